From an optimization exercise on the open Yosys and OpenROAD flow, aimed at small area, a short achievable clock period and few clock cycles per item; shortcuts taken in it are not production practice.
RTL that was checked went through simulation tests only; none was proved equivalent to the original.
Runs are listed by start time; runs that overlapped did not see each other's results, and the first one shown may already differ from the original design.
The series may have gaps, and a smaller design here may also do less where the tests do not look.
Function not checked in runs 1 to 3, 19 and 20: the RTL went through the layout flow alone.
Power and IR drop assume default switching activity.

==> design/flow/design.v <==
`default_nettype none
package nccPkg;
	parameter int FracBits = 5;
	parameter int PipeBits = 69;
endpackage
`default_nettype wire
`timescale 1ns/1ps
`default_nettype none
module logDecode (
	input logic [7:0] mag,
	output logic zero,
	output logic [2:0] exp,
	output logic [nccPkg::FracBits-1:0] frac
);
	logic [3:0] upper4;
	logic [1:0] upper2;
	logic [7:0] justified;
	always_comb begin
		exp[2] = |mag[7:4];
		upper4 = exp[2] ? mag[7:4] : mag[3:0];
		exp[1] = |upper4[3:2];
		upper2 = exp[1] ? upper4[3:2] : upper4[1:0];
		exp[0] = upper2[1];
	end
	assign justified = mag << (3'd7 - exp);
	assign frac = justified[6 -: nccPkg::FracBits];
	assign zero = (mag == 8'd0);
endmodule
`default_nettype wire
`timescale 1ns/1ps
`default_nettype none
module logTap (
	input logic [4:0] frac,
	input logic [3:0] expSum,
	input logic live,
	input logic descNeg,
	output logic [14:0] term,
	output logic neg
);
	logic [5:0] mant;
	logic [20:0] shifted;
	always_comb begin
		mant = {live, frac & {5{live}}};
		shifted = {15'd0, mant} << expSum;
		neg = descNeg && live;
		term = shifted[19:5] ^ {15{neg}};
	end
endmodule
`default_nettype wire
`timescale 1ns/1ps
`default_nettype none
module tapArray (
	input logic clk,
	input logic rst,
	input logic shiftDesc,
	input logic shiftWin,
	input logic decNeg,
	input logic decZero,
	input logic [2:0] decExp,
	input logic [4:0] decFrac,
	input logic pipeLoad,
	output logic [nccPkg::PipeBits-1:0] pipe
);
	localparam int NumTaps = 8;
	localparam int PipeBits = nccPkg::PipeBits;
	logic [7:0] log0;
	logic [NumTaps-2:0][8:0] logStep;
	logic [NumTaps-1:0] dNeg;
	logic [NumTaps-1:0] dZero;
	logic [NumTaps-1:0] wZero;
	logic [NumTaps-1:0][8:0] logSum;
	logic [NumTaps-1:0][8:0] logNext;
	logic [NumTaps-1:0] wZeroNext;
	logic [NumTaps-1:0] negNext;
	logic [3:0] negCountNext;
	logic [3:0] negCount;
	logic [NumTaps-1:0][14:0] terms;
	logic [NumTaps-1:0] negs;
	logic [4:0] negHigh;
	logic [19:0] corr;
	logic [PipeBits-1:0] pipeNext;
	always_ff @(posedge clk or posedge rst) begin
		if (rst) begin
			log0 <= '0;
			logStep <= '0;
			dNeg <= '0;
			dZero <= '0;
		end else if (shiftDesc) begin
			log0 <= {decExp, decFrac};
			logStep <= {logStep[NumTaps-3:0], {1'b0, log0} - {1'b0, decExp, decFrac}};
			dNeg <= {dNeg[NumTaps-2:0], decNeg};
			dZero <= {dZero[NumTaps-2:0], decZero};
		end
	end
	always_comb begin
		wZeroNext = {wZero[NumTaps-2:0], decZero};
		negNext = dNeg & ~dZero & ~wZeroNext;
	end
	popCount8 negPop (.bits(negNext), .count(negCountNext));
	always_comb begin
		logNext[0] = {1'b0, log0} + {1'b0, decExp, decFrac};
		for (int i = 1; i < NumTaps; i++) logNext[i] = logSum[i-1] + logStep[i-1];
	end
	always_ff @(posedge clk) begin
		if (shiftWin) begin
			wZero <= wZeroNext;
			negCount <= negCountNext;
			logSum <= logNext;
		end
	end
	for (genvar i = 0; i < NumTaps; i++) begin : gTap
		logTap tap (.frac(logSum[i][4:0]), .expSum(logSum[i][8:5]),
			.live(!dZero[i] && !wZero[i]), .descNeg(dNeg[i]),
			.term(terms[i]), .neg(negs[i]));
	end
	always_comb begin
		negHigh = 5'd0 - {1'b0, negCount};
		corr = {negHigh, 11'd0, negCount};
	end
	logic s0, c0, s1, c1, s2, c2, s3, c3, s4, c4, s5, c5, s6, c6, s7, c7, s8, c8, s9, c9, s10, c10, s11, c11, s12, c12, s13, c13, s14, c14, s15, c15, s16, c16, s17, c17, s18, c18, s19, c19, s20, c20, s21, c21, s22, c22, s23, c23, s24, c24, s25, c25, s26, c26, s27, c27, s28, c28, s29, c29, s30, c30, s31, c31, s32, c32, s33, c33, s34, c34, s35, c35, s36, c36, s37, c37, s38, c38, s39, c39, s40, c40, s41, c41, s42, c42, s43, c43, s44, c44, s45, c45, s46, c46, s47, c47, s48, c48, s49, c49, s50, c50, s51, c51, s52, c52, s53, c53, s54, c54, s55, c55, s56, c56, s57, c57, s58, c58, s59, c59, s60, c60, s61, c61, s62, c62, s63, c63, s64, c64, s65, c65, s66, c66, s67, c67, s68, c68, s69, c69, s70, c70, s71, c71, s72, c72, s73, c73;
	assign s0 = terms[0][0] ^ terms[1][0] ^ terms[2][0];
	assign c0 = (terms[0][0] & terms[1][0]) | (terms[0][0] & terms[2][0]) | (terms[1][0] & terms[2][0]);
	assign s1 = terms[3][0] ^ terms[4][0];
	assign c1 = terms[3][0] & terms[4][0];
	assign s2 = terms[0][1] ^ terms[1][1] ^ terms[2][1];
	assign c2 = (terms[0][1] & terms[1][1]) | (terms[0][1] & terms[2][1]) | (terms[1][1] & terms[2][1]);
	assign s3 = terms[3][1] ^ terms[4][1] ^ terms[5][1];
	assign c3 = (terms[3][1] & terms[4][1]) | (terms[3][1] & terms[5][1]) | (terms[4][1] & terms[5][1]);
	assign s4 = terms[6][1] ^ terms[7][1];
	assign c4 = terms[6][1] & terms[7][1];
	assign s5 = terms[0][2] ^ terms[1][2] ^ terms[2][2];
	assign c5 = (terms[0][2] & terms[1][2]) | (terms[0][2] & terms[2][2]) | (terms[1][2] & terms[2][2]);
	assign s6 = terms[3][2] ^ terms[4][2] ^ terms[5][2];
	assign c6 = (terms[3][2] & terms[4][2]) | (terms[3][2] & terms[5][2]) | (terms[4][2] & terms[5][2]);
	assign s7 = terms[6][2] ^ terms[7][2] ^ corr[2];
	assign c7 = (terms[6][2] & terms[7][2]) | (terms[6][2] & corr[2]) | (terms[7][2] & corr[2]);
	assign s8 = terms[0][3] ^ terms[1][3] ^ terms[2][3];
	assign c8 = (terms[0][3] & terms[1][3]) | (terms[0][3] & terms[2][3]) | (terms[1][3] & terms[2][3]);
	assign s9 = terms[3][3] ^ terms[4][3] ^ terms[5][3];
	assign c9 = (terms[3][3] & terms[4][3]) | (terms[3][3] & terms[5][3]) | (terms[4][3] & terms[5][3]);
	assign s10 = terms[6][3] ^ terms[7][3] ^ corr[3];
	assign c10 = (terms[6][3] & terms[7][3]) | (terms[6][3] & corr[3]) | (terms[7][3] & corr[3]);
	assign s11 = terms[0][4] ^ terms[1][4] ^ terms[2][4];
	assign c11 = (terms[0][4] & terms[1][4]) | (terms[0][4] & terms[2][4]) | (terms[1][4] & terms[2][4]);
	assign s12 = terms[3][4] ^ terms[4][4] ^ terms[5][4];
	assign c12 = (terms[3][4] & terms[4][4]) | (terms[3][4] & terms[5][4]) | (terms[4][4] & terms[5][4]);
	assign s13 = terms[6][4] ^ terms[7][4];
	assign c13 = terms[6][4] & terms[7][4];
	assign s14 = terms[0][5] ^ terms[1][5] ^ terms[2][5];
	assign c14 = (terms[0][5] & terms[1][5]) | (terms[0][5] & terms[2][5]) | (terms[1][5] & terms[2][5]);
	assign s15 = terms[3][5] ^ terms[4][5] ^ terms[5][5];
	assign c15 = (terms[3][5] & terms[4][5]) | (terms[3][5] & terms[5][5]) | (terms[4][5] & terms[5][5]);
	assign s16 = terms[6][5] ^ terms[7][5];
	assign c16 = terms[6][5] & terms[7][5];
	assign s17 = terms[0][6] ^ terms[1][6] ^ terms[2][6];
	assign c17 = (terms[0][6] & terms[1][6]) | (terms[0][6] & terms[2][6]) | (terms[1][6] & terms[2][6]);
	assign s18 = terms[3][6] ^ terms[4][6] ^ terms[5][6];
	assign c18 = (terms[3][6] & terms[4][6]) | (terms[3][6] & terms[5][6]) | (terms[4][6] & terms[5][6]);
	assign s19 = terms[6][6] ^ terms[7][6];
	assign c19 = terms[6][6] & terms[7][6];
	assign s20 = terms[0][7] ^ terms[1][7] ^ terms[2][7];
	assign c20 = (terms[0][7] & terms[1][7]) | (terms[0][7] & terms[2][7]) | (terms[1][7] & terms[2][7]);
	assign s21 = terms[3][7] ^ terms[4][7] ^ terms[5][7];
	assign c21 = (terms[3][7] & terms[4][7]) | (terms[3][7] & terms[5][7]) | (terms[4][7] & terms[5][7]);
	assign s22 = terms[6][7] ^ terms[7][7];
	assign c22 = terms[6][7] & terms[7][7];
	assign s23 = terms[0][8] ^ terms[1][8] ^ terms[2][8];
	assign c23 = (terms[0][8] & terms[1][8]) | (terms[0][8] & terms[2][8]) | (terms[1][8] & terms[2][8]);
	assign s24 = terms[3][8] ^ terms[4][8] ^ terms[5][8];
	assign c24 = (terms[3][8] & terms[4][8]) | (terms[3][8] & terms[5][8]) | (terms[4][8] & terms[5][8]);
	assign s25 = terms[6][8] ^ terms[7][8];
	assign c25 = terms[6][8] & terms[7][8];
	assign s26 = terms[0][9] ^ terms[1][9] ^ terms[2][9];
	assign c26 = (terms[0][9] & terms[1][9]) | (terms[0][9] & terms[2][9]) | (terms[1][9] & terms[2][9]);
	assign s27 = terms[3][9] ^ terms[4][9] ^ terms[5][9];
	assign c27 = (terms[3][9] & terms[4][9]) | (terms[3][9] & terms[5][9]) | (terms[4][9] & terms[5][9]);
	assign s28 = terms[6][9] ^ terms[7][9];
	assign c28 = terms[6][9] & terms[7][9];
	assign s29 = terms[0][10] ^ terms[1][10] ^ terms[2][10];
	assign c29 = (terms[0][10] & terms[1][10]) | (terms[0][10] & terms[2][10]) | (terms[1][10] & terms[2][10]);
	assign s30 = terms[3][10] ^ terms[4][10] ^ terms[5][10];
	assign c30 = (terms[3][10] & terms[4][10]) | (terms[3][10] & terms[5][10]) | (terms[4][10] & terms[5][10]);
	assign s31 = terms[6][10] ^ terms[7][10];
	assign c31 = terms[6][10] & terms[7][10];
	assign s32 = terms[0][11] ^ terms[1][11] ^ terms[2][11];
	assign c32 = (terms[0][11] & terms[1][11]) | (terms[0][11] & terms[2][11]) | (terms[1][11] & terms[2][11]);
	assign s33 = terms[3][11] ^ terms[4][11] ^ terms[5][11];
	assign c33 = (terms[3][11] & terms[4][11]) | (terms[3][11] & terms[5][11]) | (terms[4][11] & terms[5][11]);
	assign s34 = terms[6][11] ^ terms[7][11];
	assign c34 = terms[6][11] & terms[7][11];
	assign s35 = terms[0][12] ^ terms[1][12] ^ terms[2][12];
	assign c35 = (terms[0][12] & terms[1][12]) | (terms[0][12] & terms[2][12]) | (terms[1][12] & terms[2][12]);
	assign s36 = terms[3][12] ^ terms[4][12] ^ terms[5][12];
	assign c36 = (terms[3][12] & terms[4][12]) | (terms[3][12] & terms[5][12]) | (terms[4][12] & terms[5][12]);
	assign s37 = terms[6][12] ^ terms[7][12];
	assign c37 = terms[6][12] & terms[7][12];
	assign s38 = terms[0][13] ^ terms[1][13] ^ terms[2][13];
	assign c38 = (terms[0][13] & terms[1][13]) | (terms[0][13] & terms[2][13]) | (terms[1][13] & terms[2][13]);
	assign s39 = terms[3][13] ^ terms[4][13] ^ terms[5][13];
	assign c39 = (terms[3][13] & terms[4][13]) | (terms[3][13] & terms[5][13]) | (terms[4][13] & terms[5][13]);
	assign s40 = terms[6][13] ^ terms[7][13];
	assign c40 = terms[6][13] & terms[7][13];
	assign s41 = terms[0][14] ^ terms[1][14] ^ terms[2][14];
	assign c41 = (terms[0][14] & terms[1][14]) | (terms[0][14] & terms[2][14]) | (terms[1][14] & terms[2][14]);
	assign s42 = terms[3][14] ^ terms[4][14] ^ terms[5][14];
	assign c42 = (terms[3][14] & terms[4][14]) | (terms[3][14] & terms[5][14]) | (terms[4][14] & terms[5][14]);
	assign s43 = terms[6][14] ^ terms[7][14];
	assign c43 = terms[6][14] & terms[7][14];
	assign s44 = terms[5][0] ^ terms[6][0] ^ terms[7][0];
	assign c44 = (terms[5][0] & terms[6][0]) | (terms[5][0] & terms[7][0]) | (terms[6][0] & terms[7][0]);
	assign s45 = corr[1] ^ s2 ^ s3;
	assign c45 = (corr[1] & s2) | (corr[1] & s3) | (s2 & s3);
	assign s46 = s4 ^ c0;
	assign c46 = s4 & c0;
	assign s47 = s5 ^ s6 ^ s7;
	assign c47 = (s5 & s6) | (s5 & s7) | (s6 & s7);
	assign s48 = c2 ^ c3 ^ c4;
	assign c48 = (c2 & c3) | (c2 & c4) | (c3 & c4);
	assign s49 = s8 ^ s9 ^ s10;
	assign c49 = (s8 & s9) | (s8 & s10) | (s9 & s10);
	assign s50 = c5 ^ c6 ^ c7;
	assign c50 = (c5 & c6) | (c5 & c7) | (c6 & c7);
	assign s51 = s11 ^ s12 ^ s13;
	assign c51 = (s11 & s12) | (s11 & s13) | (s12 & s13);
	assign s52 = c8 ^ c9 ^ c10;
	assign c52 = (c8 & c9) | (c8 & c10) | (c9 & c10);
	assign s53 = s14 ^ s15 ^ s16;
	assign c53 = (s14 & s15) | (s14 & s16) | (s15 & s16);
	assign s54 = c11 ^ c12 ^ c13;
	assign c54 = (c11 & c12) | (c11 & c13) | (c12 & c13);
	assign s55 = s17 ^ s18 ^ s19;
	assign c55 = (s17 & s18) | (s17 & s19) | (s18 & s19);
	assign s56 = c14 ^ c15 ^ c16;
	assign c56 = (c14 & c15) | (c14 & c16) | (c15 & c16);
	assign s57 = s20 ^ s21 ^ s22;
	assign c57 = (s20 & s21) | (s20 & s22) | (s21 & s22);
	assign s58 = c17 ^ c18 ^ c19;
	assign c58 = (c17 & c18) | (c17 & c19) | (c18 & c19);
	assign s59 = s23 ^ s24 ^ s25;
	assign c59 = (s23 & s24) | (s23 & s25) | (s24 & s25);
	assign s60 = c20 ^ c21 ^ c22;
	assign c60 = (c20 & c21) | (c20 & c22) | (c21 & c22);
	assign s61 = s26 ^ s27 ^ s28;
	assign c61 = (s26 & s27) | (s26 & s28) | (s27 & s28);
	assign s62 = c23 ^ c24 ^ c25;
	assign c62 = (c23 & c24) | (c23 & c25) | (c24 & c25);
	assign s63 = s29 ^ s30 ^ s31;
	assign c63 = (s29 & s30) | (s29 & s31) | (s30 & s31);
	assign s64 = c26 ^ c27 ^ c28;
	assign c64 = (c26 & c27) | (c26 & c28) | (c27 & c28);
	assign s65 = s32 ^ s33 ^ s34;
	assign c65 = (s32 & s33) | (s32 & s34) | (s33 & s34);
	assign s66 = c29 ^ c30 ^ c31;
	assign c66 = (c29 & c30) | (c29 & c31) | (c30 & c31);
	assign s67 = s35 ^ s36 ^ s37;
	assign c67 = (s35 & s36) | (s35 & s37) | (s36 & s37);
	assign s68 = c32 ^ c33 ^ c34;
	assign c68 = (c32 & c33) | (c32 & c34) | (c33 & c34);
	assign s69 = s38 ^ s39 ^ s40;
	assign c69 = (s38 & s39) | (s38 & s40) | (s39 & s40);
	assign s70 = c35 ^ c36 ^ c37;
	assign c70 = (c35 & c36) | (c35 & c37) | (c36 & c37);
	assign s71 = s41 ^ s42 ^ s43;
	assign c71 = (s41 & s42) | (s41 & s43) | (s42 & s43);
	assign s72 = c38 ^ c39 ^ c40;
	assign c72 = (c38 & c39) | (c38 & c40) | (c39 & c40);
	assign s73 = corr[15] ^ c41 ^ c42;
	assign c73 = (corr[15] & c41) | (corr[15] & c42) | (c41 & c42);
	assign pipeNext = {corr[19], corr[18], corr[17], c73, corr[16], c72, c71, s73, c43, c70, c69, s72, s71, c68, c67, s70, s69, c66, c65, s68, s67, c64, c63, s66, s65, c62, c61, s64, s63, c60, c59, s62, s61, c58, c57, s60, s59, c56, c55, s58, s57, c54, c53, s56, s55, c52, c51, s54, s53, c50, c49, s52, s51, c48, c47, s50, s49, c46, c45, s48, s47, c44, s46, s45, c1, s44, s1, s0, corr[0]};
	always_ff @(posedge clk) begin
		if (pipeLoad) pipe <= pipeNext;
	end
endmodule
`default_nettype wire
`timescale 1ns/1ps
`default_nettype none
module popCount8 (
	input logic [7:0] bits,
	output logic [3:0] count
);
	logic [2:0] s1;
	logic [2:0] c1;
	logic s2;
	logic c2;
	logic s3;
	logic c3;
	logic c4;
	always_comb begin
		s1[0] = bits[0] ^ bits[1] ^ bits[2];
		c1[0] = (bits[0] & bits[1]) | (bits[0] & bits[2]) | (bits[1] & bits[2]);
		s1[1] = bits[3] ^ bits[4] ^ bits[5];
		c1[1] = (bits[3] & bits[4]) | (bits[3] & bits[5]) | (bits[4] & bits[5]);
		s1[2] = bits[6] ^ bits[7];
		c1[2] = bits[6] & bits[7];
		count[0] = s1[0] ^ s1[1] ^ s1[2];
		c2 = (s1[0] & s1[1]) | (s1[0] & s1[2]) | (s1[1] & s1[2]);
		s2 = c1[0] ^ c1[1] ^ c1[2];
		c3 = (c1[0] & c1[1]) | (c1[0] & c1[2]) | (c1[1] & c1[2]);
		count[1] = s2 ^ c2;
		c4 = s2 & c2;
		count[2] = c3 ^ c4;
		count[3] = c3 & c4;
	end
endmodule
`default_nettype wire
`timescale 1ns/1ps
`default_nettype none
module scoreResult (
	input logic clk,
	input logic rst,
	input logic advance,
	input logic [nccPkg::PipeBits-1:0] pipe,
	input logic sumValid,
	output logic [19:0] score,
	output logic scoreValid
);
	logic [19:0] rowA;
	logic [19:0] rowB;
	logic [19:0] sum;
	logic s74, c74, s75, c75, s76, c76, s77, c77, s78, c78, s79, c79, s80, c80, s81, c81, s82, c82, s83, c83, s84, c84, s85, c85, s86, c86, s87, c87, s88, c88, s89, c89, s90, c90, s91, c91, s92, c92, s93, c93, s94, c94, s95, c95, s96, c96, s97, c97, s98, c98, s99, c99, s100, c100, s101, c101, s102, c102, s103, c103, s104, c104, s105, c105, s106, c106;
	assign s74 = pipe[0] ^ pipe[1];
	assign c74 = pipe[0] & pipe[1];
	assign s75 = pipe[4] ^ pipe[5] ^ pipe[6];
	assign c75 = (pipe[4] & pipe[5]) | (pipe[4] & pipe[6]) | (pipe[5] & pipe[6]);
	assign s76 = pipe[8] ^ pipe[9] ^ pipe[10];
	assign c76 = (pipe[8] & pipe[9]) | (pipe[8] & pipe[10]) | (pipe[9] & pipe[10]);
	assign s77 = pipe[12] ^ pipe[13] ^ pipe[14];
	assign c77 = (pipe[12] & pipe[13]) | (pipe[12] & pipe[14]) | (pipe[13] & pipe[14]);
	assign s78 = pipe[16] ^ pipe[17] ^ pipe[18];
	assign c78 = (pipe[16] & pipe[17]) | (pipe[16] & pipe[18]) | (pipe[17] & pipe[18]);
	assign s79 = pipe[20] ^ pipe[21] ^ pipe[22];
	assign c79 = (pipe[20] & pipe[21]) | (pipe[20] & pipe[22]) | (pipe[21] & pipe[22]);
	assign s80 = pipe[24] ^ pipe[25] ^ pipe[26];
	assign c80 = (pipe[24] & pipe[25]) | (pipe[24] & pipe[26]) | (pipe[25] & pipe[26]);
	assign s81 = pipe[28] ^ pipe[29] ^ pipe[30];
	assign c81 = (pipe[28] & pipe[29]) | (pipe[28] & pipe[30]) | (pipe[29] & pipe[30]);
	assign s82 = pipe[32] ^ pipe[33] ^ pipe[34];
	assign c82 = (pipe[32] & pipe[33]) | (pipe[32] & pipe[34]) | (pipe[33] & pipe[34]);
	assign s83 = pipe[36] ^ pipe[37] ^ pipe[38];
	assign c83 = (pipe[36] & pipe[37]) | (pipe[36] & pipe[38]) | (pipe[37] & pipe[38]);
	assign s84 = pipe[40] ^ pipe[41] ^ pipe[42];
	assign c84 = (pipe[40] & pipe[41]) | (pipe[40] & pipe[42]) | (pipe[41] & pipe[42]);
	assign s85 = pipe[44] ^ pipe[45] ^ pipe[46];
	assign c85 = (pipe[44] & pipe[45]) | (pipe[44] & pipe[46]) | (pipe[45] & pipe[46]);
	assign s86 = pipe[48] ^ pipe[49] ^ pipe[50];
	assign c86 = (pipe[48] & pipe[49]) | (pipe[48] & pipe[50]) | (pipe[49] & pipe[50]);
	assign s87 = pipe[52] ^ pipe[53] ^ pipe[54];
	assign c87 = (pipe[52] & pipe[53]) | (pipe[52] & pipe[54]) | (pipe[53] & pipe[54]);
	assign s88 = pipe[56] ^ pipe[57] ^ pipe[58];
	assign c88 = (pipe[56] & pipe[57]) | (pipe[56] & pipe[58]) | (pipe[57] & pipe[58]);
	assign s89 = pipe[60] ^ pipe[61] ^ pipe[62];
	assign c89 = (pipe[60] & pipe[61]) | (pipe[60] & pipe[62]) | (pipe[61] & pipe[62]);
	assign s90 = pipe[2] ^ pipe[3];
	assign c90 = pipe[2] & pipe[3];
	assign s91 = pipe[7] ^ s75 ^ c74;
	assign c91 = (pipe[7] & s75) | (pipe[7] & c74) | (s75 & c74);
	assign s92 = pipe[11] ^ s76 ^ c75;
	assign c92 = (pipe[11] & s76) | (pipe[11] & c75) | (s76 & c75);
	assign s93 = pipe[15] ^ s77 ^ c76;
	assign c93 = (pipe[15] & s77) | (pipe[15] & c76) | (s77 & c76);
	assign s94 = pipe[19] ^ s78 ^ c77;
	assign c94 = (pipe[19] & s78) | (pipe[19] & c77) | (s78 & c77);
	assign s95 = pipe[23] ^ s79 ^ c78;
	assign c95 = (pipe[23] & s79) | (pipe[23] & c78) | (s79 & c78);
	assign s96 = pipe[27] ^ s80 ^ c79;
	assign c96 = (pipe[27] & s80) | (pipe[27] & c79) | (s80 & c79);
	assign s97 = pipe[31] ^ s81 ^ c80;
	assign c97 = (pipe[31] & s81) | (pipe[31] & c80) | (s81 & c80);
	assign s98 = pipe[35] ^ s82 ^ c81;
	assign c98 = (pipe[35] & s82) | (pipe[35] & c81) | (s82 & c81);
	assign s99 = pipe[39] ^ s83 ^ c82;
	assign c99 = (pipe[39] & s83) | (pipe[39] & c82) | (s83 & c82);
	assign s100 = pipe[43] ^ s84 ^ c83;
	assign c100 = (pipe[43] & s84) | (pipe[43] & c83) | (s84 & c83);
	assign s101 = pipe[47] ^ s85 ^ c84;
	assign c101 = (pipe[47] & s85) | (pipe[47] & c84) | (s85 & c84);
	assign s102 = pipe[51] ^ s86 ^ c85;
	assign c102 = (pipe[51] & s86) | (pipe[51] & c85) | (s86 & c85);
	assign s103 = pipe[55] ^ s87 ^ c86;
	assign c103 = (pipe[55] & s87) | (pipe[55] & c86) | (s87 & c86);
	assign s104 = pipe[59] ^ s88 ^ c87;
	assign c104 = (pipe[59] & s88) | (pipe[59] & c87) | (s88 & c87);
	assign s105 = pipe[63] ^ s89 ^ c88;
	assign c105 = (pipe[63] & s89) | (pipe[63] & c88) | (s89 & c88);
	assign s106 = pipe[64] ^ pipe[65] ^ c89;
	assign c106 = (pipe[64] & pipe[65]) | (pipe[64] & c89) | (pipe[65] & c89);
	assign rowA = {pipe[68], pipe[67], pipe[66], s106, s105, s104, s103, s102, s101, s100, s99, s98, s97, s96, s95, s94, s93, s92, s91, s74};
	assign rowB = {1'b0, 1'b0, c106, c105, c104, c103, c102, c101, c100, c99, c98, c97, c96, c95, c94, c93, c92, c91, c90, s90};
	assign sum = rowA + rowB;
	always_ff @(posedge clk) begin
		if (advance) score <= sum;
	end
	always_ff @(posedge clk or posedge rst) begin
		if (rst) begin
			scoreValid <= 1'b0;
		end else if (advance) begin
			scoreValid <= sumValid;
		end
	end
endmodule
`default_nettype wire
`timescale 1ns/1ps
`default_nettype none
module nccLogTop (
	input logic clk,
	input logic rst,
	input logic [8:0] inBeat,
	input logic inValid,
	output logic inReady,
	output logic signed [19:0] score,
	output logic scoreValid,
	input logic scoreReady
);
	logic advance;
	logic [8:0] beatQ;
	logic beatValid;
	logic [8:0] skidBeat;
	logic skidValid;
	logic beatLoad;
	logic beatZero;
	logic [2:0] beatExp;
	logic [4:0] beatFrac;
	logic [3:0] fill;
	logic chainScore;
	logic pipeScore;
	logic shiftDesc;
	logic shiftWin;
	logic [nccPkg::PipeBits-1:0] pipe;
	assign advance = !scoreValid || scoreReady;
	assign beatLoad = advance || !beatValid;
	always_ff @(posedge clk) begin
		if (beatLoad) beatQ <= skidValid ? skidBeat : inBeat;
		if (!skidValid) skidBeat <= inBeat;
	end
	always_ff @(posedge clk or posedge rst) begin
		if (rst) begin
			beatValid <= 1'b0;
			skidValid <= 1'b0;
			inReady <= 1'b1;
		end else if (beatLoad) begin
			beatValid <= skidValid || inValid;
			skidValid <= 1'b0;
			inReady <= 1'b1;
		end else if (inValid && !skidValid) begin
			skidValid <= 1'b1;
			inReady <= 1'b0;
		end
	end
	logDecode decode (
		.mag(beatQ[8] ? {1'b0, beatQ[6:0]} : beatQ[7:0]),
		.zero(beatZero), .exp(beatExp), .frac(beatFrac));
	assign shiftDesc = advance && beatValid && beatQ[8];
	assign shiftWin = advance && beatValid && !beatQ[8];
	always_ff @(posedge clk or posedge rst) begin
		if (rst) begin
			fill <= '0;
			chainScore <= 1'b0;
			pipeScore <= 1'b0;
		end else if (advance) begin
			chainScore <= shiftWin && (fill >= 4'd7);
			pipeScore <= chainScore;
			if (shiftDesc) begin
				fill <= '0;
			end else if (shiftWin && fill != 4'd8) begin
				fill <= fill + 1'b1;
			end
		end
	end
	tapArray taps (.clk, .rst, .shiftDesc, .shiftWin, .decNeg(beatQ[7]), .decZero(beatZero),
		.decExp(beatExp), .decFrac(beatFrac), .pipeLoad(advance), .pipe);
	scoreResult result (.clk, .rst, .advance, .pipe, .sumValid(pipeScore),
		.score, .scoreValid);
endmodule
`default_nettype wire
==> design/flow/flow/run.sh <==
#!/bin/bash
# The standard layout, with the port buffers made from buf_4 cells instead
# of the delay buffers buffer_ports picks by default, and timing repair
# asked to leave a setup margin.
set -euo pipefail
bash standard.sh BUFFER_PORTS_ARGS="-buffer_cell sky130_fd_sc_hd__buf_4" SETUP_SLACK_MARGIN=6.9 finish > standard.log 2>&1
==> design/flow/standard.sh <==
#!/bin/bash
# synth_recipe.tcl (not shown) runs the flow's synth.tcl, then flattens the netlist and writes it again
# the make line also repeats each setting of config.mk as NAME=value (left out here)
make -C /OpenROAD-flow-scripts/flow DESIGN_CONFIG=/design/flow/config.mk WORK_HOME=/design/flow/orfs CLKGATE_MAP_FILE= SYNTH_SCRIPT=/design/flow/synth_recipe.tcl "${@:-finish}"
==> design/flow/config.mk <==
export PLATFORM = sky130hd
export DESIGN_NAME = nccLogTop
export DESIGN_NICKNAME = nccLogTop
export VERILOG_FILES = /design/flow/design.v
export SDC_FILE = /design/flow/constraint.sdc
export NUM_CORES = 4
export LEC_CHECK = 0
export ABC_AREA = 1
export CAP_MARGIN = 20
export CORE_MARGIN = 2
export CORE_UTILIZATION = 40
export SLEW_MARGIN = 20
==> design/flow/constraint.sdc <==
create_clock -name core_clock -period 10.0 [get_ports {clk}]
set_input_delay 2.0000 -clock core_clock [delete_from_list [all_inputs] [get_ports {clk}]]
set_output_delay 2.0000 -clock core_clock [all_outputs]
set_load 0.01 [all_outputs]
==> results.py, run 1 <==
metrics = {
    "outcome": {
        "status": "complete, no violations",
    },
    "clock_tree": {
        "clk_path_buf_depth": 3,
        "htreeDepth": 2,
        "cts_tree": "built",
        "cts_made_buffers": 36,
        "clock_latency_ps": 570,
        "clock_sinks": 288,
        "path_clk_slew_ps": 60,
        "clk_root_buffer_cell": "clkbuf_16",
        "postCtsHoldBufs": 0,
    },
    "setup_path": {
        "crit_family": "flip-flops",
        "critPathCaptureType": "output port",
        "arrival_ps": 1200,
        "crit_buf_inv": 1,
        "cp-start-kind": "flop",
        "worstPathMaxFanout": 2,
        "cp.required_ps": 8000,
        "cpPeakStageDelay_ps": 530,
        "cpMaxStageDelayCell": "dfstp_2",
        "path_cells": "buf_6",
        "critical_path_class": "reg2out",
    },
    "route": {
        "routedWlPerCell_um": 16.4,
        "via_count": 15800,
        "dr.pass1.iters": 8,
        "drc": 0,
        "postRouteAntennaNets": 0,
        "drt-initial-drc-count": 939,
        "via_per_inst": 5.05,
        "wirelength_mm": 51.1,
    },
    "die": {
        "rows": 82,
        "io_pins": 35,
        "die_x_um": 230,
        "die_h_um": 230,
        "initial_core_util_pct": 40.6,
        "dieArea_um2": 52800,
        "core-area_um2": 50300,
    },
    "hold_path": {
        "hold_path.class": "reg2reg",
    },
    "logic_synthesis": {
        "yosys_most_used_dff": "edfxtp_1",
        "synth-seq-cells": 288,
        "syn_area_um2": 20400,
        "synth_fp_nets": 2567,
        "ys_warn_count": 6,
        "ys_top_cells_by_area": "edfxtp_1 (27%), dfrtp_1 (12%), fa_1 (10%)",
        "netlist-cell-type-count": 53,
        "synth_top_area_share_pct": 26.8,
        "synth_area_per_cell_um2": 8.73,
        "synth-edff-count": 182,
        "ys_seq_area_share_pct": 39.6,
        "synth.largest_area_cell": "edfxtp_1",
        "yosysMostFrequentCell": "nand2_1",
        "netlist_top_cells_count": "nand2_1 (557), inv_1 (324), edfxtp_1 (182), o21ai_0 (156), nor2_1 (150)",
        "syn_inst": 2337,
        "synthArstFlopShare_pct": 33.7,
    },
    "job": {
        "drv_cap": 0,
    },
    "sta": {
        "fin_tns_setup_ps": 0,
        "setup_viol": 0,
        "worst_slew_pin_slew_ps": 665,
        "rsz0062_at_grt": "yes",
        "max_slew_margin_pct": 55.7,
        "final.period_utilization_pct": 32.0,
        "fmax_mhz": 313,
        "finClkSkew_ps": 24.5,
        "hold_viol_final": 0,
        "fin_crit_ps": 3200,
        "drv_slew": 0,
    },
    "cells_and_area": {
        "final_area_um2": 23600,
        "syn_to_final_growth_pct": 15.7,
        "diodes": 0,
        "nNetsFinal": 2650,
        "n_fill_cell": 4822,
        "drive_above_1_share_pct": 13.0,
        "instances_no_fill": 3120,
    },
    "global_routing": {
        "antenna_found_initial": 0,
        "grt_max_degree": 105,
        "grt.total_usage_pct": 19.1,
        "grt_pass1_vias": 15400,
        "grt_pass1_wl_mm": 80.6,
        "grt.overflow.total": 0,
    },
    "placed_design": {
        "gp_congestion": 0.891,
        "dp_cells": 2992,
        "postPlaceCellArea_um2": 21300,
        "place_hpwl_mm": 38.4,
        "portBuffers": 34,
    },
}
==> final timing paths <==
| check | startpoint | to | slack, ps | cells past startpoint |
|---|---|---|---|---|
| min reg2reg | skidBeat[3]$_DFF_P_ | skidBeat[3]$_DFF_P_ | 470 | 1 |
| max reg2reg | taps.wZero[0]$_DFFE_PP_ | taps.pipe[44]$_DFFE_PP_ | 6880 | 12 |
| min | skidBeat[3]$_DFF_P_ | skidBeat[3]$_DFF_P_ | 470 | 1 |
| min in group asynchronous | rst | chainScore$_DFFE_PP0P_ | 1330 | 2 |
| max | inReady$_DFFE_PP1P_ | inReady | 6800 | 1 |
| max in group asynchronous | rst | taps.logStep[48]$_DFFE_PP0P_ | 7190 | 4 |
==> per-stage QoR <==
step	setup slack, ps	utilization [%]	hold WS [ps]
after floorplan	5970	-	426
after global placement	5250	42.4	456
after detailed placement	5240	42.4	462
after CTS	6760	45.2	475
after global routing	6750	46.9	488
final	6800	46.9	473
==> sequential cells by signal, indices dropped and copies added, names as in the netlist <==
register,cells
taps.dZero,8
taps.logSum,72
pipeScore,1
inReady,1
result.score,20
chainScore,1
fill,4
taps.negCount,4
beatQ,9
taps.wZero,8
taps.log0,8
taps.logStep,63
taps.pipe,69
beatValid,1
result.scoreValid,1
taps.dNeg,8
skidBeat,9
skidValid,1
==> routing by layer <==
metal	track usage, %	routed length [µm]
met1	25.7	23300
met2	32.3	24600
met3	2.48	2050
met4	5.73	1190
met5	0	0
==> cell usage in the layout (no fill, tap or decap), types with 15 or more instances in the layout <==
master | synthesis | routed
fa_1 | 105 | 96
nand3_1 | 128 | 126
nor2_4 | 4 | 16
o21ai_1 | 21 | 29
o211ai_1 | 32 | 32
nor3_1 | 16 | 15
edfxtp_1 | 182 | 182
nor2_1 | 150 | 129
o21ai_0 | 156 | 130
xnor2_1 | 21 | 21
xor2_1 | 145 | 135
o21ai_2 | 1 | 17
buf_4 | 1 | 83
dfrtp_1 | 96 | 96
nand4_1 | 25 | 25
buf_6 | 0 | 18
nand2_1 | 557 | 545
ha_1 | 112 | 105
clkbuf_16 | 0 | 38
a21oi_1 | 100 | 85
inv_1 | 324 | 316
==> cells by family (layout without fill, tap and decap cells) <==
| kind of cell | after synthesis | in the layout | synth area share (%) |
|---|---|---|---|
| AOI/OAI and AO/OA | 345 | 345 | 9.36 |
| xor gates and xnor gates | 166 | 166 | 7.13 |
| adders and majority gates | 217 | 217 | 17.2 |
| buffers and inverters | 404 | 515 | 7.60 |
| DFF | 288 | 288 | 39.6 |
| muxes | 12 | 12 | 0.644 |
| and+or+nand+nor | 905 | 905 | 18.5 |
==> area by class of cell <==
class / instances / area [µm²] / share of cell area (%)
tap: 672 / 841 / 3.56
timing repair inverter: 3 / 22.5 / 0.0955
timing repair buffer: 103 / 871 / 3.69
multi-input combinational: 1645 / 11300 / 47.8
clock inverter: 20 / 216 / 0.918
sequential: 288 / 8070 / 34.2
clock buffer: 46 / 970 / 4.11
inverter: 343 / 1330 / 5.64
==> repair_timing <==
action / CTS / global route
endpoints found under the setup margin: 257 / 157
cloned: 2 / 4
gates resized for setup: 41 / 139
pin swaps: 2 / 47
setup buffers: 6 / 50
Power of run 1 is not shown: the default activity estimate is doubtful for this run.
==> run 2: changes to the inputs <==
--- a/design/flow/design.v
+++ b/design/flow/design.v
@@ -416,6 +416,7 @@
 	logic beatValid;
 	logic [8:0] skidBeat;
 	logic skidValid;
+	logic inStall;
 	logic beatLoad;
 	logic beatZero;
 	logic [2:0] beatExp;
@@ -436,16 +437,17 @@
 		if (rst) begin
 			beatValid <= 1'b0;
 			skidValid <= 1'b0;
-			inReady <= 1'b1;
+			inStall <= 1'b0;
 		end else if (beatLoad) begin
 			beatValid <= skidValid || inValid;
 			skidValid <= 1'b0;
-			inReady <= 1'b1;
+			inStall <= 1'b0;
 		end else if (inValid && !skidValid) begin
 			skidValid <= 1'b1;
-			inReady <= 1'b0;
+			inStall <= 1'b1;
 		end
 	end
+	assign inReady = !inStall;
 	logDecode decode (
 		.mag(beatQ[8] ? {1'b0, beatQ[6:0]} : beatQ[7:0]),
 		.zero(beatZero), .exp(beatExp), .frac(beatFrac));
==> results.py, run 2 <==
metrics = {
    "logic_synthesis": {
        "ys_seq_area_share_pct": 39.7,
        "netlist_top_cells_count": "nand2_1 (547), inv_1 (322), edfxtp_1 (182), o21ai_0 (154), xor2_1 (152)",
        "yosys_most_used_dff": "edfxtp_1",
        "synth.largest_area_cell": "edfxtp_1",
        "ys_warn_count": 6,
        "synth_fp_nets": 2542,
        "synth-seq-cells": 287,
        "yosysMostFrequentCell": "nand2_1",
        "synth-edff-count": 182,
        "synth_area_per_cell_um2": 8.77,
        "synth_top_area_share_pct": 27.0,
        "syn_inst": 2312,
        "ys_top_cells_by_area": "edfxtp_1 (27%), dfrtp_1 (12%), fa_1 (10%)",
        "netlist-cell-type-count": 48,
        "syn_area_um2": 20300,
        "synthArstFlopShare_pct": 33.4,
    },
    "cells_and_area": {
        "layout_common_cells": "nand2_1 (541), inv_1 (317), edfxtp_1 (182)",
        "largest_register_ffs": 72,
        "drive_above_1_share_pct": 11.7,
        "diodes": 0,
        "nNetsFinal": 2615,
        "final_util_pct": 46.6,
        "final_common_cell": "nand2_1",
        "syn_to_final_growth_pct": 15.1,
        "reg_top3": "taps.logSum (72), taps.pipe (69), taps.logStep (63)",
        "max_flop_register": "taps.logSum",
        "final_area_um2": 23300,
    },
    "hold_path": {
        "min_path_cells": 2,
        "hold_path.class": "reg2reg",
    },
    "setup_path": {
        "cp-start-kind": "flop",
        "arrival_ps": 1160,
        "critPathCaptureType": "output port",
        "worstPathMaxFanout": 3,
        "critical_path_class": "reg2out",
        "reg2reg_depth": 19,
        "cp.required_ps": 8000,
    },
    "sta": {
        "setup_viol": 0,
        "fin_crit_ps": 3160,
        "final.period_utilization_pct": 31.6,
        "fmax_mhz": 317,
        "max_slew_margin_pct": 52.8,
        "fin_tns_setup_ps": 0,
        "rsz0062_at_grt": "yes",
        "worst_slew_pin_slew_ps": 707,
        "drv_slew": 0,
        "hold_viol_final": 0,
        "finClkSkew_ps": 22.7,
        "holdWs_ps": 454,
    },
    "placed_design": {
        "place_hpwl_mm": 37.6,
        "gp_congestion": 0.911,
        "postPlaceCellArea_um2": 21200,
        "portBuffers": 34,
    },
    "die": {
        "rows": 82,
        "dieArea_um2": 52500,
        "die_h_um": 229,
        "die_x_um": 229,
        "io_pins": 35,
        "core-area_um2": 50100,
        "initial_core_util_pct": 40.5,
    },
    "clock_tree": {
        "clk_root_buffer_cell": "clkbuf_16",
        "cts_tree": "built",
        "cts_made_buffers": 35,
        "clk_path_buf_depth": 3,
        "clock_sinks": 287,
        "postCtsHoldBufs": 0,
        "htreeDepth": 2,
        "clock_latency_ps": 560,
        "path_clk_slew_ps": 60,
    },
    "global_routing": {
        "grt_max_degree": 79,
        "grt.overflow.total": 0,
        "grt_pass1_wl_mm": 80.9,
        "grt_pass1_vias": 15000,
        "grt.total_usage_pct": 19.5,
        "antenna_found_initial": 0,
    },
    "route": {
        "dr.pass1.iters": 5,
        "via_count": 15500,
        "wirelength_mm": 50.8,
        "via_per_inst": 5.01,
        "drt-initial-drc-count": 1053,
        "routedWlPerCell_um": 16.5,
        "drc": 0,
        "postRouteAntennaNets": 0,
    },
    "outcome": {
        "status": "complete, no violations",
    },
    "job": {
        "drv_cap": 0,
    },
}
[run 2: changes by cell type after synthesis, sizes merged, moves of 2 or more]
cell | previous run | this run
xor2 | 145 | 152
a22oi | 5 | 3
mux2 | 9 | 0
o31ai | 6 | 8
o21a | 2 | 0
buf | 24 | 18
xnor2 | 21 | 24
o21ai | 179 | 168
a31oi | 3 | 5
clkbuf | 37 | 42
nand2 | 564 | 556
nor3 | 16 | 14
nand4 | 25 | 23
[run 2: timing repair]
| item | in CTS | in global routing |
|---|---|---|
| pin swaps | 6 | 36 |
| gates resized for setup | 44 | 103 |
| setup endpoints to repair | 233 | 160 |
| gates cloned | 3 | 0 |
| setup buffers | 16 | 37 |
[run 2: final timing paths]
path / startpoint / endpoint / slack (ps)
worst max register to register: beatQ[8]$_DFFE_PN_ / taps.logSum[8]$_DFFE_PP_ / 6980
max in group asynchronous: rst / taps.dZero[2]$_DFFE_PP0P_ / 7360
worst max-delay path: inStall$_DFFE_PP0P_ / inReady / 6840
worst min-delay path: skidBeat[5]$_DFF_P_ / skidBeat[5]$_DFF_P_ / 450
worst min register to register: skidBeat[5]$_DFF_P_ / skidBeat[5]$_DFF_P_ / 450
min in group asynchronous: rst / taps.logStep[61]$_DFFE_PP0P_ / 1540
[run 2: cell type report]
type,instances,area [µm²]
fillers,4814,26700
multi-input cells,1624,11100
flip-flops and latches,287,8050
inverters,341,1320
clock buffers,46,957
well taps,672,841
repair buffers,95,823
clock inverters,18,206
repair inverters,1,8.76
[run 2: per-stage QoR]
stage	worst slack (ps)	instances
global placement	5480	2964
floorplan	5920	2312
CTS	6810	3047
global route	6750	3084
detailed placement	5470	2964
finish	6840	3084
[run 2: metal layers]
| layer | vias up | global-route usage, % | wire length, µm |
|---|---|---|---|
| li1 | 7666 | - | - |
| met1 | 7401 | 26.7 | 23500 |
| met2 | 322 | 32.3 | 23900 |
| met3 | 69 | 2.35 | 2000 |
| met4 | 0 | 6.19 | 1330 |
| met5 | - | 0 | 0 |
[run 2: kinds of logic (layout without fill, tap and decap cells)]
logic type	after synthesis	after routing	synth area share (%)
buf+inv	401	501	7.56
compound gates	336	336	9.22
xor+xnor	176	176	7.61
mux	3	3	0.148
fa+ha+maj	217	217	17.3
simple gates	892	892	18.5
flops	287	287	39.7
[run 2: critical path, stage by stage (launching register included)]
cell     delay [ps]
dfrtp_2         430
inv_4            70
buf_6           100
Power of run 2 is not shown: the default activity estimate is doubtful for this run.
==> run 3: changes to the inputs <==
--- a/design/flow/design.v
+++ b/design/flow/design.v
@@ -424,6 +424,8 @@
 	logic [3:0] fill;
 	logic chainScore;
 	logic pipeScore;
+	logic descBeat;
+	logic winBeat;
 	logic shiftDesc;
 	logic shiftWin;
 	logic [nccPkg::PipeBits-1:0] pipe;
@@ -451,19 +453,21 @@
 	logDecode decode (
 		.mag(beatQ[8] ? {1'b0, beatQ[6:0]} : beatQ[7:0]),
 		.zero(beatZero), .exp(beatExp), .frac(beatFrac));
-	assign shiftDesc = advance && beatValid && beatQ[8];
-	assign shiftWin = advance && beatValid && !beatQ[8];
+	assign descBeat = beatValid && beatQ[8];
+	assign winBeat = beatValid && !beatQ[8];
+	assign shiftDesc = advance && descBeat;
+	assign shiftWin = advance && winBeat;
 	always_ff @(posedge clk or posedge rst) begin
 		if (rst) begin
 			fill <= '0;
 			chainScore <= 1'b0;
 			pipeScore <= 1'b0;
 		end else if (advance) begin
-			chainScore <= shiftWin && (fill >= 4'd7);
+			chainScore <= winBeat && (fill >= 4'd7);
 			pipeScore <= chainScore;
-			if (shiftDesc) begin
+			if (descBeat) begin
 				fill <= '0;
-			end else if (shiftWin && fill != 4'd8) begin
+			end else if (winBeat && fill != 4'd8) begin
 				fill <= fill + 1'b1;
 			end
 		end
--- a/design/flow/config.mk
+++ b/design/flow/config.mk
@@ -8,5 +8,5 @@
 export ABC_AREA = 1
 export CAP_MARGIN = 20
 export CORE_MARGIN = 2
-export CORE_UTILIZATION = 40
+export CORE_UTILIZATION = 60
 export SLEW_MARGIN = 20
==> results.py, run 3 <==
metrics = {
    "outcome": {
        "status": "complete, no violations",
    },
    "cells_and_area": {
        "final_common_cell": "nand2_1",
        "seq_area_um2": 8050,
        "max_flop_register": "taps.logSum",
        "multi_input_area_um2": 11000,
        "layout_common_cells": "nand2_1 (530), inv_1 (305), edfxtp_1 (182)",
        "syn_to_final_growth_pct": 13.8,
        "drive_above_1_share_pct": 11.0,
        "n_fill_cell": 2644,
        "largest_register_ffs": 72,
        "reg_top3": "taps.logSum (72), taps.pipe (69), taps.logStep (63)",
        "diodes": 0,
        "nNetsFinal": 2565,
    },
    "global_routing": {
        "grt_pass1_wl_mm": 77.2,
        "grt.total_usage_pct": 27.9,
        "antenna_found_initial": 0,
        "grt_max_degree": 109,
        "grt.overflow.total": 0,
        "grt_pass1_vias": 14600,
    },
    "sta": {
        "drv_slew": 0,
        "fmax_mhz": 322,
        "fin_crit_ps": 3100,
        "rsz0062_at_grt": "yes",
        "max_slew_margin_pct": 41.8,
        "fin_tns_setup_ps": 0,
        "hold_viol_final": 0,
        "final.period_utilization_pct": 31.0,
        "setup_viol": 0,
        "timing.final.ws_setup_ps": 6900,
        "worst_slew_pin_slew_ps": 872,
        "finClkSkew_ps": 24.0,
    },
    "logic_synthesis": {
        "syn_inst": 2264,
        "synth_fp_nets": 2494,
        "yosys_most_used_dff": "edfxtp_1",
        "syn_area_um2": 20000,
        "ys_seq_area_share_pct": 40.2,
        "synth-seq-cells": 287,
        "netlist-cell-type-count": 50,
        "synth_area_per_cell_um2": 8.85,
        "ys_top_cells_by_area": "edfxtp_1 (27%), dfrtp_1 (12%), fa_1 (10%)",
        "synth_top_area_share_pct": 27.3,
        "netlist_top_cells_count": "nand2_1 (541), inv_1 (316), edfxtp_1 (182), xor2_1 (160), nor2_1 (145)",
        "synthArstFlopShare_pct": 33.4,
        "yosysMostFrequentCell": "nand2_1",
        "synth.largest_area_cell": "edfxtp_1",
        "ys_warn_count": 6,
        "synth-edff-count": 182,
    },
    "route": {
        "routedWlPerCell_um": 17.2,
        "drc": 0,
        "dr.pass1.iters": 6,
        "drt-initial-drc-count": 1062,
        "via_per_inst": 5.43,
        "postRouteAntennaNets": 0,
        "via_count": 15200,
        "wirelength_mm": 48.1,
    },
    "setup_path": {
        "cpMaxStageDelayCell": "dfrtp_2",
        "crit_buf_inv": 2,
        "cp-start-kind": "flop",
        "critical_path_class": "reg2out",
        "worstPathMaxFanout": 2,
        "critPathCaptureType": "output port",
        "rrSetupSlack_ps": 6910,
        "cpPeakStageDelay_ps": 420,
        "crit_family": "flip-flops",
        "cp.required_ps": 8000,
        "path_cells": "inv_4 -> buf_6",
        "arrival_ps": 1100,
    },
    "placed_design": {
        "gp_congestion": 0.915,
        "portBuffers": 34,
        "dp_slack_ps": 5630,
        "place_hpwl_mm": 37.0,
    },
    "clock_tree": {
        "clk_path_buf_depth": 3,
        "clock_latency_ps": 530,
        "cts_made_buffers": 34,
        "clk_root_buffer_cell": "clkbuf_16",
        "cts_tree": "built",
        "path_clk_slew_ps": 60,
        "clock_sinks": 287,
        "htreeDepth": 2,
    },
    "job": {
        "drv_cap": 0,
    },
    "die": {
        "die_h_um": 187,
        "io_pins": 35,
        "dieArea_um2": 34900,
        "core-area_um2": 32700,
        "initial_core_util_pct": 61.3,
        "rows": 66,
        "die_x_um": 187,
    },
    "hold_path": {
        "hold_path.class": "reg2reg",
    },
}
run 3: final cells by class:
| cell class | instances | area share [%] |
|---|---|---|
| clock inverter | 14 | 1.03 |
| inverter | 331 | 5.63 |
| sequential | 287 | 35.3 |
| tap | 442 | 2.42 |
| multi-input combinational | 1594 | 48.3 |
| timing repair buffer | 87 | 3.06 |
| clock buffer | 46 | 4.29 |
run 3: final timing paths:
check	cells past startpoint	start	endpoint
worst max-delay path	2	inStall$_DFFE_PP0P_	inReady
worst min-delay path	2	skidBeat[8]$_DFF_P_	skidBeat[8]$_DFF_P_
worst max register to register	17	beatQ[7]$_DFFE_PN_	taps.logSum[8]$_DFFE_PP_
worst min register to register	2	skidBeat[8]$_DFF_P_	skidBeat[8]$_DFF_P_
max in group asynchronous	3	rst	taps.logStep[1]$_DFFE_PP0P_
min in group asynchronous	2	rst	taps.logStep[54]$_DFFE_PP0P_
run 3: worst register-to-register path, stage by stage (launching register included):
cell and delay, ps:
edfxtp_1 460, nand2_4 160, nand3_4 120, o21ai_4 200, clkinv_4 150, nand2_8 140, nand3_4 90, a21oi_4 160
ha_2 200, inv_2 60, fa_2 390, o31ai_4 190, nand2_1 80, nand2_1 80, a21oi_2 70, nor2_1 110
nor2_1 50, o21bai_1 190
run 3: cells by family after synthesis:
logic type               synth area share, %
AND/OR/NAND/NOR                         18.3
buffers and inverters                   7.29
AO/OA/AOI/OAI                           8.59
flip-flops                              40.2
adder cells (fa/ha/maj)                 17.5
XOR/XNOR                                7.91
multiplexers                           0.250
run 3: layer usage:
metal  vias to the layer above  share of wire [%]  GRT usage (%)
met5                         -                  0              0
met4                         0                2.8           8.24
met3                        77                4.6           2.97
met2                       395                 48           46.5
met1                      7245                 45           39.0
li1                       7500                  -              -
run 3: per-stage QoR:
stage               hold WS, ps  util, %  cells  area (µm²)
global route                479     69.8   2801       22800
finish                      452     69.8   2801       22800
CTS                         453     67.7   2765       22100
detailed placement          436     63.3   2693       20700
global placement            430     63.3   2693       20700
floorplan                   418        -   2264       20100
run 3: repair_timing:
item | in CTS | in global routing
setup endpoints to repair | 161 | 276
gates resized for setup | 37 | 104
cloned | 1 | 0
pin swaps | 6 | 30
hold buffers | 0 | 0
setup buffers | 11 | 36
Power of run 3 is not shown: the default activity estimate is doubtful for this run.
==> run 4: changes to the inputs <==
--- a/design/flow/design.v
+++ b/design/flow/design.v
@@ -37,13 +37,11 @@
 	output logic [14:0] term,
 	output logic neg
 );
-	logic [5:0] mant;
 	logic [20:0] shifted;
 	always_comb begin
-		mant = {live, frac & {5{live}}};
-		shifted = {15'd0, mant} << expSum;
+		shifted = {15'd0, 1'b1, frac} << expSum;
 		neg = descNeg && live;
-		term = shifted[19:5] ^ {15{neg}};
+		term = (shifted[19:5] & {15{live}}) ^ {15{neg}};
 	end
 endmodule
 `default_nettype wire
--- a/design/flow/config.mk
+++ b/design/flow/config.mk
@@ -8,5 +8,5 @@
 export ABC_AREA = 1
 export CAP_MARGIN = 20
 export CORE_MARGIN = 2
-export CORE_UTILIZATION = 60
+export CORE_UTILIZATION = 40
 export SLEW_MARGIN = 20
==> results.py, run 4 <==
metrics = {
    "cells_and_area": {
        "syn_to_final_growth_pct": 15.4,
        "reg_top3": "taps.logSum (72), taps.pipe (69), taps.logStep (63)",
        "final_common_cell": "nand2_1",
        "largest_register_ffs": 72,
        "n_fill_cell": 4671,
        "diodes": 0,
        "layout_common_cells": "nand2_1 (536), inv_1 (307), edfxtp_1 (182)",
        "drive_above_1_share_pct": 11.6,
        "max_flop_register": "taps.logSum",
        "nNetsFinal": 2569,
    },
    "logic_synthesis": {
        "synth-edff-count": 182,
        "ys_warn_count": 6,
        "synthArstFlopShare_pct": 33.4,
        "netlist-cell-type-count": 50,
        "yosys_most_used_dff": "edfxtp_1",
        "syn_area_um2": 19900,
        "syn_inst": 2259,
        "synth-seq-cells": 287,
        "synth_area_per_cell_um2": 8.79,
        "synth_fp_nets": 2489,
        "synth_top_area_share_pct": 27.5,
        "synth.largest_area_cell": "edfxtp_1",
        "ys_top_cells_by_area": "edfxtp_1 (28%), dfrtp_1 (12%), fa_1 (11%)",
        "yosysMostFrequentCell": "nand2_1",
        "netlist_top_cells_count": "nand2_1 (538), inv_1 (321), o21ai_0 (205), edfxtp_1 (182), nor2_1 (155)",
        "ys_seq_area_share_pct": 40.5,
    },
    "hold_path": {
        "hold_path.class": "reg2reg",
        "hold_path_startpoint": "skidBeat[3]$_DFF_P_",
    },
    "die": {
        "rows": 81,
        "dieArea_um2": 51400,
        "core-area_um2": 49000,
        "die_x_um": 227,
        "die_h_um": 227,
        "initial_core_util_pct": 40.6,
        "io_pins": 35,
    },
    "setup_path": {
        "worstPathMaxFanout": 2,
        "critPathCaptureType": "output port",
        "cp.required_ps": 8000,
        "cp-start-kind": "flop",
        "startpoint": "inStall$_DFFE_PP0P_",
        "arrival_ps": 1180,
        "r2r_start": "beatQ[7]$_DFFE_PN_",
        "critical_path_class": "reg2out",
    },
    "outcome": {
        "status": "complete, no violations",
    },
    "global_routing": {
        "antenna_found_initial": 0,
        "grt.total_usage_pct": 20.9,
        "grt_max_degree": 104,
        "grt_pass1_wl_mm": 82.3,
        "grt_pass1_vias": 14800,
        "grt.overflow.total": 0,
    },
    "sta": {
        "hold_viol_final": 0,
        "fin_tns_setup_ps": 0,
        "rsz0062_at_grt": "yes",
        "finClkSkew_ps": 14.7,
        "worst_slew_pin_slew_ps": 821,
        "fmax_mhz": 315,
        "setup_viol": 0,
        "final.period_utilization_pct": 31.8,
        "max_slew_margin_pct": 45.2,
        "drv_slew": 0,
        "fin_crit_ps": 3180,
    },
    "clock_tree": {
        "htreeDepth": 2,
        "postCtsHoldBufs": 0,
        "path_clk_slew_ps": 60,
        "cts_made_buffers": 36,
        "clk_root_buffer_cell": "clkbuf_16",
        "clk_path_buf_depth": 3,
        "clock_latency_ps": 560,
        "cts_tree": "built",
        "clock_sinks": 287,
    },
    "route": {
        "wirelength_mm": 52.5,
        "via_per_inst": 5.06,
        "via_count": 15300,
        "routedWlPerCell_um": 17.3,
        "drc": 0,
        "drt-initial-drc-count": 1112,
        "postRouteAntennaNets": 0,
        "dr.pass1.iters": 7,
    },
    "placed_design": {
        "gp_congestion": 0.944,
        "portBuffers": 34,
        "place_hpwl_mm": 40.4,
    },
    "job": {
        "drv_cap": 0,
    },
}
==> run 4: cell types whose count changed in the layout (fill, tap and decap cells not counted), moves of 10 or more <==
cell / previous run / this run
a21oi_2: 7 / 17
a21oi_1: 83 / 106
nand3_1: 121 / 67
buf_6: 6 / 16
xor2_1: 151 / 110
o21ai_0: 114 / 170
==> run 4: worst max-delay path, cell delays in order (launching register included) <==
cell	delay, ps
dfrtp_2	380
clkinvlp_4	110
buf_6	130
==> run 4: metrics by stage <==
| stage | hold slack [ps] | cell area [µm²] | cells | utilization (%) | setup slack, ps |
|---|---|---|---|---|---|
| 6_report | 453 | 22900 | 3028 | 46.8 | 6820 |
| 5_1_grt | 488 | 22900 | 3028 | 46.8 | 6700 |
| 4_1_cts | 453 | 22200 | 2985 | 45.3 | 6800 |
| 3_5_place_dp | 440 | 20800 | 2913 | 42.5 | 5710 |
| 3_3_place_gp | 433 | 20800 | 2913 | 42.5 | 5760 |
| 2_1_floorplan | 418 | 19900 | 2259 | - | 5890 |
==> run 4: cells by family (layout without fill, tap and decap cells) <==
| family | count (synthesis) | after routing | synth area share (%) |
|---|---|---|---|
| and+or+nand+nor | 828 | 828 | 17.1 |
| AOI/OAI and AO/OA | 401 | 401 | 10.9 |
| DFF | 287 | 287 | 40.5 |
| muxes | 2 | 2 | 0.101 |
| buffers and inverters | 382 | 487 | 7.39 |
| xor gates and xnor gates | 142 | 142 | 6.26 |
| adders and majority gates | 217 | 217 | 17.6 |
==> run 4: final timing paths <==
check	endpoint	slack, ps	cells after the start
max in group asynchronous	inStall$_DFFE_PP0P_	7400	3
hold reg to reg	skidBeat[3]$_DFF_P_	450	2
setup / recovery	inReady	6820	2
hold / removal	skidBeat[3]$_DFF_P_	450	2
min in group asynchronous	taps.log0[4]$_DFFE_PP0P_	1540	2
setup reg to reg	taps.logStep[6]$_DFFE_PP0P_	6890	21
==> run 4: per-layer routing <==
metal | up-vias | wire length [µm] | global-route usage (%)
li1 | 7557 | - | -
met1 | 7311 | 23900 | 28.7
met2 | 377 | 24500 | 34.4
met3 | 80 | 2590 | 2.84
met4 | 0 | 1460 | 6.09
met5 | - | 0 | 0
==> run 4: layout make-up <==
| cell class | count | area (µm²) | area share, % |
|---|---|---|---|
| multi-input cells | 1590 | 10800 | 47.1 |
| flip-flops and latches | 287 | 8050 | 35.1 |
| inverters | 332 | 1280 | 5.60 |
| clock buffers | 41 | 960 | 4.19 |
| well taps | 664 | 831 | 3.63 |
| repair buffers | 92 | 796 | 3.47 |
| clock inverters | 22 | 195 | 0.852 |
==> run 4: repair_timing <==
action	in CTS	in global routing
cloned	1	0
setup buffers	8	43
pin swaps	4	25
gates resized for setup	45	129
setup endpoints to repair	164	188
Testbench counts for the RTL of run 4, summed over its fixed seeds: cycles 3,360, items 2,848.
Power of run 4 is not shown: the default activity estimate is doubtful for this run.
==> run 5: changes to the inputs <==
--- a/design/flow/config.mk
+++ b/design/flow/config.mk
@@ -8,5 +8,5 @@
 export ABC_AREA = 1
 export CAP_MARGIN = 20
 export CORE_MARGIN = 2
-export CORE_UTILIZATION = 40
+export CORE_UTILIZATION = 60
 export SLEW_MARGIN = 20
==> results.py, run 5 <==
metrics = {
    "outcome": {
        "status": "complete, no violations",
    },
    "global_routing": {
        "grt.met1_usage_pct": 39.1,
        "grt_use_met2_pct": 52.8,
        "grt.overflow.total": 0,
        "antenna_found_initial": 0,
        "grt.total_usage_pct": 30.4,
        "grtUsageMet3_pct": 3.52,
        "grt_max_degree": 104,
        "gr-max-usage-layer": "met2",
        "grt_pass1_wl_mm": 79.2,
        "grt_pass1_vias": 14700,
    },
    "die": {
        "io_pins": 35,
        "die_x_um": 186,
        "dieArea_um2": 34600,
        "rows": 66,
        "initial_core_util_pct": 61.0,
        "core-area_um2": 32500,
        "die_h_um": 186,
    },
    "logic_synthesis": {
        "ys_seq_area_share_pct": 40.5,
        "synth_top_area_share_pct": 27.5,
        "synth-seq-cells": 287,
        "synth-edff-count": 182,
        "syn_area_um2": 19900,
        "netlist-cell-type-count": 50,
        "yosys_most_used_dff": "edfxtp_1",
        "synth_area_per_cell_um2": 8.79,
        "netlist_top_cells_count": "nand2_1 (538), inv_1 (321), o21ai_0 (205), edfxtp_1 (182), nor2_1 (155)",
        "ys_warn_count": 6,
        "ys_top_cells_by_area": "edfxtp_1 (28%), dfrtp_1 (12%), fa_1 (11%)",
        "yosysMostFrequentCell": "nand2_1",
        "synthArstFlopShare_pct": 33.4,
        "synth_fp_nets": 2489,
        "synth.largest_area_cell": "edfxtp_1",
        "syn_inst": 2259,
    },
    "route": {
        "dr.pass1.iters": 5,
        "drc": 0,
        "routedWlPerCell_um": 18.8,
        "via_count": 15500,
        "via_per_inst": 5.53,
        "drt-initial-drc-count": 1113,
        "wirelength_mm": 52.9,
        "postRouteAntennaNets": 0,
    },
    "cells_and_area": {
        "syn_to_final_growth_pct": 14.2,
        "n_fill_cell": 2625,
        "largest_register_ffs": 72,
        "multi_input_area_um2": 10800,
        "seq_area_um2": 8050,
        "nNetsFinal": 2577,
        "drive_above_1_share_pct": 11.6,
        "instances_no_fill": 2812,
        "max_flop_register": "taps.logSum",
        "final_common_cell": "nand2_1",
        "diodes": 0,
        "reg_top3": "taps.logSum (72), taps.pipe (69), taps.logStep (63)",
        "layout_common_cells": "nand2_1 (530), inv_1 (313), edfxtp_1 (182)",
    },
    "placed_design": {
        "dp_cells": 2691,
        "place_hpwl_mm": 38.7,
        "portBuffers": 34,
        "gp_congestion": 0.921,
        "dp_slack_ps": 5730,
    },
    "clock_tree": {
        "cts_tree": "built",
        "postCtsHoldBufs": 0,
        "path_clk_slew_ps": 60,
        "cts_made_buffers": 34,
        "htreeDepth": 2,
        "clock_latency_ps": 520,
        "clk_path_buf_depth": 3,
        "clock_sinks": 287,
        "clk_root_buffer_cell": "clkbuf_16",
    },
    "hold_path": {
        "min_path_cells": 2,
        "hold_path_startpoint": "skidBeat[8]$_DFF_P_",
        "hold_end": "skidBeat[8]$_DFF_P_",
        "hold_path.class": "reg2reg",
    },
    "setup_path": {
        "timing.rr.end": "taps.logSum[6]$_DFFE_PP_",
        "arrival_ps": 3370,
        "r2r_start": "beatQ[4]$_DFFE_PN_",
        "critPathCaptureType": "flop",
        "worstPathMaxFanout": 7,
        "cpPeakStageDelay_ps": 460,
        "cp.required_ps": 10260,
        "critical_path_class": "reg2reg",
        "cp-start-kind": "flop",
        "cpMaxStageDelayCell": "edfxtp_1",
        "reg2reg_depth": 16,
        "rrSetupSlack_ps": 6890,
        "path_cells": "nor2_4 -> nand3_4 -> o21ai_4 -> clkinv_4 -> nand2_8 -> buf_4 -> nand3_4 -> a21oi_4 -> ha_1 -> inv_1 -> fa_2 -> o31ai_2 -> nand2_1 -> nand2_1 -> a21oi_1 -> xor2_1",
    },
    "sta": {
        "timing.final.ws_setup_ps": 6890,
        "max_slew_margin_pct": 49.1,
        "drv_slew": 0,
        "finClkSkew_ps": 19.7,
        "rsz0062_at_grt": "yes",
        "hold_viol_final": 0,
        "fin_tns_setup_ps": 0,
        "setup_viol": 0,
        "worst_slew_pin_slew_ps": 763,
        "fin_crit_ps": 3110,
        "holdWs_ps": 453,
        "final.period_utilization_pct": 31.1,
        "fmax_mhz": 322,
    },
    "job": {
        "drv_cap": 0,
    },
}
-- run 5: cell counts after synthesis --
Identical to the previous run, type by type.
-- run 5: per-stage QoR --
stage / area, µm² / utilization (%)
finish: 22700 / 69.7
global placement: 20500 / 63.1
floorplan: 19900 / -
CTS: 21900 / 67.3
detailed placement: 20500 / 63.1
global route: 22700 / 69.7
-- run 5: layout make-up --
| class | count | share of cell area, % |
|---|---|---|
| clock buffers | 43 | 4.21 |
| clock inverters | 16 | 0.645 |
| inverters | 332 | 5.66 |
| multi-input cells | 1591 | 47.7 |
| flip-flops and latches | 287 | 35.5 |
| well taps | 442 | 2.44 |
| repair buffers | 101 | 3.83 |
-- run 5: critical path: cells and delay by family (launching register included) --
family / cells / cell delay (ps)
and+or+nand+nor: 6 / 670
buffers and inverters: 3 / 320
xor gates and xnor gates: 1 / 150
AOI/OAI and AO/OA: 4 / 720
adders and majority gates: 2 / 540
DFF: 1 / 460
-- run 5: logic make-up (layout without fill, tap and decap cells) --
| logic type | count (synthesis) | after routing | share of synthesized area [%] |
|---|---|---|---|
| DFF | 287 | 287 | 40.5 |
| buffers and inverters | 382 | 492 | 7.39 |
| AOI/OAI and AO/OA | 401 | 401 | 10.9 |
| and+or+nand+nor | 828 | 829 | 17.1 |
| adders and majority gates | 217 | 217 | 17.6 |
| xor gates and xnor gates | 142 | 142 | 6.26 |
| muxes | 2 | 2 | 0.101 |
-- run 5: worst max path at each step --
| stage | to | startpoint | depth (start not counted) | slack [ps] |
|---|---|---|---|---|
| floorplan | fill[3]$_DFFE_PP0P_ | scoreReady | 7 | 5890 |
| global placement | fill[3]$_DFFE_PP0P_ | scoreReady | 10 | 5780 |
| detailed placement | fill[3]$_DFFE_PP0P_ | scoreReady | 10 | 5730 |
| CTS | taps.wZero[4]$_DFFE_PP_ | scoreReady | 4 | 6710 |
| global route | taps.logStep[5]$_DFFE_PP0P_ | beatQ[8]$_DFFE_PN_ | 23 | 6660 |
| finish | taps.logSum[6]$_DFFE_PP_ | beatQ[4]$_DFFE_PN_ | 16 | 6890 |
-- run 5: metal layers --
| metal | routed length [µm] | vias to the layer above |
|---|---|---|
| met5 | 0 | - |
| met4 | 2200 | 0 |
| met3 | 2500 | 100 |
| met2 | 25800 | 442 |
| met1 | 22400 | 7420 |
| li1 | - | 7578 |
-- run 5: what timing repair did --
item	in CTS	in global routing
endpoints found under the setup margin	241	122
setup buffers	12	46
pin swaps	4	24
cloned	2	2
gates resized for setup	42	125
Power of run 5 is not shown: the default activity estimate is doubtful for this run.
==> run 6: changes to the inputs <==
--- a/design/flow/config.mk
+++ b/design/flow/config.mk
@@ -5,7 +5,6 @@
 export SDC_FILE = /design/flow/constraint.sdc
 export NUM_CORES = 4
 export LEC_CHECK = 0
-export ABC_AREA = 1
 export CAP_MARGIN = 20
 export CORE_MARGIN = 2
 export CORE_UTILIZATION = 60
==> results.py, run 6 <==
metrics = {
    "logic_synthesis": {
        "netlist_top_cells_count": "nand2_1 (307), inv_1 (206), edfxtp_1 (182), nor2_1 (161), xnor2_1 (118)",
        "yosysMostFrequentCell": "nand2_1",
        "ys_top_cells_by_area": "edfxtp_1 (27%), dfrtp_1 (12%), fa_1 (10%)",
        "synth_fp_nets": 2270,
        "syn_inst": 2040,
        "ys_seq_area_share_pct": 39.7,
        "synth_top_area_share_pct": 26.9,
        "yosys_most_used_dff": "edfxtp_1",
        "synth-seq-cells": 287,
        "syn_area_um2": 20300,
        "synth.largest_area_cell": "edfxtp_1",
        "netlist-cell-type-count": 72,
        "synth-edff-count": 182,
        "synth_area_per_cell_um2": 9.94,
        "ys_warn_count": 6,
        "synthArstFlopShare_pct": 33.4,
    },
    "setup_path": {
        "critical_path_class": "reg2reg",
        "cp-start-kind": "flop",
        "cpMaxStageDelayCell": "fa_1",
        "cpPeakStageDelay_ps": 520,
        "cp.required_ps": 10280,
        "path_cells": "inv_1 -> fa_1 -> fa_1 -> inv_2 -> fa_2 -> a211o_1 -> a211oi_2 -> nor3_2 -> a211oi_2 -> o21bai_1 -> xor2_1",
        "arrival_ps": 3580,
        "critPathCaptureType": "flop",
        "worstPathMaxFanout": 4,
    },
    "route": {
        "drt-initial-drc-count": 1066,
        "postRouteAntennaNets": 0,
        "via_per_inst": 5.59,
        "wirelength_mm": 49.6,
        "drc": 0,
        "via_count": 14600,
        "dr.pass1.iters": 5,
        "routedWlPerCell_um": 19.0,
    },
    "global_routing": {
        "grt_pass1_vias": 14100,
        "grt_max_degree": 90,
        "grt.total_usage_pct": 27.9,
        "grt.overflow.total": 0,
        "antenna_found_initial": 0,
        "grt_pass1_wl_mm": 76.8,
    },
    "sta": {
        "timing.final.ws_setup_ps": 6710,
        "rsz0062_at_grt": "yes",
        "final.period_utilization_pct": 32.9,
        "fmax_mhz": 304,
        "finClkSkew_ps": 18.5,
        "fin_tns_setup_ps": 0,
        "drv_slew": 0,
        "fin_crit_ps": 3290,
        "worst_slew_pin_slew_ps": 984,
        "setup_viol": 0,
        "holdWs_ps": 474,
        "max_slew_margin_pct": 34.4,
        "hold_viol_final": 0,
    },
    "power_and_ir_drop": {
        "power_switching_share_pct": 40.7,
        "leakage_nw": 10.5,
        "p_sw_mw": 3.11,
        "p_seq_share_pct": 29.1,
        "p_int_mw": 4.52,
        "irDropWorstVdd_v": 0.000232,
        "power.density_nw_per_um2": 327,
        "combPwrFrac_pct": 54.4,
        "pwr-share-clk_pct": 16.6,
    },
    "outcome": {
        "status": "complete, no violations",
    },
    "clock_tree": {
        "cts_tree": "built",
        "postCtsHoldBufs": 0,
        "clk_root_buffer_cell": "clkbuf_16",
        "path_clk_slew_ps": 60,
        "htreeDepth": 2,
        "cts_made_buffers": 34,
        "clock_latency_ps": 540,
        "clk_path_buf_depth": 3,
        "clock_sinks": 287,
    },
    "placed_design": {
        "portBuffers": 34,
        "place_hpwl_mm": 35.2,
        "dp_slack_ps": 5740,
        "gp_congestion": 0.914,
    },
    "cells_and_area": {
        "max_flop_register": "taps.logSum",
        "layout_common_cells": "nand2_1 (305), inv_1 (197), edfxtp_1 (182)",
        "reg_top3": "taps.logSum (72), taps.pipe (69), taps.logStep (63)",
        "largest_register_ffs": 72,
        "nNetsFinal": 2371,
        "drive_above_1_share_pct": 17.0,
        "n_fill_cell": 2547,
        "final_common_cell": "nand2_1",
        "syn_to_final_growth_pct": 15.2,
        "diodes": 0,
    },
    "die": {
        "io_pins": 35,
        "dieArea_um2": 35300,
        "die_h_um": 188,
        "rows": 67,
        "initial_core_util_pct": 60.7,
        "core-area_um2": 33400,
        "die_x_um": 188,
    },
    "job": {
        "drv_cap": 0,
    },
    "hold_path": {
        "hold_path.class": "reg2reg",
    },
}
==> run 6: path summary, 6_finish.rpt <==
| check | end | startpoint | slack, ps | cells after the start |
|---|---|---|---|---|
| min in group asynchronous | taps.logStep[40]$_DFFE_PP0P_ | rst | 1670 | 2 |
| setup / recovery | result.score[16]$_DFFE_PN_ | taps.pipe[6]$_DFFE_PN_ | 6710 | 11 |
| hold / removal | taps.wZero[7]$_DFFE_PP_ | taps.wZero[6]$_DFFE_PP_ | 470 | 0 |
| hold reg to reg | taps.wZero[7]$_DFFE_PP_ | taps.wZero[6]$_DFFE_PP_ | 470 | 0 |
| max in group asynchronous | result.scoreValid$_DFFE_PP0N_ | rst | 7160 | 3 |
| setup reg to reg | result.score[16]$_DFFE_PN_ | taps.pipe[6]$_DFFE_PN_ | 6710 | 11 |
==> run 6: worst max-delay path: cells and delay by family (launching register included) <==
kind	cells	cell delay [ps]
fa+ha+maj	3	1290
compound gates	4	960
flops	1	360
xor+xnor	1	160
buf+inv	2	130
simple gates	1	130
==> run 6: cells by family after synthesis <==
family / Yosys count / synth area share (%)
AND/OR/NAND/NOR: 663 / 14.7
multiplexers: 92 / 5.14
flip-flops: 287 / 39.7
XOR/XNOR: 193 / 8.33
adder cells (fa/ha/maj): 217 / 17.3
buffers and inverters: 301 / 5.75
AO/OA/AOI/OAI: 287 / 9.09
==> run 6: cell type report <==
cell class,count,area (µm²),share of cell area [%]
clock buffer,52,1030,4.42
clock inverter,10,110,0.471
inverter,210,796,3.41
multi-input combinational,1453,11600,49.6
sequential,287,8050,34.5
tap,448,561,2.40
timing repair buffer,154,1220,5.22
timing repair inverter,1,7.51,0.0321
==> run 6: timing repair <==
action / in CTS / in global routing
pin swaps: 24 / 42
setup buffers: 69 / 46
endpoints found under the setup margin: 173 / 213
cloned: 1 / 1
resized for setup: 51 / 87
==> run 6: power groups by stage <==
stage / logic [mW] / clock network (mW) / registers [mW]
detailed placement: 3.63 / 0 / 2.30
floorplan: 2.87 / 0 / 2.05
CTS: 3.92 / 1.29 / 2.23
global placement: 3.55 / 0 / 2.29
finish: 4.15 / 1.26 / 2.22
global route: 4.61 / 1.34 / 2.26
==> run 6: metrics by stage <==
step                      instance area (µm²)  power [mW]  std cells  util, %
after CTS                               22700        7.44       2568     67.8
after global placement                  20800        5.85       2436     62.2
final                                   23400        7.63       2615     69.9
after floorplan                         20300        4.92       2040        -
after detailed placement                20800        5.93       2436     62.2
after global routing                    23400        8.21       2615     69.9
==> run 6: per-layer routing <==
metal | routed length (µm) | GRT usage (%) | up-vias
met5 | 0 | 0 | -
met3 | 2300 | 3.05 | 84
met1 | 21800 | 38.3 | 7137
met4 | 1850 | 10.1 | 0
met2 | 23700 | 46.3 | 386
li1 | - | - | 7016
==> run 7: changes to the inputs <==
--- a/design/flow/config.mk
+++ b/design/flow/config.mk
@@ -5,7 +5,9 @@
 export SDC_FILE = /design/flow/constraint.sdc
 export NUM_CORES = 4
 export LEC_CHECK = 0
+export ABC_AREA = 1
 export CAP_MARGIN = 20
 export CORE_MARGIN = 2
 export CORE_UTILIZATION = 60
+export CTS_BUF_LIST = sky130_fd_sc_hd__clkbuf_8
 export SLEW_MARGIN = 20
==> results.py, run 7 <==
metrics = {
    "logic_synthesis": {
        "netlist_top_cells_count": "nand2_1 (538), inv_1 (321), o21ai_0 (205), edfxtp_1 (182), nor2_1 (155)",
        "yosys_most_used_dff": "edfxtp_1",
        "syn_area_um2": 19900,
        "synth-edff-count": 182,
        "ys_warn_count": 6,
        "synth-seq-cells": 287,
        "netlist-cell-type-count": 50,
        "yosysMostFrequentCell": "nand2_1",
        "syn_inst": 2259,
        "synth_fp_nets": 2489,
        "synth_area_per_cell_um2": 8.79,
        "synth.largest_area_cell": "edfxtp_1",
        "ys_top_cells_by_area": "edfxtp_1 (28%), dfrtp_1 (12%), fa_1 (11%)",
        "synthArstFlopShare_pct": 33.4,
        "ys_seq_area_share_pct": 40.5,
        "synth_top_area_share_pct": 27.5,
    },
    "route": {
        "via_per_inst": 5.52,
        "drt-initial-drc-count": 1259,
        "dr.pass1.iters": 6,
        "routedWlPerCell_um": 19.0,
        "wirelength_mm": 54.6,
        "postRouteAntennaNets": 0,
        "drc": 0,
        "via_count": 15900,
    },
    "clock_tree": {
        "htreeDepth": 2,
        "clock_sinks": 287,
        "clock_latency_ps": 620,
        "path_clk_slew_ps": 70,
        "clk_root_buffer_cell": "clkbuf_8",
        "cts_made_buffers": 49,
        "clk_path_buf_depth": 3,
        "cts_tree": "built",
    },
    "global_routing": {
        "grt_max_degree": 104,
        "grt.overflow.total": 0,
        "antenna_found_initial": 0,
        "grt_pass1_wl_mm": 79.6,
        "grt_pass1_vias": 14900,
        "grt.total_usage_pct": 30.7,
    },
    "sta": {
        "finClkSkew_ps": 34.4,
        "fmax_mhz": 295,
        "max_slew_margin_pct": 48.5,
        "timing.final.ws_setup_ps": 6610,
        "holdWs_ps": 468,
        "drv_slew": 0,
        "fin_tns_setup_ps": 0,
        "rsz0062_at_grt": "yes",
        "setup_viol": 0,
        "worst_slew_pin_slew_ps": 772,
        "hold_viol_final": 0,
        "fin_crit_ps": 3390,
        "final.period_utilization_pct": 33.9,
    },
    "die": {
        "dieArea_um2": 34600,
        "die_x_um": 186,
        "io_pins": 35,
        "core-area_um2": 32500,
        "initial_core_util_pct": 61.0,
        "die_h_um": 186,
        "rows": 66,
    },
    "cells_and_area": {
        "syn_to_final_growth_pct": 16.1,
        "nNetsFinal": 2626,
        "n_fill_cell": 2526,
        "largest_register_ffs": 72,
        "final_common_cell": "nand2_1",
        "layout_common_cells": "nand2_1 (515), inv_1 (329), edfxtp_1 (182)",
        "reg_top3": "taps.logSum (72), taps.pipe (69), taps.logStep (63)",
        "max_flop_register": "taps.logSum",
        "diodes": 0,
        "drive_above_1_share_pct": 14.1,
    },
    "setup_path": {
        "r2r_start": "inStall$_DFFE_PP0P_",
        "timing.rr.end": "beatQ[1]$_DFFE_PN_",
        "cp-start-kind": "flop",
        "reg2reg_depth": 24,
        "worstPathMaxFanout": 6,
        "critical_path_class": "reg2reg",
        "arrival_ps": 3760,
        "critPathCaptureType": "flop",
        "rrSetupSlack_ps": 6610,
        "cp.required_ps": 10370,
    },
    "placed_design": {
        "dp_slack_ps": 5730,
        "place_hpwl_mm": 38.7,
        "portBuffers": 34,
        "gp_congestion": 0.921,
    },
    "hold_path": {
        "min_path_cells": 2,
        "hold_end": "skidBeat[6]$_DFF_P_",
        "hold_path_startpoint": "skidBeat[6]$_DFF_P_",
        "hold_path.class": "reg2reg",
    },
    "outcome": {
        "status": "complete, no violations",
    },
    "job": {
        "drv_cap": 0,
    },
}
run 7: metrics by stage:
step | instances | area, µm² | utilization, %
floorplan | 2259 | 19900 | -
global placement | 2691 | 20500 | 63.1
detailed placement | 2691 | 20500 | 63.1
CTS | 2816 | 22000 | 67.6
global route | 2877 | 23100 | 70.9
finish | 2877 | 23100 | 70.9
run 7: critical path, cell delays in order (launching register included):
cell	delay (ps)
dfrtp_2	390
clkinvlp_4	100
buf_4	140
buf_6	100
buf_4	120
buf_4	120
buf_4	120
buf_6	100
buf_6	100
buf_6	100
buf_4	120
buf_4	120
buf_4	120
buf_4	130
buf_4	130
buf_4	120
buf_4	120
buf_4	130
buf_4	120
buf_6	110
buf_6	110
buf_6	120
buf_12	140
nand2_4	60
nand2_2	70
run 7: how the worst max path moves through the flow:
stage                   startpoint  slack (ps)             endpoint
6_report       inStall$_DFFE_PP0P_        6610   beatQ[1]$_DFFE_PN_
5_1_grt        inStall$_DFFE_PP0P_        6580   beatQ[0]$_DFFE_PN_
4_1_cts        inStall$_DFFE_PP0P_        6740              inReady
3_5_place_dp            scoreReady        5730  fill[3]$_DFFE_PP0P_
3_3_place_gp            scoreReady        5780  fill[3]$_DFFE_PP0P_
2_1_floorplan           scoreReady        5890  fill[3]$_DFFE_PP0P_
run 7: layer usage:
| layer | part of all wire, % | routed length (µm) | global-route usage, % | vias up |
|---|---|---|---|---|
| met4 | 5.1 | 2770 | 13.4 | 0 |
| met2 | 49 | 26600 | 53.0 | 494 |
| li1 | - | - | - | 7688 |
| met1 | 41 | 22300 | 38.8 | 7549 |
| met3 | 5.2 | 2830 | 3.93 | 144 |
| met5 | 0 | 0 | 0 | - |
run 7: what timing repair did:
action,4_1_cts,5_1_grt
pin swaps,4,33
hold buffers,0,0
endpoints found under the setup margin,264,207
hold endpoints to repair,0,0
gates cloned,1,3
gates resized for setup,53,156
setup buffers,34,58
run 7: layout make-up:
cell class | instances | area, µm² | area share (%)
multi-input combinational | 1591 | 10900 | 47.3
sequential | 287 | 8050 | 34.9
inverter | 332 | 1280 | 5.57
timing repair buffer | 135 | 1230 | 5.35
clock buffer | 60 | 826 | 3.58
tap | 442 | 553 | 2.40
clock inverter | 30 | 200 | 0.868
run 7: cells by family after synthesis:
group | count (synthesis) | synth area share (%)
adder cells (fa/ha/maj) | 217 | 17.6
flip-flops | 287 | 40.5
AO/OA/AOI/OAI | 401 | 10.9
XOR/XNOR | 142 | 6.26
multiplexers | 2 | 0.101
buffers and inverters | 382 | 7.39
AND/OR/NAND/NOR | 828 | 17.1
Power of run 7 is not shown: the default activity estimate is doubtful for this run.
==> run 8: changes to the inputs <==
--- a/design/flow/design.v
+++ b/design/flow/design.v
@@ -437,13 +437,19 @@
 		if (rst) begin
 			beatValid <= 1'b0;
 			skidValid <= 1'b0;
-			inStall <= 1'b0;
 		end else if (beatLoad) begin
 			beatValid <= skidValid || inValid;
 			skidValid <= 1'b0;
-			inStall <= 1'b0;
 		end else if (inValid && !skidValid) begin
 			skidValid <= 1'b1;
+		end
+	end
+	always_ff @(posedge clk or posedge rst) begin
+		if (rst) begin
+			inStall <= 1'b0;
+		end else if (beatLoad) begin
+			inStall <= 1'b0;
+		end else if (inValid) begin
 			inStall <= 1'b1;
 		end
 	end
--- a/design/flow/config.mk
+++ b/design/flow/config.mk
@@ -9,5 +9,4 @@
 export CAP_MARGIN = 20
 export CORE_MARGIN = 2
 export CORE_UTILIZATION = 60
-export CTS_BUF_LIST = sky130_fd_sc_hd__clkbuf_8
 export SLEW_MARGIN = 20
==> results.py, run 8 <==
metrics = {
    "logic_synthesis": {
        "synth_fp_nets": 2487,
        "netlist_top_cells_count": "nand2_1 (534), inv_1 (320), o21ai_0 (202), edfxtp_1 (182), nor2_1 (155)",
        "syn_inst": 2257,
        "ys_warn_count": 6,
        "yosys_most_used_dff": "edfxtp_1",
        "synthArstFlopShare_pct": 33.7,
        "ys_seq_area_share_pct": 40.5,
        "synth_area_per_cell_um2": 8.83,
        "yosysMostFrequentCell": "nand2_1",
        "syn_area_um2": 19900,
        "synth-seq-cells": 288,
        "synth_top_area_share_pct": 27.4,
        "netlist-cell-type-count": 50,
        "synth-edff-count": 182,
        "synth.largest_area_cell": "edfxtp_1",
        "ys_top_cells_by_area": "edfxtp_1 (27%), dfrtp_1 (12%), fa_1 (11%)",
    },
    "outcome": {
        "status": "complete, no violations",
    },
    "job": {
        "drv_cap": 0,
    },
    "setup_path": {
        "cpPeakStageDelay_ps": 440,
        "cp-start-kind": "flop",
        "cpMaxStageDelayCell": "edfxtp_1",
        "critical_path_class": "reg2reg",
        "critPathCaptureType": "flop",
        "path_common_cell": "nand3_4",
        "startpoint": "beatQ[4]$_DFFE_PN_",
        "arrival_ps": 3390,
        "rrSetupSlack_ps": 6940,
        "path_cells": "nor2_4 -> nand3_4 -> o21ai_4 -> inv_6 -> buf_6 -> nand3_4 -> nand3_4 -> a21oi_4 -> ha_2 -> inv_2 -> fa_2 -> o31ai_4 -> nand2_1 -> nand2_1 -> a21oi_2 -> nor2_1 -> nor2_1 -> o21bai_2",
        "worstPathMaxFanout": 6,
        "r2r_start": "beatQ[4]$_DFFE_PN_",
        "cp.required_ps": 10330,
    },
    "sta": {
        "final.period_utilization_pct": 30.6,
        "fmax_mhz": 326,
        "max_slew_margin_pct": 27.2,
        "fin_crit_ps": 3060,
        "worst_slew_pin_slew_ps": 1090,
        "drv_slew": 0,
        "fin_tns_setup_ps": 0,
        "finClkSkew_ps": 16.7,
        "hold_viol_final": 0,
        "holdWs_ps": 447,
        "rsz0062_at_grt": "yes",
        "setup_viol": 0,
    },
    "clock_tree": {
        "htreeDepth": 2,
        "clk_path_buf_depth": 3,
        "cts_made_buffers": 34,
        "clk_root_buffer_cell": "clkbuf_16",
        "path_clk_slew_ps": 60,
        "cts_tree": "built",
        "clock_sinks": 288,
        "clock_latency_ps": 510,
    },
    "cells_and_area": {
        "diodes": 0,
        "n_fill_cell": 2608,
        "final_common_cell": "nand2_1",
        "reg_top3": "taps.logSum (72), taps.pipe (69), taps.logStep (63)",
        "nNetsFinal": 2567,
        "max_flop_register": "taps.logSum",
        "layout_common_cells": "nand2_1 (529), inv_1 (313), edfxtp_1 (182)",
        "final_util_pct": 69.0,
        "syn_to_final_growth_pct": 12.9,
        "drive_above_1_share_pct": 10.4,
        "largest_register_ffs": 72,
    },
    "die": {
        "die_h_um": 186,
        "rows": 66,
        "io_pins": 35,
        "die_x_um": 186,
        "core-area_um2": 32600,
        "initial_core_util_pct": 61.1,
        "dieArea_um2": 34700,
    },
    "route": {
        "drc": 0,
        "postRouteAntennaNets": 0,
        "routedWlPerCell_um": 17.9,
        "drt-initial-drc-count": 1260,
        "via_count": 15500,
        "wirelength_mm": 50.1,
        "dr.pass1.iters": 6,
        "via_per_inst": 5.52,
    },
    "global_routing": {
        "grt.total_usage_pct": 28.6,
        "antenna_found_initial": 0,
        "grt_pass1_vias": 14600,
        "grt_pass1_wl_mm": 76.3,
        "grt_max_degree": 78,
        "grt.overflow.total": 0,
    },
    "placed_design": {
        "gp_congestion": 0.928,
        "portBuffers": 34,
        "place_hpwl_mm": 37.0,
    },
    "hold_path": {
        "hold_path.class": "reg2reg",
        "hold_path_startpoint": "skidBeat[5]$_DFF_P_",
    },
}
run 8: cell count changes after synthesis, moves of 2 or more:
cell	change
nand2_2	+3
o21ai_1	+2
clkbuf_1	+5
o22ai_1	-2
o21ai_0	-3
a31oi_1	+2
nand3_2	+4
buf_1	-4
nor3_1	+3
nand3_1	-10
nand2_1	-4
buf_2	-2
run 8: cell type report:
type	count	area [µm²]	share of cell area, %
Clock inverter	14	97.6	0.434
Clock buffer	46	968	4.30
Multi-Input combinational cell	1591	10800	47.9
Timing Repair inverter	3	17.5	0.0778
Sequential cell	288	8070	35.9
Tap cell	442	553	2.46
Inverter	332	1270	5.64
Timing Repair Buffer	87	747	3.32
run 8: cells by family (layout without fill, tap and decap cells):
logic type,Yosys count,in the layout,synth area share (%)
compound gates,403,403,11.0
fa+ha+maj,217,217,17.6
simple gates,824,827,17.2
xor+xnor,142,142,6.24
mux,2,2,0.100
buf+inv,381,482,7.36
flops,288,288,40.5
run 8: worst paths after layout:
| kind | end | cells past startpoint |
|---|---|---|
| worst max-delay path | taps.logSum[8]$_DFFE_PP_ | 18 |
| worst min-delay path | skidBeat[5]$_DFF_P_ | 2 |
| worst max register to register | taps.logSum[8]$_DFFE_PP_ | 18 |
| worst min register to register | skidBeat[5]$_DFF_P_ | 2 |
| max in group asynchronous | taps.log0[0]$_DFFE_PP0P_ | 3 |
| min in group asynchronous | taps.logStep[56]$_DFFE_PP0P_ | 2 |
run 8: per-stage QoR:
stage	area, µm²	setup slack [ps]	std cells
global placement	20600	5630	2689
detailed placement	20600	5550	2689
floorplan	20000	5890	2257
finish	22500	6940	2803
CTS	22000	6760	2771
global route	22500	6780	2803
run 8: worst max-delay path, delay by kind of cell (launching register included):
kind,cells,cell delay [ps]
compound gates,5,830
simple gates,8,770
fa+ha+maj,2,570
buf+inv,3,260
flops,1,440
run 8: routing by layer:
| layer | global-route usage (%) | share of wire [%] |
|---|---|---|
| met5 | 0 | 0 |
| met4 | 9.39 | 3.3 |
| met2 | 51.3 | 51 |
| met1 | 36.6 | 41 |
| met3 | 2.80 | 4.5 |
run 8: repair_timing:
item / CTS / global route
hold buffers: 0 / 0
setup buffers: 16 / 31
cloned: 6 / 1
pin swaps: 13 / 24
endpoints found under the setup margin: 248 / 138
gates resized for setup: 38 / 77
Testbench counts for the RTL of run 8, summed over its fixed seeds: cycles 3,360, items 2,848.
Power of run 8 is not shown: the default activity estimate is doubtful for this run.
==> run 9: changes to the inputs <==
==> design/flow/flow/run.sh (replaced) <==
#!/bin/bash
# The standard layout, with the port buffers made from buf_4 cells instead
# of the delay buffers buffer_ports picks by default, and timing repair
# asked to leave a setup margin.
set -euo pipefail
bash standard.sh BUFFER_PORTS_ARGS="-buffer_cell sky130_fd_sc_hd__buf_4" SETUP_SLACK_MARGIN=7.0 finish > standard.log 2>&1
==> results.py, run 9 <==
metrics = {
    "sta": {
        "rsz0062_at_grt": "yes",
        "drv_slew": 0,
        "final.period_utilization_pct": 30.9,
        "fmax_mhz": 324,
        "finClkSkew_ps": 18.4,
        "fin_tns_setup_ps": 0,
        "fin_crit_ps": 3090,
        "max_slew_margin_pct": 48.9,
        "hold_viol_final": 0,
        "worst_slew_pin_slew_ps": 766,
        "setup_viol": 0,
    },
    "setup_path": {
        "cpPeakStageDelay_ps": 410,
        "crit_buf_inv": 3,
        "crit_family": "compound AO/OA/AOI/OAI gates",
        "critical_path_class": "reg2reg",
        "cpMaxStageDelayCell": "edfxtp_1",
        "reg2reg_depth": 17,
        "worstPathMaxFanout": 7,
        "critPathCaptureType": "flop",
        "arrival_ps": 3420,
        "cp.required_ps": 10330,
        "cp.depth": 17,
        "cp-start-kind": "flop",
        "rrSetupSlack_ps": 6910,
        "path_cells": "nor2_4 -> buf_4 -> a31oi_4 -> nand2_8 -> inv_6 -> nand3_2 -> a21oi_4 -> ha_2 -> inv_2 -> fa_2 -> o31ai_4 -> nand2_1 -> nand2_1 -> a21oi_2 -> nor2_1 -> nor2_1 -> o21bai_2",
    },
    "global_routing": {
        "grt.overflow.total": 0,
        "antenna_found_initial": 0,
        "grt.total_usage_pct": 28.8,
        "grt_pass1_vias": 14800,
        "grt_pass1_wl_mm": 76.8,
        "grt_max_degree": 78,
    },
    "logic_synthesis": {
        "ys_warn_count": 6,
        "netlist_top_cells_count": "nand2_1 (534), inv_1 (320), o21ai_0 (202), edfxtp_1 (182), nor2_1 (155)",
        "synth.largest_area_cell": "edfxtp_1",
        "synth_area_per_cell_um2": 8.83,
        "yosys_most_used_dff": "edfxtp_1",
        "ys_top_cells_by_area": "edfxtp_1 (27%), dfrtp_1 (12%), fa_1 (11%)",
        "synth_top_area_share_pct": 27.4,
        "syn_area_um2": 19900,
        "synthArstFlopShare_pct": 33.7,
        "netlist-cell-type-count": 50,
        "yosysMostFrequentCell": "nand2_1",
        "syn_inst": 2257,
        "ys_seq_area_share_pct": 40.5,
        "synth_fp_nets": 2487,
        "synth-edff-count": 182,
        "synth-seq-cells": 288,
    },
    "route": {
        "dr.pass1.iters": 5,
        "routedWlPerCell_um": 18.1,
        "postRouteAntennaNets": 0,
        "drc": 0,
        "wirelength_mm": 51.3,
        "via_count": 15700,
        "drt-initial-drc-count": 1179,
        "via_per_inst": 5.56,
    },
    "clock_tree": {
        "clk_root_buffer_cell": "clkbuf_16",
        "cts_tree": "built",
        "htreeDepth": 2,
        "postCtsHoldBufs": 0,
        "cts_made_buffers": 34,
        "clock_sinks": 288,
        "path_clk_slew_ps": 60,
        "clock_latency_ps": 510,
        "clk_path_buf_depth": 3,
    },
    "placed_design": {
        "place_hpwl_mm": 37.0,
        "portBuffers": 34,
        "gp_congestion": 0.928,
    },
    "cells_and_area": {
        "layout_common_cells": "nand2_1 (526), inv_1 (302), edfxtp_1 (182)",
        "diodes": 0,
        "syn_to_final_growth_pct": 16.1,
        "largest_register_ffs": 72,
        "seq_area_um2": 8070,
        "final_common_cell": "nand2_1",
        "max_flop_register": "taps.logSum",
        "reg_top3": "taps.logSum (72), taps.pipe (69), taps.logStep (63)",
        "multi_input_area_um2": 11100,
        "nNetsFinal": 2596,
        "n_fill_cell": 2521,
        "drive_above_1_share_pct": 14.1,
    },
    "die": {
        "die_h_um": 186,
        "rows": 66,
        "dieArea_um2": 34700,
        "core-area_um2": 32600,
        "initial_core_util_pct": 61.1,
        "io_pins": 35,
        "die_x_um": 186,
    },
    "hold_path": {
        "hold_path.class": "reg2reg",
        "min_path_cells": 2,
    },
    "job": {
        "drv_cap": 0,
    },
    "outcome": {
        "status": "complete, no violations",
    },
}
## run 9: per-stage QoR
stage          util, %  instance area (µm²)  std cells  hold slack (ps)  setup WS (ps)
4_1_cts           68.2                22200       2786              452           6910
2_1_floorplan        -                20000       2257              418           5890
3_3_place_gp      63.1                20600       2689              430           5630
5_1_grt           71.0                23100       2832              472           6790
3_5_place_dp      63.1                20600       2689              434           5550
6_report          71.0                23100       2832              448           6910
## run 9: cells by family (layout without fill, tap and decap cells)
group           after synthesis  after routing  share of synthesized area, %
compound gates              403            403                          11.0
xor+xnor                    142            142                          6.24
fa+ha+maj                   217            217                          17.6
buf+inv                     381            511                          7.36
flops                       288            288                          40.5
mux                           2              2                         0.100
simple gates                824            827                          17.2
## run 9: layer usage
layer | up-vias | GRT usage (%) | routed length, µm
met2 | 484 | 51.7 | 25800
met3 | 127 | 3.52 | 2570
met1 | 7528 | 35.8 | 20600
met5 | - | 0 | 0
li1 | 7603 | - | -
met4 | 0 | 10.4 | 2300
## run 9: what timing repair did
item | in CTS | in global routing
pin swaps | 14 | 24
gates resized for setup | 76 | 163
gates cloned | 5 | 5
setup buffers | 32 | 41
setup endpoints to repair | 344 | 133
## run 9: final cells by class
type                       count  share of cell area, %
clock inverter                14                  0.422
multi-input combinational   1591                   48.0
tap                          442                   2.39
timing repair buffer         115                   4.45
sequential                   288                   34.9
inverter                     332                   5.57
clock buffer                  46                   4.18
timing repair inverter         4                  0.119
## run 9: worst min-delay path, cell delays in order (launching register included)
cell and delay [ps]:
dfxtp_1 300, nand2_1 50, nand2_1 70
## run 9: path summary, 6_finish.rpt
path | to | startpoint
max | taps.logSum[8]$_DFFE_PP_ | beatQ[5]$_DFFE_PN_
min reg2reg | skidBeat[5]$_DFF_P_ | skidBeat[5]$_DFF_P_
min in group asynchronous | taps.logStep[52]$_DFFE_PP0P_ | rst
min | skidBeat[5]$_DFF_P_ | skidBeat[5]$_DFF_P_
max in group asynchronous | taps.log0[0]$_DFFE_PP0P_ | rst
max reg2reg | taps.logSum[8]$_DFFE_PP_ | beatQ[5]$_DFFE_PN_
Power of run 9 is not shown: the default activity estimate is doubtful for this run.
==> run 10: changes to the inputs <==
--- a/design/flow/design.v
+++ b/design/flow/design.v
@@ -1,7 +1,7 @@
 `default_nettype none
 package nccPkg;
 	parameter int FracBits = 5;
-	parameter int PipeBits = 69;
+	parameter int PipeBits = 68;
 endpackage
 `default_nettype wire
 `timescale 1ns/1ps
@@ -74,8 +74,8 @@
 	logic [3:0] negCount;
 	logic [NumTaps-1:0][14:0] terms;
 	logic [NumTaps-1:0] negs;
-	logic [4:0] negHigh;
-	logic [19:0] corr;
+	logic [3:0] negHigh;
+	logic [18:0] corr;
 	logic [PipeBits-1:0] pipeNext;
 	always_ff @(posedge clk or posedge rst) begin
 		if (rst) begin
@@ -112,7 +112,7 @@
 			.term(terms[i]), .neg(negs[i]));
 	end
 	always_comb begin
-		negHigh = 5'd0 - {1'b0, negCount};
+		negHigh = 4'd0 - negCount;
 		corr = {negHigh, 11'd0, negCount};
 	end
 	logic s0, c0, s1, c1, s2, c2, s3, c3, s4, c4, s5, c5, s6, c6, s7, c7, s8, c8, s9, c9, s10, c10, s11, c11, s12, c12, s13, c13, s14, c14, s15, c15, s16, c16, s17, c17, s18, c18, s19, c19, s20, c20, s21, c21, s22, c22, s23, c23, s24, c24, s25, c25, s26, c26, s27, c27, s28, c28, s29, c29, s30, c30, s31, c31, s32, c32, s33, c33, s34, c34, s35, c35, s36, c36, s37, c37, s38, c38, s39, c39, s40, c40, s41, c41, s42, c42, s43, c43, s44, c44, s45, c45, s46, c46, s47, c47, s48, c48, s49, c49, s50, c50, s51, c51, s52, c52, s53, c53, s54, c54, s55, c55, s56, c56, s57, c57, s58, c58, s59, c59, s60, c60, s61, c61, s62, c62, s63, c63, s64, c64, s65, c65, s66, c66, s67, c67, s68, c68, s69, c69, s70, c70, s71, c71, s72, c72, s73, c73;
@@ -264,7 +264,7 @@
 	assign c72 = (c38 & c39) | (c38 & c40) | (c39 & c40);
 	assign s73 = corr[15] ^ c41 ^ c42;
 	assign c73 = (corr[15] & c41) | (corr[15] & c42) | (c41 & c42);
-	assign pipeNext = {corr[19], corr[18], corr[17], c73, corr[16], c72, c71, s73, c43, c70, c69, s72, s71, c68, c67, s70, s69, c66, c65, s68, s67, c64, c63, s66, s65, c62, c61, s64, s63, c60, c59, s62, s61, c58, c57, s60, s59, c56, c55, s58, s57, c54, c53, s56, s55, c52, c51, s54, s53, c50, c49, s52, s51, c48, c47, s50, s49, c46, c45, s48, s47, c44, s46, s45, c1, s44, s1, s0, corr[0]};
+	assign pipeNext = {corr[18], corr[17], c73, corr[16], c72, c71, s73, c43, c70, c69, s72, s71, c68, c67, s70, s69, c66, c65, s68, s67, c64, c63, s66, s65, c62, c61, s64, s63, c60, c59, s62, s61, c58, c57, s60, s59, c56, c55, s58, s57, c54, c53, s56, s55, c52, c51, s54, s53, c50, c49, s52, s51, c48, c47, s50, s49, c46, c45, s48, s47, c44, s46, s45, c1, s44, s1, s0, corr[0]};
 	always_ff @(posedge clk) begin
 		if (pipeLoad) pipe <= pipeNext;
 	end
@@ -312,9 +312,10 @@
 	output logic [19:0] score,
 	output logic scoreValid
 );
-	logic [19:0] rowA;
-	logic [19:0] rowB;
-	logic [19:0] sum;
+	logic [18:0] rowA;
+	logic [18:0] rowB;
+	logic [18:0] sum;
+	logic [18:0] scoreQ;
 	logic s74, c74, s75, c75, s76, c76, s77, c77, s78, c78, s79, c79, s80, c80, s81, c81, s82, c82, s83, c83, s84, c84, s85, c85, s86, c86, s87, c87, s88, c88, s89, c89, s90, c90, s91, c91, s92, c92, s93, c93, s94, c94, s95, c95, s96, c96, s97, c97, s98, c98, s99, c99, s100, c100, s101, c101, s102, c102, s103, c103, s104, c104, s105, c105, s106, c106;
 	assign s74 = pipe[0] ^ pipe[1];
 	assign c74 = pipe[0] & pipe[1];
@@ -382,12 +383,13 @@
 	assign c105 = (pipe[63] & s89) | (pipe[63] & c88) | (s89 & c88);
 	assign s106 = pipe[64] ^ pipe[65] ^ c89;
 	assign c106 = (pipe[64] & pipe[65]) | (pipe[64] & c89) | (pipe[65] & c89);
-	assign rowA = {pipe[68], pipe[67], pipe[66], s106, s105, s104, s103, s102, s101, s100, s99, s98, s97, s96, s95, s94, s93, s92, s91, s74};
-	assign rowB = {1'b0, 1'b0, c106, c105, c104, c103, c102, c101, c100, c99, c98, c97, c96, c95, c94, c93, c92, c91, c90, s90};
+	assign rowA = {pipe[67], pipe[66], s106, s105, s104, s103, s102, s101, s100, s99, s98, s97, s96, s95, s94, s93, s92, s91, s74};
+	assign rowB = {1'b0, c106, c105, c104, c103, c102, c101, c100, c99, c98, c97, c96, c95, c94, c93, c92, c91, c90, s90};
 	assign sum = rowA + rowB;
 	always_ff @(posedge clk) begin
-		if (advance) score <= sum;
+		if (advance) scoreQ <= sum;
 	end
+	assign score = {scoreQ[18], scoreQ};
 	always_ff @(posedge clk or posedge rst) begin
 		if (rst) begin
 			scoreValid <= 1'b0;
==> design/flow/flow/run.sh (replaced) <==
#!/bin/bash
# The standard layout, with the port buffers made from buf_4 cells instead
# of the delay buffers buffer_ports picks by default, and timing repair
# asked to leave a setup margin.
set -euo pipefail
bash standard.sh BUFFER_PORTS_ARGS="-buffer_cell sky130_fd_sc_hd__buf_4" SETUP_SLACK_MARGIN=6.8 finish > standard.log 2>&1
==> results.py, run 10 <==
metrics = {
    "outcome": {
        "status": "complete, no violations",
    },
    "job": {
        "drv_cap": 0,
    },
    "setup_path": {
        "cp-start-kind": "input pin",
        "cpPeakStageDelay_ps": 460,
        "cp.required_ps": 10390,
        "path_common_cell": "nor2_4",
        "path_cells": "buf_4 -> nor2_4 -> nor2_4 -> inv_2 -> buf_6 -> a21oi_1 -> o21ai_0 -> nand2_1",
        "critical_path_class": "in2reg",
        "r2r_start": "taps.dNeg[0]$_DFFE_PP0P_",
        "critPathCaptureType": "flop",
        "crit_buf_inv": 3,
        "crit_family": "buffers and inverters",
        "reg2reg_depth": 6,
        "arrival_ps": 3490,
        "timing.rr.end": "taps.negCount[2]$_DFFE_PP_",
        "rrSetupSlack_ps": 6920,
        "worstPathMaxFanout": 73,
        "cpMaxStageDelayCell": "buf_6",
    },
    "cells_and_area": {
        "nNetsFinal": 2536,
        "final_common_cell": "nand2_1",
        "drive_above_1_share_pct": 7.63,
        "max_flop_register": "taps.logSum",
        "n_fill_cell": 2675,
        "layout_common_cells": "nand2_1 (536), inv_1 (324), o21ai_0 (189)",
        "largest_register_ffs": 72,
        "syn_to_final_growth_pct": 11.4,
        "diodes": 0,
        "reg_top3": "taps.logSum (72), taps.pipe (68), taps.logStep (63)",
    },
    "die": {
        "io_pins": 35,
        "initial_core_util_pct": 61.0,
        "core-area_um2": 32500,
        "die_x_um": 186,
        "dieArea_um2": 34500,
        "die_h_um": 186,
        "rows": 66,
    },
    "sta": {
        "holdWs_ps": 454,
        "drv_slew": 0,
        "worst_slew_pin_slew_ps": 995,
        "final.period_utilization_pct": 31.0,
        "fin_crit_ps": 3100,
        "finClkSkew_ps": 13.8,
        "hold_viol_final": 0,
        "fin_tns_setup_ps": 0,
        "max_slew_margin_pct": 33.6,
        "setup_viol": 0,
        "fmax_mhz": 322,
        "rsz0062_at_grt": "yes",
        "timing.final.ws_setup_ps": 6900,
    },
    "global_routing": {
        "grt_max_degree": 86,
        "antenna_found_initial": 0,
        "grt.total_usage_pct": 27.9,
        "grt.overflow.total": 0,
        "grt_pass1_vias": 14300,
        "grt_pass1_wl_mm": 74.1,
    },
    "hold_path": {
        "hold_path.class": "reg2reg",
        "hold_end": "skidBeat[0]$_DFF_P_",
        "hold_path_startpoint": "skidBeat[0]$_DFF_P_",
        "min_path_cells": 2,
    },
    "logic_synthesis": {
        "synthArstFlopShare_pct": 33.9,
        "synth.largest_area_cell": "edfxtp_1",
        "synth_area_per_cell_um2": 8.78,
        "synth_fp_nets": 2490,
        "yosys_most_used_dff": "edfxtp_1",
        "synth_top_area_share_pct": 27.2,
        "syn_inst": 2260,
        "ys_seq_area_share_pct": 40.4,
        "netlist-cell-type-count": 49,
        "ys_top_cells_by_area": "edfxtp_1 (27%), dfrtp_1 (12%), fa_1 (11%)",
        "synth-seq-cells": 286,
        "netlist_top_cells_count": "nand2_1 (539), inv_1 (328), o21ai_0 (198), edfxtp_1 (180), nor2_1 (159)",
        "ys_warn_count": 6,
        "syn_area_um2": 19800,
        "synth-edff-count": 180,
        "yosysMostFrequentCell": "nand2_1",
    },
    "clock_tree": {
        "path_clk_slew_ps": 60,
        "clock_sinks": 286,
        "clk_path_buf_depth": 3,
        "cts_made_buffers": 34,
        "clk_root_buffer_cell": "clkbuf_16",
        "htreeDepth": 2,
        "cts_tree": "built",
        "clock_latency_ps": 510,
        "postCtsHoldBufs": 0,
    },
    "route": {
        "postRouteAntennaNets": 0,
        "drc": 0,
        "dr.pass1.iters": 7,
        "wirelength_mm": 47.6,
        "via_per_inst": 5.45,
        "via_count": 15100,
        "routedWlPerCell_um": 17.2,
        "drt-initial-drc-count": 1183,
    },
    "placed_design": {
        "dp_slack_ps": 6100,
        "gp_congestion": 0.942,
        "place_hpwl_mm": 36.7,
        "portBuffers": 34,
    },
}
==> run 10: what timing repair did <==
item	CTS	global route
cloned	1	0
pin swaps	1	10
setup buffers	3	17
gates resized for setup	5	38
setup endpoints to repair	80	188
==> run 10: final cells by class <==
class                      count  area, µm²  share of cell area (%)
clock buffer                  43        988                    4.47
tap                          442        553                    2.50
inverter                     342       1290                    5.86
sequential                   286       8010                    36.3
multi-input combinational   1583      10500                    47.3
timing repair buffer          59        462                    2.09
clock inverter                19        330                    1.49
==> run 10: worst max-delay path by stage <==
stage | cells past startpoint | slack, ps | end | start
after floorplan | 7 | 5870 | fill[3]$_DFFE_PP0P_ | scoreReady
after global placement | 6 | 6140 | taps.log0[0]$_DFFE_PP0P_ | scoreReady
after detailed placement | 6 | 6100 | taps.log0[0]$_DFFE_PP0P_ | scoreReady
after CTS | 8 | 6710 | taps.negCount[2]$_DFFE_PP_ | beatQ[4]$_DFFE_PN_
after global routing | 16 | 6670 | taps.logSum[8]$_DFFE_PP_ | beatQ[4]$_DFFE_PN_
final | 8 | 6900 | taps.logStep[5]$_DFFE_PP0P_ | scoreReady
==> run 10: worst min-delay path: cells and delay by family, from the launching register on <==
| family | cells | cell delay [ps] |
|---|---|---|
| AND/OR/NAND/NOR | 2 | 120 |
| flip-flops | 1 | 310 |
==> run 10: cells by family after synthesis <==
logic type / share of synthesized area [%]
simple gates: 17.0
compound gates: 10.7
mux: 0.202
flops: 40.4
buf+inv: 7.69
xor+xnor: 6.36
fa+ha+maj: 17.7
==> run 10: per-layer routing <==
layer	GRT usage (%)	part of all wire (%)	vias up
met4	9.67	3.3	0
met5	0	0	-
met1	37.0	43	7183
li1	-	-	7480
met2	47.9	49	389
met3	3.19	4.5	80
==> run 10: through the flow <==
| stage | cell area [µm²] | std cells | util [%] |
|---|---|---|---|
| floorplan | 19900 | 2260 | - |
| global placement | 20500 | 2691 | 62.9 |
| detailed placement | 20500 | 2691 | 62.9 |
| CTS | 21800 | 2757 | 67.1 |
| global route | 22100 | 2774 | 67.9 |
| finish | 22100 | 2774 | 67.9 |
Testbench counts for the RTL of run 10, summed over its fixed seeds: cycles 3,360, items 2,848.
Power of run 10 is not shown: the default activity estimate is doubtful for this run.
==> run 11: changes to the inputs <==
==> design/flow/flow/run.sh (replaced) <==
#!/bin/bash
# The standard layout, with the port buffers made from buf_4 cells instead
# of the delay buffers buffer_ports picks by default, and timing repair
# asked to leave a setup margin.
set -euo pipefail
bash standard.sh BUFFER_PORTS_ARGS="-buffer_cell sky130_fd_sc_hd__buf_4" SETUP_SLACK_MARGIN=6.9 finish > standard.log 2>&1
==> results.py, run 11 <==
metrics = {
    "setup_path": {
        "critPathCaptureType": "output port",
        "cp.required_ps": 8000,
        "arrival_ps": 1050,
        "path_cells": "inv_2 -> buf_4",
        "crit_family": "flip-flops",
        "crit_buf_inv": 2,
        "worstPathMaxFanout": 2,
        "critical_path_class": "reg2out",
        "cpMaxStageDelayCell": "dfrtp_1",
        "cp-start-kind": "flop",
        "cpPeakStageDelay_ps": 380,
    },
    "logic_synthesis": {
        "synth-seq-cells": 286,
        "yosysMostFrequentCell": "nand2_1",
        "synth_fp_nets": 2490,
        "synth_top_area_share_pct": 27.2,
        "synth-edff-count": 180,
        "synth_comb_area_leader": "adder cells",
        "synth-simple-area-share_pct": 17.0,
        "synth_mux_area_share_pct": 0.202,
        "netlist_top_cells_count": "nand2_1 (539), inv_1 (328), o21ai_0 (198), edfxtp_1 (180), nor2_1 (159)",
        "synth_area_per_cell_um2": 8.78,
        "synthArstFlopShare_pct": 33.9,
        "ys_top_cells_by_area": "edfxtp_1 (27%), dfrtp_1 (12%), fa_1 (11%)",
        "synthXorXnorAreaFrac_pct": 6.36,
        "syn_area_um2": 19800,
        "synthAdderAreaFrac_pct": 17.7,
        "ys_warn_count": 6,
        "netlist-cell-type-count": 49,
        "ys_seq_area_share_pct": 40.4,
        "synth.largest_area_cell": "edfxtp_1",
        "syn_inst": 2260,
        "synth_compound_area_share_pct": 10.7,
        "yosys_most_used_dff": "edfxtp_1",
    },
    "die": {
        "initial_core_util_pct": 61.0,
        "dieArea_um2": 34500,
        "die_h_um": 186,
        "io_pins": 35,
        "rows": 66,
        "die_x_um": 186,
        "core-area_um2": 32500,
    },
    "sta": {
        "setup_viol": 0,
        "worst_slew_pin_slew_ps": 769,
        "fmax_mhz": 328,
        "max_slew_margin_pct": 48.7,
        "drv_slew": 0,
        "final.period_utilization_pct": 30.5,
        "fin_crit_ps": 3050,
        "fin_tns_setup_ps": 0,
        "rsz0062_at_grt": "yes",
        "hold_viol_final": 0,
        "finClkSkew_ps": 18.3,
    },
    "job": {
        "drv_cap": 0,
    },
    "global_routing": {
        "grt_pass1_vias": 14500,
        "antenna_found_initial": 0,
        "grt.total_usage_pct": 28.3,
        "grt.overflow.total": 0,
        "grt_max_degree": 103,
        "grt_pass1_wl_mm": 75.3,
    },
    "route": {
        "via_count": 15300,
        "dr.pass1.iters": 5,
        "wirelength_mm": 48.6,
        "drc": 0,
        "via_per_inst": 5.47,
        "postRouteAntennaNets": 0,
        "routedWlPerCell_um": 17.4,
        "drt-initial-drc-count": 966,
    },
    "cells_and_area": {
        "diodes": 0,
        "largest_register_ffs": 72,
        "final_util_pct": 68.9,
        "final_common_cell": "nand2_1",
        "drive_above_1_share_pct": 10.7,
        "reg_top3": "taps.logSum (72), taps.pipe (68), taps.logStep (63)",
        "max_flop_register": "taps.logSum",
        "nNetsFinal": 2564,
        "syn_to_final_growth_pct": 13.0,
        "layout_common_cells": "nand2_1 (530), inv_1 (318), edfxtp_1 (180)",
        "final_area_um2": 22400,
    },
    "clock_tree": {
        "path_clk_slew_ps": 50,
        "clk_root_buffer_cell": "clkbuf_16",
        "clock_sinks": 286,
        "clk_path_buf_depth": 3,
        "clock_latency_ps": 510,
        "htreeDepth": 2,
        "cts_made_buffers": 34,
        "cts_tree": "built",
    },
    "placed_design": {
        "place_hpwl_mm": 37.1,
        "portBuffers": 34,
        "postPlaceCellArea_um2": 20500,
        "gp_congestion": 0.926,
    },
    "outcome": {
        "status": "complete, no violations",
    },
    "hold_path": {
        "hold_path.class": "reg2reg",
    },
}
[run 11: cell types whose count changed in the layout (fill, tap and decap cells not counted), moves of 5 or more]
cell and change:
a21oi_1 -8, a21oi_2 +6, buf_4 +26, bufinv_16 -8
clkbuf_1 +7, clkinvlp_4 +6, ha_1 -9, ha_4 +6
inv_1 -6, nand2_1 -6, nor2_1 -10, nor2_2 +5
o21ai_0 -10, o21ai_1 +9
[run 11: logic make-up (layout without fill, tap and decap cells)]
| group | count (synthesis) | count (layout) |
|---|---|---|
| buffers and inverters | 392 | 491 |
| adders and majority gates | 217 | 217 |
| AOI/OAI and AO/OA | 392 | 392 |
| xor gates and xnor gates | 144 | 144 |
| DFF | 286 | 286 |
| and+or+nand+nor | 825 | 825 |
| muxes | 4 | 4 |
[run 11: path summary, 6_finish.rpt]
check	from	to	slack, ps	cells after the start
setup reg to reg	beatQ[4]$_DFFE_PN_	taps.negCount[2]$_DFFE_PP_	6970	8
hold reg to reg	skidBeat[4]$_DFF_P_	skidBeat[4]$_DFF_P_	450	2
setup / recovery	inStall$_DFFE_PP0P_	inReady	6950	2
max in group asynchronous	rst	taps.dNeg[1]$_DFFE_PP0P_	7520	3
hold / removal	skidBeat[4]$_DFF_P_	skidBeat[4]$_DFF_P_	450	2
min in group asynchronous	rst	result.scoreValid$_DFFE_PP0N_	1460	2
[run 11: layout make-up]
class	instances	area, µm²
tap	442	553
sequential	286	8010
clock inverter	11	101
clock buffer	50	1000
timing repair buffer	88	687
inverter	342	1310
fill	2610	10100
multi-input combinational	1582	10800
[run 11: through the flow]
stage	hold slack (ps)	setup WS, ps	std cells
after global routing	472	6780	2801
after floorplan	418	5890	2260
after detailed placement	442	6270	2692
after CTS	456	6730	2759
after global placement	432	6300	2692
final	450	6950	2801
[run 11: worst min-delay path, delay by kind of cell, from the launching register on]
kind	cells	cell delay [ps]
simple gates	2	120
flops	1	300
[run 11: timing repair]
item / in CTS / in global routing
hold buffers: 0 / 0
setup buffers: 6 / 41
gates resized for setup: 16 / 113
pin swaps: 3 / 31
endpoints found under the setup margin: 74 / 141
[run 11: per-layer routing]
metal / vias up / routed length (µm) / part of all wire [%] / track usage [%]
met3: 88 / 2250 / 4.6 / 3.11
li1: 7521 / - / - / -
met5: - / 0 / 0 / 0
met4: 0 / 1610 / 3.3 / 9.64
met1: 7297 / 20300 / 42 / 36.3
met2: 411 / 24500 / 50 / 50.1
Power of run 11 is not shown: the default activity estimate is doubtful for this run.
==> run 12: changes to the inputs <==
--- a/design/flow/config.mk
+++ b/design/flow/config.mk
@@ -9,4 +9,5 @@
 export CAP_MARGIN = 20
 export CORE_MARGIN = 2
 export CORE_UTILIZATION = 60
+export PLACE_DENSITY = 0.75
 export SLEW_MARGIN = 20
==> results.py, run 12 <==
metrics = {
    "placed_design": {
        "dp_slack_ps": 5540,
        "gp_congestion": 0.963,
        "portBuffers": 34,
        "place_hpwl_mm": 37.3,
    },
    "sta": {
        "max_slew_margin_pct": 50.0,
        "fin_crit_ps": 3130,
        "final.period_utilization_pct": 31.3,
        "fin_tns_setup_ps": 0,
        "rsz0062_at_grt": "yes",
        "setup_viol": 0,
        "finClkSkew_ps": 31.7,
        "holdWs_ps": 453,
        "drv_slew": 0,
        "worst_slew_pin_slew_ps": 749,
        "fmax_mhz": 319,
        "timing.final.ws_setup_ps": 6870,
        "hold_viol_final": 0,
    },
    "setup_path": {
        "critPathCaptureType": "output port",
        "arrival_ps": 1130,
        "r2r_start": "taps.logSum[41]$_DFFE_PP_",
        "cp.required_ps": 8000,
        "crit_family": "flip-flops",
        "cpPeakStageDelay_ps": 420,
        "worstPathMaxFanout": 2,
        "path_cells": "buf_6",
        "cpMaxStageDelayCell": "edfxtp_1",
        "cp-start-kind": "flop",
        "crit_buf_inv": 1,
        "critical_path_class": "reg2out",
        "startpoint": "result.scoreQ[18]$_DFFE_PN_",
    },
    "route": {
        "dr.pass1.iters": 6,
        "via_per_inst": 5.54,
        "routedWlPerCell_um": 17.7,
        "drc": 0,
        "wirelength_mm": 49.3,
        "via_count": 15400,
        "postRouteAntennaNets": 0,
        "drt-initial-drc-count": 1322,
    },
    "global_routing": {
        "grt_max_degree": 104,
        "grt_pass1_wl_mm": 76.5,
        "antenna_found_initial": 0,
        "grt.total_usage_pct": 28.6,
        "grt_pass1_vias": 14300,
        "grt.overflow.total": 0,
    },
    "logic_synthesis": {
        "yosys_most_used_dff": "edfxtp_1",
        "synthAdderAreaFrac_pct": 17.7,
        "ys_warn_count": 6,
        "netlist_top_cells_count": "nand2_1 (539), inv_1 (328), o21ai_0 (198), edfxtp_1 (180), nor2_1 (159)",
        "synth_compound_area_share_pct": 10.7,
        "netlist-cell-type-count": 49,
        "synth_area_per_cell_um2": 8.78,
        "synth.largest_area_cell": "edfxtp_1",
        "synthArstFlopShare_pct": 33.9,
        "yosysMostFrequentCell": "nand2_1",
        "synth_mux_area_share_pct": 0.202,
        "synth-seq-cells": 286,
        "synth_top_area_share_pct": 27.2,
        "ys_top_cells_by_area": "edfxtp_1 (27%), dfrtp_1 (12%), fa_1 (11%)",
        "syn_inst": 2260,
        "synthXorXnorAreaFrac_pct": 6.36,
        "ys_seq_area_share_pct": 40.4,
        "synth_fp_nets": 2490,
        "synth_comb_area_leader": "adder cells",
        "synth-simple-area-share_pct": 17.0,
        "syn_area_um2": 19800,
        "synth-edff-count": 180,
    },
    "die": {
        "die_h_um": 186,
        "dieArea_um2": 34500,
        "core-area_um2": 32500,
        "die_x_um": 186,
        "rows": 66,
        "io_pins": 35,
        "initial_core_util_pct": 61.0,
    },
    "cells_and_area": {
        "final_util_pct": 68.8,
        "diodes": 0,
        "layout_common_cells": "nand2_1 (538), inv_1 (322), edfxtp_1 (180)",
        "max_flop_register": "taps.logSum",
        "final_common_cell": "nand2_1",
        "nNetsFinal": 2550,
        "reg_top3": "taps.logSum (72), taps.pipe (68), taps.logStep (63)",
        "n_fill_cell": 2609,
        "drive_above_1_share_pct": 9.64,
        "syn_to_final_growth_pct": 12.8,
        "largest_register_ffs": 72,
    },
    "clock_tree": {
        "htreeDepth": 1,
        "clk_root_buffer_cell": "clkbuf_16",
        "path_clk_slew_ps": 60,
        "clock_latency_ps": 590,
        "cts_made_buffers": 31,
        "clock_sinks": 286,
        "clk_path_buf_depth": 3,
        "cts_tree": "built",
    },
    "outcome": {
        "status": "complete, no violations",
    },
    "hold_path": {
        "hold_path.class": "reg2reg",
        "hold_path_startpoint": "skidBeat[8]$_DFF_P_",
    },
    "job": {
        "drv_cap": 0,
    },
}
run 12: layout make-up:
class / count / area [µm²] / share of cell area (%)
inverter: 342 / 1310 / 5.86
clock inverter: 27 / 332 / 1.48
tap: 442 / 553 / 2.47
timing repair buffer: 76 / 749 / 3.35
multi-input combinational: 1583 / 10600 / 47.6
sequential: 286 / 8010 / 35.8
clock buffer: 31 / 776 / 3.47
run 12: path summary, 6_finish.rpt:
check                                               end  slack [ps]  cells past startpoint
max                                           score[19]        6870                      1
min                                 skidBeat[8]$_DFF_P_         450                      2
max reg2reg                     taps.pipe[40]$_DFFE_PN_        6930                     11
min reg2reg                         skidBeat[8]$_DFF_P_         450                      2
max in group asynchronous  taps.logStep[18]$_DFFE_PP0P_        7430                      3
min in group asynchronous  taps.logStep[49]$_DFFE_PP0P_        1500                      2
run 12: cell families after synthesis:
logic type | after synthesis
compound gates | 392
xor+xnor | 144
fa+ha+maj | 217
buf+inv | 392
flops | 286
mux | 4
simple gates | 825
run 12: what timing repair did:
| action | 4_1_cts | 5_1_grt |
|---|---|---|
| endpoints found under the setup margin | 152 | 149 |
| pin swaps | 5 | 13 |
| gates cloned | 1 | 1 |
| hold buffers | 0 | 0 |
| setup buffers | 10 | 24 |
| gates resized for setup | 36 | 97 |
run 12: layer usage:
layer | vias to the layer above | share of wire, % | GRT usage, %
li1 | 7495 | - | -
met1 | 7345 | 42 | 38.0
met2 | 476 | 50 | 49.8
met3 | 111 | 4.4 | 2.70
met4 | 0 | 3.8 | 9.10
met5 | - | 0 | 0
run 12: per-stage QoR:
| stage | cell area [µm²] | std cells |
|---|---|---|
| 2_1_floorplan | 19900 | 2260 |
| 3_3_place_gp | 20500 | 2691 |
| 3_5_place_dp | 20500 | 2691 |
| 4_1_cts | 21800 | 2760 |
| 5_1_grt | 22400 | 2787 |
| 6_report | 22400 | 2787 |
Power of run 12 is not shown: the default activity estimate is doubtful for this run.
==> run 13: changes to the inputs <==
--- a/design/flow/config.mk
+++ b/design/flow/config.mk
@@ -8,6 +8,5 @@
 export ABC_AREA = 1
 export CAP_MARGIN = 20
 export CORE_MARGIN = 2
-export CORE_UTILIZATION = 60
-export PLACE_DENSITY = 0.75
+export CORE_UTILIZATION = 50
 export SLEW_MARGIN = 20
==> results.py, run 13 <==
metrics = {
    "logic_synthesis": {
        "synthArstFlopShare_pct": 33.9,
        "ys_warn_count": 6,
        "ys_top_cells_by_area": "edfxtp_1 (27%), dfrtp_1 (12%), fa_1 (11%)",
        "ys_seq_area_share_pct": 40.4,
        "yosysMostFrequentCell": "nand2_1",
        "synth-edff-count": 180,
        "netlist-cell-type-count": 49,
        "synth.largest_area_cell": "edfxtp_1",
        "netlist_top_cells_count": "nand2_1 (539), inv_1 (328), o21ai_0 (198), edfxtp_1 (180), nor2_1 (159)",
        "synth_area_per_cell_um2": 8.78,
        "syn_inst": 2260,
        "syn_area_um2": 19800,
        "synth_fp_nets": 2490,
        "synth_top_area_share_pct": 27.2,
        "yosys_most_used_dff": "edfxtp_1",
        "synth-seq-cells": 286,
    },
    "clock_tree": {
        "htreeDepth": 2,
        "clock_latency_ps": 540,
        "clk_path_buf_depth": 3,
        "clock_sinks": 286,
        "postCtsHoldBufs": 0,
        "clk_root_buffer_cell": "clkbuf_16",
        "cts_made_buffers": 35,
        "path_clk_slew_ps": 60,
        "cts_tree": "built",
    },
    "setup_path": {
        "cp-start-kind": "input pin",
        "arrival_ps": 3320,
        "rrSetupSlack_ps": 6900,
        "worstPathMaxFanout": 48,
        "critical_path_class": "in2reg",
        "timing.rr.end": "taps.pipe[36]$_DFFE_PN_",
        "critPathCaptureType": "flop",
        "reg2reg_depth": 9,
        "critPathCapture": "taps.pipe[21]$_DFFE_PN_",
        "path_common_cell": "buf_4",
        "startpoint": "scoreReady",
        "path_cells": "buf_4 -> nor2_4 -> clkinvlp_4 -> buf_4",
        "cp.required_ps": 10200,
        "cpPeakStageDelay_ps": 550,
        "r2r_start": "taps.logSum[50]$_DFFE_PP_",
        "cpMaxStageDelayCell": "buf_4",
    },
    "cells_and_area": {
        "final_util_pct": 57.6,
        "layout_common_cells": "nand2_1 (536), inv_1 (319), edfxtp_1 (180)",
        "drive_above_1_share_pct": 10.0,
        "nNetsFinal": 2564,
        "largest_register_ffs": 72,
        "syn_to_final_growth_pct": 13.0,
        "final_common_cell": "nand2_1",
        "diodes": 0,
        "reg_top3": "taps.logSum (72), taps.pipe (68), taps.logStep (63)",
        "max_flop_register": "taps.logSum",
    },
    "sta": {
        "rsz0062_at_grt": "yes",
        "fin_crit_ps": 3130,
        "fmax_mhz": 320,
        "hold_viol_final": 0,
        "final.period_utilization_pct": 31.3,
        "finClkSkew_ps": 24.7,
        "worst_slew_pin_slew_ps": 733,
        "fin_tns_setup_ps": 0,
        "setup_viol": 0,
        "max_slew_margin_pct": 51.1,
        "drv_slew": 0,
    },
    "route": {
        "drt-initial-drc-count": 1034,
        "via_per_inst": 5.22,
        "dr.pass1.iters": 5,
        "wirelength_mm": 49.3,
        "via_count": 15000,
        "routedWlPerCell_um": 17.1,
        "postRouteAntennaNets": 0,
        "drc": 0,
    },
    "global_routing": {
        "grt_pass1_wl_mm": 78.9,
        "grt_max_degree": 76,
        "antenna_found_initial": 0,
        "grt_pass1_vias": 14600,
        "grt.overflow.total": 0,
        "grt.total_usage_pct": 24.5,
    },
    "die": {
        "io_pins": 35,
        "dieArea_um2": 41300,
        "die_h_um": 203,
        "initial_core_util_pct": 51.0,
        "rows": 72,
        "die_x_um": 203,
        "core-area_um2": 38900,
    },
    "placed_design": {
        "portBuffers": 34,
        "place_hpwl_mm": 37.7,
        "gp_congestion": 0.934,
    },
    "job": {
        "drv_cap": 0,
    },
    "hold_path": {
        "hold_path.class": "reg2reg",
    },
    "outcome": {
        "status": "complete, no violations",
    },
}
## run 13: how the worst min path moves through the flow
stage | start | end | slack (ps) | cells after the start
3_3_place_gp | skidBeat[2]$_DFF_P_ | skidBeat[2]$_DFF_P_ | 430 | 2
4_1_cts | skidBeat[8]$_DFF_P_ | skidBeat[8]$_DFF_P_ | 450 | 2
5_1_grt | skidBeat[7]$_DFF_P_ | skidBeat[7]$_DFF_P_ | 470 | 2
6_report | skidBeat[8]$_DFF_P_ | skidBeat[8]$_DFF_P_ | 450 | 2
2_1_floorplan | skidBeat[0]$_DFF_P_ | skidBeat[0]$_DFF_P_ | 420 | 2
3_5_place_dp | skidBeat[8]$_DFF_P_ | skidBeat[8]$_DFF_P_ | 440 | 2
## run 13: routing by layer
layer	vias to the layer above	wire length [µm]	track usage, %
li1	7520	-	-
met1	7053	21800	32.6
met2	364	23700	41.2
met3	85	2260	3.34
met4	0	1550	8.55
met5	-	0	0
## run 13: cell families (layout without fill, tap and decap cells)
| family | after synthesis | count (layout) | share of synthesized area (%) |
|---|---|---|---|
| buffers and inverters | 392 | 489 | 7.69 |
| multiplexers | 4 | 4 | 0.202 |
| AND/OR/NAND/NOR | 825 | 827 | 17.0 |
| XOR/XNOR | 144 | 144 | 6.36 |
| adder cells (fa/ha/maj) | 217 | 217 | 17.7 |
| AO/OA/AOI/OAI | 392 | 392 | 10.7 |
| flip-flops | 286 | 286 | 40.4 |
## run 13: final cells by class
class | instances | area (µm²)
fillers | 3441 | 16500
multi-input cells | 1584 | 10600
clock buffers | 47 | 1020
repair buffers | 84 | 672
clock inverters | 15 | 151
inverters | 342 | 1300
flip-flops and latches | 286 | 8010
repair inverters | 1 | 7.51
well taps | 518 | 648
## run 13: stage by stage
| step | hold WS (ps) | cell area (µm²) | setup WS [ps] | cells |
|---|---|---|---|---|
| 3_5_place_dp | 436 | 20600 | 5770 | 2767 |
| 5_1_grt | 467 | 22400 | 6800 | 2877 |
| 3_3_place_gp | 431 | 20600 | 5800 | 2767 |
| 4_1_cts | 453 | 21900 | 6850 | 2845 |
| 2_1_floorplan | 418 | 19900 | 5890 | 2260 |
| 6_report | 449 | 22400 | 6870 | 2877 |
## run 13: critical path: cells and delay by family
family / cells / cell delay [ps]
simple gates: 1 / 120
buf+inv: 3 / 1160
## run 13: repair_timing
action                                  CTS  global route
resized for setup                        25            92
setup buffers                            13            32
endpoints found under the setup margin  250           214
gates cloned                              3             0
pin swaps                                 4            13
Power of run 13 is not shown: the default activity estimate is doubtful for this run.
==> run 14: changes to the inputs <==
--- a/design/flow/config.mk
+++ b/design/flow/config.mk
@@ -8,5 +8,6 @@
 export ABC_AREA = 1
 export CAP_MARGIN = 20
 export CORE_MARGIN = 2
-export CORE_UTILIZATION = 50
+export CORE_UTILIZATION = 60
+export CTS_BUF_LIST = sky130_fd_sc_hd__clkbuf_4 sky130_fd_sc_hd__clkbuf_16
 export SLEW_MARGIN = 20
==> results.py, run 14 <==
metrics = {
    "setup_path": {
        "rrSetupSlack_ps": 6970,
        "critical_path_class": "reg2out",
        "cp.required_ps": 8000,
        "worstPathMaxFanout": 2,
        "critPathCaptureType": "output port",
        "arrival_ps": 1050,
        "cp-start-kind": "flop",
    },
    "hold_path": {
        "hold_path.class": "reg2reg",
    },
    "cells_and_area": {
        "final_common_cell": "nand2_1",
        "drive_above_1_share_pct": 10.9,
        "n_fill_cell": 2627,
        "final_util_pct": 68.9,
        "syn_to_final_growth_pct": 12.9,
        "layout_common_cells": "nand2_1 (530), inv_1 (318), edfxtp_1 (180)",
        "diodes": 0,
        "max_flop_register": "taps.logSum",
        "reg_top3": "taps.logSum (72), taps.pipe (68), taps.logStep (63)",
        "nNetsFinal": 2564,
        "largest_register_ffs": 72,
    },
    "logic_synthesis": {
        "synth.largest_area_cell": "edfxtp_1",
        "ys_warn_count": 6,
        "synth-edff-count": 180,
        "synth-seq-cells": 286,
        "ys_top_cells_by_area": "edfxtp_1 (27%), dfrtp_1 (12%), fa_1 (11%)",
        "syn_area_um2": 19800,
        "synth_fp_nets": 2490,
        "syn_inst": 2260,
        "yosysMostFrequentCell": "nand2_1",
        "ys_seq_area_share_pct": 40.4,
        "yosys_most_used_dff": "edfxtp_1",
        "netlist_top_cells_count": "nand2_1 (539), inv_1 (328), o21ai_0 (198), edfxtp_1 (180), nor2_1 (159)",
        "netlist-cell-type-count": 49,
        "synth_area_per_cell_um2": 8.78,
        "synthArstFlopShare_pct": 33.9,
        "synth_top_area_share_pct": 27.2,
    },
    "clock_tree": {
        "clock_latency_ps": 510,
        "htreeDepth": 2,
        "cts_tree": "built",
        "cts_made_buffers": 34,
        "clk_root_buffer_cell": "clkbuf_16",
        "clock_sinks": 286,
        "path_clk_slew_ps": 50,
        "clk_path_buf_depth": 3,
    },
    "global_routing": {
        "grt.total_usage_pct": 28.3,
        "grt_pass1_vias": 14600,
        "grt_pass1_wl_mm": 75.3,
        "grt_max_degree": 103,
        "antenna_found_initial": 0,
        "grt.overflow.total": 0,
    },
    "route": {
        "routedWlPerCell_um": 17.4,
        "wirelength_mm": 48.8,
        "via_per_inst": 5.46,
        "postRouteAntennaNets": 0,
        "drt-initial-drc-count": 1014,
        "dr.pass1.iters": 5,
        "via_count": 15300,
        "drc": 0,
    },
    "sta": {
        "setup_viol": 0,
        "fin_tns_setup_ps": 0,
        "holdWs_ps": 450,
        "final.period_utilization_pct": 30.5,
        "max_slew_margin_pct": 47.9,
        "fmax_mhz": 328,
        "fin_crit_ps": 3050,
        "drv_slew": 0,
        "finClkSkew_ps": 15.1,
        "rsz0062_at_grt": "yes",
        "worst_slew_pin_slew_ps": 781,
        "hold_viol_final": 0,
    },
    "placed_design": {
        "place_hpwl_mm": 37.1,
        "gp_congestion": 0.926,
        "portBuffers": 34,
    },
    "die": {
        "die_h_um": 186,
        "dieArea_um2": 34500,
        "initial_core_util_pct": 61.0,
        "io_pins": 35,
        "die_x_um": 186,
        "core-area_um2": 32500,
        "rows": 66,
    },
    "outcome": {
        "status": "complete, no violations",
    },
    "job": {
        "drv_cap": 0,
    },
}
## run 14: cell type report
cell class / count / area, µm² / area share (%)
clock inverters: 16 / 120 / 0.536
well taps: 442 / 553 / 2.47
clock buffers: 45 / 968 / 4.32
flip-flops and latches: 286 / 8010 / 35.8
multi-input cells: 1582 / 10700 / 48.0
inverters: 342 / 1320 / 5.88
repair buffers: 88 / 687 / 3.07
## run 14: logic make-up after synthesis
group                    synth area share, %
buffers and inverters                   7.69
adder cells (fa/ha/maj)                 17.7
flip-flops                              40.4
XOR/XNOR                                6.36
multiplexers                           0.202
AND/OR/NAND/NOR                         17.0
AO/OA/AOI/OAI                           10.7
## run 14: path summary, 6_finish.rpt
path	start	to	cells after the start
worst max-delay path	inStall$_DFFE_PP0P_	inReady	2
worst min-delay path	skidBeat[4]$_DFF_P_	skidBeat[4]$_DFF_P_	2
worst max register to register	beatQ[4]$_DFFE_PN_	taps.logSum[8]$_DFFE_PP_	17
worst min register to register	skidBeat[4]$_DFF_P_	skidBeat[4]$_DFF_P_	2
max in group asynchronous	rst	taps.dNeg[1]$_DFFE_PP0P_	3
min in group asynchronous	rst	result.scoreValid$_DFFE_PP0N_	2
## run 14: routing by layer
layer,track usage [%],part of all wire (%)
met5,0,0
met4,9.83,3.4
met3,2.99,4.4
met2,50.1,50
met1,36.3,42
## run 14: stage by stage
stage | worst slack [ps] | cells | area, µm²
global route | 6780 | 2801 | 22400
global placement | 6300 | 2692 | 20500
detailed placement | 6270 | 2692 | 20500
floorplan | 5890 | 2260 | 19900
finish | 6950 | 2801 | 22400
CTS | 6730 | 2759 | 21700
## run 14: what timing repair did
action,CTS,global route
pin swaps,3,31
setup endpoints to repair,74,140
setup buffers,6,41
hold buffers,0,0
resized for setup,16,111
## run 14: worst max-delay path, cell delays in order, from the launching register on
cell     delay [ps]
dfrtp_1         380
inv_2            60
buf_4           110
Power of run 14 is not shown: the default activity estimate is doubtful for this run.
==> run 15: changes to the inputs <==
--- a/design/flow/config.mk
+++ b/design/flow/config.mk
@@ -9,5 +9,5 @@
 export CAP_MARGIN = 20
 export CORE_MARGIN = 2
 export CORE_UTILIZATION = 60
-export CTS_BUF_LIST = sky130_fd_sc_hd__clkbuf_4 sky130_fd_sc_hd__clkbuf_16
 export SLEW_MARGIN = 20
+export TNS_END_PERCENT = 0
==> results.py, run 15 <==
metrics = {
    "route": {
        "via_per_inst": 5.45,
        "via_count": 15100,
        "routedWlPerCell_um": 17.1,
        "dr.pass1.iters": 6,
        "wirelength_mm": 47.4,
        "postRouteAntennaNets": 0,
        "drt-initial-drc-count": 1152,
        "drc": 0,
    },
    "logic_synthesis": {
        "synthArstFlopShare_pct": 33.9,
        "synth_compound_area_share_pct": 10.7,
        "synth_mux_area_share_pct": 0.202,
        "syn_area_um2": 19800,
        "synth-simple-area-share_pct": 17.0,
        "synthXorXnorAreaFrac_pct": 6.36,
        "synth_top_area_share_pct": 27.2,
        "ys_seq_area_share_pct": 40.4,
        "ys_top_cells_by_area": "edfxtp_1 (27%), dfrtp_1 (12%), fa_1 (11%)",
        "synth_fp_nets": 2490,
        "yosysMostFrequentCell": "nand2_1",
        "netlist-cell-type-count": 49,
        "netlist_top_cells_count": "nand2_1 (539), inv_1 (328), o21ai_0 (198), edfxtp_1 (180), nor2_1 (159)",
        "synth-edff-count": 180,
        "syn_inst": 2260,
        "synth-seq-cells": 286,
        "synth_area_per_cell_um2": 8.78,
        "synthAdderAreaFrac_pct": 17.7,
        "yosys_most_used_dff": "edfxtp_1",
        "synth.largest_area_cell": "edfxtp_1",
        "ys_warn_count": 6,
        "synth_comb_area_leader": "adder cells",
    },
    "die": {
        "die_h_um": 186,
        "rows": 66,
        "die_x_um": 186,
        "initial_core_util_pct": 61.0,
        "dieArea_um2": 34500,
        "core-area_um2": 32500,
        "io_pins": 35,
    },
    "cells_and_area": {
        "nNetsFinal": 2528,
        "largest_register_ffs": 72,
        "layout_common_cells": "nand2_1 (539), inv_1 (325), o21ai_0 (194)",
        "drive_above_1_share_pct": 6.46,
        "final_common_cell": "nand2_1",
        "max_flop_register": "taps.logSum",
        "diodes": 0,
        "syn_to_final_growth_pct": 9.62,
        "reg_top3": "taps.logSum (72), taps.pipe (68), taps.logStep (63)",
    },
    "sta": {
        "drv_slew": 0,
        "setup_viol": 0,
        "finClkSkew_ps": 19.3,
        "final.period_utilization_pct": 31.7,
        "fin_tns_setup_ps": 0,
        "rsz0062_at_grt": "yes",
        "fin_crit_ps": 3170,
        "worst_slew_pin_slew_ps": 871,
        "fmax_mhz": 316,
        "hold_viol_final": 0,
        "max_slew_margin_pct": 41.9,
    },
    "global_routing": {
        "grt.overflow.total": 0,
        "grt_pass1_wl_mm": 75.0,
        "grt_pass1_vias": 14500,
        "grt_max_degree": 87,
        "grt.total_usage_pct": 28.1,
        "antenna_found_initial": 0,
    },
    "placed_design": {
        "gp_congestion": 0.943,
        "place_hpwl_mm": 37.4,
        "portBuffers": 34,
    },
    "setup_path": {
        "cp-start-kind": "flop",
        "arrival_ps": 3480,
        "r2r_start": "beatQ[4]$_DFFE_PN_",
        "timing.rr.end": "taps.negCount[2]$_DFFE_PP_",
        "critPathCaptureType": "flop",
        "cpMaxStageDelayCell": "fa_1",
        "worstPathMaxFanout": 7,
        "startpoint": "beatQ[4]$_DFFE_PN_",
        "rrSetupSlack_ps": 6830,
        "path_cells": "nor2_2 -> nand3_1 -> nor4_4 -> nor3_1 -> fa_1 -> fa_1 -> ha_1 -> ha_1",
        "critPathCapture": "taps.negCount[2]$_DFFE_PP_",
        "cp.required_ps": 10310,
        "critical_path_class": "reg2reg",
        "reg2reg_depth": 8,
        "cpPeakStageDelay_ps": 520,
    },
    "clock_tree": {
        "clock_sinks": 286,
        "cts_made_buffers": 31,
        "clk_root_buffer_cell": "clkbuf_16",
        "path_clk_slew_ps": 60,
        "clock_latency_ps": 580,
        "clk_path_buf_depth": 3,
        "htreeDepth": 1,
        "cts_tree": "built",
    },
    "outcome": {
        "status": "complete, no violations",
    },
    "hold_path": {
        "hold_path.class": "reg2reg",
    },
    "job": {
        "drv_cap": 0,
    },
}
==> run 15: worst max-delay path, delay by kind of cell (launching register included) <==
kind                       cells  cell delay, ps
and+or+nand+nor                4             930
adders and majority gates      4            1510
DFF                            1             460
==> run 15: stage by stage <==
stage	instances	setup slack (ps)	util, %	instance area, µm²	hold slack [ps]
floorplan	2260	5880	-	19900	418
global placement	2692	5590	62.9	20500	432
detailed placement	2692	5530	62.9	20500	443
CTS	2751	6700	66.3	21600	457
global route	2765	6700	66.8	21700	476
finish	2765	6830	66.8	21700	450
==> run 15: cells by family after synthesis <==
group	count (synthesis)
buffers and inverters	392
muxes	4
adders and majority gates	217
and+or+nand+nor	825
AOI/OAI and AO/OA	392
DFF	286
xor gates and xnor gates	144
==> run 15: final cells by class <==
type,instances,area [µm²]
sequential,286,8010
inverter,342,1300
tap,442,553
clock buffer,38,843
fill,2737,10800
multi-input combinational,1583,10400
clock inverter,20,223
timing repair buffer,54,433
==> run 15: metal layers <==
metal | wire length (µm) | track usage, % | up-vias
met5 | 0 | 0 | -
met4 | 2030 | 10.7 | 0
met3 | 2400 | 3.68 | 96
met2 | 22500 | 47.1 | 403
met1 | 20500 | 37.3 | 7137
li1 | - | - | 7440
==> run 15: how the worst min path moves through the flow <==
| stage | start | end | slack, ps | cells after the start |
|---|---|---|---|---|
| floorplan | skidBeat[0]$_DFF_P_ | skidBeat[0]$_DFF_P_ | 420 | 2 |
| global placement | skidBeat[7]$_DFF_P_ | skidBeat[7]$_DFF_P_ | 430 | 2 |
| detailed placement | skidBeat[3]$_DFF_P_ | skidBeat[3]$_DFF_P_ | 440 | 2 |
| CTS | skidBeat[3]$_DFF_P_ | skidBeat[3]$_DFF_P_ | 460 | 2 |
| global route | skidBeat[2]$_DFF_P_ | skidBeat[2]$_DFF_P_ | 480 | 2 |
| finish | skidBeat[2]$_DFF_P_ | skidBeat[2]$_DFF_P_ | 450 | 2 |
==> run 15: timing repair <==
item / CTS / global route
endpoints found under the setup margin: 242 / 185
pin swaps: 1 / 1
cloned: 1 / 0
gates resized for setup: 6 / 16
hold buffers: 0 / 0
setup buffers: 0 / 13
Power of run 15 is not shown: the default activity estimate is doubtful for this run.
==> run 16: changes to the inputs <==
--- a/design/flow/config.mk
+++ b/design/flow/config.mk
@@ -10,4 +10,4 @@
 export CORE_MARGIN = 2
 export CORE_UTILIZATION = 60
 export SLEW_MARGIN = 20
-export TNS_END_PERCENT = 0
+export TNS_END_PERCENT = 20
==> results.py, run 16 <==
metrics = {
    "outcome": {
        "status": "complete, no violations",
    },
    "cells_and_area": {
        "layout_common_cells": "nand2_1 (537), inv_1 (321), o21ai_0 (182)",
        "nNetsFinal": 2543,
        "final_common_cell": "nand2_1",
        "largest_register_ffs": 72,
        "final_area_um2": 22200,
        "diodes": 0,
        "syn_to_final_growth_pct": 11.6,
        "reg_top3": "taps.logSum (72), taps.pipe (68), taps.logStep (63)",
        "drive_above_1_share_pct": 8.77,
        "n_fill_cell": 2693,
        "max_flop_register": "taps.logSum",
    },
    "clock_tree": {
        "path_clk_slew_ps": 50,
        "clk_root_buffer_cell": "clkbuf_16",
        "clock_sinks": 286,
        "cts_tree": "built",
        "cts_made_buffers": 34,
        "clock_latency_ps": 520,
        "clk_path_buf_depth": 3,
        "htreeDepth": 2,
    },
    "route": {
        "postRouteAntennaNets": 0,
        "wirelength_mm": 49.0,
        "dr.pass1.iters": 7,
        "via_per_inst": 5.51,
        "via_count": 15300,
        "routedWlPerCell_um": 17.6,
        "drc": 0,
        "drt-initial-drc-count": 1220,
    },
    "hold_path": {
        "hold_path.class": "reg2reg",
    },
    "logic_synthesis": {
        "syn_area_um2": 19800,
        "synth_area_per_cell_um2": 8.78,
        "yosysMostFrequentCell": "nand2_1",
        "synth-edff-count": 180,
        "netlist-cell-type-count": 49,
        "yosys_most_used_dff": "edfxtp_1",
        "ys_seq_area_share_pct": 40.4,
        "synth.largest_area_cell": "edfxtp_1",
        "synthArstFlopShare_pct": 33.9,
        "netlist_top_cells_count": "nand2_1 (539), inv_1 (328), o21ai_0 (198), edfxtp_1 (180), nor2_1 (159)",
        "syn_inst": 2260,
        "ys_top_cells_by_area": "edfxtp_1 (27%), dfrtp_1 (12%), fa_1 (11%)",
        "synth_top_area_share_pct": 27.2,
        "ys_warn_count": 6,
        "synth-seq-cells": 286,
        "synth_fp_nets": 2490,
    },
    "setup_path": {
        "worstPathMaxFanout": 43,
        "critical_path_class": "in2reg",
        "arrival_ps": 3230,
        "critPathCaptureType": "flop",
        "cp-start-kind": "input pin",
        "cp.required_ps": 10160,
    },
    "sta": {
        "fin_tns_setup_ps": 0,
        "fin_crit_ps": 3070,
        "fmax_mhz": 325,
        "finClkSkew_ps": 22.3,
        "max_slew_margin_pct": 27.6,
        "hold_viol_final": 0,
        "worst_slew_pin_slew_ps": 1090,
        "setup_viol": 0,
        "rsz0062_at_grt": "yes",
        "drv_slew": 0,
        "final.period_utilization_pct": 30.7,
    },
    "global_routing": {
        "gr-max-usage-layer": "met2",
        "grt_use_met2_pct": 48.1,
        "grt_max_degree": 103,
        "grt.met1_usage_pct": 39.2,
        "grt.overflow.total": 0,
        "grt_pass1_vias": 14500,
        "grtUsageMet3_pct": 3.68,
        "grt.total_usage_pct": 28.8,
        "grt_pass1_wl_mm": 76.3,
        "antenna_found_initial": 0,
    },
    "die": {
        "dieArea_um2": 34500,
        "core-area_um2": 32500,
        "die_x_um": 186,
        "initial_core_util_pct": 61.0,
        "die_h_um": 186,
        "io_pins": 35,
        "rows": 66,
    },
    "placed_design": {
        "gp_congestion": 0.946,
        "postPlaceCellArea_um2": 20500,
        "place_hpwl_mm": 37.9,
        "portBuffers": 34,
    },
    "job": {
        "drv_cap": 0,
    },
}
run 16: per-stage QoR:
stage          cells  hold slack (ps)  util, %  setup WS, ps
6_report        2780              450     68.1          6930
5_1_grt         2780              477     68.1          6810
4_1_cts         2756              453     66.7          6750
3_5_place_dp    2693              437     63.0          6230
3_3_place_gp    2693              428     63.0          6260
2_1_floorplan   2260              418        -          5890
run 16: final cells by class:
type	count	area (µm²)	area share, %
repair buffers	67	527	2.38
well taps	442	553	2.50
inverters	342	1300	5.86
multi-input cells	1582	10600	47.9
clock inverters	11	161	0.729
clock buffers	50	993	4.49
flip-flops and latches	286	8010	36.2
run 16: critical path: stages:
cell    delay, ps
buf_4          90
nor2_4         60
nor2_4        120
buf_4         490
buf_6         440
run 16: metal layers:
layer / vias to the layer above / share of wire [%]
met5: - / 0
met4: 0 / 3.1
met3: 79 / 5.5
met2: 473 / 48
met1: 7300 / 43
li1: 7470 / -
run 16: path summary, 6_finish.rpt:
check	from	to	slack, ps	cells past startpoint
max in group asynchronous	rst	taps.log0[1]$_DFFE_PP0P_	7340	3
worst max-delay path	scoreReady	taps.logSum[3]$_DFFE_PP_	6930	5
worst min register to register	skidBeat[2]$_DFF_P_	skidBeat[2]$_DFF_P_	450	2
worst max register to register	taps.dZero[5]$_DFFE_PP0P_	taps.pipe[56]$_DFFE_PN_	6960	10
worst min-delay path	skidBeat[2]$_DFF_P_	skidBeat[2]$_DFF_P_	450	2
min in group asynchronous	rst	taps.logStep[39]$_DFFE_PP0P_	1590	2
run 16: cells by family after synthesis:
family	share of synthesized area, %
compound gates	10.7
xor+xnor	6.36
fa+ha+maj	17.7
buf+inv	7.69
flops	40.4
mux	0.202
simple gates	17.0
run 16: what timing repair did:
item,in CTS,in global routing
setup buffers,2,24
pin swaps,3,13
gates resized for setup,8,77
hold buffers,0,0
setup endpoints to repair,82,253
Power of run 16 is not shown: the default activity estimate is doubtful for this run.
==> run 17: changes to the inputs <==
--- a/design/flow/config.mk
+++ b/design/flow/config.mk
@@ -8,6 +8,5 @@
 export ABC_AREA = 1
 export CAP_MARGIN = 20
 export CORE_MARGIN = 2
-export CORE_UTILIZATION = 60
+export CORE_UTILIZATION = 70
 export SLEW_MARGIN = 20
-export TNS_END_PERCENT = 20
==> results.py, run 17 <==
metrics = {
    "global_routing": {
        "grt.total_usage_pct": 33.5,
        "antenna_found_initial": 0,
        "gr-max-usage-layer": "met2",
        "grt_use_met2_pct": 59.8,
        "grt_pass1_vias": 14900,
        "grt_max_degree": 101,
        "grt_pass1_wl_mm": 77.1,
        "grtUsageMet3_pct": 3.91,
        "grt.overflow.total": 0,
        "grt.met1_usage_pct": 42.0,
    },
    "die": {
        "dieArea_um2": 29700,
        "initial_core_util_pct": 71.2,
        "die_x_um": 172,
        "rows": 61,
        "core-area_um2": 27900,
        "io_pins": 35,
        "die_h_um": 172,
    },
    "logic_synthesis": {
        "synth_fp_nets": 2490,
        "synth-simple-area-share_pct": 17.0,
        "netlist-cell-type-count": 49,
        "ys_seq_area_share_pct": 40.4,
        "synth_mux_area_share_pct": 0.202,
        "synth_top_area_share_pct": 27.2,
        "syn_area_um2": 19800,
        "synth-edff-count": 180,
        "synthXorXnorAreaFrac_pct": 6.36,
        "syn_inst": 2260,
        "synthArstFlopShare_pct": 33.9,
        "synth.largest_area_cell": "edfxtp_1",
        "synthAdderAreaFrac_pct": 17.7,
        "synth_compound_area_share_pct": 10.7,
        "netlist_top_cells_count": "nand2_1 (539), inv_1 (328), o21ai_0 (198), edfxtp_1 (180), nor2_1 (159)",
        "ys_top_cells_by_area": "edfxtp_1 (27%), dfrtp_1 (12%), fa_1 (11%)",
        "yosys_most_used_dff": "edfxtp_1",
        "ys_warn_count": 6,
        "synth_comb_area_leader": "adder cells",
        "yosysMostFrequentCell": "nand2_1",
        "synth_area_per_cell_um2": 8.78,
        "synth-seq-cells": 286,
    },
    "cells_and_area": {
        "nNetsFinal": 2566,
        "drive_above_1_share_pct": 11.2,
        "reg_top3": "taps.logSum (72), taps.pipe (68), taps.logStep (63)",
        "diodes": 0,
        "layout_common_cells": "nand2_1 (530), inv_1 (316), edfxtp_1 (180)",
        "max_flop_register": "taps.logSum",
        "largest_register_ffs": 72,
        "final_common_cell": "nand2_1",
        "syn_to_final_growth_pct": 13.3,
    },
    "setup_path": {
        "cpMaxStageDelayCell": "fa_2",
        "crit_family": "adder cells",
        "rrSetupSlack_ps": 6820,
        "reg2reg_depth": 11,
        "crit_buf_inv": 3,
        "worstPathMaxFanout": 3,
        "arrival_ps": 3480,
        "cp.required_ps": 10300,
        "cpPeakStageDelay_ps": 610,
        "timing.rr.end": "result.scoreQ[14]$_DFFE_PN_",
        "critPathCaptureType": "flop",
        "critical_path_class": "reg2reg",
        "cp-start-kind": "flop",
        "path_cells": "inv_1 -> fa_1 -> fa_2 -> inv_1 -> fa_2 -> nand3_1 -> nand3_2 -> a21oi_4 -> buf_4 -> o221ai_1 -> xor2_1",
        "r2r_start": "taps.pipe[6]$_DFFE_PN_",
    },
    "clock_tree": {
        "clk_root_buffer_cell": "clkbuf_16",
        "htreeDepth": 1,
        "clock_sinks": 286,
        "clk_path_buf_depth": 3,
        "clock_latency_ps": 580,
        "path_clk_slew_ps": 60,
        "cts_made_buffers": 31,
        "cts_tree": "built",
        "postCtsHoldBufs": 0,
    },
    "route": {
        "postRouteAntennaNets": 0,
        "wirelength_mm": 50.5,
        "drc": 0,
        "via_count": 15900,
        "dr.pass1.iters": 5,
        "routedWlPerCell_um": 18.4,
        "drt-initial-drc-count": 1417,
        "via_per_inst": 5.81,
    },
    "placed_design": {
        "gp_congestion": 1.01,
        "portBuffers": 34,
        "place_hpwl_mm": 36.7,
    },
    "sta": {
        "drv_slew": 0,
        "worst_slew_pin_slew_ps": 1020,
        "fmax_mhz": 314,
        "hold_viol_final": 0,
        "fin_tns_setup_ps": 0,
        "max_slew_margin_pct": 31.7,
        "finClkSkew_ps": 28.6,
        "final.period_utilization_pct": 31.8,
        "setup_viol": 0,
        "fin_crit_ps": 3180,
        "rsz0062_at_grt": "yes",
    },
    "job": {
        "drv_cap": 0,
    },
    "hold_path": {
        "hold_end": "skidBeat[2]$_DFF_P_",
        "hold_path.class": "reg2reg",
        "hold_path_startpoint": "skidBeat[2]$_DFF_P_",
        "min_path_cells": 2,
    },
    "outcome": {
        "status": "complete, no violations",
    },
}
## run 17: final cells by class
class | instances | area [µm²]
multi-input combinational | 1582 | 10700
tap | 378 | 473
timing repair buffer | 93 | 798
clock inverter | 9 | 80.1
inverter | 342 | 1300
sequential | 286 | 8010
fill | 1808 | 5380
clock buffer | 49 | 1060
## run 17: worst max-delay path by stage
| stage | startpoint | to | slack, ps | depth (start not counted) |
|---|---|---|---|---|
| floorplan | scoreReady | fill[3]$_DFFE_PP0P_ | 5890 | 7 |
| global placement | scoreReady | taps.logSum[0]$_DFFE_PP_ | 6310 | 5 |
| detailed placement | scoreReady | taps.logSum[6]$_DFFE_PP_ | 6280 | 5 |
| CTS | beatQ[4]$_DFFE_PN_ | taps.negCount[2]$_DFFE_PP_ | 6860 | 8 |
| global route | beatQ[6]$_DFFE_PN_ | taps.logSum[8]$_DFFE_PP_ | 6750 | 18 |
| finish | taps.pipe[6]$_DFFE_PN_ | result.scoreQ[14]$_DFFE_PN_ | 6820 | 11 |
## run 17: per-layer routing
metal | part of all wire (%) | wire length (µm)
met3 | 5.6 | 2840
met1 | 39 | 19900
met2 | 50 | 25400
met4 | 4.7 | 2360
met5 | 0 | 0
## run 17: repair_timing
action,CTS,global route
setup endpoints to repair,92,138
resized for setup,21,123
pin swaps,2,30
setup buffers,10,42
hold endpoints to repair,0,0
cloned,0,0
## run 17: logic make-up after synthesis
family                   Yosys count
buffers and inverters            392
adder cells (fa/ha/maj)          217
multiplexers                       4
XOR/XNOR                         144
AO/OA/AOI/OAI                    392
flip-flops                       286
AND/OR/NAND/NOR                  825
## run 17: worst reg2reg max path: stages (launching register included)
cell and delay [ps]:
edfxtp_1 340, inv_1 60, fa_1 550, fa_2 620, inv_1 100, fa_2 380
nand3_1 120, nand3_2 130, a21oi_4 190, buf_4 140, o221ai_1 120, xor2_1 170
## run 17: metrics by stage
step | instances | area (µm²) | hold slack (ps) | worst slack [ps] | utilization [%]
2_1_floorplan | 2260 | 19900 | 418 | 5890 | -
3_3_place_gp | 2628 | 20400 | 431 | 6310 | 73.3
3_5_place_dp | 2628 | 20400 | 443 | 6280 | 73.3
4_1_cts | 2696 | 21700 | 458 | 6860 | 77.9
5_1_grt | 2739 | 22500 | 474 | 6750 | 80.7
6_report | 2739 | 22500 | 456 | 6820 | 80.7
Power of run 17 is not shown: the default activity estimate is doubtful for this run.
==> run 18: changes to the inputs <==
--- a/design/flow/config.mk
+++ b/design/flow/config.mk
@@ -8,5 +8,6 @@
 export ABC_AREA = 1
 export CAP_MARGIN = 20
 export CORE_MARGIN = 2
-export CORE_UTILIZATION = 70
+export CORE_UTILIZATION = 60
+export GPL_ROUTABILITY_DRIVEN = 0
 export SLEW_MARGIN = 20
==> results.py, run 18 <==
metrics = {
    "outcome": {
        "status": "complete, no violations",
    },
    "placed_design": {
        "place_hpwl_mm": 36.6,
        "portBuffers": 34,
        "postPlaceCellArea_um2": 20500,
    },
    "logic_synthesis": {
        "synthAdderAreaFrac_pct": 17.7,
        "yosysMostFrequentCell": "nand2_1",
        "synth_area_per_cell_um2": 8.78,
        "synth_compound_area_share_pct": 10.7,
        "synth_fp_nets": 2490,
        "synth_comb_area_leader": "adder cells",
        "synth-edff-count": 180,
        "syn_inst": 2260,
        "synth_top_area_share_pct": 27.2,
        "ys_seq_area_share_pct": 40.4,
        "yosys_most_used_dff": "edfxtp_1",
        "syn_area_um2": 19800,
        "synthArstFlopShare_pct": 33.9,
        "synth_mux_area_share_pct": 0.202,
        "synth.largest_area_cell": "edfxtp_1",
        "synth-simple-area-share_pct": 17.0,
        "synth-seq-cells": 286,
        "ys_warn_count": 6,
        "synthXorXnorAreaFrac_pct": 6.36,
        "netlist_top_cells_count": "nand2_1 (539), inv_1 (328), o21ai_0 (198), edfxtp_1 (180), nor2_1 (159)",
        "netlist-cell-type-count": 49,
        "ys_top_cells_by_area": "edfxtp_1 (27%), dfrtp_1 (12%), fa_1 (11%)",
    },
    "job": {
        "drv_cap": 0,
    },
    "cells_and_area": {
        "reg_top3": "taps.logSum (72), taps.pipe (68), taps.logStep (63)",
        "largest_register_ffs": 72,
        "layout_common_cells": "nand2_1 (534), inv_1 (320), o21ai_0 (182)",
        "max_flop_register": "taps.logSum",
        "n_fill_cell": 2670,
        "drive_above_1_share_pct": 10.2,
        "diodes": 0,
        "final_area_um2": 22400,
        "final_common_cell": "nand2_1",
        "nNetsFinal": 2561,
        "syn_to_final_growth_pct": 12.8,
    },
    "sta": {
        "setup_viol": 0,
        "fin_crit_ps": 3060,
        "finClkSkew_ps": 25.4,
        "fmax_mhz": 327,
        "hold_viol_final": 0,
        "drv_slew": 0,
        "worst_slew_pin_slew_ps": 1080,
        "max_slew_margin_pct": 27.8,
        "final.period_utilization_pct": 30.6,
        "fin_tns_setup_ps": 0,
        "rsz0062_at_grt": "yes",
    },
    "setup_path": {
        "timing.rr.end": "taps.logStep[6]$_DFFE_PP0P_",
        "critical_path_class": "reg2out",
        "reg2reg_depth": 20,
        "crit_family": "flip-flops",
        "worstPathMaxFanout": 2,
        "cp-start-kind": "flop",
        "path_cells": "inv_2 -> buf_4",
        "arrival_ps": 1060,
        "r2r_start": "beatQ[4]$_DFFE_PN_",
        "rrSetupSlack_ps": 6960,
        "cp.required_ps": 8000,
        "startpoint": "inStall$_DFFE_PP0P_",
        "critPathCaptureType": "output port",
        "cpMaxStageDelayCell": "dfrtp_1",
        "cpPeakStageDelay_ps": 370,
        "crit_buf_inv": 2,
    },
    "hold_path": {
        "hold_path_startpoint": "skidBeat[3]$_DFF_P_",
        "hold_path.class": "reg2reg",
        "hold_end": "skidBeat[3]$_DFF_P_",
        "min_path_cells": 2,
    },
    "route": {
        "postRouteAntennaNets": 0,
        "via_per_inst": 5.49,
        "via_count": 15400,
        "routedWlPerCell_um": 17.2,
        "drc": 0,
        "wirelength_mm": 48.2,
        "drt-initial-drc-count": 1116,
        "dr.pass1.iters": 5,
    },
    "global_routing": {
        "grt_pass1_wl_mm": 75.2,
        "grt.total_usage_pct": 28.1,
        "grt_max_degree": 87,
        "antenna_found_initial": 0,
        "grt.overflow.total": 0,
        "grt_pass1_vias": 14600,
    },
    "clock_tree": {
        "path_clk_slew_ps": 60,
        "clk_root_buffer_cell": "clkbuf_16",
        "clk_path_buf_depth": 3,
        "cts_tree": "built",
        "cts_made_buffers": 34,
        "htreeDepth": 2,
        "clock_latency_ps": 520,
        "clock_sinks": 286,
    },
    "die": {
        "die_h_um": 186,
        "initial_core_util_pct": 61.0,
        "die_x_um": 186,
        "core-area_um2": 32500,
        "dieArea_um2": 34500,
        "rows": 66,
        "io_pins": 35,
    },
}
[run 18: cell count changes in the layout (fill, tap and decap cells not counted), sizes merged]
cell	change
clkbuf	-5
clkinv	+3
buf	-11
inv	-2
nor2	+2
bufinv	+5
dlymetal6s2s	-1
clkinvlp	+4
[run 18: worst max path at each step]
| stage | end | slack (ps) | depth (start not counted) |
|---|---|---|---|
| floorplan | fill[3]$_DFFE_PP0P_ | 5890 | 7 |
| global placement | taps.logStep[5]$_DFFE_PP0P_ | 5780 | 8 |
| detailed placement | taps.logStep[5]$_DFFE_PP0P_ | 5690 | 8 |
| CTS | taps.pipe[2]$_DFFE_PN_ | 6840 | 4 |
| global route | taps.logStep[6]$_DFFE_PP0P_ | 6790 | 20 |
| finish | inReady | 6940 | 2 |
[run 18: area by class of cell]
cell class / instances / area [µm²] / share of cell area, %
Inverter: 342 / 1310 / 5.84
Timing Repair inverter: 1 / 7.51 / 0.0335
Clock buffer: 43 / 946 / 4.23
Multi-Input combinational cell: 1584 / 10600 / 47.5
Timing Repair Buffer: 82 / 673 / 3.01
Sequential cell: 286 / 8010 / 35.8
Clock inverter: 18 / 254 / 1.13
Tap cell: 442 / 553 / 2.47
[run 18: worst min-delay path, cell delays in order, from the launching register on]
cell	delay, ps
dfxtp_1	300
nand2_1	50
nand2_1	70
[run 18: cells by family after synthesis]
group	count (synthesis)
compound gates	392
xor+xnor	144
fa+ha+maj	217
buf+inv	392
flops	286
mux	4
simple gates	825
[run 18: routing by layer]
metal | wire length (µm) | global-route usage [%] | up-vias
met2 | 24300 | 50.4 | 439
met1 | 20300 | 36.3 | 7323
met4 | 1330 | 7.65 | 0
met5 | 0 | 0 | -
li1 | - | - | 7520
met3 | 2230 | 2.92 | 73
[run 18: stage by stage]
stage	hold slack (ps)	util [%]	setup WS, ps	cells
2_1_floorplan	418	-	5890	2260
3_3_place_gp	430	62.9	5780	2691
3_5_place_dp	438	63.0	5690	2692
4_1_cts	454	67.1	6840	2765
5_1_grt	481	68.8	6790	2798
6_report	450	68.8	6940	2798
[run 18: what timing repair did]
action / CTS / global route
gates cloned: 2 / 1
endpoints found under the hold margin: 0 / 0
resized for setup: 16 / 82
pin swaps: 7 / 21
setup buffers: 10 / 30
setup endpoints to repair: 103 / 162
hold buffers: 0 / 0
Power of run 18 is not shown: the default activity estimate is doubtful for this run.
==> run 19: changes to the inputs <==
--- a/design/flow/design.v
+++ b/design/flow/design.v
@@ -33,14 +33,14 @@
 	input logic [4:0] frac,
 	input logic [3:0] expSum,
 	input logic live,
-	input logic descNeg,
+	input logic negIn,
 	output logic [14:0] term,
 	output logic neg
 );
 	logic [20:0] shifted;
 	always_comb begin
 		shifted = {15'd0, 1'b1, frac} << expSum;
-		neg = descNeg && live;
+		neg = negIn;
 		term = (shifted[19:5] & {15{live}}) ^ {15{neg}};
 	end
 endmodule
@@ -72,6 +72,7 @@
 	logic [NumTaps-1:0] negNext;
 	logic [3:0] negCountNext;
 	logic [3:0] negCount;
+	logic [NumTaps-1:0] negQ;
 	logic [NumTaps-1:0][14:0] terms;
 	logic [NumTaps-1:0] negs;
 	logic [3:0] negHigh;
@@ -103,12 +104,13 @@
 		if (shiftWin) begin
 			wZero <= wZeroNext;
 			negCount <= negCountNext;
+			negQ <= negNext;
 			logSum <= logNext;
 		end
 	end
 	for (genvar i = 0; i < NumTaps; i++) begin : gTap
 		logTap tap (.frac(logSum[i][4:0]), .expSum(logSum[i][8:5]),
-			.live(!dZero[i] && !wZero[i]), .descNeg(dNeg[i]),
+			.live(!dZero[i] && !wZero[i]), .negIn(negQ[i]),
 			.term(terms[i]), .neg(negs[i]));
 	end
 	always_comb begin
--- a/design/flow/config.mk
+++ b/design/flow/config.mk
@@ -9,5 +9,4 @@
 export CAP_MARGIN = 20
 export CORE_MARGIN = 2
 export CORE_UTILIZATION = 60
-export GPL_ROUTABILITY_DRIVEN = 0
 export SLEW_MARGIN = 20
==> results.py, run 19 <==
metrics = {
    "cells_and_area": {
        "nNetsFinal": 2497,
        "max_flop_register": "taps.logSum",
        "final_common_cell": "nand2_1",
        "layout_common_cells": "nand2_1 (496), inv_1 (318), edfxtp_1 (188)",
        "diodes": 0,
        "reg_top3": "taps.logSum (72), taps.pipe (68), taps.logStep (63)",
        "syn_to_final_growth_pct": 13.7,
        "largest_register_ffs": 72,
        "drive_above_1_share_pct": 10.2,
    },
    "placed_design": {
        "place_hpwl_mm": 36.3,
        "portBuffers": 34,
        "gp_congestion": 0.960,
    },
    "global_routing": {
        "grt_pass1_wl_mm": 72.7,
        "grt_max_degree": 99,
        "grt_pass1_vias": 13800,
        "grt.overflow.total": 0,
        "grt.total_usage_pct": 27.5,
        "antenna_found_initial": 0,
    },
    "route": {
        "drt-initial-drc-count": 1161,
        "via_per_inst": 5.44,
        "postRouteAntennaNets": 0,
        "drc": 0,
        "wirelength_mm": 48.0,
        "routedWlPerCell_um": 17.5,
        "dr.pass1.iters": 5,
        "via_count": 14900,
    },
    "hold_path": {
        "hold_path.class": "reg2reg",
        "min_path_cells": 2,
        "hold_path_startpoint": "skidBeat[7]$_DFF_P_",
        "hold_end": "skidBeat[7]$_DFF_P_",
    },
    "setup_path": {
        "arrival_ps": 3530,
        "r2r_start": "beatQ[7]$_DFFE_PN_",
        "startpoint": "beatQ[7]$_DFFE_PN_",
        "critPathCaptureType": "flop",
        "cpPeakStageDelay_ps": 430,
        "path_common_cell": "nand2_1",
        "cpMaxStageDelayCell": "edfxtp_1",
        "reg2reg_depth": 21,
        "timing.rr.end": "taps.logStep[6]$_DFFE_PP0P_",
        "cp-start-kind": "flop",
        "worstPathMaxFanout": 7,
        "crit_family": "simple AND/OR/NAND/NOR gates",
        "crit_buf_inv": 3,
        "rrSetupSlack_ps": 6880,
        "cp.required_ps": 10400,
        "critical_path_class": "reg2reg",
        "path_cells": "nand2_4 -> nand3_4 -> o21ai_4 -> clkinv_4 -> nand2_8 -> nand2_4 -> nand3_4 -> a21oi_4 -> buf_4 -> ha_1 -> fa_2 -> inv_1 -> a21oi_1 -> o21ai_2 -> nand2_1 -> nand2_1 -> nand2_1 -> nand2_1 -> a21oi_1 -> o21ai_0 -> nand2_1",
    },
    "clock_tree": {
        "cts_tree": "built",
        "clk_path_buf_depth": 3,
        "cts_made_buffers": 35,
        "clock_sinks": 294,
        "htreeDepth": 2,
        "path_clk_slew_ps": 50,
        "clk_root_buffer_cell": "clkbuf_16",
        "clock_latency_ps": 530,
    },
    "die": {
        "io_pins": 35,
        "die_h_um": 186,
        "dieArea_um2": 34600,
        "die_x_um": 186,
        "core-area_um2": 32500,
        "initial_core_util_pct": 61.0,
        "rows": 66,
    },
    "logic_synthesis": {
        "synthArstFlopShare_pct": 33.0,
        "ys_seq_area_share_pct": 41.6,
        "synth-seq-cells": 294,
        "ys_warn_count": 6,
        "yosysMostFrequentCell": "nand2_1",
        "syn_inst": 2175,
        "netlist-cell-type-count": 44,
        "synth_top_area_share_pct": 28.4,
        "synth_fp_nets": 2405,
        "syn_area_um2": 19900,
        "yosys_most_used_dff": "edfxtp_1",
        "synth.largest_area_cell": "edfxtp_1",
        "synth-edff-count": 188,
        "ys_top_cells_by_area": "edfxtp_1 (28%), dfrtp_1 (12%), fa_1 (11%)",
        "synth_area_per_cell_um2": 9.13,
        "netlist_top_cells_count": "nand2_1 (501), inv_1 (324), edfxtp_1 (188), xor2_1 (182), o21ai_0 (166)",
    },
    "sta": {
        "finClkSkew_ps": 18.9,
        "worst_slew_pin_slew_ps": 774,
        "rsz0062_at_grt": "yes",
        "setup_viol": 0,
        "final.period_utilization_pct": 31.2,
        "fin_tns_setup_ps": 0,
        "hold_viol_final": 0,
        "fmax_mhz": 320,
        "max_slew_margin_pct": 48.4,
        "drv_slew": 0,
        "fin_crit_ps": 3120,
    },
    "outcome": {
        "status": "complete, no violations",
    },
    "job": {
        "drv_cap": 0,
    },
}
==> run 19: worst min-delay path: stages, from the launching register on <==
cell     delay (ps)
dfxtp_1         300
nand2_1          50
nand2_1          50
==> run 19: layout make-up <==
cell class	count	area (µm²)
Clock buffer	41	930
Timing Repair Buffer	96	802
Tap cell	442	553
Sequential cell	294	8250
Fill cell	2638	9960
Multi-Input combinational cell	1498	10500
Clock inverter	22	223
Inverter	342	1340
==> run 19: kinds of logic after synthesis <==
group,Yosys count,synth area share (%)
flip-flops,294,41.6
buffers and inverters,383,7.34
AND/OR/NAND/NOR,751,15.5
XOR/XNOR,202,8.91
multiplexers,2,0.101
adder cells (fa/ha/maj),217,17.6
AO/OA/AOI/OAI,326,8.96
==> run 19: worst max path at each step <==
| stage | slack (ps) | depth (start not counted) | endpoint |
|---|---|---|---|
| 5_1_grt | 6670 | 20 | taps.logStep[6]$_DFFE_PP0P_ |
| 4_1_cts | 6790 | 10 | fill[3]$_DFFE_PP0P_ |
| 2_1_floorplan | 5700 | 7 | fill[3]$_DFFE_PP0P_ |
| 6_report | 6880 | 21 | taps.logStep[6]$_DFFE_PP0P_ |
| 3_3_place_gp | 5610 | 10 | fill[3]$_DFFE_PP0P_ |
| 3_5_place_dp | 5540 | 10 | fill[3]$_DFFE_PP0P_ |
==> run 19: what timing repair did <==
| action | CTS | global route |
|---|---|---|
| hold buffers | 0 | 0 |
| hold endpoints to repair | 0 | 0 |
| gates cloned | 0 | 2 |
| resized for setup | 22 | 88 |
| setup endpoints to repair | 69 | 203 |
| pin swaps | 5 | 16 |
| setup buffers | 8 | 46 |
==> run 19: per-layer routing <==
layer | share of wire, % | track usage (%) | routed length, µm
met1 | 44 | 37.7 | 21100
met2 | 48 | 45.4 | 23000
met3 | 4.9 | 3.56 | 2340
met4 | 3.3 | 9.48 | 1570
met5 | 0 | 0 | 0
==> run 19: metrics by stage <==
step           setup WS [ps]  hold WS (ps)  instances  util, %  instance area [µm²]
3_5_place_dp            5540           434       2616     63.2                20600
2_1_floorplan           5700           414       2175        -                19900
4_1_cts                 6790           448       2687     67.2                21900
3_3_place_gp            5610           427       2616     63.2                20600
5_1_grt                 6670           468       2735     69.4                22600
6_report                6880           444       2735     69.4                22600
Power of run 19 is not shown: the default activity estimate is doubtful for this run.
==> run 20: changes to the inputs <==
--- a/design/flow/design.v
+++ b/design/flow/design.v
@@ -9,12 +9,10 @@
 module logDecode (
 	input logic [7:0] mag,
 	output logic zero,
-	output logic [2:0] exp,
-	output logic [nccPkg::FracBits-1:0] frac
+	output logic [2:0] exp
 );
 	logic [3:0] upper4;
 	logic [1:0] upper2;
-	logic [7:0] justified;
 	always_comb begin
 		exp[2] = |mag[7:4];
 		upper4 = exp[2] ? mag[7:4] : mag[3:0];
@@ -22,8 +20,6 @@
 		upper2 = exp[1] ? upper4[3:2] : upper4[1:0];
 		exp[0] = upper2[1];
 	end
-	assign justified = mag << (3'd7 - exp);
-	assign frac = justified[6 -: nccPkg::FracBits];
 	assign zero = (mag == 8'd0);
 endmodule
 `default_nettype wire
@@ -33,14 +29,14 @@
 	input logic [4:0] frac,
 	input logic [3:0] expSum,
 	input logic live,
-	input logic negIn,
+	input logic descNeg,
 	output logic [14:0] term,
 	output logic neg
 );
 	logic [20:0] shifted;
 	always_comb begin
 		shifted = {15'd0, 1'b1, frac} << expSum;
-		neg = negIn;
+		neg = descNeg && live;
 		term = (shifted[19:5] & {15{live}}) ^ {15{neg}};
 	end
 endmodule
@@ -72,7 +68,6 @@
 	logic [NumTaps-1:0] negNext;
 	logic [3:0] negCountNext;
 	logic [3:0] negCount;
-	logic [NumTaps-1:0] negQ;
 	logic [NumTaps-1:0][14:0] terms;
 	logic [NumTaps-1:0] negs;
 	logic [3:0] negHigh;
@@ -104,13 +99,12 @@
 		if (shiftWin) begin
 			wZero <= wZeroNext;
 			negCount <= negCountNext;
-			negQ <= negNext;
 			logSum <= logNext;
 		end
 	end
 	for (genvar i = 0; i < NumTaps; i++) begin : gTap
 		logTap tap (.frac(logSum[i][4:0]), .expSum(logSum[i][8:5]),
-			.live(!dZero[i] && !wZero[i]), .negIn(negQ[i]),
+			.live(!dZero[i] && !wZero[i]), .descNeg(dNeg[i]),
 			.term(terms[i]), .neg(negs[i]));
 	end
 	always_comb begin
@@ -414,7 +408,14 @@
 	input logic scoreReady
 );
 	logic advance;
-	logic [8:0] beatQ;
+	logic [8:0] inSel;
+	logic [7:0] inMag;
+	logic inZero;
+	logic [2:0] inExp;
+	logic beatDesc;
+	logic beatSign;
+	logic [7:0] beatMag;
+	logic [7:0] beatJust;
 	logic beatValid;
 	logic [8:0] skidBeat;
 	logic skidValid;
@@ -433,8 +434,17 @@
 	logic [nccPkg::PipeBits-1:0] pipe;
 	assign advance = !scoreValid || scoreReady;
 	assign beatLoad = advance || !beatValid;
+	assign inSel = skidValid ? skidBeat : inBeat;
+	assign inMag = inSel[8] ? {1'b0, inSel[6:0]} : inSel[7:0];
+	logDecode decode (.mag(inMag), .zero(inZero), .exp(inExp));
 	always_ff @(posedge clk) begin
-		if (beatLoad) beatQ <= skidValid ? skidBeat : inBeat;
+		if (beatLoad) begin
+			beatDesc <= inSel[8];
+			beatSign <= inSel[7];
+			beatMag <= inMag;
+			beatZero <= inZero;
+			beatExp <= inExp;
+		end
 		if (!skidValid) skidBeat <= inBeat;
 	end
 	always_ff @(posedge clk or posedge rst) begin
@@ -458,11 +468,10 @@
 		end
 	end
 	assign inReady = !inStall;
-	logDecode decode (
-		.mag(beatQ[8] ? {1'b0, beatQ[6:0]} : beatQ[7:0]),
-		.zero(beatZero), .exp(beatExp), .frac(beatFrac));
-	assign descBeat = beatValid && beatQ[8];
-	assign winBeat = beatValid && !beatQ[8];
+	assign beatJust = beatMag << (3'd7 - beatExp);
+	assign beatFrac = beatJust[6 -: nccPkg::FracBits];
+	assign descBeat = beatValid && beatDesc;
+	assign winBeat = beatValid && !beatDesc;
 	assign shiftDesc = advance && descBeat;
 	assign shiftWin = advance && winBeat;
 	always_ff @(posedge clk or posedge rst) begin
@@ -480,7 +489,7 @@
 			end
 		end
 	end
-	tapArray taps (.clk, .rst, .shiftDesc, .shiftWin, .decNeg(beatQ[7]), .decZero(beatZero),
+	tapArray taps (.clk, .rst, .shiftDesc, .shiftWin, .decNeg(beatSign), .decZero(beatZero),
 		.decExp(beatExp), .decFrac(beatFrac), .pipeLoad(advance), .pipe);
 	scoreResult result (.clk, .rst, .advance, .pipe, .sumValid(pipeScore),
 		.score, .scoreValid);
==> results.py, run 20 <==
metrics = {
    "clock_tree": {
        "cts_made_buffers": 35,
        "clock_latency_ps": 530,
        "clock_sinks": 290,
        "path_clk_slew_ps": 60,
        "htreeDepth": 2,
        "clk_root_buffer_cell": "clkbuf_16",
        "cts_tree": "built",
        "clk_path_buf_depth": 3,
    },
    "logic_synthesis": {
        "synth_mux_area_share_pct": 0,
        "syn_area_um2": 21100,
        "yosys_most_used_dff": "edfxtp_1",
        "synth-seq-cells": 290,
        "ys_top_cells_by_area": "edfxtp_1 (26%), nand2_1 (15%), dfrtp_1 (11%)",
        "synth.largest_area_cell": "edfxtp_1",
        "synth_fp_nets": 2783,
        "synthAdderAreaFrac_pct": 16.6,
        "synth_area_per_cell_um2": 8.27,
        "netlist_top_cells_count": "nand2_1 (835), inv_1 (318), nand3_1 (242), edfxtp_1 (184), ha_1 (112)",
        "syn_inst": 2553,
        "synthXorXnorAreaFrac_pct": 3.53,
        "synth_compound_area_share_pct": 6.81,
        "synth_top_area_share_pct": 26.2,
        "synth-simple-area-share_pct": 26.5,
        "ys_seq_area_share_pct": 38.5,
        "yosysMostFrequentCell": "nand2_1",
        "synth-edff-count": 184,
        "synth_comb_area_leader": "simple AND/OR/NAND/NOR gates",
        "synthArstFlopShare_pct": 33.4,
        "ys_warn_count": 6,
        "netlist-cell-type-count": 48,
    },
    "global_routing": {
        "antenna_found_initial": 0,
        "grt.overflow.total": 0,
        "grt_pass1_wl_mm": 83.4,
        "grt.total_usage_pct": 29.5,
        "grt_pass1_vias": 15600,
        "grt_max_degree": 98,
    },
    "setup_path": {
        "cpPeakStageDelay_ps": 370,
        "critPathCaptureType": "output port",
        "cpMaxStageDelayCell": "dfrtp_1",
        "critical_path_class": "reg2out",
        "worstPathMaxFanout": 2,
        "cp-start-kind": "flop",
        "arrival_ps": 1060,
        "path_cells": "inv_2 -> buf_4",
        "cp.required_ps": 8000,
    },
    "placed_design": {
        "place_hpwl_mm": 40.8,
        "portBuffers": 34,
        "gp_congestion": 0.977,
        "postPlaceCellArea_um2": 21600,
    },
    "cells_and_area": {
        "largest_register_ffs": 72,
        "diodes": 0,
        "drive_above_1_share_pct": 8.04,
        "seq_area_um2": 8130,
        "layout_common_cells": "nand2_1 (833), inv_1 (313), nand3_1 (240)",
        "syn_to_final_growth_pct": 9.06,
        "multi_input_area_um2": 11300,
        "reg_top3": "taps.logSum (72), taps.pipe (68), taps.logStep (63)",
        "nNetsFinal": 2816,
        "n_fill_cell": 2898,
        "max_flop_register": "taps.logSum",
        "final_common_cell": "nand2_1",
        "final_area_um2": 23000,
    },
    "sta": {
        "final.period_utilization_pct": 30.6,
        "max_slew_margin_pct": 45.1,
        "setup_viol": 0,
        "fin_crit_ps": 3060,
        "holdWs_ps": 469,
        "drv_slew": 0,
        "worst_slew_pin_slew_ps": 823,
        "hold_viol_final": 0,
        "fin_tns_setup_ps": 0,
        "fmax_mhz": 326,
        "finClkSkew_ps": 20.0,
        "rsz0062_at_grt": "yes",
    },
    "die": {
        "dieArea_um2": 36700,
        "die_h_um": 192,
        "die_x_um": 192,
        "rows": 68,
        "io_pins": 35,
        "core-area_um2": 34600,
        "initial_core_util_pct": 61.0,
    },
    "route": {
        "drt-initial-drc-count": 1450,
        "wl_met3_mm": 2.96,
        "drc": 0,
        "via_count": 17000,
        "postRouteAntennaNets": 0,
        "wl_met1_mm": 23.8,
        "wl_met2_mm": 24.3,
        "routed.top_layer": "met4",
        "routedWlPerCell_um": 17.2,
        "dr.pass1.iters": 5,
        "wirelength_mm": 52.7,
        "via_per_inst": 5.55,
    },
    "outcome": {
        "status": "complete, no violations",
    },
    "hold_path": {
        "hold_path.class": "reg2reg",
    },
    "job": {
        "drv_cap": 0,
    },
}
-- run 20: cell type report --
type / count / share of cell area (%)
clock buffers: 44 / 4.17
clock inverters: 20 / 1.20
inverters: 347 / 5.76
multi-input cells: 1859 / 49.2
flip-flops and latches: 290 / 35.3
well taps: 455 / 2.47
repair buffers: 52 / 1.85
repair inverters: 1 / 0.0326
-- run 20: timing repair --
| item | CTS | global route |
|---|---|---|
| resized for setup | 8 | 15 |
| cloned | 1 | 0 |
| pin swaps | 1 | 2 |
| setup buffers | 3 | 10 |
| hold buffers | 0 | 0 |
| setup endpoints to repair | 207 | 40 |
-- run 20: path summary, 6_finish.rpt --
| path | start | endpoint | slack [ps] | cells after the start |
|---|---|---|---|---|
| setup reg to reg | taps.wZero[3]$_DFFE_PP_ | taps.pipe[12]$_DFFE_PN_ | 7010 | 10 |
| hold / removal | pipeScore$_DFFE_PP0N_ | result.scoreValid$_DFFE_PP0N_ | 470 | 1 |
| setup / recovery | inStall$_DFFE_PP0P_ | inReady | 6940 | 2 |
| hold reg to reg | pipeScore$_DFFE_PP0N_ | result.scoreValid$_DFFE_PP0N_ | 470 | 1 |
| max in group asynchronous | rst | taps.logStep[53]$_DFFE_PP0P_ | 7440 | 3 |
| min in group asynchronous | rst | taps.logStep[13]$_DFFE_PP0P_ | 1480 | 2 |
-- run 20: metrics by stage --
stage,util [%],std cells,worst slack (ps)
2_1_floorplan,-,2553,4650
3_3_place_gp,62.4,2990,5780
3_5_place_dp,62.4,2990,5730
4_1_cts,66.1,3058,6900
5_1_grt,66.5,3068,6890
6_report,66.5,3068,6940
-- run 20: layer usage --
metal,global-route usage (%),up-vias
met2,47.2,498
li1,-,8382
met1,42.0,8065
met5,0,-
met3,3.91,81
met4,9.26,0
-- run 20: critical path: cells and delay by family (launching register included) --
| family | cells | cell delay, ps |
|---|---|---|
| DFF | 1 | 370 |
| buffers and inverters | 2 | 170 |
-- run 20: logic make-up (layout without fill, tap and decap cells) --
kind of cell             count (synthesis)  count (layout)
buffers and inverters                  404             464
adder cells (fa/ha/maj)                217             217
AND/OR/NAND/NOR                       1298            1298
flip-flops                             290             290
XOR/XNOR                                85              85
AO/OA/AOI/OAI                          259             259
Power of run 20 is not shown: the default activity estimate is doubtful for this run.
==> run 21: changes to the inputs <==
==> design/flow/design.v: back to that of run 10 <==
==> design/flow/flow/run.sh (replaced) <==
#!/bin/bash
# The standard layout, with the port buffers made from buf_4 cells instead
# of the delay buffers buffer_ports picks by default, and timing repair
# asked to leave a setup margin.
set -euo pipefail
bash standard.sh BUFFER_PORTS_ARGS="-buffer_cell sky130_fd_sc_hd__buf_4" SETUP_SLACK_MARGIN=6.95 finish > standard.log 2>&1
==> results.py, run 21 <==
metrics = {
    "outcome": {
        "status": "complete, no violations",
    },
    "placed_design": {
        "portBuffers": 34,
        "gp_congestion": 0.926,
        "postPlaceCellArea_um2": 20500,
        "place_hpwl_mm": 37.1,
    },
    "sta": {
        "fin_tns_setup_ps": 0,
        "hold_viol_final": 0,
        "fmax_mhz": 328,
        "rsz0062_at_grt": "yes",
        "setup_viol": 0,
        "drv_slew": 0,
        "finClkSkew_ps": 21.5,
        "fin_crit_ps": 3050,
        "max_slew_margin_pct": 47.2,
        "final.period_utilization_pct": 30.5,
        "worst_slew_pin_slew_ps": 791,
    },
    "setup_path": {
        "cp.required_ps": 8000,
        "cp-start-kind": "flop",
        "critical_path_class": "reg2out",
        "worstPathMaxFanout": 2,
        "cpMaxStageDelayCell": "edfxtp_1",
        "crit_buf_inv": 1,
        "cpPeakStageDelay_ps": 410,
        "crit_family": "flip-flops",
        "arrival_ps": 1050,
        "path_cells": "buf_6",
        "critPathCaptureType": "output port",
    },
    "logic_synthesis": {
        "syn_area_um2": 19800,
        "ys_seq_area_share_pct": 40.4,
        "synth_top_area_share_pct": 27.2,
        "synth_area_per_cell_um2": 8.78,
        "synth-seq-cells": 286,
        "synth_fp_nets": 2490,
        "synth.largest_area_cell": "edfxtp_1",
        "yosys_most_used_dff": "edfxtp_1",
        "synthArstFlopShare_pct": 33.9,
        "synth-edff-count": 180,
        "yosysMostFrequentCell": "nand2_1",
        "syn_inst": 2260,
        "netlist-cell-type-count": 49,
        "netlist_top_cells_count": "nand2_1 (539), inv_1 (328), o21ai_0 (198), edfxtp_1 (180), nor2_1 (159)",
        "ys_top_cells_by_area": "edfxtp_1 (27%), dfrtp_1 (12%), fa_1 (11%)",
        "ys_warn_count": 6,
    },
    "clock_tree": {
        "clock_sinks": 286,
        "cts_tree": "built",
        "clk_root_buffer_cell": "clkbuf_16",
        "htreeDepth": 2,
        "clock_latency_ps": 510,
        "cts_made_buffers": 34,
        "clk_path_buf_depth": 3,
        "path_clk_slew_ps": 60,
        "postCtsHoldBufs": 0,
    },
    "route": {
        "routedWlPerCell_um": 17.5,
        "drc": 0,
        "wirelength_mm": 49.2,
        "dr.pass1.iters": 5,
        "via_count": 15300,
        "postRouteAntennaNets": 0,
        "drt-initial-drc-count": 1059,
        "via_per_inst": 5.45,
    },
    "hold_path": {
        "hold_path.class": "reg2reg",
    },
    "die": {
        "rows": 66,
        "core-area_um2": 32500,
        "initial_core_util_pct": 61.0,
        "die_x_um": 186,
        "io_pins": 35,
        "die_h_um": 186,
        "dieArea_um2": 34500,
    },
    "cells_and_area": {
        "syn_to_final_growth_pct": 14.1,
        "final_common_cell": "nand2_1",
        "diodes": 0,
        "nNetsFinal": 2576,
        "drive_above_1_share_pct": 11.9,
        "final_area_um2": 22600,
        "layout_common_cells": "nand2_1 (529), inv_1 (316), edfxtp_1 (180)",
        "reg_top3": "taps.logSum (72), taps.pipe (68), taps.logStep (63)",
        "largest_register_ffs": 72,
        "max_flop_register": "taps.logSum",
    },
    "global_routing": {
        "grt.overflow.total": 0,
        "grt_pass1_vias": 14700,
        "grt_max_degree": 103,
        "grt.total_usage_pct": 28.5,
        "grt_pass1_wl_mm": 75.7,
        "antenna_found_initial": 0,
    },
    "job": {
        "drv_cap": 0,
    },
}
## run 21: cell types whose count changed after synthesis, moves of 16 or more
| cell | delta |
|---|---|
| nand3_1 | -189 |
| nand4_1 | -25 |
| o22ai_1 | +17 |
| o21ai_0 | +91 |
| buf_4 | -16 |
| xor2_1 | +48 |
| inv_2 | -18 |
| nand2_1 | -296 |
| o21ai_1 | -26 |
| nor2_1 | +65 |
| a21oi_1 | +53 |
## run 21: stage by stage
stage / std cells / worst slack, ps / hold slack [ps] / utilization [%]
2_1_floorplan: 2260 / 5890 / 418 / -
3_3_place_gp: 2692 / 6300 / 432 / 63.0
3_5_place_dp: 2692 / 6270 / 442 / 63.0
4_1_cts: 2770 / 6840 / 456 / 67.0
5_1_grt: 2813 / 6820 / 472 / 69.6
6_report: 2813 / 6950 / 452 / 69.6
## run 21: worst paths after layout
check	startpoint	end	slack [ps]	cells past startpoint
max	result.scoreQ[18]$_DFFE_PN_	score[19]	6950	1
min	skidBeat[4]$_DFF_P_	skidBeat[4]$_DFF_P_	450	2
max reg2reg	taps.dNeg[0]$_DFFE_PP0P_	taps.pipe[20]$_DFFE_PN_	6980	6
min reg2reg	skidBeat[4]$_DFF_P_	skidBeat[4]$_DFF_P_	450	2
max in group asynchronous	rst	taps.dNeg[1]$_DFFE_PP0P_	7320	3
min in group asynchronous	rst	taps.dNeg[5]$_DFFE_PP0P_	1550	2
## run 21: layout make-up
type | count | area, µm²
fillers | 2588 | 9900
multi-input cells | 1582 | 10800
flip-flops and latches | 286 | 8010
repair buffers | 99 | 811
repair inverters | 1 | 7.51
clock inverters | 11 | 101
well taps | 442 | 553
inverters | 342 | 1320
clock buffers | 50 | 1000
## run 21: logic make-up after synthesis
family | Yosys count | share of synthesized area, %
AND/OR/NAND/NOR | 825 | 17.0
buffers and inverters | 392 | 7.69
multiplexers | 4 | 0.202
AO/OA/AOI/OAI | 392 | 10.7
flip-flops | 286 | 40.4
XOR/XNOR | 144 | 6.36
adder cells (fa/ha/maj) | 217 | 17.7
## run 21: per-layer routing
metal / up-vias / GRT usage, % / share of wire [%]
met5: - / 0 / 0
met4: 0 / 9.54 / 3.5
met3: 96 / 2.97 / 4.1
met2: 402 / 50.6 / 50
met1: 7276 / 36.5 / 42
li1: 7543 / - / -
## run 21: timing repair
item                       4_1_cts  5_1_grt
hold endpoints to repair         0        0
pin swaps                        5       43
setup buffers                   16       43
cloned                           1        0
setup endpoints to repair      213       83
gates resized for setup         28      151
Testbench counts for the RTL of run 21, summed over its fixed seeds: cycles 3,360, items 2,848.
Power of run 21 is not shown: the default activity estimate is doubtful for this run.
==> run 22: changes to the inputs <==
==> design/flow/flow/run.sh (replaced) <==
#!/bin/bash
# The standard layout, with the port buffers made from buf_4 cells instead
# of the delay buffers buffer_ports picks by default, and timing repair
# asked to leave a setup margin.
set -euo pipefail
bash standard.sh BUFFER_PORTS_ARGS="-buffer_cell sky130_fd_sc_hd__buf_4" SETUP_SLACK_MARGIN=6.85 finish > standard.log 2>&1
==> results.py, run 22 <==
metrics = {
    "outcome": {
        "status": "complete, no violations",
    },
    "clock_tree": {
        "clock_latency_ps": 510,
        "postCtsHoldBufs": 0,
        "htreeDepth": 2,
        "cts_tree": "built",
        "clk_root_buffer_cell": "clkbuf_16",
        "cts_made_buffers": 34,
        "clk_path_buf_depth": 3,
        "path_clk_slew_ps": 60,
        "clock_sinks": 286,
    },
    "global_routing": {
        "grt.total_usage_pct": 28.0,
        "grt_pass1_vias": 14300,
        "antenna_found_initial": 0,
        "grt_pass1_wl_mm": 74.2,
        "grt.overflow.total": 0,
        "grt_max_degree": 86,
    },
    "route": {
        "dr.pass1.iters": 5,
        "via_per_inst": 5.43,
        "postRouteAntennaNets": 0,
        "wl_met3_mm": 2.21,
        "drc": 0,
        "wl_met2_mm": 23.3,
        "via_count": 15100,
        "wl_met1_mm": 20.4,
        "routed.top_layer": "met4",
        "routedWlPerCell_um": 17.2,
        "wirelength_mm": 47.7,
        "drt-initial-drc-count": 1309,
    },
    "die": {
        "rows": 66,
        "dieArea_um2": 34500,
        "core-area_um2": 32500,
        "initial_core_util_pct": 61.0,
        "io_pins": 35,
        "die_x_um": 186,
        "die_h_um": 186,
    },
    "cells_and_area": {
        "diodes": 0,
        "largest_register_ffs": 72,
        "layout_common_cells": "nand2_1 (538), inv_1 (324), o21ai_0 (185)",
        "drive_above_1_share_pct": 8.18,
        "reg_top3": "taps.logSum (72), taps.pipe (68), taps.logStep (63)",
        "syn_to_final_growth_pct": 11.7,
        "final_common_cell": "nand2_1",
        "max_flop_register": "taps.logSum",
        "nNetsFinal": 2538,
        "n_fill_cell": 2670,
    },
    "logic_synthesis": {
        "synth.largest_area_cell": "edfxtp_1",
        "syn_area_um2": 19800,
        "synth_top_area_share_pct": 27.2,
        "yosys_most_used_dff": "edfxtp_1",
        "ys_top_cells_by_area": "edfxtp_1 (27%), dfrtp_1 (12%), fa_1 (11%)",
        "ys_seq_area_share_pct": 40.4,
        "synthArstFlopShare_pct": 33.9,
        "synth_area_per_cell_um2": 8.78,
        "synth-seq-cells": 286,
        "syn_inst": 2260,
        "yosysMostFrequentCell": "nand2_1",
        "synth-edff-count": 180,
        "netlist-cell-type-count": 49,
        "synth_fp_nets": 2490,
        "netlist_top_cells_count": "nand2_1 (539), inv_1 (328), o21ai_0 (198), edfxtp_1 (180), nor2_1 (159)",
        "ys_warn_count": 6,
    },
    "sta": {
        "fin_crit_ps": 3170,
        "max_slew_margin_pct": 35.2,
        "finClkSkew_ps": 16.6,
        "drv_slew": 0,
        "worst_slew_pin_slew_ps": 971,
        "final.period_utilization_pct": 31.7,
        "fin_tns_setup_ps": 0,
        "fmax_mhz": 315,
        "setup_viol": 0,
        "rsz0062_at_grt": "yes",
        "hold_viol_final": 0,
    },
    "placed_design": {
        "place_hpwl_mm": 36.7,
        "gp_congestion": 0.942,
        "portBuffers": 34,
    },
    "setup_path": {
        "cp.required_ps": 10260,
        "cpPeakStageDelay_ps": 490,
        "critPathCaptureType": "flop",
        "r2r_start": "beatQ[6]$_DFFE_PN_",
        "arrival_ps": 3430,
        "worstPathMaxFanout": 7,
        "startpoint": "beatQ[6]$_DFFE_PN_",
        "critical_path_class": "reg2reg",
        "cpMaxStageDelayCell": "fa_1",
        "cp-start-kind": "flop",
        "path_cells": "nor2_2 -> nand3_1 -> nor4_4 -> nor3_1 -> fa_1 -> fa_1 -> ha_1 -> ha_1",
    },
    "hold_path": {
        "hold_path.class": "reg2reg",
        "hold_path_startpoint": "skidBeat[0]$_DFF_P_",
    },
    "job": {
        "drv_cap": 0,
    },
}
## run 22: cell types whose count changed in the layout (fill, tap and decap cells not counted), moves of 7 or more
cell,delta
clkinvlp_4,-7
inv_2,-7
nand2_2,-7
a21oi_1,+7
ha_4,-9
inv_1,+8
bufinv_16,+8
o21ai_0,+23
nand2_1,+9
buf_4,-25
buf_6,-12
clkbuf_1,-7
o21ai_1,-18
ha_1,+10
## run 22: worst max-delay path, delay by kind of cell, from the launching register on
kind	cells	cell delay [ps]
fa+ha+maj	4	1460
simple gates	4	1030
flops	1	420
## run 22: area by class of cell
type	instances	area [µm²]	share of cell area (%)
clock inverters	19	330	1.49
repair buffers	59	464	2.10
repair inverters	1	7.51	0.0339
well taps	442	553	2.50
inverters	342	1300	5.86
clock buffers	43	988	4.46
multi-input cells	1584	10500	47.4
flip-flops and latches	286	8010	36.2
## run 22: logic make-up after synthesis
family	count (synthesis)	synth area share, %
DFF	286	40.4
muxes	4	0.202
AOI/OAI and AO/OA	392	10.7
adders and majority gates	217	17.7
and+or+nand+nor	825	17.0
buffers and inverters	392	7.69
xor gates and xnor gates	144	6.36
## run 22: worst paths after layout
path / slack, ps / depth (start not counted) / end
setup / recovery: 6830 / 8 / taps.negCount[2]$_DFFE_PP_
hold / removal: 450 / 2 / skidBeat[0]$_DFF_P_
setup reg to reg: 6830 / 8 / taps.negCount[2]$_DFFE_PP_
hold reg to reg: 450 / 2 / skidBeat[0]$_DFF_P_
max in group asynchronous: 7290 / 3 / taps.logStep[3]$_DFFE_PP0P_
min in group asynchronous: 1630 / 2 / fill[1]$_DFFE_PP0P_
## run 22: per-stage QoR
step | worst slack (ps) | utilization [%] | hold WS, ps | area [µm²] | std cells
after floorplan | 5870 | - | 418 | 19900 | 2260
after global placement | 6140 | 62.9 | 432 | 20500 | 2691
after detailed placement | 6100 | 62.9 | 439 | 20500 | 2691
after CTS | 6710 | 67.2 | 456 | 21900 | 2757
after global routing | 6700 | 68.1 | 479 | 22200 | 2776
final | 6830 | 68.1 | 454 | 22200 | 2776
## run 22: timing repair
item | in CTS | in global routing
setup endpoints to repair | 92 | 186
pin swaps | 2 | 11
gates resized for setup | 11 | 49
hold endpoints to repair | 0 | 0
gates cloned | 1 | 2
setup buffers | 3 | 17
## run 22: routing by layer
metal / track usage (%) / vias to the layer above
li1: - / 7480
met4: 9.92 / 0
met3: 3.19 / 84
met5: 0 / -
met2: 47.9 / 366
met1: 37.0 / 7157
Power of run 22 is not shown: the default activity estimate is doubtful for this run.

## what the ideal ports hide
The flow's constraints put no driver on any port. The routed layouts listed below were extracted and timed again, unchanged, in two steps. Step 1: set_driving_cell puts a clkbuf_16 on clk and a buf_2 on each other input, an assumption about the parent block. Step 2, shift: input delay + t, output delay - t, t = (earliest + latest rising clock arrival at the registers) / 2. This alone moves slack from input paths to output paths. a / b / c = no drivers / after step 1 / after step 2; a / b = the first two.
| run | shift t [ns] | slack for setup (ns) | worst setup path after step 2 | worst register clock-pin slew, ns |
|---|---|---|---|---|
| run 1 | 0.615 | 6.802 / 6.745 / 6.353 | input to register | 0.06 / 0.06 |
| run 2 | 0.609 | 6.842 / 6.785 / 6.407 | input to register | 0.06 / 0.06 |
| run 3 | 0.575 | 6.899 / 6.844 / 6.459 | input to register | 0.06 / 0.06 |
| run 4 | 0.605 | 6.824 / 6.769 / 6.444 | input to register | 0.06 / 0.06 |
| run 5 | 0.562 | 6.892 / 6.851 / 6.490 | input to register | 0.06 / 0.06 |
| run 6 | 0.591 | 6.707 / 6.707 / 6.424 | input to register | 0.06 / 0.06 |
| run 7 | 0.659 | 6.613 / 6.606 / 6.343 | input to register | 0.07 / 0.07 |
| run 8 | 0.554 | 6.937 / 6.905 / 6.450 | input to register | 0.06 / 0.06 |
| run 9 | 0.557 | 6.909 / 6.893 / 6.522 | input to register | 0.06 / 0.06 |
| run 10 | 0.560 | 6.898 / 6.885 / 6.363 | input to register | 0.06 / 0.06 |
| run 11 | 0.555 | 6.950 / 6.897 / 6.513 | input to register | 0.06 / 0.06 |
| run 12 | 0.624 | 6.869 / 6.819 / 6.399 | input to register | 0.07 / 0.07 |
| run 13 | 0.580 | 6.875 / 6.865 / 6.322 | input to register | 0.06 / 0.06 |
| run 14 | 0.557 | 6.948 / 6.895 / 6.500 | input to register | 0.06 / 0.06 |
| run 15 | 0.622 | 6.834 / 6.830 / 6.259 | input to register | 0.07 / 0.07 |
| run 16 | 0.558 | 6.925 / 6.896 / 6.393 | input to register | 0.06 / 0.06 |
| run 17 | 0.617 | 6.818 / 6.818 / 6.434 | input to register | 0.06 / 0.06 |
| run 18 | 0.557 | 6.944 / 6.892 / 6.490 | input to register | 0.06 / 0.06 |
| run 19 | 0.575 | 6.879 / 6.868 / 6.457 | input to register | 0.07 / 0.07 |
| run 20 | 0.579 | 6.937 / 6.882 / 6.426 | input to register | 0.07 / 0.07 |
| run 21 | 0.556 | 6.947 / 6.893 / 6.530 | input to register | 0.06 / 0.06 |
| run 22 | 0.559 | 6.827 / 6.827 / 6.355 | input to register | 0.06 / 0.06 |
After both steps every run listed still meets setup and hold. The setup slack of run 15, which loses most, moves by -0.004 ns with the drivers and by -0.575 ns with both steps.
